What follows belongs to an exercise in optimizing a design on an open flow for small area; a production flow would make more cautious choices. RTL that was checked went through simulation tests only; none was proved equivalent to the original. Order is by start time. A run may have started before the one above it ended, and the first run may already hold edits. Some runs may be left out. An edit can pass the tests and still lose a function that they never use. Only the layout flow was run in runs 2 and 3; the RTL was not checked for function there. No activity file was given, so power comes from the tool's default toggle rates.

## flow/run.sh

```bash
#!/bin/bash
# synth_recipe.tcl (not shown) runs the flow's synth.tcl, then flattens the netlist and writes it again
# the make line also repeats each setting of config.mk as NAME=value (left out here)
make -C /OpenROAD-flow-scripts/flow DESIGN_CONFIG=/design/flow/config.mk WORK_HOME=/design/flow/orfs CLKGATE_MAP_FILE= SYNTH_SCRIPT=/design/flow/synth_recipe.tcl finish
```

## flow/config.mk

```make
export PLATFORM = sky130hd
export DESIGN_NAME = imgproc_top
export DESIGN_NICKNAME = imgproc_top
export VERILOG_FILES = /design/flow/design.v
export SDC_FILE = /design/flow/constraint.sdc
export NUM_CORES = 4
export LEC_CHECK = 0
export CAP_MARGIN = 20
export CORE_MARGIN = 2
export CORE_UTILIZATION = 40
export SLEW_MARGIN = 20
```

## flow/constraint.sdc

```tcl
create_clock -name core_clock -period 5.0 [get_ports {clk}]
set_input_delay 1.0000 -clock core_clock [delete_from_list [all_inputs] [get_ports {clk}]]
set_output_delay 1.0000 -clock core_clock [all_outputs]
set_load 0.01 [all_outputs]
```

## flow/design.v

```verilog
`default_nettype none
package video_pkg;
	localparam logic [1:0] NONE  = 2'd0;
	localparam logic [1:0] RED   = 2'd1;
	localparam logic [1:0] GREEN = 2'd2;
	localparam logic [1:0] BLUE  = 2'd3;
	localparam logic [3:0] VIDEO_PKT_TYPE = 4'h0;
	localparam logic [23:0] HIGHLIGHT_RED   = 24'hff0000;
	localparam logic [23:0] HIGHLIGHT_GREEN = 24'h00ff00;
	localparam logic [23:0] HIGHLIGHT_BLUE  = 24'h0000ff;
endpackage
`default_nettype wire
`default_nettype none
package regs_pkg;
	localparam logic [7:0] ADDR_CTRL      = 8'h00;
	localparam logic [7:0] ADDR_STATUS    = 8'h04;   
	localparam logic [7:0] ADDR_ID        = 8'h08;   
	localparam logic [7:0] ADDR_COL_RED   = 8'h0C;
	localparam logic [7:0] ADDR_COL_GREEN = 8'h10;
	localparam logic [7:0] ADDR_COL_BLUE  = 8'h14;
	localparam logic [7:0] ADDR_BOX_RED   = 8'h18;   
	localparam logic [7:0] ADDR_BOX_GREEN = 8'h1C;
	localparam logic [7:0] ADDR_BOX_BLUE  = 8'h20;
	localparam logic [31:0] IP_ID = 32'h1234EEE2;
	localparam logic [23:0] BOX_COL_RED_DEF   = 24'hFF0000;
	localparam logic [23:0] BOX_COL_GREEN_DEF = 24'h00FF00;
	localparam logic [23:0] BOX_COL_BLUE_DEF  = 24'h0000FF;
endpackage
`default_nettype wire
`default_nettype none
module stream_reg (
	input  logic        clk,
	input  logic        reset_n,
	input  logic        valid_i,
	input  logic [25:0] data_i,
	output logic        ready_o,
	output logic        valid_o,
	output logic [25:0] data_o,
	input  logic        ready_i
);
	assign ready_o = ~valid_o | ready_i;
	always_ff @(posedge clk) begin
		if (!reset_n) begin
			valid_o <= 1'b0;
		end else if (ready_o) begin
			valid_o <= valid_i;
		end
	end
	always_ff @(posedge clk) begin
		if (ready_o) begin
			data_o <= data_i;
		end
	end
endmodule
`default_nettype wire
`default_nettype none
module frame_tracker #(
	parameter int IMAGE_W = 640
) (
	input  logic        clk,
	input  logic        reset_n,
	input  logic        fire_i,
	input  logic [25:0] beat_i,
	output logic [10:0] pixel_x_o,
	output logic        is_video_o
);
	logic       sop;
	logic [3:0] packet_type;
	assign sop         = beat_i[1];
	assign packet_type = beat_i[5:2];
	always_ff @(posedge clk) begin
		if (!reset_n) begin
			pixel_x_o  <= '0;
			is_video_o <= 1'b0;
		end else if (fire_i) begin
			if (sop) begin
				pixel_x_o  <= '0;
				is_video_o <= (packet_type == video_pkg::VIDEO_PKT_TYPE);
			end else if (pixel_x_o == 11'(IMAGE_W - 1)) begin
				pixel_x_o <= '0;   
			end else begin
				pixel_x_o <= pixel_x_o + 11'd1;
			end
		end
	end
endmodule
`default_nettype wire
`default_nettype none
module colour_classifier #(
	parameter int RUN_LEN = 5
) (
	input  logic        clk,
	input  logic        reset_n,
	input  logic        fire_i,
	input  logic [25:0] beat_i,
	output logic [1:0]  colour_o
);
	logic [8:0]           r, g, b;   
	logic [1:0]           raw;
	logic [2*RUN_LEN-1:0] hist;      
	logic                 run_ok;
	assign r = {1'b0, beat_i[25:18]};
	assign g = {1'b0, beat_i[17:10]};
	assign b = {1'b0, beat_i[9:2]};
	always_comb begin
		if (r > g + 9'd30 && r > b + 9'd30) begin
			raw = video_pkg::RED;
		end else if (g > b + 9'd10 && g > r + 9'd30) begin
			raw = video_pkg::GREEN;
		end else if (b + 9'd20 > g && b > r) begin
			raw = video_pkg::BLUE;
		end else begin
			raw = video_pkg::NONE;
		end
	end
	always_comb begin
		run_ok = 1'b1;
		for (int i = 0; i < RUN_LEN; i++) begin
			if (hist[2*i +: 2] != raw) run_ok = 1'b0;
		end
	end
	assign colour_o = run_ok ? raw : video_pkg::NONE;   
	always_ff @(posedge clk) begin
		if (!reset_n) begin
			hist <= '0;   
		end else if (fire_i) begin
			if (beat_i[1]) begin
				hist <= '0;   
			end else begin
				hist <= {hist[2*RUN_LEN-3:0], raw};
			end
		end
	end
endmodule
`default_nettype wire
`default_nettype none
module box_tracker #(
	parameter int IMAGE_W = 640
) (
	input  logic        clk,
	input  logic        reset_n,
	input  logic        fire_i,
	input  logic [25:0] beat_i,
	input  logic [10:0] pixel_x_i,
	input  logic        is_video_i,
	input  logic [1:0]  colour_i,
	output logic [68:0] boxes_o,        
	output logic        frame_done_o
);
	localparam logic [10:0] X_LAST = 11'(IMAGE_W - 1);
	logic [32:0] run_min, run_max;
	logic [32:0] min_nxt, max_nxt;
	logic [2:0]  run_hit, hit_nxt, match;
	logic        sop, eop;
	assign sop = beat_i[1];
	assign eop = beat_i[0];
	always_comb begin
		for (int c = 1; c <= 3; c++) begin
			match[c-1]           = !sop && (colour_i == 2'(c));
			min_nxt[(c-1)*11 +: 11] = (match[c-1] && pixel_x_i < run_min[(c-1)*11 +: 11]) ? pixel_x_i : run_min[(c-1)*11 +: 11];
			max_nxt[(c-1)*11 +: 11] = (match[c-1] && pixel_x_i > run_max[(c-1)*11 +: 11]) ? pixel_x_i : run_max[(c-1)*11 +: 11];
			hit_nxt[c-1]         = run_hit[c-1] | match[c-1];
		end
	end
	always_ff @(posedge clk) begin
		if (!reset_n) begin
			boxes_o      <= '0;
			frame_done_o <= 1'b0;
			run_hit      <= '0;
			run_min      <= {3{X_LAST}};
			run_max      <= '0;
		end else begin
			frame_done_o <= 1'b0;
			if (fire_i) begin
				if (sop || (eop && is_video_i)) begin
					run_hit <= '0;
					run_min <= {3{X_LAST}};
					run_max <= '0;
				end else begin
					run_min <= min_nxt;
					run_max <= max_nxt;
					run_hit <= hit_nxt;
				end
				if (!sop && eop && is_video_i) begin   
					frame_done_o <= 1'b1;
					for (int c = 1; c <= 3; c++) begin
						boxes_o[(c-1)*23 +: 23] <= {hit_nxt[c-1], min_nxt[(c-1)*11 +: 11], max_nxt[(c-1)*11 +: 11]};
					end
				end
			end
		end
	end
endmodule
`default_nettype wire
`default_nettype none
module overlay_mixer (
	input  logic [25:0] beat_i,
	input  logic [10:0] pixel_x_i,
	input  logic        is_video_i,
	input  logic [1:0]  colour_i,
	input  logic [68:0] boxes_i,        
	input  logic        overlay_en_i,
	input  logic [71:0] box_col_i,      
	output logic [25:0] beat_o
);
	logic [23:0] pix;
	logic [23:0] new_pix;
	logic [7:0]  grey;
	logic [1:0]  box_sel;
	logic [22:0] bx;
	assign pix  = beat_i[25:2];
	assign grey = {1'b0, pix[15:9]} + {2'b0, pix[23:18]} + {2'b0, pix[7:2]};
	always_comb begin
		box_sel = video_pkg::NONE;
		for (int c = 3; c >= 1; c--) begin   
			bx = boxes_i[(c-1)*23 +: 23];
			if (bx[22] && (bx[21:11] == pixel_x_i || bx[10:0] == pixel_x_i))
				box_sel = 2'(c);
		end
		case (box_sel)
			video_pkg::RED:   new_pix = box_col_i[23:0];    
			video_pkg::GREEN: new_pix = box_col_i[47:24];
			video_pkg::BLUE:  new_pix = box_col_i[71:48];
			default: begin
				case (colour_i)
					video_pkg::RED:   new_pix = video_pkg::HIGHLIGHT_RED;
					video_pkg::GREEN: new_pix = video_pkg::HIGHLIGHT_GREEN;
					video_pkg::BLUE:  new_pix = video_pkg::HIGHLIGHT_BLUE;
					default:          new_pix = {grey, grey, grey};
				endcase
			end
		endcase
		beat_o = beat_i;
		if (overlay_en_i && !beat_i[1] && is_video_i) beat_o[25:2] = new_pix;   
	end
endmodule
`default_nettype wire
`default_nettype none
module apb_regs (
	input  logic        clk,
	input  logic        reset_n,
	input  logic        psel_i,
	input  logic        penable_i,
	input  logic        pwrite_i,
	input  logic [7:0]  paddr_i,
	input  logic [31:0] pwdata_i,
	output logic [31:0] prdata_o,
	output logic        pready_o,
	output logic        pslverr_o,
	input  logic [68:0] boxes_i,        
	input  logic        frame_done_i,
	output logic        overlay_en_o,
	output logic [71:0] box_col_o       
);
	logic        access, known, read_only, slverr, wr_ok;
	logic [31:0] rdata;
	logic [15:0] frame_cnt;
	function automatic logic [31:0] box_word(input logic [22:0] bx);
		box_word = {bx[22], 4'b0, bx[21:11], 5'b0, bx[10:0]};
	endfunction
	assign access = psel_i & penable_i;
	always_comb begin
		rdata     = '0;
		known     = 1'b1;
		read_only = 1'b0;
		case (paddr_i)
			regs_pkg::ADDR_CTRL:      rdata = {31'b0, overlay_en_o};
			regs_pkg::ADDR_STATUS:    begin rdata = {16'b0, frame_cnt}; read_only = 1'b1; end
			regs_pkg::ADDR_ID:        begin rdata = regs_pkg::IP_ID; read_only = 1'b1; end
			regs_pkg::ADDR_COL_RED:   rdata = {8'b0, box_col_o[23:0]};
			regs_pkg::ADDR_COL_GREEN: rdata = {8'b0, box_col_o[47:24]};
			regs_pkg::ADDR_COL_BLUE:  rdata = {8'b0, box_col_o[71:48]};
			regs_pkg::ADDR_BOX_RED:   begin rdata = box_word(boxes_i[22:0]); read_only = 1'b1; end
			regs_pkg::ADDR_BOX_GREEN: begin rdata = box_word(boxes_i[45:23]); read_only = 1'b1; end
			regs_pkg::ADDR_BOX_BLUE:  begin rdata = box_word(boxes_i[68:46]); read_only = 1'b1; end
			default:                  known = 1'b0;
		endcase
	end
	assign slverr    = access & (~known | (pwrite_i & read_only));
	assign wr_ok     = access & pwrite_i & ~slverr;
	assign prdata_o  = rdata;
	assign pready_o  = 1'b1;   
	assign pslverr_o = slverr;
	always_ff @(posedge clk) begin
		if (!reset_n) begin
			overlay_en_o      <= 1'b0;
			box_col_o[23:0]   <= regs_pkg::BOX_COL_RED_DEF;
			box_col_o[47:24]  <= regs_pkg::BOX_COL_GREEN_DEF;
			box_col_o[71:48]  <= regs_pkg::BOX_COL_BLUE_DEF;
			frame_cnt         <= '0;
		end else begin
			if (frame_done_i) frame_cnt <= frame_cnt + 16'd1;
			if (wr_ok) begin
				case (paddr_i)
					regs_pkg::ADDR_CTRL:      overlay_en_o     <= pwdata_i[0];
					regs_pkg::ADDR_COL_RED:   box_col_o[23:0]  <= pwdata_i[23:0];
					regs_pkg::ADDR_COL_GREEN: box_col_o[47:24] <= pwdata_i[23:0];
					regs_pkg::ADDR_COL_BLUE:  box_col_o[71:48] <= pwdata_i[23:0];
					default:                  ;   
				endcase
			end
		end
	end
endmodule
`default_nettype wire
`default_nettype none
module imgproc_top
#(
	parameter int IMAGE_W = 640,
	parameter int RUN_LEN = 5
) (
	input  logic         clk,
	input  logic         reset_n,
	input  logic [23:0]  sink_data_i,
	input  logic         sink_sop_i,
	input  logic         sink_eop_i,
	input  logic         sink_valid_i,
	output logic         sink_ready_o,
	output logic [23:0]  source_data_o,
	output logic         source_sop_o,
	output logic         source_eop_o,
	output logic         source_valid_o,
	input  logic         source_ready_i,
	input  logic         apb_psel_i,
	input  logic         apb_penable_i,
	input  logic         apb_pwrite_i,
	input  logic [7:0]   apb_paddr_i,
	input  logic [31:0]  apb_pwdata_i,
	output logic [31:0]  apb_prdata_o,
	output logic         apb_pready_o,
	output logic         apb_pslverr_o
);
	logic [25:0] sink_beat_i, source_beat_o;   
	logic [25:0] in_beat, mix_beat;
	logic        in_valid, out_ready, fire;
	logic [10:0] pixel_x;
	logic        is_video, frame_done, overlay_en;
	logic [1:0]  colour;
	logic [68:0] boxes;     
	logic [71:0] box_col;   
	assign sink_beat_i   = {sink_data_i, sink_sop_i, sink_eop_i};
	assign source_data_o = source_beat_o[25:2];
	assign source_sop_o  = source_beat_o[1];
	assign source_eop_o  = source_beat_o[0];
	assign fire = in_valid & out_ready;   
	stream_reg in_stage (
		.clk, .reset_n,
		.valid_i(sink_valid_i), .data_i(sink_beat_i), .ready_o(sink_ready_o),
		.valid_o(in_valid), .data_o(in_beat), .ready_i(out_ready)
	);
	frame_tracker #(.IMAGE_W(IMAGE_W)) i_frame_tracker (
		.clk, .reset_n, .fire_i(fire), .beat_i(in_beat),
		.pixel_x_o(pixel_x), .is_video_o(is_video)
	);
	colour_classifier #(.RUN_LEN(RUN_LEN)) i_colour_classifier (
		.clk, .reset_n, .fire_i(fire), .beat_i(in_beat), .colour_o(colour)
	);
	box_tracker #(.IMAGE_W(IMAGE_W)) i_box_tracker (
		.clk, .reset_n, .fire_i(fire), .beat_i(in_beat),
		.pixel_x_i(pixel_x), .is_video_i(is_video), .colour_i(colour),
		.boxes_o(boxes), .frame_done_o(frame_done)
	);
	overlay_mixer i_overlay_mixer (
		.beat_i(in_beat), .pixel_x_i(pixel_x), .is_video_i(is_video),
		.colour_i(colour), .boxes_i(boxes), .overlay_en_i(overlay_en),
		.box_col_i(box_col), .beat_o(mix_beat)
	);
	stream_reg out_stage (
		.clk, .reset_n,
		.valid_i(in_valid), .data_i(mix_beat), .ready_o(out_ready),
		.valid_o(source_valid_o), .data_o(source_beat_o), .ready_i(source_ready_i)
	);
	apb_regs i_apb_regs (
		.clk, .reset_n,
		.psel_i(apb_psel_i), .penable_i(apb_penable_i), .pwrite_i(apb_pwrite_i),
		.paddr_i(apb_paddr_i), .pwdata_i(apb_pwdata_i),
		.prdata_o(apb_prdata_o), .pready_o(apb_pready_o), .pslverr_o(apb_pslverr_o),
		.boxes_i(boxes), .frame_done_i(frame_done),
		.overlay_en_o(overlay_en), .box_col_o(box_col)
	);
endmodule
`default_nettype wire
```

==> summary.txt, run 1 <==
outcome=timing/DRC/antenna clean; r2r startpoint=in_stage.data_o[21]$_DFFE_PP_; P_sw=1.445 mW; Endpoint, Worst Hold=i_apb_regs.box_col_o[26]$_SDFFE_PN0P_; Core Footprint=43170 µm²; # setup viols final=0; Pins Over Slew Limit=0; register area share after synthesis=37.60%; Area Growth Syn to Fin=17.24%; Worst Hold Path Cells=2; Internal=4.270 mW; crit-path max cell delay=0.62 ns; pwr/cell area=277.4 nW/µm²; Final period util=89.74%; Final Wtd Congestion=0.9283; postcts setup bufs=0; Hold Buf Count CTS=0; Vias/cell=5.826; met2 Resource Use GR=41.41%; Synthesis Warnings=6; Die H=213.6 µm; Combinational Power Share=9.6%; CTS tree=done; initial drt markers=1405; post_cts resized=0; switching share of total power=25.28%; global route hottest layer=met2; CP arrival=3.49 ns; critical path's top delay family=buffers and inverters; Mapped Avg Cell Area=8.613 µm²; Crit-path slowest cell=clkdlybuf4s50_1; crit-path most repeated cell=clkdlybuf4s50_1; Routed WL per cell=21.80 µm; Max VDD drop=0.0002117 V; post-route ant nets=0; cell taking the most area after synthesis=dfxtp_1; initial core utilization=40.70%; top-area cell type share of the netlist area=28.71%; Synth Flop Type=dfxtp_1; vias in the first global route=15.29k; GR Layer Usage met1=34.89%; f_max=222.9 MHz; worst skew pair latency=0.54 ns; Post-synth EDFFs=52; clock transition at the registers of the reported paths=0.06 ns; clock tree buffer depth=3; Final nets=2327; Ports=135; R2R setup slack=0.62 ns; crit-path cells=clkdlybuf4s50_1 > nor2_1 > nand2_1 > nor4_2 > buf_4 > a22oi_1 > nand3_1 > clkdlybuf4s50_1; Synth top cells by count=nand2_1 (263), dfxtp_1 (252), a21oi_1 (181); FF-to-FF path depth=13; post-DP HPWL=41030 µm; crit-path max FO=23; crit path kind=in -> out; Area contributors post-synth=dfxtp_1 (29%), ha_1 (9.0%), edfxtp_1 (8.9%), nand2_1 (5.6%), a21oi_1 (5.2%); fin util=47.72%; clock skew=0.01770 ns; ant diodes=0; Post-synth ARST share=0%; Pleak=8.272 nW; Critical Path Start=apb_paddr_i[1]; most numerous cell in the Yosys netlist=nand2_1; met3 Usage GRT=4.086%; largest net degree at the start of global routing=97; DIE AREA=45620 µm²; FILL cells=4187; DRT Pass-1 Iters=6; Total Wirelength=59560 µm; Mapped Area=17570 µm²; CTS HTree Levels=2; Post-Synthesis Cells=2040; Seq pwr share=44.9%; RSZ-0062 raised after global routing=no; Yosys cell types=74; Clock power frac=45.5%; first-pass GRT wire length=90000 µm; Final Hold Viols=0; vias=15.92k; Hold Crit Start=i_apb_regs.box_col_o[26]$_SDFFE_PN0P_; clock buffers created by TritonCTS=36; flops & latches, synth=304; row cnt=76; Hold Crit Class=reg -> reg; GR Util All Layers=25.70%; initial antenna violation count=0; worst slew pin tran=1.128 ns; Worst Path Buf+Inv=3; Sum Neg Setup Slack=0 ns; total grt overflow=0; DRC viols=0; total clock sinks=304; total of max-cap violations=0; CP required=4.00 ns; crit path time final=4.487 ns; CP Capture Type=output pin; Slew Limit Headroom=24.60%; Hold WS=0.4684 ns; CTS Root Buffer Type=clkbuf_16; PortBufs=122; reg2reg end=i_box_tracker.run_min[26]$_SDFFE_PN1P_; Die W=213.6 µm; share of cells above drive strength 1=6.986%; Startpoint Class=primary input
[per-layer routing]
metal / up-vias / wire length, µm
met5: - / 0
met4: 0 / 2072
met3: 123 / 4582
met2: 676 / 26850
met1: 7616 / 26060
li1: 7502 / -
[power by group through the flow]
stage | clock, mW | sequential (mW) | combinational [mW]
detailed placement | 0 | 2.62 | 0.540
finish | 2.60 | 2.57 | 0.547
CTS | 2.64 | 2.57 | 0.544
global route | 2.73 | 2.57 | 0.599
global placement | 0 | 2.62 | 0.531
floorplan | 0 | 2.61 | 0.329
[metrics by stage]
stage | power, mW | cells | worst slack [ns] | cell area [µm²]
4_1_cts | 5.749 | 2730 | 0.5724 | 20570
6_report | 5.714 | 2732 | 0.5129 | 20600
5_1_grt | 5.900 | 2732 | 0.3828 | 20600
2_1_floorplan | 2.934 | 2042 | 1.385 | 17580
3_5_place_dp | 3.158 | 2666 | 0.5706 | 19430
3_3_place_gp | 3.150 | 2666 | 0.6046 | 19430
[logic make-up (layout without fill, tap and decap cells)]
| kind of cell | Yosys count | in the layout | share of synthesized area, % |
|---|---|---|---|
| adder cells (fa/ha/maj) | 133 | 133 | 9.770 |
| other | 2 | 4 | 0.04274 |
| buffers and inverters | 253 | 358 | 5.996 |
| AND/OR/NAND/NOR | 600 | 600 | 15.97 |
| XOR/XNOR | 114 | 114 | 5.683 |
| AO/OA/AOI/OAI | 554 | 554 | 20.37 |
| multiplexers | 80 | 80 | 4.565 |
| flip-flops | 304 | 304 | 37.60 |
[final cells by class]
cell class,instances,area (µm²),share of cell area [%]
sequential,304,6606,32.07
clock inverter,9,90.09,0.4373
tap,585,732.0,3.553
timing repair buffer,188,1742,8.455
inverter,106,399.1,1.938
clock buffer,55,1054,5.114
multi-input combinational,1485,9977,48.43
[flip-flops by register name (all words and copies together) (netlist names)]
signal and cells:
out_stage.data_o 26, in_stage.data_o 26, i_apb_regs.overlay_en_o 1, i_box_tracker.boxes_o 69, i_frame_tracker.is_video_o 1, in_stage.valid_o 1, i_box_tracker.run_hit 3, i_frame_tracker.pixel_x_o 11
i_apb_regs.frame_cnt 16, i_box_tracker.run_max 33, i_box_tracker.run_min 33, out_stage.valid_o 1, i_apb_regs.box_col_o 72, i_colour_classifier.hist 10, i_box_tracker.frame_done_o 1
[worst register-to-register path: cells and delay by family, from the launching register on]
| kind | cells | cell delay, ns |
|---|---|---|
| XOR/XNOR | 1 | 0.14 |
| adder cells (fa/ha/maj) | 1 | 0.26 |
| AND/OR/NAND/NOR | 8 | 2.39 |
| flip-flops | 1 | 0.59 |
| AO/OA/AOI/OAI | 3 | 0.93 |
[cell usage in the layout (no fill, tap or decap), drive strengths merged, types with 6 or more instances in the layout]
cell           synthesis  final
a221oi                12     12
fa                     7      7
nor2b                  9      9
a222oi                17     17
a22o                  14     14
clkbuf                97     55
nor2                 117    117
a2bb2oi                6      6
ha                   126    126
xnor2                 93     93
nand3                 78     78
and3                  24     24
dfxtp                252    252
nor4                  13     13
a211oi                13     13
mux2i                 79     79
clkdlybuf4s50          0    121
a21oi                182    182
o32a                   8      8
inv                  105    107
o22ai                 19     19
edfxtp                52     52
o211ai                13     13
a21o                  22     22
a32oi                 11     11
clkinv                 1      7
nor3                  22     22
nand2b                 6      6
nand4                 39     39
a22oi                 44     44
nand2                265    265
a31oi                 18     18
o32ai                 17     17
xor2                  21     21
buf                   50     67
o21a                  10     10
o21ai                116    116
a32o                  14     14
[worst max-delay path by stage]
stage,to,slack [ns],depth (start not counted)
final,apb_prdata_o[19],0.51,8
after global placement,apb_prdata_o[21],0.60,8
after detailed placement,apb_prdata_o[19],0.57,8
after CTS,apb_prdata_o[19],0.57,8
after global routing,i_box_tracker.run_min[22]$_SDFFE_PN1P_,0.38,15
after floorplan,i_box_tracker.run_max[30]$_SDFFE_PN0P_,1.38,17
==> run 2, diff against run 1 <==
--- a/flow/design.v
+++ b/flow/design.v
@@ -8,6 +8,23 @@
 	localparam logic [23:0] HIGHLIGHT_RED   = 24'hff0000;
 	localparam logic [23:0] HIGHLIGHT_GREEN = 24'h00ff00;
 	localparam logic [23:0] HIGHLIGHT_BLUE  = 24'h0000ff;
+	function automatic logic ge10(input logic [9:0] a, input logic [9:0] b);
+		ge10 = 1'b1;
+		for (int i = 0; i < 10; i++) ge10 = (a[i] & ~b[i]) | (a[i] & ge10) | (~b[i] & ge10);
+	endfunction
+	function automatic logic [8:0] diff8(input logic [7:0] a, input logic [7:0] b);
+		logic c;
+		c = 1'b1;
+		for (int i = 0; i < 8; i++) begin
+			diff8[i] = a[i] ^ ~b[i] ^ c;
+			c        = (a[i] & ~b[i]) | (a[i] & c) | (~b[i] & c);
+		end
+		diff8[8] = c;
+	endfunction
+	function automatic logic ge9c(input logic [8:0] a, input logic [8:0] k);
+		ge9c = 1'b1;
+		for (int i = 0; i < 9; i++) ge9c = k[i] ? (a[i] & ge9c) : (a[i] | ge9c);
+	endfunction
 endpackage
 `default_nettype wire
 `default_nettype none
@@ -61,25 +78,35 @@
 	input  logic        reset_n,
 	input  logic        fire_i,
 	input  logic [25:0] beat_i,
-	output logic [10:0] pixel_x_o,
+	output logic [9:0]  pixel_x_o,
 	output logic        is_video_o
 );
 	logic       sop;
+	logic [9:0] x_inc;
+	logic [10:0] cy;
 	logic [3:0] packet_type;
 	assign sop         = beat_i[1];
 	assign packet_type = beat_i[5:2];
 	always_ff @(posedge clk) begin
 		if (!reset_n) begin
-			pixel_x_o  <= '0;
 			is_video_o <= 1'b0;
-		end else if (fire_i) begin
-			if (sop) begin
-				pixel_x_o  <= '0;
-				is_video_o <= (packet_type == video_pkg::VIDEO_PKT_TYPE);
-			end else if (pixel_x_o == 11'(IMAGE_W - 1)) begin
-				pixel_x_o <= '0;   
+		end else if (fire_i && sop) begin
+			is_video_o <= (packet_type == video_pkg::VIDEO_PKT_TYPE);
+		end
+	end
+	always_comb begin
+		cy[0] = 1'b1;
+		for (int i = 0; i < 10; i++) begin
+			x_inc[i]  = pixel_x_o[i] ^ cy[i];
+			cy[i + 1] = pixel_x_o[i] & cy[i];
+		end
+	end
+	always_ff @(posedge clk) begin
+		if (fire_i) begin
+			if (sop || pixel_x_o == 10'(IMAGE_W - 1)) begin
+				pixel_x_o <= '0;
 			end else begin
-				pixel_x_o <= pixel_x_o + 11'd1;
+				pixel_x_o <= x_inc;
 			end
 		end
 	end
@@ -90,44 +117,50 @@
 	parameter int RUN_LEN = 5
 ) (
 	input  logic        clk,
-	input  logic        reset_n,
 	input  logic        fire_i,
 	input  logic [25:0] beat_i,
 	output logic [1:0]  colour_o
 );
-	logic [8:0]           r, g, b;   
-	logic [1:0]           raw;
-	logic [2*RUN_LEN-1:0] hist;      
-	logic                 run_ok;
-	assign r = {1'b0, beat_i[25:18]};
-	assign g = {1'b0, beat_i[17:10]};
-	assign b = {1'b0, beat_i[9:2]};
+	logic [7:0] r, g, b;
+	logic [8:0] d_rg, d_rb, d_gb;   
+	logic [1:0] raw;
+	logic [1:0] prev;      
+	logic [2:0] run;       
+	logic       same;
+	logic       is_red, is_green, is_blue;
+	assign r = beat_i[25:18];
+	assign g = beat_i[17:10];
+	assign b = beat_i[9:2];
+	assign d_rg = video_pkg::diff8(r, g);
+	assign d_rb = video_pkg::diff8(r, b);
+	assign d_gb = video_pkg::diff8(g, b);
+	assign is_red   = video_pkg::ge9c(d_rg, 9'd287) & video_pkg::ge9c(d_rb, 9'd287);
+	assign is_green = video_pkg::ge9c(d_gb, 9'd267) & ~video_pkg::ge9c(d_rg, 9'd226);
+	assign is_blue  = ~video_pkg::ge9c(d_gb, 9'd276) & ~d_rb[8];
 	always_comb begin
-		if (r > g + 9'd30 && r > b + 9'd30) begin
+		if (is_red) begin
 			raw = video_pkg::RED;
-		end else if (g > b + 9'd10 && g > r + 9'd30) begin
+		end else if (is_green) begin
 			raw = video_pkg::GREEN;
-		end else if (b + 9'd20 > g && b > r) begin
+		end else if (is_blue) begin
 			raw = video_pkg::BLUE;
 		end else begin
 			raw = video_pkg::NONE;
 		end
 	end
-	always_comb begin
-		run_ok = 1'b1;
-		for (int i = 0; i < RUN_LEN; i++) begin
-			if (hist[2*i +: 2] != raw) run_ok = 1'b0;
-		end
-	end
-	assign colour_o = run_ok ? raw : video_pkg::NONE;   
+	assign same     = (prev == raw);
+	assign colour_o = (same && run[2]) ? raw : video_pkg::NONE;
 	always_ff @(posedge clk) begin
-		if (!reset_n) begin
-			hist <= '0;   
-		end else if (fire_i) begin
+		if (fire_i) begin
 			if (beat_i[1]) begin
-				hist <= '0;   
+				prev <= video_pkg::NONE;   
 			end else begin
-				hist <= {hist[2*RUN_LEN-3:0], raw};
+				prev <= raw;
+			end
+			if (!same) begin
+				run <= '0;
+			end else if (!run[2]) begin
+				run <= run + 3'd1;
 			end
 		end
 	end
@@ -141,51 +174,49 @@
 	input  logic        reset_n,
 	input  logic        fire_i,
 	input  logic [25:0] beat_i,
-	input  logic [10:0] pixel_x_i,
+	input  logic [9:0]  pixel_x_i,
 	input  logic        is_video_i,
 	input  logic [1:0]  colour_i,
-	output logic [68:0] boxes_o,        
+	output logic [62:0] boxes_o,        
 	output logic        frame_done_o
 );
-	localparam logic [10:0] X_LAST = 11'(IMAGE_W - 1);
-	logic [32:0] run_min, run_max;
-	logic [32:0] min_nxt, max_nxt;
+	localparam logic [9:0] X_LAST = 10'(IMAGE_W - 1);
+	logic [29:0] run_min, run_max;
+	logic [29:0] min_nxt, max_nxt;
 	logic [2:0]  run_hit, hit_nxt, match;
 	logic        sop, eop;
 	assign sop = beat_i[1];
 	assign eop = beat_i[0];
+	logic        clr;
+	logic [2:0]  lower, higher;   
+	assign clr = sop || (eop && is_video_i);
 	always_comb begin
 		for (int c = 1; c <= 3; c++) begin
-			match[c-1]           = !sop && (colour_i == 2'(c));
-			min_nxt[(c-1)*11 +: 11] = (match[c-1] && pixel_x_i < run_min[(c-1)*11 +: 11]) ? pixel_x_i : run_min[(c-1)*11 +: 11];
-			max_nxt[(c-1)*11 +: 11] = (match[c-1] && pixel_x_i > run_max[(c-1)*11 +: 11]) ? pixel_x_i : run_max[(c-1)*11 +: 11];
-			hit_nxt[c-1]         = run_hit[c-1] | match[c-1];
+			match[c-1]              = !sop && (colour_i == 2'(c));
+			lower[c-1]              = match[c-1] && !video_pkg::ge10(pixel_x_i, run_min[(c-1)*10 +: 10]);
+			higher[c-1]             = match[c-1] && !video_pkg::ge10(run_max[(c-1)*10 +: 10], pixel_x_i);
+			min_nxt[(c-1)*10 +: 10] = lower[c-1] ? pixel_x_i : run_min[(c-1)*10 +: 10];
+			max_nxt[(c-1)*10 +: 10] = higher[c-1] ? pixel_x_i : run_max[(c-1)*10 +: 10];
+			hit_nxt[c-1]            = run_hit[c-1] | match[c-1];
+		end
+	end
+	always_ff @(posedge clk) begin
+		for (int c = 1; c <= 3; c++) begin
+			if (fire_i && (clr || lower[c-1]))  run_min[(c-1)*10 +: 10] <= clr ? X_LAST : pixel_x_i;
+			if (fire_i && (clr || higher[c-1])) run_max[(c-1)*10 +: 10] <= clr ? 10'd0 : pixel_x_i;
+			if (fire_i && (clr || match[c-1]))  run_hit[c-1] <= !clr;
 		end
 	end
 	always_ff @(posedge clk) begin
 		if (!reset_n) begin
 			boxes_o      <= '0;
 			frame_done_o <= 1'b0;
-			run_hit      <= '0;
-			run_min      <= {3{X_LAST}};
-			run_max      <= '0;
 		end else begin
 			frame_done_o <= 1'b0;
-			if (fire_i) begin
-				if (sop || (eop && is_video_i)) begin
-					run_hit <= '0;
-					run_min <= {3{X_LAST}};
-					run_max <= '0;
-				end else begin
-					run_min <= min_nxt;
-					run_max <= max_nxt;
-					run_hit <= hit_nxt;
-				end
-				if (!sop && eop && is_video_i) begin   
-					frame_done_o <= 1'b1;
-					for (int c = 1; c <= 3; c++) begin
-						boxes_o[(c-1)*23 +: 23] <= {hit_nxt[c-1], min_nxt[(c-1)*11 +: 11], max_nxt[(c-1)*11 +: 11]};
-					end
+			if (fire_i && !sop && eop && is_video_i) begin   
+				frame_done_o <= 1'b1;
+				for (int c = 1; c <= 3; c++) begin
+					boxes_o[(c-1)*21 +: 21] <= {hit_nxt[c-1], min_nxt[(c-1)*10 +: 10], max_nxt[(c-1)*10 +: 10]};
 				end
 			end
 		end
@@ -195,10 +226,10 @@
 `default_nettype none
 module overlay_mixer (
 	input  logic [25:0] beat_i,
-	input  logic [10:0] pixel_x_i,
+	input  logic [9:0]  pixel_x_i,
 	input  logic        is_video_i,
 	input  logic [1:0]  colour_i,
-	input  logic [68:0] boxes_i,        
+	input  logic [62:0] boxes_i,        
 	input  logic        overlay_en_i,
 	input  logic [71:0] box_col_i,      
 	output logic [25:0] beat_o
@@ -206,30 +237,40 @@
 	logic [23:0] pix;
 	logic [23:0] new_pix;
 	logic [7:0]  grey;
-	logic [1:0]  box_sel;
-	logic [22:0] bx;
+	logic [20:0] bx;
 	assign pix  = beat_i[25:2];
-	assign grey = {1'b0, pix[15:9]} + {2'b0, pix[23:18]} + {2'b0, pix[7:2]};
+	logic [6:0] rb;
+	logic       c1, c2;
 	always_comb begin
-		box_sel = video_pkg::NONE;
-		for (int c = 3; c >= 1; c--) begin   
-			bx = boxes_i[(c-1)*23 +: 23];
-			if (bx[22] && (bx[21:11] == pixel_x_i || bx[10:0] == pixel_x_i))
-				box_sel = 2'(c);
-		end
-		case (box_sel)
-			video_pkg::RED:   new_pix = box_col_i[23:0];    
-			video_pkg::GREEN: new_pix = box_col_i[47:24];
-			video_pkg::BLUE:  new_pix = box_col_i[71:48];
-			default: begin
-				case (colour_i)
-					video_pkg::RED:   new_pix = video_pkg::HIGHLIGHT_RED;
-					video_pkg::GREEN: new_pix = video_pkg::HIGHLIGHT_GREEN;
-					video_pkg::BLUE:  new_pix = video_pkg::HIGHLIGHT_BLUE;
-					default:          new_pix = {grey, grey, grey};
-				endcase
-			end
-		endcase
+		c1 = 1'b0;
+		for (int i = 0; i < 6; i++) begin
+			rb[i] = pix[18 + i] ^ pix[2 + i] ^ c1;
+			c1    = (pix[18 + i] & pix[2 + i]) | (pix[18 + i] & c1) | (pix[2 + i] & c1);
+		end
+		rb[6] = c1;
+		c2 = 1'b0;
+		for (int i = 0; i < 7; i++) begin
+			grey[i] = rb[i] ^ pix[9 + i] ^ c2;
+			c2      = (rb[i] & pix[9 + i]) | (rb[i] & c2) | (pix[9 + i] & c2);
+		end
+		grey[7] = c2;
+	end
+	logic [2:0]  on_box;    
+	logic [2:0]  sel;       
+	logic [23:0] col, hl;
+	always_comb begin
+		for (int c = 0; c < 3; c++) begin
+			bx        = boxes_i[c*21 +: 21];
+			on_box[c] = bx[20] && (bx[19:10] == pixel_x_i || bx[9:0] == pixel_x_i);
+		end
+		sel[0] = on_box[0];
+		sel[1] = on_box[1] && !on_box[0];
+		sel[2] = on_box[2] && !on_box[1] && !on_box[0];
+		col = ({24{sel[0]}} & box_col_i[23:0]) | ({24{sel[1]}} & box_col_i[47:24]) | ({24{sel[2]}} & box_col_i[71:48]);
+		hl  = {{8{colour_i == video_pkg::RED}}, {8{colour_i == video_pkg::GREEN}}, {8{colour_i == video_pkg::BLUE}}};
+		if (|on_box)                         new_pix = col;     
+		else if (colour_i != video_pkg::NONE) new_pix = hl;      
+		else                                 new_pix = {grey, grey, grey};
 		beat_o = beat_i;
 		if (overlay_en_i && !beat_i[1] && is_video_i) beat_o[25:2] = new_pix;   
 	end
@@ -247,19 +288,27 @@
 	output logic [31:0] prdata_o,
 	output logic        pready_o,
 	output logic        pslverr_o,
-	input  logic [68:0] boxes_i,        
+	input  logic [62:0] boxes_i,        
 	input  logic        frame_done_i,
 	output logic        overlay_en_o,
 	output logic [71:0] box_col_o       
 );
 	logic        access, known, read_only, slverr, wr_ok;
 	logic [31:0] rdata;
-	logic [15:0] frame_cnt;
-	function automatic logic [31:0] box_word(input logic [22:0] bx);
-		box_word = {bx[22], 4'b0, bx[21:11], 5'b0, bx[10:0]};
+	logic [15:0] frame_cnt, cnt_inc;
+	logic [16:0] cy;
+	function automatic logic [31:0] box_word(input logic [20:0] bx);
+		box_word = {bx[20], 5'b0, bx[19:10], 6'b0, bx[9:0]};
 	endfunction
 	assign access = psel_i & penable_i;
 	always_comb begin
+		cy[0] = 1'b1;
+		for (int i = 0; i < 16; i++) begin
+			cnt_inc[i] = frame_cnt[i] ^ cy[i];
+			cy[i + 1]  = frame_cnt[i] & cy[i];
+		end
+	end
+	always_comb begin
 		rdata     = '0;
 		known     = 1'b1;
 		read_only = 1'b0;
@@ -270,9 +319,9 @@
 			regs_pkg::ADDR_COL_RED:   rdata = {8'b0, box_col_o[23:0]};
 			regs_pkg::ADDR_COL_GREEN: rdata = {8'b0, box_col_o[47:24]};
 			regs_pkg::ADDR_COL_BLUE:  rdata = {8'b0, box_col_o[71:48]};
-			regs_pkg::ADDR_BOX_RED:   begin rdata = box_word(boxes_i[22:0]); read_only = 1'b1; end
-			regs_pkg::ADDR_BOX_GREEN: begin rdata = box_word(boxes_i[45:23]); read_only = 1'b1; end
-			regs_pkg::ADDR_BOX_BLUE:  begin rdata = box_word(boxes_i[68:46]); read_only = 1'b1; end
+			regs_pkg::ADDR_BOX_RED:   begin rdata = box_word(boxes_i[20:0]); read_only = 1'b1; end
+			regs_pkg::ADDR_BOX_GREEN: begin rdata = box_word(boxes_i[41:21]); read_only = 1'b1; end
+			regs_pkg::ADDR_BOX_BLUE:  begin rdata = box_word(boxes_i[62:42]); read_only = 1'b1; end
 			default:                  known = 1'b0;
 		endcase
 	end
@@ -289,7 +338,7 @@
 			box_col_o[71:48]  <= regs_pkg::BOX_COL_BLUE_DEF;
 			frame_cnt         <= '0;
 		end else begin
-			if (frame_done_i) frame_cnt <= frame_cnt + 16'd1;
+			if (frame_done_i) frame_cnt <= cnt_inc;
 			if (wr_ok) begin
 				case (paddr_i)
 					regs_pkg::ADDR_CTRL:      overlay_en_o     <= pwdata_i[0];
@@ -333,10 +382,10 @@
 	logic [25:0] sink_beat_i, source_beat_o;   
 	logic [25:0] in_beat, mix_beat;
 	logic        in_valid, out_ready, fire;
-	logic [10:0] pixel_x;
+	logic [9:0]  pixel_x;
 	logic        is_video, frame_done, overlay_en;
 	logic [1:0]  colour;
-	logic [68:0] boxes;     
+	logic [62:0] boxes;     
 	logic [71:0] box_col;   
 	assign sink_beat_i   = {sink_data_i, sink_sop_i, sink_eop_i};
 	assign source_data_o = source_beat_o[25:2];
@@ -353,7 +402,7 @@
 		.pixel_x_o(pixel_x), .is_video_o(is_video)
 	);
 	colour_classifier #(.RUN_LEN(RUN_LEN)) i_colour_classifier (
-		.clk, .reset_n, .fire_i(fire), .beat_i(in_beat), .colour_o(colour)
+		.clk, .fire_i(fire), .beat_i(in_beat), .colour_o(colour)
 	);
 	box_tracker #(.IMAGE_W(IMAGE_W)) i_box_tracker (
 		.clk, .reset_n, .fire_i(fire), .beat_i(in_beat),
==> summary.txt, run 2 <==
clock skew=0.01921 ns (was 0.01770 ns); CP arrival=5.61 ns (was 3.49 ns); Vias/cell=5.721 (was 5.826); register area share after synthesis=43.75% (was 37.60%); Final Hold Viols=0 (unchanged); Mapped Avg Cell Area=9.746 µm² (was 8.613 µm²); total of max-cap violations=0 (unchanged); Final Wtd Congestion=0.8855 (was 0.9283); crit path kind=reg -> reg (was in -> out); GR Util All Layers=24.34% (was 25.70%); Hold Crit Class=reg -> reg (unchanged); Die W=204.4 µm (was 213.6 µm); top-area cell type share of the netlist area=24.30% (was 28.71%); DRT Pass-1 Iters=6 (unchanged); PortBufs=121 (was 122); post-DP HPWL=36640 µm (was 41030 µm); Largest regs=i_apb_regs.box_col_o: 72 flops, i_box_tracker.boxes_o: 63 flops (was i_apb_regs.box_col_o: 72 flops, i_box_tracker.boxes_o: 69 flops); DRC viols=0 (unchanged); CP required=5.29 ns (was 4.00 ns); CP Capture Type=flip-flop (was output pin); total grt overflow=0 (unchanged); crit path time final=5.320 ns (was 4.487 ns); Die H=204.4 µm (was 213.6 µm); worst slew pin tran=1.082 ns (was 1.128 ns); ant diodes=0 (unchanged); crit-path most repeated cell=fa_2 (was clkdlybuf4s50_1); Synth top cells by count=dfxtp_1 (156), nand2_1 (147), edfxtp_1 (130) (was nand2_1 (263), dfxtp_1 (252), a21oi_1 (181)); Internal=4.304 mW (was 4.270 mW); CTS tree=done (unchanged); Startpoint Class=flip-flop (was primary input); Post-synth EDFFs=130 (was 52); Final period util=106.4% (was 89.74%); Placed Cells=2264 (was 2666); Stages on worst setup path=22 (was 8); crit-path max cell delay=0.51 ns (was 0.62 ns); commonest cells after routing, fill and taps aside=dfxtp_1 (156), nand2_1 (144), edfxtp_1 (130), clkdlybuf4s50_1 (119), mux2i_1 (112) (was nand2_1 (263), dfxtp_1 (252), a21oi_1 (181), ha_1 (126), clkdlybuf4s50_1 (121)); Hold Buf Count CTS=0 (unchanged); Synth Flop Type=dfxtp_1 (unchanged); critical path's top delay family=adder cells (was buffers and inverters); CTS HTree Levels=2 (unchanged); # setup viols final=137 (was 0); R2R setup slack=-0.32 ns (was 0.62 ns); switching share of total power=25.44% (was 25.28%); clock tree buffer depth=3 (unchanged); Seq pwr share=44.6% (was 44.9%); initial antenna violation count=0 (unchanged); Max VDD drop=0.0001723 V (was 0.0002117 V); Hold Crit Start=i_apb_regs.box_col_o[9]$_SDFFE_PN0P_ (was i_apb_regs.box_col_o[26]$_SDFFE_PN0P_); Post-Synthesis Cells=1648 (was 2040); initial core utilization=40.52% (was 40.70%); initial drt markers=1322 (was 1405); Slew Limit Headroom=27.83% (was 24.60%); f_max=188.0 MHz (was 222.9 MHz); share of cells above drive strength 1=19.55% (was 6.986%); Synthesis Warnings=6 (unchanged); commonest non-fill, non-tap cell in the layout=dfxtp_1 (was nand2_1); most numerous cell in the Yosys netlist=dfxtp_1 (was nand2_1); crit path to=i_box_tracker.run_min[5]$_DFFE_PP_ (was apb_prdata_o[19]); crit-path cells=inv_2 > ha_4 > inv_2 > fa_2 > fa_2 > fa_2 > fa_2 > fa_2 > fa_2 > fa_1 > buf_4 > nor3_2 > o21ai_1 > and4bb_2 > buf_6 > nand2_8 > a2111oi_4 > nor3_2 > buf_4 > a21oi_4 > buf_12 > buf_16 (was clkdlybuf4s50_1 > nor2_1 > nand2_1 > nor4_2 > buf_4 > a22oi_1 > nand3_1 > clkdlybuf4s50_1); Routed WL per cell=22.12 µm (was 21.80 µm); final cell count without fillers=2351 (was 2732); Final nets=1936 (was 2327); Critical Path Start=in_stage.data_o[18]$_DFFE_PP_ (was apb_paddr_i[1]); worst skew pair latency=0.53 ns (was 0.54 ns); Crit-path slowest cell=fa_1 (was clkdlybuf4s50_1); Mapped Area=16060 µm² (was 17570 µm²); Pins Over Slew Limit=0 (unchanged); Pleak=7.503 nW (was 8.272 nW); most flop-heavy register=i_apb_regs.box_col_o (unchanged); DIE AREA=41770 µm² (was 45620 µm²); row cnt=73 (was 76); crit-path max FO=5 (was 23); Sum Neg Setup Slack=-25.60 ns (was 0 ns); vias=13.45k (was 15.92k); r2r startpoint=in_stage.data_o[18]$_DFFE_PP_ (was in_stage.data_o[21]$_DFFE_PP_); Core Footprint=39640 µm² (was 43170 µm²); P_sw=1.468 mW (was 1.445 mW); pwr/cell area=281.8 nW/µm² (was 277.4 nW/µm²); Ports=135 (unchanged); post-route ant nets=0 (unchanged); outcome=finished with violations (was timing/DRC/antenna clean); Yosys cell types=81 (was 74); FILL cells=3529 (was 4187); CTS Root Buffer Type=clkbuf_16 (unchanged); clock transition at the registers of the reported paths=0.06 ns (about the same); Failed Checks=negative setup slack; reg2reg end=i_box_tracker.run_min[5]$_DFFE_PP_ (was i_box_tracker.run_min[26]$_SDFFE_PN1P_); Area Growth Syn to Fin=27.51% (was 17.24%); total clock sinks=286 (was 304); vias in the first global route=12.82k (was 15.29k); Worst Path Buf+Inv=7 (was 3); RSZ-0062 raised after global routing=yes (was no); Combinational Power Share=12.7% (was 9.6%); flip-flop count of the largest register after layout=72 (unchanged); FF-to-FF path depth=22 (was 13); Area contributors post-synth=edfxtp_1 (24%), dfxtp_1 (19%), mux2i_1 (7.7%), fa_1 (4.0%), a21oi_1 (3.8%) (was dfxtp_1 (29%), ha_1 (9.0%), edfxtp_1 (8.9%), nand2_1 (5.6%), a21oi_1 (5.2%)); final setup margin=-0.3200 ns (was 0.5129 ns); Post-synth ARST share=0% (unchanged); clock buffers created by TritonCTS=34 (was 36); first-pass GRT wire length=77630 µm (was 90000 µm); Clock power frac=42.7% (was 45.5%); cell taking the most area after synthesis=edfxtp_1 (was dfxtp_1); Total Wirelength=52000 µm (was 59560 µm); flops & latches, synth=286 (was 304); largest net degree at the start of global routing=110 (was 97)
-- run 2: final cells by class --
| type | count | area (µm²) | share of cell area (%) |
|---|---|---|---|
| clock buffer | 47 | 1005 | 4.906 |
| multi-input combinational | 1175 | 9091 | 44.39 |
| timing repair buffer | 235 | 2335 | 11.40 |
| clock inverter | 13 | 101.3 | 0.4949 |
| inverter | 70 | 264.0 | 1.289 |
| tap | 525 | 656.9 | 3.207 |
| sequential | 286 | 7027 | 34.31 |
-- run 2: worst min-delay path by stage --
stage,cells after the start,to,slack [ns]
2_1_floorplan,0,out_stage.data_o[1]$_DFFE_PN_,0.42
3_3_place_gp,2,i_box_tracker.boxes_o[20]$_SDFFE_PN0P_,0.47
3_5_place_dp,2,i_box_tracker.boxes_o[41]$_SDFFE_PN0P_,0.48
4_1_cts,2,i_apb_regs.box_col_o[9]$_SDFFE_PN0P_,0.49
5_1_grt,0,out_stage.data_o[0]$_DFFE_PN_,0.51
6_report,2,i_apb_regs.box_col_o[9]$_SDFFE_PN0P_,0.49
-- run 2: repair_timing --
action / in CTS / in global routing
setup endpoints to repair: 132 / 156
pin swaps: 30 / 72
cloned: 3 / 1
gates resized for setup: 94 / 93
setup buffers: 17 / 11
-- run 2: cell families after synthesis --
family | synth area share [%]
xor+xnor | 3.490
buf+inv | 5.250
simple gates | 14.21
fa+ha+maj | 7.175
mux | 8.857
compound gates | 17.22
other cells | 0.04676
flops | 43.75
-- run 2: metrics by stage --
| step | cell area, µm² | hold slack (ns) | setup slack [ns] | utilization, % | power [mW] |
|---|---|---|---|---|---|
| 2_1_floorplan | 16190 | 0.4244 | -0.1293 | - | 2.965 |
| 3_3_place_gp | 18250 | 0.4679 | -0.3455 | 46.03 | 3.213 |
| 3_5_place_dp | 18250 | 0.4761 | -0.4048 | 46.03 | 3.227 |
| 4_1_cts | 20060 | 0.4911 | -0.2967 | 50.59 | 5.758 |
| 5_1_grt | 20480 | 0.5078 | -0.4947 | 51.66 | 5.954 |
| 6_report | 20480 | 0.4927 | -0.3200 | 51.66 | 5.772 |
-- run 2: layer usage --
layer	GRT usage, %	vias to the layer above	wire length (µm)
li1	-	6251	-
met1	33.64	6510	22720
met2	38.15	573	23600
met3	3.603	115	3552
met4	10.02	0	2129
met5	0	-	0
-- run 2: worst reg2reg max path: stages (launching register included) --
cell       delay, ns
edfxtp_1        0.40
inv_2           0.09
ha_4            0.12
inv_2           0.04
fa_2            0.37
fa_2            0.38
fa_2            0.37
fa_2            0.34
fa_2            0.34
fa_2            0.35
fa_1            0.51
buf_4           0.17
nor3_2          0.16
o21ai_1         0.11
and4bb_2        0.25
buf_6           0.13
nand2_8         0.10
a2111oi_4       0.05
nor3_2          0.27
buf_4           0.16
a21oi_4         0.06
buf_12          0.18
buf_16          0.12
-- run 2: power by group through the flow --
stage,sequential (mW),combinational [mW],clock [mW]
after floorplan,2.59,0.374,0
after global routing,2.58,0.791,2.58
final,2.58,0.731,2.46
after global placement,2.62,0.593,0
after CTS,2.57,0.686,2.50
after detailed placement,2.62,0.607,0
==> run 3, diff against run 2 <==
--- a/flow/design.v
+++ b/flow/design.v
@@ -187,24 +187,25 @@
 	logic        sop, eop;
 	assign sop = beat_i[1];
 	assign eop = beat_i[0];
-	logic        clr;
-	logic [2:0]  lower, higher;   
-	assign clr = sop || (eop && is_video_i);
 	always_comb begin
 		for (int c = 1; c <= 3; c++) begin
 			match[c-1]              = !sop && (colour_i == 2'(c));
-			lower[c-1]              = match[c-1] && !video_pkg::ge10(pixel_x_i, run_min[(c-1)*10 +: 10]);
-			higher[c-1]             = match[c-1] && !video_pkg::ge10(run_max[(c-1)*10 +: 10], pixel_x_i);
-			min_nxt[(c-1)*10 +: 10] = lower[c-1] ? pixel_x_i : run_min[(c-1)*10 +: 10];
-			max_nxt[(c-1)*10 +: 10] = higher[c-1] ? pixel_x_i : run_max[(c-1)*10 +: 10];
+			min_nxt[(c-1)*10 +: 10] = (match[c-1] && !video_pkg::ge10(pixel_x_i, run_min[(c-1)*10 +: 10])) ? pixel_x_i : run_min[(c-1)*10 +: 10];
+			max_nxt[(c-1)*10 +: 10] = (match[c-1] && !video_pkg::ge10(run_max[(c-1)*10 +: 10], pixel_x_i)) ? pixel_x_i : run_max[(c-1)*10 +: 10];
 			hit_nxt[c-1]            = run_hit[c-1] | match[c-1];
 		end
 	end
 	always_ff @(posedge clk) begin
-		for (int c = 1; c <= 3; c++) begin
-			if (fire_i && (clr || lower[c-1]))  run_min[(c-1)*10 +: 10] <= clr ? X_LAST : pixel_x_i;
-			if (fire_i && (clr || higher[c-1])) run_max[(c-1)*10 +: 10] <= clr ? 10'd0 : pixel_x_i;
-			if (fire_i && (clr || match[c-1]))  run_hit[c-1] <= !clr;
+		if (fire_i) begin
+			if (sop || (eop && is_video_i)) begin
+				run_hit <= '0;
+				run_min <= {3{X_LAST}};
+				run_max <= '0;
+			end else begin
+				run_min <= min_nxt;
+				run_max <= max_nxt;
+				run_hit <= hit_nxt;
+			end
 		end
 	end
 	always_ff @(posedge clk) begin
@@ -237,6 +238,7 @@
 	logic [23:0] pix;
 	logic [23:0] new_pix;
 	logic [7:0]  grey;
+	logic [1:0]  box_sel;
 	logic [20:0] bx;
 	assign pix  = beat_i[25:2];
 	logic [6:0] rb;
@@ -255,22 +257,26 @@
 		end
 		grey[7] = c2;
 	end
-	logic [2:0]  on_box;    
-	logic [2:0]  sel;       
-	logic [23:0] col, hl;
 	always_comb begin
-		for (int c = 0; c < 3; c++) begin
-			bx        = boxes_i[c*21 +: 21];
-			on_box[c] = bx[20] && (bx[19:10] == pixel_x_i || bx[9:0] == pixel_x_i);
-		end
-		sel[0] = on_box[0];
-		sel[1] = on_box[1] && !on_box[0];
-		sel[2] = on_box[2] && !on_box[1] && !on_box[0];
-		col = ({24{sel[0]}} & box_col_i[23:0]) | ({24{sel[1]}} & box_col_i[47:24]) | ({24{sel[2]}} & box_col_i[71:48]);
-		hl  = {{8{colour_i == video_pkg::RED}}, {8{colour_i == video_pkg::GREEN}}, {8{colour_i == video_pkg::BLUE}}};
-		if (|on_box)                         new_pix = col;     
-		else if (colour_i != video_pkg::NONE) new_pix = hl;      
-		else                                 new_pix = {grey, grey, grey};
+		box_sel = video_pkg::NONE;
+		for (int c = 3; c >= 1; c--) begin   
+			bx = boxes_i[(c-1)*21 +: 21];
+			if (bx[20] && (bx[19:10] == pixel_x_i || bx[9:0] == pixel_x_i))
+				box_sel = 2'(c);
+		end
+		case (box_sel)
+			video_pkg::RED:   new_pix = box_col_i[23:0];    
+			video_pkg::GREEN: new_pix = box_col_i[47:24];
+			video_pkg::BLUE:  new_pix = box_col_i[71:48];
+			default: begin
+				case (colour_i)
+					video_pkg::RED:   new_pix = video_pkg::HIGHLIGHT_RED;
+					video_pkg::GREEN: new_pix = video_pkg::HIGHLIGHT_GREEN;
+					video_pkg::BLUE:  new_pix = video_pkg::HIGHLIGHT_BLUE;
+					default:          new_pix = {grey, grey, grey};
+				endcase
+			end
+		endcase
 		beat_o = beat_i;
 		if (overlay_en_i && !beat_i[1] && is_video_i) beat_o[25:2] = new_pix;   
 	end
==> summary.txt, run 3 <==
CP Capture Type=flip-flop (unchanged); Die H=200.9 µm (was 204.4 µm); combinational family with the most area after synthesis=simple AND/OR/NAND/NOR gates (was compound AO/OA/AOI/OAI gates); Core Footprint=38470 µm² (was 39640 µm²); Hold Buf Count CTS=0 (unchanged); clock tree buffer depth=3 (unchanged); CP required=5.27 ns (was 5.29 ns); Post-synth EDFFs=130 (unchanged); DRC viols=0 (unchanged); R2R setup slack=-0.49 ns (was -0.32 ns); first-pass GRT wire length=80560 µm (was 77630 µm); Final period util=109.8% (was 106.4%); CTS Root Buffer Type=clkbuf_16 (unchanged); Adder-Cell Fraction of Synth Area=6.879% (was 7.175%); Hold Crit Class=reg -> reg (unchanged); r2r startpoint=in_stage.data_o[18]$_DFFE_PP_ (unchanged); final setup margin=-0.4900 ns (was -0.3200 ns); Area contributors post-synth=edfxtp_1 (25%), dfxtp_1 (20%), nand2_1 (6.4%), mux2i_1 (5.7%), fa_1 (4.1%) (was edfxtp_1 (24%), dfxtp_1 (19%), mux2i_1 (7.7%), fa_1 (4.0%), a21oi_1 (3.8%)); simple-gate share of the synthesized area=16.61% (was 14.21%); row cnt=72 (was 73); reg2reg end=out_stage.data_o[24]$_DFFE_PN_ (was i_box_tracker.run_min[5]$_DFFE_PP_); Synthesis Warnings=6 (unchanged); most flop-heavy register=i_apb_regs.box_col_o (unchanged); PortBufs=121 (unchanged); top-area cell type share of the netlist area=25.16% (was 24.30%); initial antenna violation count=1 (was 0); vias=13.70k (was 13.45k); most numerous cell in the Yosys netlist=nand2_1 (was dfxtp_1); # setup viols final=133 (was 137); Final Hold Viols=0 (unchanged); Routed WL per cell=22.21 µm (was 22.12 µm); DIE AREA=40380 µm² (was 41770 µm²); Endpoint, Worst Hold=i_apb_regs.box_col_o[61]$_SDFFE_PN0P_ (was i_apb_regs.box_col_o[9]$_SDFFE_PN0P_); Hold Crit Start=i_apb_regs.box_col_o[61]$_SDFFE_PN0P_ (was i_apb_regs.box_col_o[9]$_SDFFE_PN0P_); CP arrival=5.76 ns (was 5.61 ns); Max VDD drop=0.0001896 V (was 0.0001723 V); Final Wtd Congestion=0.9204 (was 0.8855); vias in the first global route=13.28k (was 12.82k); Pins Over Slew Limit=0 (unchanged); outcome=finished with violations (unchanged); Worst Hold Path Cells=2 (unchanged); initial core utilization=40.33% (was 40.52%); Area Growth Syn to Fin=34.19% (was 27.51%); commonest cells after routing, fill and taps aside=nand2_1 (260), dfxtp_1 (155), edfxtp_1 (130), nor2_1 (126), buf_4 (121) (was dfxtp_1 (156), nand2_1 (144), edfxtp_1 (130), clkdlybuf4s50_1 (119), mux2i_1 (112)); total of max-cap violations=0 (unchanged); post-route ant nets=0 (unchanged); clock transition at the registers of the reported paths=0.06 ns (about the same); post-synthesis mux area share=6.258% (was 8.857%); crit path kind=reg -> reg (unchanged); flops & latches, synth=286 (unchanged); CTS tree=done (unchanged); crit-path most repeated cell=fa_2 (unchanged); register area share after synthesis=45.29% (was 43.75%); Failed Checks=negative setup slack (unchanged); RSZ-0062 raised after global routing=yes (unchanged); Design Area, Final=20820 µm² (was 20480 µm²); clock buffers created by TritonCTS=35 (was 34); share of cells above drive strength 1=22.78% (was 19.55%); crit-path max cell delay=0.55 ns (was 0.51 ns); Synth Flop Type=dfxtp_1 (unchanged); Post-synth ARST share=0% (unchanged); Synth top cells by count=nand2_1 (263), dfxtp_1 (156), nor2_1 (137) (was dfxtp_1 (156), nand2_1 (147), edfxtp_1 (130)); worst slew pin tran=1.134 ns (was 1.082 ns); cell taking the most area after synthesis=edfxtp_1 (unchanged); Yosys cell types=78 (was 81); commonest non-fill, non-tap cell in the layout=nand2_1 (was dfxtp_1); final cell count without fillers=2415 (was 2351); total grt overflow=0 (unchanged); area share of xor/xnor cells in the synthesized design=3.669% (was 3.490%); largest net degree at the start of global routing=118 (was 110); Mapped Area=15510 µm² (was 16060 µm²); compound-cell area share of the yosys netlist=16.31% (was 17.22%); pwr/cell area=297.8 nW/µm² (was 281.8 nW/µm²); Ports=135 (unchanged); Sum Neg Setup Slack=-47.18 ns (was -25.60 ns); Startpoint Class=flip-flop (unchanged); post-DP HPWL=36680 µm (was 36640 µm); flip-flop count of the largest register after layout=72 (unchanged); DP Worst Slack=-0.5944 ns (was -0.4048 ns); Post-Synthesis Cells=1664 (was 1648); Largest regs=i_apb_regs.box_col_o: 72 flops, i_box_tracker.boxes_o: 63 flops (unchanged); GR Util All Layers=25.98% (was 24.34%); crit path time final=5.490 ns (was 5.320 ns); Mapped Avg Cell Area=9.324 µm² (was 9.746 µm²); Crit-path slowest cell=fa_1 (unchanged); f_max=182.1 MHz (was 188.0 MHz); Placed Cells=2315 (was 2264); worst skew pair latency=0.56 ns (was 0.53 ns); FF-to-FF path depth=25 (was 22); DRT Pass-1 Iters=6 (unchanged); Placed Area=18020 µm² (was 18250 µm²); crit-path max FO=4 (was 5); Die W=200.9 µm (was 204.4 µm); Slew Limit Headroom=24.41% (was 27.83%); CTS HTree Levels=2 (unchanged); Final nets=2004 (was 1936); fin util=54.12% (was 51.66%); critical path's top delay family=adder cells (unchanged); Pleak=7.633 nW (was 7.503 nW); Worst Path Buf+Inv=8 (was 7); Total Wirelength=53650 µm (was 52000 µm); clock skew=0.02311 ns (was 0.01921 ns); Vias/cell=5.674 (was 5.721); total clock sinks=286 (unchanged); initial drt markers=1399 (was 1322)
## run 3: cell families (layout without fill, tap and decap cells)
| family | count (synthesis) | in the layout |
|---|---|---|
| compound gates | 388 | 388 |
| xor+xnor | 65 | 65 |
| other cells | 2 | 6 |
| simple gates | 576 | 576 |
| fa+ha+maj | 67 | 67 |
| mux | 96 | 96 |
| flops | 286 | 286 |
| buf+inv | 184 | 413 |
## run 3: routing by layer
layer | share of wire (%) | vias up | global-route usage [%]
li1 | - | 6358 | -
met1 | 44 | 6681 | 36.70
met2 | 45 | 562 | 39.17
met3 | 7.8 | 101 | 4.789
met4 | 3.7 | 0 | 10.69
met5 | 0 | - | 0
## run 3: timing repair
item | CTS | global route
setup buffers | 28 | 12
gates resized for setup | 162 | 120
pin swaps | 42 | 15
setup endpoints to repair | 136 | 145
## run 3: worst max path at each step
| stage | to | startpoint | slack [ns] | cells after the start |
|---|---|---|---|---|
| 2_1_floorplan | i_box_tracker.run_max[20]$_SDFFCE_PP0P_ | in_stage.data_o[18]$_DFFE_PP_ | -0.15 | 20 |
| 3_3_place_gp | i_box_tracker.run_max[1]$_SDFFCE_PP0P_ | in_stage.data_o[18]$_DFFE_PP_ | -0.52 | 22 |
| 3_5_place_dp | i_box_tracker.run_max[3]$_SDFFCE_PP0P_ | in_stage.data_o[18]$_DFFE_PP_ | -0.59 | 22 |
| 4_1_cts | i_box_tracker.run_max[3]$_SDFFCE_PP0P_ | in_stage.data_o[18]$_DFFE_PP_ | -0.53 | 22 |
| 5_1_grt | i_box_tracker.run_min[5]$_SDFFCE_PP1P_ | in_stage.data_o[18]$_DFFE_PP_ | -0.68 | 23 |
| 6_report | out_stage.data_o[24]$_DFFE_PN_ | in_stage.data_o[18]$_DFFE_PP_ | -0.49 | 25 |
## run 3: tightest hold or removal path: stages, from the launching register on
cell	delay (ns)
dfxtp_1	0.32
nand2_1	0.05
a21oi_1	0.05
## run 3: report_power, final
group          internal (mW)  switching (mW)  total [mW]
combinational          0.522           0.560        1.08
sequential              2.51          0.0710        2.58
clock                   1.48            1.06        2.53
total                   4.51            1.69        6.20
## run 3: final cells by class
class / count / area [µm²]
Antenna cell: 1 / 2.502
Clock buffer: 52 / 1022
Clock inverter: 11 / 103.9
Fill cell: 3413 / 17650
Inverter: 65 / 244.0
Multi-Input combinational cell: 1197 / 9065
Sequential cell: 286 / 7028
Tap cell: 518 / 648.1
Timing Repair Buffer: 285 / 2706
## run 3: metrics by stage
stage                     hold WS [ns]  power (mW)
after CTS                       0.4698       6.110
after global routing            0.4984       6.386
final                           0.4707       6.201
after floorplan                 0.4244       3.018
after global placement          0.4574       3.416
after detailed placement        0.4610       3.429
==> run 4, diff against run 3 <==
--- a/flow/design.v
+++ b/flow/design.v
@@ -117,20 +117,22 @@
 	parameter int RUN_LEN = 5
 ) (
 	input  logic        clk,
+	input  logic        load_i,         
+	input  logic [23:0] sink_data_i,
 	input  logic        fire_i,
-	input  logic [25:0] beat_i,
+	input  logic [25:0] beat_i,         
 	output logic [1:0]  colour_o
 );
 	logic [7:0] r, g, b;
 	logic [8:0] d_rg, d_rb, d_gb;   
-	logic [1:0] raw;
+	logic [1:0] raw_in, raw;   
 	logic [1:0] prev;      
 	logic [2:0] run;       
 	logic       same;
 	logic       is_red, is_green, is_blue;
-	assign r = beat_i[25:18];
-	assign g = beat_i[17:10];
-	assign b = beat_i[9:2];
+	assign r = sink_data_i[23:16];
+	assign g = sink_data_i[15:8];
+	assign b = sink_data_i[7:0];
 	assign d_rg = video_pkg::diff8(r, g);
 	assign d_rb = video_pkg::diff8(r, b);
 	assign d_gb = video_pkg::diff8(g, b);
@@ -139,15 +141,18 @@
 	assign is_blue  = ~video_pkg::ge9c(d_gb, 9'd276) & ~d_rb[8];
 	always_comb begin
 		if (is_red) begin
-			raw = video_pkg::RED;
+			raw_in = video_pkg::RED;
 		end else if (is_green) begin
-			raw = video_pkg::GREEN;
+			raw_in = video_pkg::GREEN;
 		end else if (is_blue) begin
-			raw = video_pkg::BLUE;
+			raw_in = video_pkg::BLUE;
 		end else begin
-			raw = video_pkg::NONE;
+			raw_in = video_pkg::NONE;
 		end
 	end
+	always_ff @(posedge clk) begin
+		if (load_i) raw <= raw_in;
+	end
 	assign same     = (prev == raw);
 	assign colour_o = (same && run[2]) ? raw : video_pkg::NONE;
 	always_ff @(posedge clk) begin
@@ -187,25 +192,24 @@
 	logic        sop, eop;
 	assign sop = beat_i[1];
 	assign eop = beat_i[0];
+	logic        clr;
+	logic [2:0]  lower, higher;   
+	assign clr = sop || (eop && is_video_i);
 	always_comb begin
 		for (int c = 1; c <= 3; c++) begin
 			match[c-1]              = !sop && (colour_i == 2'(c));
-			min_nxt[(c-1)*10 +: 10] = (match[c-1] && !video_pkg::ge10(pixel_x_i, run_min[(c-1)*10 +: 10])) ? pixel_x_i : run_min[(c-1)*10 +: 10];
-			max_nxt[(c-1)*10 +: 10] = (match[c-1] && !video_pkg::ge10(run_max[(c-1)*10 +: 10], pixel_x_i)) ? pixel_x_i : run_max[(c-1)*10 +: 10];
+			lower[c-1]              = match[c-1] && !video_pkg::ge10(pixel_x_i, run_min[(c-1)*10 +: 10]);
+			higher[c-1]             = match[c-1] && !video_pkg::ge10(run_max[(c-1)*10 +: 10], pixel_x_i);
+			min_nxt[(c-1)*10 +: 10] = lower[c-1] ? pixel_x_i : run_min[(c-1)*10 +: 10];
+			max_nxt[(c-1)*10 +: 10] = higher[c-1] ? pixel_x_i : run_max[(c-1)*10 +: 10];
 			hit_nxt[c-1]            = run_hit[c-1] | match[c-1];
 		end
 	end
 	always_ff @(posedge clk) begin
-		if (fire_i) begin
-			if (sop || (eop && is_video_i)) begin
-				run_hit <= '0;
-				run_min <= {3{X_LAST}};
-				run_max <= '0;
-			end else begin
-				run_min <= min_nxt;
-				run_max <= max_nxt;
-				run_hit <= hit_nxt;
-			end
+		for (int c = 1; c <= 3; c++) begin
+			if (fire_i && (clr || lower[c-1]))  run_min[(c-1)*10 +: 10] <= clr ? X_LAST : pixel_x_i;
+			if (fire_i && (clr || higher[c-1])) run_max[(c-1)*10 +: 10] <= clr ? 10'd0 : pixel_x_i;
+			if (fire_i && (clr || match[c-1]))  run_hit[c-1] <= !clr;
 		end
 	end
 	always_ff @(posedge clk) begin
@@ -238,45 +242,41 @@
 	logic [23:0] pix;
 	logic [23:0] new_pix;
 	logic [7:0]  grey;
-	logic [1:0]  box_sel;
 	logic [20:0] bx;
 	assign pix  = beat_i[25:2];
-	logic [6:0] rb;
-	logic       c1, c2;
+	logic [6:0] cs_s, cs_c;
+	logic       cy;
 	always_comb begin
-		c1 = 1'b0;
-		for (int i = 0; i < 6; i++) begin
-			rb[i] = pix[18 + i] ^ pix[2 + i] ^ c1;
-			c1    = (pix[18 + i] & pix[2 + i]) | (pix[18 + i] & c1) | (pix[2 + i] & c1);
-		end
-		rb[6] = c1;
-		c2 = 1'b0;
 		for (int i = 0; i < 7; i++) begin
-			grey[i] = rb[i] ^ pix[9 + i] ^ c2;
-			c2      = (rb[i] & pix[9 + i]) | (rb[i] & c2) | (pix[9 + i] & c2);
+			cs_s[i] = (i < 6 ? pix[18 + i] : 1'b0) ^ (i < 6 ? pix[2 + i] : 1'b0) ^ pix[9 + i];
+			cs_c[i] = ((i < 6 ? pix[18 + i] : 1'b0) & (i < 6 ? pix[2 + i] : 1'b0))
+			        | ((i < 6 ? pix[18 + i] : 1'b0) & pix[9 + i])
+			        | ((i < 6 ? pix[2 + i] : 1'b0) & pix[9 + i]);
+		end
+		grey[0] = cs_s[0];
+		cy = 1'b0;
+		for (int i = 1; i < 7; i++) begin
+			grey[i] = cs_s[i] ^ cs_c[i-1] ^ cy;
+			cy      = (cs_s[i] & cs_c[i-1]) | (cs_s[i] & cy) | (cs_c[i-1] & cy);
 		end
-		grey[7] = c2;
+		grey[7] = cs_c[6] ^ cy;
 	end
+	logic [2:0]  on_box;    
+	logic [2:0]  sel;       
+	logic [23:0] col, hl;
 	always_comb begin
-		box_sel = video_pkg::NONE;
-		for (int c = 3; c >= 1; c--) begin   
-			bx = boxes_i[(c-1)*21 +: 21];
-			if (bx[20] && (bx[19:10] == pixel_x_i || bx[9:0] == pixel_x_i))
-				box_sel = 2'(c);
+		for (int c = 0; c < 3; c++) begin
+			bx        = boxes_i[c*21 +: 21];
+			on_box[c] = bx[20] && (bx[19:10] == pixel_x_i || bx[9:0] == pixel_x_i);
 		end
-		case (box_sel)
-			video_pkg::RED:   new_pix = box_col_i[23:0];    
-			video_pkg::GREEN: new_pix = box_col_i[47:24];
-			video_pkg::BLUE:  new_pix = box_col_i[71:48];
-			default: begin
-				case (colour_i)
-					video_pkg::RED:   new_pix = video_pkg::HIGHLIGHT_RED;
-					video_pkg::GREEN: new_pix = video_pkg::HIGHLIGHT_GREEN;
-					video_pkg::BLUE:  new_pix = video_pkg::HIGHLIGHT_BLUE;
-					default:          new_pix = {grey, grey, grey};
-				endcase
-			end
-		endcase
+		sel[0] = on_box[0];
+		sel[1] = on_box[1] && !on_box[0];
+		sel[2] = on_box[2] && !on_box[1] && !on_box[0];
+		col = ({24{sel[0]}} & box_col_i[23:0]) | ({24{sel[1]}} & box_col_i[47:24]) | ({24{sel[2]}} & box_col_i[71:48]);
+		hl  = {{8{colour_i == video_pkg::RED}}, {8{colour_i == video_pkg::GREEN}}, {8{colour_i == video_pkg::BLUE}}};
+		if (|on_box)                         new_pix = col;     
+		else if (colour_i != video_pkg::NONE) new_pix = hl;      
+		else                                 new_pix = {grey, grey, grey};
 		beat_o = beat_i;
 		if (overlay_en_i && !beat_i[1] && is_video_i) beat_o[25:2] = new_pix;   
 	end
@@ -408,7 +408,8 @@
 		.pixel_x_o(pixel_x), .is_video_o(is_video)
 	);
 	colour_classifier #(.RUN_LEN(RUN_LEN)) i_colour_classifier (
-		.clk, .fire_i(fire), .beat_i(in_beat), .colour_o(colour)
+		.clk, .load_i(sink_ready_o), .sink_data_i, .fire_i(fire), .beat_i(in_beat),
+		.colour_o(colour)
 	);
 	box_tracker #(.IMAGE_W(IMAGE_W)) i_box_tracker (
 		.clk, .reset_n, .fire_i(fire), .beat_i(in_beat),
==> flow/flow/run.sh (new file) <==
#!/bin/bash
# Own flow: the standard ORFS flow (standard.sh) with a few extra settings
# appended to the standard flow's config.mk. Each tool's output goes to its own log.
set -e
cp standard.sh standard_sh_copy.log
cp config.mk config_orig_mk.log
cat flow/extra.mk >> config.mk
bash standard.sh > standard_run.log 2>&1
==> flow/flow/extra.mk (new file) <==
export BUFFER_PORTS_ARGS = -buffer_cell sky130_fd_sc_hd__buf_1
export CTS_BUF_LIST = sky130_fd_sc_hd__clkbuf_4 sky130_fd_sc_hd__clkbuf_8
export REMOVE_ABC_BUFFERS = 1
export RECOVER_POWER = 100
==> flow/standard.sh (new file) <==
#!/bin/bash
# synth_recipe.tcl (not shown) runs the flow's synth.tcl, then flattens the netlist and writes it again
# the make line also repeats each setting of config.mk as NAME=value (left out here)
make -C /OpenROAD-flow-scripts/flow DESIGN_CONFIG=/design/flow/config.mk WORK_HOME=/design/flow/orfs CLKGATE_MAP_FILE= SYNTH_SCRIPT=/design/flow/synth_recipe.tcl "${@:-finish}"
--- a/flow/config.mk
+++ b/flow/config.mk
@@ -9,3 +9,7 @@
 export CORE_MARGIN = 2
 export CORE_UTILIZATION = 40
 export SLEW_MARGIN = 20
+export BUFFER_PORTS_ARGS = -buffer_cell sky130_fd_sc_hd__buf_1
+export CTS_BUF_LIST = sky130_fd_sc_hd__clkbuf_4 sky130_fd_sc_hd__clkbuf_8
+export REMOVE_ABC_BUFFERS = 1
+export RECOVER_POWER = 100
removed: flow/run.sh
==> summary.txt, run 4 <==
outcome=finished with violations (unchanged); Failed Checks=max-capacitance violations, max-slew violations (was negative setup slack); Vias/cell=5.766 (was 5.674); vias in the first global route=12.85k (was 13.28k); Final Wtd Congestion=0.9245 (was 0.9204); Area contributors post-synth=edfxtp_1 (25%), dfxtp_1 (20%), mux2i_1 (4.7%), nand2_1 (4.4%), fa_1 (4.0%) (was edfxtp_1 (25%), dfxtp_1 (20%), nand2_1 (6.4%), mux2i_1 (5.7%), fa_1 (4.1%)); clock tree buffer depth=3 (unchanged); Post-Synthesis Cells=1602 (was 1664); cell taking the most area after synthesis=edfxtp_1 (unchanged); Seq pwr share=48.1% (was 41.7%); P_sw=1.387 mW (was 1.689 mW); flops & latches, synth=288 (was 286); Pleak=6.667 nW (was 7.633 nW); Ports=135 (unchanged); Total Wirelength=50220 µm (was 53650 µm); top-area cell type share of the netlist area=25.03% (was 25.16%); CP required=4.00 ns (was 5.27 ns); post_cts resized=0 (was 162); worst skew pair latency=0.60 ns (was 0.56 ns); Post-synth EDFFs=132 (was 130); initial drt markers=1211 (was 1399); r2r startpoint=i_frame_tracker.pixel_x_o[8]$_SDFFCE_PP0P_ (was in_stage.data_o[18]$_DFFE_PP_); commonest non-fill, non-tap cell in the layout=nand2_1 (unchanged); total grt overflow=0 (unchanged); switching share of total power=25.74% (was 27.23%); Synth Flop Type=dfxtp_1 (unchanged); row cnt=72 (unchanged); Mapped Avg Cell Area=9.885 µm² (was 9.324 µm²); Hold Buf Count CTS=0 (unchanged); GR Util All Layers=24.35% (was 25.98%); Hold Crit Class=reg -> reg (unchanged); Largest regs=i_apb_regs.box_col_o: 72 flops, i_box_tracker.boxes_o: 63 flops (unchanged); total of max-cap violations=4 (was 0); most flop-heavy register=i_apb_regs.box_col_o (unchanged); Slew Limit Headroom=-74.50% (was 24.41%); post-route ant nets=0 (unchanged); worst slew pin tran=2.617 ns (was 1.134 ns); crit path time final=4.768 ns (was 5.490 ns); FILL cells=3670 (was 3413); CTS HTree Levels=2 (unchanged); Worst Hold Path Cells=2 (unchanged); flip-flop count of the largest register after layout=72 (unchanged); Synthesis Warnings=6 (unchanged); Mapped Area=15840 µm² (was 15510 µm²); Max VDD drop=0.0001540 V (was 0.0001896 V); clock skew=0.02198 ns (was 0.02311 ns); initial core utilization=40.79% (was 40.33%); CP Capture Type=output pin (was flip-flop); reg2reg end=i_box_tracker.run_max[22]$_DFFE_PP_ (was out_stage.data_o[24]$_DFFE_PN_); clock transition at the registers of the reported paths=0.06 ns (about the same); Storage cell area=7087 µm² (was 7028 µm²); Sum Neg Setup Slack=0 ns (was -47.18 ns); CP arrival=3.77 ns (was 5.76 ns); Final Hold Viols=0 (unchanged); pwr/cell area=303.3 nW/µm² (was 297.8 nW/µm²); crit-path max FO=16 (was 4); register area share after synthesis=44.75% (was 45.29%); Internal=4.003 mW (was 4.512 mW); DRT Pass-1 Iters=6 (unchanged); Die H=203.0 µm (was 200.9 µm); R2R setup slack=0.35 ns (was -0.49 ns); Worst Path Buf+Inv=3 (was 8); Combinational Power Share=9.8% (was 17.5%); f_max=209.7 MHz (was 182.1 MHz); RSZ-0062 raised after global routing=no (was yes); first-pass GRT wire length=76960 µm (was 80560 µm); critical path's top delay family=buffers and inverters (was adder cells); Crit-path slowest cell=nor2b_1 (was fa_1); Routed WL per cell=22.18 µm (was 22.21 µm); post-DP HPWL=36420 µm (was 36680 µm); area taken by multi-input logic gates=7974 µm² (was 9065 µm²); total chip power=5.391 mW (was 6.201 mW); Yosys cell types=80 (was 78); PortBufs=121 (unchanged); DRC viols=0 (unchanged); Die W=203.0 µm (was 200.9 µm); Clock power frac=42.1% (was 40.9%); Area Growth Syn to Fin=12.22% (was 34.19%); DIE AREA=41200 µm² (was 40380 µm²); Final nets=1837 (was 2004); Endpoint, Worst Hold=i_apb_regs.box_col_o[65]$_SDFFE_PN0P_ (was i_apb_regs.box_col_o[61]$_SDFFE_PN0P_); largest net degree at the start of global routing=95 (was 118); Startpoint Class=primary input (was flip-flop); initial antenna violation count=0 (was 1); most numerous cell in the Yosys netlist=nand2_1 (unchanged); vias=13.06k (was 13.70k); crit path kind=in -> out (was reg -> reg); total clock sinks=288 (was 286); FF-to-FF path depth=7 (was 25); Synth top cells by count=nand2_1 (184), dfxtp_1 (156), edfxtp_1 (132) (was nand2_1 (263), dfxtp_1 (156), nor2_1 (137)); Final period util=95.35% (was 109.8%); Core Footprint=38830 µm² (was 38470 µm²); postcts setup bufs=0 (was 28); commonest cells after routing, fill and taps aside=nand2_1 (184), dfxtp_1 (156), edfxtp_1 (132), buf_1 (114), o21ai_0 (86) (was nand2_1 (260), dfxtp_1 (155), edfxtp_1 (130), nor2_1 (126), buf_4 (121)); Hold Crit Start=i_apb_regs.box_col_o[65]$_SDFFE_PN0P_ (was i_apb_regs.box_col_o[61]$_SDFFE_PN0P_); # setup viols final=0 (was 133); share of cells above drive strength 1=9.456% (was 22.78%); crit-path cells=clkbuf_1 > nor2b_1 > clkbuf_2 > a22oi_1 > o221ai_1 > buf_1; crit-path max cell delay=1.10 ns (was 0.55 ns); Post-synth ARST share=0% (unchanged); clock buffers created by TritonCTS=50 (was 35); CTS Root Buffer Type=clkbuf_8 (was clkbuf_16); CTS tree=done (unchanged); Pins Over Slew Limit=238 (was 0)
-- run 4: cell count changes after synthesis, sizes merged, moves of 15 or more --
| cell | before | now |
|---|---|---|
| o21ai | 87 | 102 |
| o22ai | 35 | 1 |
| buf | 33 | 50 |
| a31oi | 9 | 31 |
| nand2 | 263 | 184 |
| a21oi | 113 | 56 |
| o22a | 0 | 25 |
| a21boi | 2 | 41 |
| nor2b | 27 | 53 |
| o31ai | 3 | 24 |
| a211oi | 29 | 50 |
| nor2 | 138 | 52 |
-- run 4: tightest hold or removal path, delay by kind of cell (launching register included) --
family | cells | cell delay (ns)
compound gates | 1 | 0.05
flops | 1 | 0.32
simple gates | 1 | 0.06
-- run 4: power by group through the flow --
stage               registers, mW  clock network, mW  logic [mW]
finish                       2.60               2.27       0.529
CTS                          2.59               2.31       0.535
detailed placement           2.64                  0       0.531
floorplan                    2.63                  0       0.313
global placement             2.64                  0       0.521
global route                 2.60               2.41       0.590
-- run 4: cell families (layout without fill, tap and decap cells) --
| family | count (synthesis) | in the layout | synth area share, % |
|---|---|---|---|
| muxes | 97 | 97 | 6.384 |
| AOI/OAI and AO/OA | 447 | 447 | 19.60 |
| xor gates and xnor gates | 64 | 64 | 3.540 |
| other | 2 | 6 | 0.04742 |
| adders and majority gates | 68 | 68 | 6.771 |
| and+or+nand+nor | 452 | 452 | 13.91 |
| buffers and inverters | 184 | 324 | 5.001 |
| DFF | 288 | 288 | 44.75 |
-- run 4: how the worst max path moves through the flow --
| stage | startpoint | end | depth (start not counted) |
|---|---|---|---|
| finish | apb_paddr_i[2] | apb_prdata_o[17] | 6 |
| global placement | sink_data_i[16] | i_colour_classifier.raw[1]$_SDFFCE_PP0P_ | 15 |
| CTS | sink_data_i[16] | i_colour_classifier.raw[1]$_SDFFCE_PP0P_ | 15 |
| floorplan | apb_paddr_i[1] | apb_prdata_o[2] | 4 |
| global route | apb_paddr_i[2] | apb_prdata_o[18] | 7 |
| detailed placement | sink_data_i[16] | i_colour_classifier.raw[1]$_SDFFCE_PP0P_ | 15 |
-- run 4: layer usage --
layer / GRT usage (%) / part of all wire, % / vias up
met3: 3.612 / 6.7 / 134
met1: 32.78 / 43 / 6311
met2: 38.76 / 46 / 543
li1: - / - / 6067
met4: 11.16 / 4.4 / 0
met5: 0 / 0 / -
-- run 4: per-stage QoR --
stage	setup WS [ns]	cell area (µm²)	utilization, %	hold slack [ns]	cells
after floorplan	0.1249	15290	-	0.4447	1482
after global placement	-0.1648	16820	43.32	0.4541	2171
after detailed placement	-0.2344	16820	43.33	0.4624	2171
after CTS	0.3652	17880	46.04	0.4699	2263
after global routing	0.1034	17770	45.77	0.4982	2263
final	0.2323	17770	45.77	0.4784	2264
-- run 4: area by class of cell --
type / count / share of cell area (%)
inverters: 61 / 1.317
clock buffers: 76 / 5.393
repair buffers: 171 / 4.351
multi-input cells: 1133 / 44.87
clock inverters: 16 / 0.5351
well taps: 518 / 3.647
diodes: 1 / 0.01408
flip-flops and latches: 288 / 39.88
==> run 5, diff against run 4 <==
==> flow/run.sh (new file) <==
#!/bin/bash
# synth_recipe.tcl (not shown) runs the flow's synth.tcl, then flattens the netlist and writes it again
# the make line also repeats each setting of config.mk as NAME=value (left out here)
make -C /OpenROAD-flow-scripts/flow DESIGN_CONFIG=/design/flow/config.mk WORK_HOME=/design/flow/orfs CLKGATE_MAP_FILE= SYNTH_SCRIPT=/design/flow/synth_recipe.tcl finish
==> flow/config.mk (replaced) <==
export PLATFORM = sky130hd
export DESIGN_NAME = imgproc_top
export DESIGN_NICKNAME = imgproc_top
export VERILOG_FILES = /design/flow/design.v
export SDC_FILE = /design/flow/constraint.sdc
export NUM_CORES = 4
export LEC_CHECK = 0
export CAP_MARGIN = 20
export CORE_MARGIN = 2
export CORE_UTILIZATION = 40
export SLEW_MARGIN = 20
removed: flow/flow/run.sh
removed: flow/flow/extra.mk
removed: flow/standard.sh
==> summary.txt, run 5 <==
outcome=timing/DRC/antenna clean (was finished with violations); total clock sinks=288 (unchanged); clock transition at the registers of the reported paths=0.06 ns (about the same); Max VDD drop=0.0001870 V (was 0.0001540 V); Mapped Area=15840 µm² (unchanged); CTS tree=done (unchanged); Slew Limit Headroom=28.38% (was -74.50%); row cnt=72 (unchanged); post-DP HPWL=36110 µm (was 36420 µm); crit path time final=4.837 ns (was 4.768 ns); crit-path max cell delay=0.44 ns (was 1.10 ns); compound-cell area share of the yosys netlist=19.60% (unchanged); Final Wtd Congestion=0.9062 (was 0.9245); largest net degree at the start of global routing=113 (was 95); vias=12.94k (was 13.06k); commonest non-fill, non-tap cell in the layout=nand2_1 (unchanged); Seq pwr share=44.7% (was 48.1%); Yosys cell types=80 (unchanged); worst slew pin tran=1.074 ns (was 2.617 ns); clock buffers created by TritonCTS=34 (was 50); # setup viols final=0 (unchanged); Pins Over Slew Limit=0 (was 238); CP Capture Type=flip-flop (was output pin); Design Area, Final=18840 µm² (was 17770 µm²); clock tree buffer depth=3 (unchanged); PortBufs=121 (unchanged); Internal=4.421 mW (was 4.003 mW); Die W=203.0 µm (unchanged); flip-flop count of the largest register after layout=72 (unchanged); Startpoint Class=primary input (unchanged); Vias/cell=5.770 (was 5.766); crit-path most repeated cell=fa_1; Synth Flop Type=dfxtp_1 (unchanged); commonest cells after routing, fill and taps aside=nand2_1 (184), dfxtp_1 (156), edfxtp_1 (132), clkdlybuf4s50_1 (119), o21ai_0 (81) (was nand2_1 (184), dfxtp_1 (156), edfxtp_1 (132), buf_1 (114), o21ai_0 (86)); Combinational Power Share=10.4% (was 9.8%); Post-Synthesis Cells=1602 (unchanged); Largest regs=i_apb_regs.box_col_o: 72 flops, i_box_tracker.boxes_o: 63 flops (unchanged); Hold Crit Class=reg -> reg (unchanged); crit-path cells=clkdlybuf4s50_1 > inv_1 > ha_1 > inv_1 > fa_1 > fa_2 > fa_2 > fa_2 > fa_1 > fa_1 > inv_1 > fa_1 > o311ai_2 > a31oi_1 > or2_2 (was clkbuf_1 > nor2b_1 > clkbuf_2 > a22oi_1 > o221ai_1 > buf_1); Post-synth ARST share=0% (unchanged); share of cells above drive strength 1=9.861% (was 9.456%); Total Wirelength=49640 µm (was 50220 µm); total grt overflow=0 (unchanged); most numerous cell in the Yosys netlist=nand2_1 (unchanged); combinational family with the most area after synthesis=compound AO/OA/AOI/OAI gates (unchanged); initial core utilization=40.79% (unchanged); ant diodes=0 (was 1); total chip power=5.794 mW (was 5.391 mW); cell taking the most area after synthesis=edfxtp_1 (unchanged); crit-path max FO=2 (was 16); Post-synth EDFFs=132 (unchanged); total of max-cap violations=0 (was 4); Ports=135 (unchanged); first-pass GRT wire length=74870 µm (was 76960 µm); fin util=48.51% (was 45.77%); Mapped Avg Cell Area=9.885 µm² (unchanged); post-synthesis mux area share=6.384% (unchanged); initial drt markers=1258 (was 1211); Placed Area=17620 µm² (was 16820 µm²); flops & latches, synth=288 (unchanged); simple-gate share of the synthesized area=13.91% (unchanged); Die H=203.0 µm (unchanged); GR Util All Layers=23.60% (was 24.35%); Sum Neg Setup Slack=0 ns (unchanged); RSZ-0062 raised after global routing=no (unchanged); Crit-path slowest cell=fa_1 (was nor2b_1); Hold Buf Count CTS=0 (unchanged); switching share of total power=23.71% (was 25.74%); DRC viols=0 (unchanged); Routed WL per cell=22.14 µm (was 22.18 µm); CP required=5.26 ns (was 4.00 ns); Final nets=1830 (was 1837); Synth top cells by count=nand2_1 (184), dfxtp_1 (156), edfxtp_1 (132) (unchanged); clock skew=0.01980 ns (was 0.02198 ns); register area share after synthesis=44.75% (unchanged); initial antenna violation count=1 (was 0); pwr/cell area=307.6 nW/µm² (was 303.3 nW/µm²); Area Growth Syn to Fin=18.94% (was 12.22%); critical path's top delay family=adder cells (was buffers and inverters); Final Hold Viols=0 (unchanged); CTS Root Buffer Type=clkbuf_16 (was clkbuf_8); top-area cell type share of the netlist area=25.03% (unchanged); post-route ant nets=0 (unchanged); DIE AREA=41200 µm² (unchanged); most flop-heavy register=i_apb_regs.box_col_o (unchanged); f_max=206.7 MHz (was 209.7 MHz); vias in the first global route=12.26k (was 12.85k); Adder-Cell Fraction of Synth Area=6.771% (unchanged); Worst Path Buf+Inv=4 (was 3); Pleak=7.136 nW (was 6.667 nW); CTS HTree Levels=2 (unchanged); Synthesis Warnings=6 (unchanged); Clock power frac=44.9% (was 42.1%); worst skew pair latency=0.52 ns (was 0.60 ns); Final period util=96.75% (was 95.35%); P_sw=1.374 mW (was 1.387 mW); area share of xor/xnor cells in the synthesized design=3.540% (unchanged); Core Footprint=38830 µm² (unchanged); Area contributors post-synth=edfxtp_1 (25%), dfxtp_1 (20%), mux2i_1 (4.7%), nand2_1 (4.4%), fa_1 (4.0%) (unchanged); DRT Pass-1 Iters=5 (was 6); crit path kind=in -> reg (was in -> out); CP arrival=5.10 ns (was 3.77 ns)
==> run 5: cell counts after synthesis <==
No cell type changed its count.
==> run 5: path summary, 6_finish.rpt <==
check                                                      startpoint                                       end  slack (ns)  cells past startpoint
worst min register to register  i_apb_regs.box_col_o[70]$_SDFFE_PN0P_     i_apb_regs.box_col_o[70]$_SDFFE_PN0P_        0.47                      2
worst min-delay path            i_apb_regs.box_col_o[70]$_SDFFE_PN0P_     i_apb_regs.box_col_o[70]$_SDFFE_PN0P_        0.47                      2
worst max register to register           in_stage.data_o[5]$_DFFE_PP_            out_stage.data_o[16]$_DFFE_PN_        1.05                      9
worst max-delay path                                  sink_data_i[16]  i_colour_classifier.raw[1]$_SDFFCE_PP0P_        0.16                     15
==> run 5: worst register-to-register path: cells and delay by family, from the launching register on <==
kind	cells	cell delay (ns)
AOI/OAI and AO/OA	2	0.38
adders and majority gates	7	2.92
DFF	1	0.46
==> run 5: cell type report <==
| cell class | instances | area, µm² |
|---|---|---|
| clock inverter | 13 | 166.4 |
| inverter | 61 | 234.0 |
| clock buffer | 49 | 1021 |
| tap | 518 | 648.1 |
| fill | 3554 | 19990 |
| multi-input combinational | 1133 | 8008 |
| timing repair buffer | 180 | 1672 |
| sequential | 288 | 7087 |
==> run 5: cell families (layout without fill, tap and decap cells) <==
kind of cell | after synthesis | after routing
compound gates | 447 | 447
xor+xnor | 64 | 64
fa+ha+maj | 68 | 68
buf+inv | 184 | 303
flops | 288 | 288
mux | 97 | 97
other cells | 2 | 5
simple gates | 452 | 452
==> run 5: layer usage <==
| layer | vias to the layer above | GRT usage (%) | share of wire (%) |
|---|---|---|---|
| li1 | 6056 | - | - |
| met1 | 6302 | 32.53 | 44 |
| met2 | 501 | 38.32 | 46 |
| met3 | 77 | 3.628 | 6.4 |
| met4 | 0 | 7.065 | 2.9 |
| met5 | - | 0 | 0 |
==> run 5: per-stage QoR <==
step,setup slack (ns),instances,hold WS (ns)
2_1_floorplan,0.1347,1605,0.4447
3_3_place_gp,-0.4665,2180,0.4542
3_5_place_dp,-0.5208,2180,0.4632
4_1_cts,0.005516,2242,0.4719
5_1_grt,0.009525,2242,0.4933
6_report,0.1627,2242,0.4709
==> run 5: what timing repair did <==
| action | 4_1_cts | 5_1_grt |
|---|---|---|
| gates resized for setup | 0 | 5 |
| setup buffers | 0 | 0 |
| setup endpoints to repair | 0 | 2 |
==> run 5: power groups by stage <==
stage	sequential [mW]	combinational (mW)	clock, mW
floorplan	2.61	0.366	0
global placement	2.64	0.580	0
detailed placement	2.64	0.590	0
CTS	2.59	0.594	2.64
global route	2.60	0.658	2.74
finish	2.59	0.602	2.60
==> run 6, diff against run 5 <==
==> flow/flow/run.sh (new file) <==
#!/bin/bash
# Own flow: the standard ORFS flow (standard.sh) with a few extra settings
# appended to the standard flow's config.mk. Each tool's output goes to its own log.
set -e
cp standard.sh standard_sh_copy.log
cp config.mk config_orig_mk.log
cat flow/extra.mk >> config.mk
bash standard.sh > standard_run.log 2>&1
==> flow/flow/extra.mk (new file) <==
export BUFFER_PORTS_ARGS = -buffer_cell sky130_fd_sc_hd__buf_1
export REMOVE_ABC_BUFFERS = 1
export CTS_ARGS = -sink_clustering_enable -repair_clock_nets -dont_use_dummy_load -buf_list {sky130_fd_sc_hd__clkbuf_8 sky130_fd_sc_hd__clkbuf_16} -sink_clustering_size 30 -sink_clustering_max_diameter 80
==> flow/standard.sh (new file) <==
#!/bin/bash
# synth_recipe.tcl (not shown) runs the flow's synth.tcl, then flattens the netlist and writes it again
# the make line also repeats each setting of config.mk as NAME=value (left out here)
make -C /OpenROAD-flow-scripts/flow DESIGN_CONFIG=/design/flow/config.mk WORK_HOME=/design/flow/orfs CLKGATE_MAP_FILE= SYNTH_SCRIPT=/design/flow/synth_recipe.tcl "${@:-finish}"
--- a/flow/config.mk
+++ b/flow/config.mk
@@ -9,3 +9,6 @@
 export CORE_MARGIN = 2
 export CORE_UTILIZATION = 40
 export SLEW_MARGIN = 20
+export BUFFER_PORTS_ARGS = -buffer_cell sky130_fd_sc_hd__buf_1
+export REMOVE_ABC_BUFFERS = 1
+export CTS_ARGS = -sink_clustering_enable -repair_clock_nets -dont_use_dummy_load -buf_list {sky130_fd_sc_hd__clkbuf_8 sky130_fd_sc_hd__clkbuf_16} -sink_clustering_size 30 -sink_clustering_max_diameter 80
removed: flow/run.sh
==> summary.txt, run 6 <==
total grt overflow=0 (unchanged); Mapped Avg Cell Area=9.885 µm² (unchanged); post-DP HPWL=36420 µm (was 36110 µm); Pins Over Slew Limit=0 (unchanged); Final period util=94.76% (was 96.75%); CTS Root Buffer Type=clkbuf_16 (unchanged); Die W=203.0 µm (unchanged); switching share of total power=25.99% (was 23.71%); crit path kind=in -> reg (unchanged); top-area cell type share of the netlist area=25.03% (unchanged); DRT Pass-1 Iters=5 (unchanged); Final Wtd Congestion=0.9245 (was 0.9062); Routed WL per cell=22.67 µm (was 22.14 µm); CTS HTree Levels=1 (was 2); post-synthesis mux area share=6.384% (unchanged); Hold Buf Count CTS=0 (unchanged); flip-flop count of the largest register after layout=72 (unchanged); combinational family with the most area after synthesis=compound AO/OA/AOI/OAI gates (unchanged); CTS tree=done (unchanged); Startpoint Class=primary input (unchanged); worst slew pin tran=0.9991 ns (was 1.074 ns); initial antenna violation count=0 (was 1); Combinational Power Share=11.9% (was 10.4%); CP Capture Type=flip-flop (unchanged); row cnt=72 (unchanged); global route hottest layer=met2 (unchanged); Ports=135 (unchanged); CP arrival=5.02 ns (was 5.10 ns); Mapped Area=15840 µm² (unchanged); vias in the first global route=12.47k (was 12.26k); total chip power=4.518 mW (was 5.794 mW); Total Wirelength=49620 µm (was 49640 µm); Max VDD drop=0.0001509 V (was 0.0001870 V); Hold Crit Class=reg -> reg (unchanged); Post-Synthesis Cells=1602 (unchanged); initial core utilization=40.79% (unchanged); Internal=3.344 mW (was 4.421 mW); Clock power frac=30.8% (was 44.9%); first-pass GRT wire length=75530 µm (was 74870 µm); RSZ-0062 raised after global routing=no (unchanged); Adder-Cell Fraction of Synth Area=6.771% (unchanged); clock skew=0.05044 ns (was 0.01980 ns); Synth Flop Type=dfxtp_1 (unchanged); final cell count without fillers=2189 (was 2242); postcts setup bufs=0 (unchanged); clock buffers created by TritonCTS=17 (was 34); crit-path max FO=2 (unchanged); compound-cell area share of the yosys netlist=19.60% (unchanged); CP required=5.28 ns (was 5.26 ns); vias=12.72k (was 12.94k); GR Layer Usage met1=32.83% (was 32.53%); Slew Limit Headroom=33.23% (was 28.38%); most numerous cell in the Yosys netlist=nand2_1 (unchanged); commonest non-fill, non-tap cell in the layout=nand2_1 (unchanged); DIE AREA=41200 µm² (unchanged); Synthesis Warnings=6 (unchanged); # setup viols final=0 (unchanged); Pleak=6.415 nW (was 7.136 nW); FILL cells=3682 (was 3554); register area share after synthesis=44.75% (unchanged); area taken by multi-input logic gates=8006 µm² (was 8008 µm²); clock tree buffer depth=3 (unchanged); Final nets=1804 (was 1830); flops & latches, synth=288 (unchanged); met2 Resource Use GR=38.16% (was 38.32%); Vias/cell=5.812 (was 5.770); total clock sinks=288 (unchanged); pwr/cell area=261.7 nW/µm² (was 307.6 nW/µm²); Core Footprint=38830 µm² (unchanged); commonest cells after routing, fill and taps aside=nand2_1 (184), dfxtp_1 (156), edfxtp_1 (132), buf_1 (119), o21ai_0 (81) (was nand2_1 (184), dfxtp_1 (156), edfxtp_1 (132), clkdlybuf4s50_1 (119), o21ai_0 (81)); initial drt markers=1174 (was 1258); Yosys cell types=80 (unchanged); Post-synth EDFFs=132 (unchanged); DRC viols=0 (unchanged); Placed Cells=2171 (was 2180); f_max=211.0 MHz (was 206.7 MHz); outcome=timing/DRC/antenna clean (unchanged); Storage cell area=7087 µm² (unchanged); worst skew pair latency=0.53 ns (was 0.52 ns); final setup margin=0.2618 ns (was 0.1627 ns); Die H=203.0 µm (unchanged); crit path time final=4.738 ns (was 4.837 ns); Area contributors post-synth=edfxtp_1 (25%), dfxtp_1 (20%), mux2i_1 (4.7%), nand2_1 (4.4%), fa_1 (4.0%) (unchanged); Final Hold Viols=0 (unchanged); DP Worst Slack=-0.2344 ns (was -0.5208 ns); Area Growth Syn to Fin=9.007% (was 18.94%); Seq pwr share=57.3% (was 44.7%); post-route ant nets=0 (unchanged); PortBufs=121 (unchanged); Post-synth ARST share=0% (unchanged); clock transition at the registers of the reported paths=0.09 ns (was 0.06 ns); GR Util All Layers=23.80% (was 23.60%); largest net degree at the start of global routing=95 (was 113); share of cells above drive strength 1=7.305% (was 9.861%); area share of xor/xnor cells in the synthesized design=3.540% (unchanged); P_sw=1.174 mW (was 1.374 mW); fin util=44.46% (was 48.51%); total of max-cap violations=0 (unchanged); met3 Usage GRT=2.729% (was 3.628%); post_cts resized=0 (unchanged); most flop-heavy register=i_apb_regs.box_col_o (unchanged); cell taking the most area after synthesis=edfxtp_1 (unchanged); Synth top cells by count=nand2_1 (184), dfxtp_1 (156), edfxtp_1 (132) (unchanged); simple-gate share of the synthesized area=13.91% (unchanged); Largest regs=i_apb_regs.box_col_o: 72 flops, i_box_tracker.boxes_o: 63 flops (unchanged)
## run 6: cell count changes in the layout (fill, tap and decap cells not counted), sizes merged
cell | previous run | this run
clkinv | 12 | 5
clkinvlp | 2 | 0
clkdlybuf4s50 | 119 | 0
diode | 0 | 1
clkbuf | 49 | 19
buf | 61 | 169
bufinv | 4 | 0
## run 6: worst max-delay path: stages
cell,delay [ns]
buf_1,0.08
inv_1,0.07
ha_1,0.15
inv_1,0.05
fa_1,0.41
fa_1,0.41
fa_1,0.41
fa_1,0.40
fa_1,0.42
fa_1,0.37
inv_1,0.07
fa_1,0.42
o311ai_0,0.35
a31oi_1,0.10
or2_2,0.30
## run 6: final cells by class
class                           instances  share of cell area, %
Multi-Input combinational cell       1133                  46.38
Sequential cell                       288                  41.05
Timing Repair Buffer                  171                  4.979
Tap cell                              518                  3.754
Clock buffer                           17                  2.464
Inverter                               61                  1.355
Antenna cell                            1                0.01450
## run 6: cell families after synthesis
logic type	count (synthesis)
AND/OR/NAND/NOR	452
adder cells (fa/ha/maj)	68
multiplexers	97
AO/OA/AOI/OAI	447
buffers and inverters	184
other	2
XOR/XNOR	64
flip-flops	288
## run 6: path summary, 6_finish.rpt
path	from	to	slack, ns	cells past startpoint
setup / recovery	sink_data_i[16]	i_colour_classifier.raw[1]$_SDFFCE_PP0P_	0.26	15
hold / removal	i_apb_regs.box_col_o[59]$_SDFFE_PN0P_	i_apb_regs.box_col_o[59]$_SDFFE_PN0P_	0.47	2
setup reg to reg	in_stage.data_o[5]$_DFFE_PP_	out_stage.data_o[24]$_DFFE_PN_	1.03	9
hold reg to reg	i_apb_regs.box_col_o[59]$_SDFFE_PN0P_	i_apb_regs.box_col_o[59]$_SDFFE_PN0P_	0.47	2
## run 6: power by group through the flow
stage | clock network, mW | registers [mW] | logic (mW)
4_1_cts | 1.40 | 2.59 | 0.534
5_1_grt | 1.49 | 2.60 | 0.597
3_3_place_gp | 0 | 2.64 | 0.521
2_1_floorplan | 0 | 2.63 | 0.313
6_report | 1.39 | 2.59 | 0.536
3_5_place_dp | 0 | 2.64 | 0.531
## run 6: layer usage
layer	up-vias	routed length, µm	part of all wire (%)
met4	0	1906	3.8
met3	91	3146	6.3
met1	6209	21870	44
li1	5964	-	-
met2	459	22700	46
met5	-	0	0
## run 6: per-stage QoR
stage | hold WS (ns) | setup TNS (ns) | instance area, µm²
floorplan | 0.4447 | 0 | 15290
global placement | 0.4541 | -0.1648 | 16820
detailed placement | 0.4624 | -0.2633 | 16820
CTS | 0.4731 | 0 | 17250
global route | 0.4948 | 0 | 17260
finish | 0.4731 | 0 | 17260
==> run 7, diff against run 6 <==
==> flow/flow/run.sh (replaced) <==
#!/bin/bash
# Own flow: the standard ORFS flow (standard.sh), with
#  - synthesis using an area-oriented ABC script (flow/abc_area.script) in
#    place of ORFS's speed script; everything else in synthesis unchanged,
#  - a few extra layout settings (flow/extra.mk) appended to config.mk.
# Each step's output goes to a log file of its own in this folder.
set -euo pipefail
cat flow/extra.mk >> config.mk
rm -rf scripts_area
cp -r "$FLOW_HOME/scripts" scripts_area
cp flow/abc_area.script scripts_area/abc_speed.script
SCRIPTS_DIR=$PWD/scripts_area bash standard.sh synth > synth_run.log 2>&1
bash standard.sh > layout_run.log 2>&1
==> flow/flow/abc_area.script (new file) <==
strash
dch -f
map -a
&get -n
&st
&dch -f
&nf -R 1000 -p
&st
&syn2
&dch -f
&nf -R 1000 -p
&st
&syn2
&dch -f
&nf -R 1000 -p
&put
topo
dnsize -c
==> flow/flow/extra.mk (replaced) <==
export BUFFER_PORTS_ARGS = -buffer_cell sky130_fd_sc_hd__buf_1
export REMOVE_ABC_BUFFERS = 1
export CTS_ARGS = -sink_clustering_enable -repair_clock_nets -dont_use_dummy_load -buf_list {sky130_fd_sc_hd__clkbuf_8 sky130_fd_sc_hd__clkbuf_16} -sink_clustering_size 20 -sink_clustering_max_diameter 60
==> flow/config.mk (replaced) <==
export PLATFORM = sky130hd
export DESIGN_NAME = imgproc_top
export DESIGN_NICKNAME = imgproc_top
export VERILOG_FILES = /design/flow/design.v
export SDC_FILE = /design/flow/constraint.sdc
export NUM_CORES = 4
export LEC_CHECK = 0
export CAP_MARGIN = 20
export CORE_MARGIN = 2
export CORE_UTILIZATION = 65
export SLEW_MARGIN = 20
export BUFFER_PORTS_ARGS = -buffer_cell sky130_fd_sc_hd__buf_1
export REMOVE_ABC_BUFFERS = 1
export CTS_ARGS = -sink_clustering_enable -repair_clock_nets -dont_use_dummy_load -buf_list {sky130_fd_sc_hd__clkbuf_8 sky130_fd_sc_hd__clkbuf_16} -sink_clustering_size 20 -sink_clustering_max_diameter 60
==> summary.txt, run 7 <==
total of max-cap violations=0 (unchanged); Hold Crit Class=reg -> reg (unchanged); flip-flop count of the largest register after layout=72 (unchanged); P_sw=1.168 mW (was 1.174 mW); vias=12.43k (was 12.72k); DRC viols=0 (unchanged); DRT Pass-1 Iters=10 (was 5); Total Wirelength=42710 µm (was 49620 µm); Mapped Avg Cell Area=9.927 µm² (was 9.885 µm²); ant diodes=0 (was 1); switching share of total power=24.88% (was 25.99%); crit path time final=4.630 ns (was 4.738 ns); Area contributors post-synth=edfxtp_1 (28%), dfxtp_1 (22%), o21ai_0 (6.4%), fa_1 (4.5%), nor2_1 (4.5%) (was edfxtp_1 (25%), dfxtp_1 (20%), mux2i_1 (4.7%), nand2_1 (4.4%), fa_1 (4.0%)); Combinational Power Share=10.6% (was 11.9%); # setup viols final=0 (unchanged); Final nets=1753 (was 1804); Sum Neg Setup Slack=0 ns (unchanged); CTS tree=done (unchanged); Synthesis Warnings=6 (unchanged); Post-synth EDFFs=132 (unchanged); CTS Root Buffer Type=clkbuf_16 (unchanged); share of cells above drive strength 1=5.559% (was 7.305%); post-route ant nets=0 (unchanged); total clock sinks=288 (unchanged); Pins Over Slew Limit=0 (unchanged); Final Hold Viols=0 (unchanged); initial drt markers=1659 (was 1174); Final period util=92.60% (was 94.76%); crit path kind=in -> reg (unchanged); row cnt=53 (was 72); clock transition at the registers of the reported paths=0.06 ns (was 0.09 ns); Yosys cell types=46 (was 80); CTS HTree Levels=1 (unchanged); Routed WL per cell=22.55 µm (was 22.67 µm); Die H=151.4 µm (was 203.0 µm); Internal=3.525 mW (was 3.344 mW); most flop-heavy register=i_apb_regs.box_col_o (unchanged); postcts setup bufs=0 (unchanged); flops & latches, synth=288 (unchanged); worst slew pin tran=1.210 ns (was 0.9991 ns); FILL cells=1569 (was 3682); Synth Flop Type=dfxtp_1 (unchanged); Synth top cells by count=o21ai_0 (181), nor2_1 (169), dfxtp_1 (156) (was nand2_1 (184), dfxtp_1 (156), edfxtp_1 (132)); post_cts resized=0 (unchanged); Max VDD drop=0.0002963 V (was 0.0001509 V); Seq pwr share=55.1% (was 57.3%); largest net degree at the start of global routing=128 (was 95); most numerous cell in the Yosys netlist=o21ai_0 (was nand2_1); Startpoint Class=primary input (unchanged); Hold Buf Count CTS=0 (unchanged); DP Worst Slack=-0.1316 ns (was -0.2344 ns); commonest non-fill, non-tap cell in the layout=o21ai_0 (was nand2_1); Final Wtd Congestion=0.9356 (was 0.9245); Clock power frac=34.3% (was 30.8%); post-DP HPWL=30440 µm (was 36420 µm); RSZ-0062 raised after global routing=no (unchanged); DIE AREA=22910 µm² (was 41200 µm²); crit-path max FO=2 (unchanged); register area share after synthesis=50.20% (was 44.75%); GR Util All Layers=36.98% (was 23.80%); vias in the first global route=11.38k (was 12.47k); f_max=216.0 MHz (was 211.0 MHz); commonest cells after routing, fill and taps aside=o21ai_0 (181), nor2_1 (169), dfxtp_1 (156), nand2_1 (151), edfxtp_1 (132) (was nand2_1 (184), dfxtp_1 (156), edfxtp_1 (132), buf_1 (119), o21ai_0 (81)); cell taking the most area after synthesis=edfxtp_1 (unchanged); PortBufs=121 (unchanged); CP required=5.26 ns (was 5.28 ns); Largest regs=i_apb_regs.box_col_o: 72 flops, i_box_tracker.boxes_o: 63 flops (unchanged); Die W=151.4 µm (was 203.0 µm); Ports=135 (unchanged); Post-synth ARST share=0% (unchanged); outcome=timing/DRC/antenna clean (unchanged); initial core utilization=66.73% (was 40.79%); initial antenna violation count=0 (unchanged); clock buffers created by TritonCTS=23 (was 17); CP Capture Type=flip-flop (unchanged); clock skew=0.04740 ns (was 0.05044 ns); Post-Synthesis Cells=1422 (was 1602); Mapped Area=14120 µm² (was 15840 µm²); clock tree buffer depth=3 (unchanged); pwr/cell area=294.5 nW/µm² (was 261.7 nW/µm²); Pleak=6.190 nW (was 6.415 nW); Core Footprint=21150 µm² (was 38830 µm²); top-area cell type share of the netlist area=28.08% (was 25.03%); final setup margin=0.3700 ns (was 0.2618 ns); total grt overflow=0 (unchanged); worst skew pair latency=0.54 ns (was 0.53 ns); first-pass GRT wire length=64280 µm (was 75530 µm); Vias/cell=6.561 (was 5.812); Area Growth Syn to Fin=12.88% (was 9.007%); CP arrival=4.89 ns (was 5.02 ns); Slew Limit Headroom=19.34% (was 33.23%)
[run 7: changes by cell type after synthesis, sizes merged, moves of 32 or more]
cell | before | now
a21boi | 41 | 2
nand2 | 184 | 151
nor2b | 53 | 15
nor2 | 52 | 169
o21ai | 102 | 181
clkbuf | 73 | 0
xnor2 | 49 | 17
inv | 56 | 0
buf | 50 | 5
a211oi | 50 | 0
a21oi | 56 | 97
clkinv | 5 | 55
[run 7: per-layer routing]
metal / track usage (%) / vias to the layer above / share of wire (%)
met3: 5.331 / 101 / 11
li1: - / 5654 / -
met2: 59.14 / 755 / 46
met5: 0 / - / 0
met4: 10.23 / 0 / 3.0
met1: 53.00 / 5916 / 40
[run 7: path summary, 6_finish.rpt]
path | from | end | slack [ns] | cells after the start
setup reg to reg | i_frame_tracker.pixel_x_o[0]$_SDFFCE_PP0P_ | i_box_tracker.run_max[17]$_DFFE_PP_ | 0.85 | 15
hold / removal | i_apb_regs.frame_cnt[10]$_SDFFE_PN0P_ | i_apb_regs.frame_cnt[10]$_SDFFE_PN0P_ | 0.49 | 2
hold reg to reg | i_apb_regs.frame_cnt[10]$_SDFFE_PN0P_ | i_apb_regs.frame_cnt[10]$_SDFFE_PN0P_ | 0.49 | 2
setup / recovery | sink_data_i[16] | i_colour_classifier.raw[1]$_SDFFCE_PP0P_ | 0.37 | 15
[run 7: area by class of cell]
class / instances / area (µm²) / area share (%)
Inverter: 55 / 206.4 / 1.296
Clock buffer: 23 / 575.6 / 3.612
Sequential cell: 288 / 7087 / 44.48
Tap cell: 275 / 344.1 / 2.159
Multi-Input combinational cell: 1077 / 6840 / 42.93
Timing Repair Buffer: 176 / 880.8 / 5.528
[run 7: worst max-delay path: stages]
cell	delay (ns)
buf_1	0.09
clkinv_1	0.08
ha_1	0.17
clkinv_1	0.09
fa_1	0.38
fa_1	0.40
fa_1	0.39
fa_1	0.38
fa_1	0.39
fa_1	0.37
clkinv_1	0.07
fa_1	0.42
o311ai_0	0.37
a31oi_1	0.11
nand2b_1	0.17
[run 7: cells by family (layout without fill, tap and decap cells)]
logic type                 count (synthesis)  count (layout)  share of synthesized area [%]
and+or+nand+nor                          468             468                          14.55
AOI/OAI and AO/OA                        416             416                          17.88
DFF                                      288             288                          50.20
adders and majority gates                 79              79                          8.350
buffers and inverters                     60             254                          1.728
xor gates and xnor gates                  55              55                          3.413
muxes                                     54              54                          3.829
other                                      2               5                        0.05320
[run 7: stage by stage]
step / power [mW] / instance area [µm²] / utilization, % / hold slack [ns] / cells
after CTS: 4.681 / 15910 / 75.19 / 0.4939 / 1892
after global placement: 3.101 / 15330 / 72.47 / 0.4716 / 1869
final: 4.693 / 15930 / 75.32 / 0.4943 / 1894
after floorplan: 2.918 / 14090 / - / 0.4310 / 1420
after detailed placement: 3.123 / 15330 / 72.47 / 0.4823 / 1869
after global routing: 4.826 / 15930 / 75.32 / 0.5181 / 1894
[run 7: power by group through the flow]
stage / clock (mW) / combinational (mW) / sequential [mW]
after global routing: 1.69 / 0.545 / 2.59
after floorplan: 0 / 0.279 / 2.64
after CTS: 1.61 / 0.489 / 2.58
final: 1.61 / 0.496 / 2.59
after detailed placement: 0 / 0.485 / 2.64
after global placement: 0 / 0.465 / 2.64
==> run 8, diff against run 7 <==
--- a/flow/config.mk
+++ b/flow/config.mk
@@ -7,7 +7,7 @@
 export LEC_CHECK = 0
 export CAP_MARGIN = 20
 export CORE_MARGIN = 2
-export CORE_UTILIZATION = 65
+export CORE_UTILIZATION = 40
 export SLEW_MARGIN = 20
 export BUFFER_PORTS_ARGS = -buffer_cell sky130_fd_sc_hd__buf_1
 export REMOVE_ABC_BUFFERS = 1
==> summary.txt, run 8 <==
outcome=timing/DRC/antenna clean (unchanged); most flop-heavy register=i_apb_regs.box_col_o (unchanged); Final Hold Viols=0 (unchanged); combinational family with the most area after synthesis=compound AO/OA/AOI/OAI gates (unchanged); initial core utilization=40.76% (was 66.73%); P_sw=1.216 mW (was 1.168 mW); GR Util All Layers=25.05% (was 36.98%); worst skew pair latency=0.57 ns (was 0.54 ns); Pleak=6.301 nW (was 6.190 nW); commonest non-fill, non-tap cell in the layout=o21ai_0 (unchanged); Area contributors post-synth=edfxtp_1 (28%), dfxtp_1 (22%), o21ai_0 (6.4%), fa_1 (4.5%), nor2_1 (4.5%) (unchanged); total grt overflow=0 (unchanged); total of max-cap violations=0 (unchanged); Largest regs=i_apb_regs.box_col_o: 72 flops, i_box_tracker.boxes_o: 63 flops (unchanged); FILL cells=3235 (was 1569); crit-path max cell delay=0.42 ns (about the same); compound-cell area share of the yosys netlist=17.88% (unchanged); clock skew=0.05445 ns (was 0.04740 ns); Post-synth EDFFs=132 (unchanged); Area Growth Syn to Fin=15.82% (was 12.88%); # setup viols final=0 (unchanged); Slew Limit Headroom=26.29% (was 19.34%); crit path time final=4.497 ns (was 4.630 ns); row cnt=68 (was 53); CTS tree=done (unchanged); clock tree buffer depth=3 (unchanged); Final period util=89.94% (was 92.60%); DRT Pass-1 Iters=6 (was 10); post-synthesis mux area share=3.829% (unchanged); Mapped Area=14120 µm² (unchanged); Startpoint Class=primary input (unchanged); DIE AREA=36810 µm² (was 22910 µm²); Vias/cell=5.848 (was 6.561); Post-synth ARST share=0% (unchanged); Mapped Avg Cell Area=9.927 µm² (unchanged); Sum Neg Setup Slack=0 ns (unchanged); Placed Area=15630 µm² (was 15330 µm²); Core Footprint=34630 µm² (was 21150 µm²); post_cts resized=0 (unchanged); clock buffers created by TritonCTS=28 (was 23); Max VDD drop=0.0002240 V (was 0.0002963 V); Pins Over Slew Limit=0 (unchanged); Clock power frac=37.0% (was 34.3%); Endpoint, Worst Hold=i_apb_regs.box_col_o[18]$_SDFFE_PN1P_ (was i_apb_regs.frame_cnt[10]$_SDFFE_PN0P_); Total Wirelength=46410 µm (was 42710 µm); Hold Crit Start=i_apb_regs.box_col_o[18]$_SDFFE_PN1P_ (was i_apb_regs.frame_cnt[10]$_SDFFE_PN0P_); Final Wtd Congestion=0.8851 (was 0.9356); Worst Hold Path Cells=2 (unchanged); vias=12.23k (was 12.43k); Hold Crit Class=reg -> reg (unchanged); Die H=191.9 µm (was 151.4 µm); most numerous cell in the Yosys netlist=o21ai_0 (unchanged); postcts setup bufs=0 (unchanged); Final nets=1768 (was 1753); crit path kind=in -> reg (unchanged); area share of xor/xnor cells in the synthesized design=3.413% (unchanged); share of cells above drive strength 1=6.365% (was 5.559%); Design Area, Final=16350 µm² (was 15930 µm²); crit-path most repeated cell=fa_1 (unchanged); Synthesis Warnings=6 (unchanged); CP Capture Type=flip-flop (unchanged); Yosys cell types=46 (unchanged); DRC viols=0 (unchanged); post-DP HPWL=33560 µm (was 30440 µm); reg2reg end=out_stage.data_o[24]$_DFFE_PN_ (was i_box_tracker.run_max[17]$_DFFE_PP_); CTS Root Buffer Type=clkbuf_16 (unchanged); Post-Synthesis Cells=1422 (unchanged); CP arrival=4.80 ns (was 4.89 ns); total clock sinks=288 (unchanged); Die W=191.9 µm (was 151.4 µm); clock transition at the registers of the reported paths=0.06 ns (about the same); register area share after synthesis=50.20% (unchanged); Ports=135 (unchanged); f_max=222.4 MHz (was 216.0 MHz); post-route ant nets=0 (unchanged); PortBufs=121 (unchanged); area taken by multi-input logic gates=6835 µm² (was 6840 µm²); commonest cells after routing, fill and taps aside=o21ai_0 (180), nor2_1 (169), dfxtp_1 (156), nand2_1 (151), edfxtp_1 (132) (was o21ai_0 (181), nor2_1 (169), dfxtp_1 (156), nand2_1 (151), edfxtp_1 (132)); flip-flop count of the largest register after layout=72 (unchanged); crit-path max FO=2 (unchanged); Synth top cells by count=o21ai_0 (181), nor2_1 (169), dfxtp_1 (156) (unchanged); FF-to-FF path depth=10 (was 15); Routed WL per cell=22.20 µm (was 22.55 µm); initial antenna violation count=1 (was 0); R2R setup slack=0.69 ns (was 0.85 ns); RSZ-0062 raised after global routing=no (unchanged); r2r startpoint=in_stage.data_o[5]$_DFFE_PP_ (was i_frame_tracker.pixel_x_o[0]$_SDFFCE_PP0P_); switching share of total power=24.75% (was 24.88%); Seq pwr share=52.7% (was 55.1%); Hold Buf Count CTS=0 (unchanged); cell taking the most area after synthesis=edfxtp_1 (unchanged); final setup margin=0.5031 ns (was 0.3700 ns); CTS HTree Levels=1 (unchanged); fin util=47.21% (was 75.32%); flops & latches, synth=288 (unchanged); CP required=5.31 ns (was 5.26 ns); vias in the first global route=11.62k (was 11.38k); largest net degree at the start of global routing=128 (unchanged); Synth Flop Type=dfxtp_1 (unchanged); simple-gate share of the synthesized area=14.55% (unchanged); first-pass GRT wire length=69900 µm (was 64280 µm); pwr/cell area=300.4 nW/µm² (was 294.5 nW/µm²); Storage cell area=7087 µm² (unchanged); crit-path cells=buf_1 > clkinv_1 > ha_1 > clkinv_1 > fa_1 > fa_1 > fa_1 > fa_1 > fa_1 > fa_1 > clkinv_1 > fa_1 > o311ai_0 > a31oi_1 > nand2b_1 (unchanged); Internal=3.697 mW (was 3.525 mW); Crit-path slowest cell=fa_1 (unchanged); Adder-Cell Fraction of Synth Area=8.350% (unchanged); top-area cell type share of the netlist area=28.08% (unchanged); DP Worst Slack=-0.08407 ns (was -0.1316 ns); initial drt markers=1300 (was 1659); worst slew pin tran=1.106 ns (was 1.210 ns); Combinational Power Share=10.3% (was 10.6%)
[run 8: changes by cell type in the layout (fill, tap and decap cells not counted), moves of 2 or more]
cell,delta
buf_4,+13
clkbuf_16,+5
diode_2,+2
a21oi_2,-2
a21oi_1,+2
[run 8: cells by family after synthesis]
logic type               Yosys count
AO/OA/AOI/OAI                    416
XOR/XNOR                          55
adder cells (fa/ha/maj)           79
buffers and inverters             60
flip-flops                       288
multiplexers                      54
other                              2
AND/OR/NAND/NOR                  468
[run 8: per-stage QoR]
step	hold slack [ns]	cells	power, mW
detailed placement	0.4796	2061	3.138
finish	0.4937	2091	4.912
global route	0.5141	2090	5.086
floorplan	0.4310	1420	2.918
CTS	0.4910	2089	4.941
global placement	0.4766	2061	3.126
[run 8: power groups by stage]
stage               Clock [mW]  Combinational [mW]  Sequential, mW
finish                    1.82               0.505            2.59
global route              1.93               0.563            2.59
CTS                       1.85               0.502            2.59
detailed placement           0               0.499            2.64
global placement             0               0.489            2.64
floorplan                    0               0.279            2.64
[run 8: worst max path at each step]
stage               startpoint  slack [ns]                                        to
2_1_floorplan   source_ready_i       -2.87    i_box_tracker.boxes_o[20]$_SDFFE_PN0P_
3_3_place_gp   sink_data_i[16]        0.04  i_colour_classifier.raw[1]$_SDFFCE_PP0P_
3_5_place_dp   sink_data_i[16]       -0.08  i_colour_classifier.raw[1]$_SDFFCE_PP0P_
4_1_cts        sink_data_i[16]        0.51  i_colour_classifier.raw[1]$_SDFFCE_PP0P_
5_1_grt        sink_data_i[16]        0.31  i_colour_classifier.raw[1]$_SDFFCE_PP0P_
6_report       sink_data_i[16]        0.50  i_colour_classifier.raw[1]$_SDFFCE_PP0P_
[run 8: cell type report]
| type | count | share of cell area (%) |
|---|---|---|
| Antenna cell | 2 | 0.03061 |
| Inverter | 55 | 1.263 |
| Timing Repair Buffer | 186 | 5.786 |
| Sequential cell | 288 | 43.35 |
| Multi-Input combinational cell | 1077 | 41.81 |
| Tap cell | 455 | 3.482 |
| Clock buffer | 28 | 4.286 |
[run 8: routing by layer]
layer	routed length, µm	global-route usage, %
met1	19870	35.42
met2	21150	39.50
met4	1111	6.538
met3	4281	4.586
met5	0	0
[run 8: worst max-delay path: cells and delay by family]
family | cells | cell delay [ns]
AOI/OAI and AO/OA | 2 | 0.48
adders and majority gates | 8 | 2.88
buffers and inverters | 4 | 0.29
and+or+nand+nor | 1 | 0.16
==> run 9, diff against run 8 <==
==> flow/flow/extra.mk (replaced) <==
export BUFFER_PORTS_ARGS = -buffer_cell sky130_fd_sc_hd__buf_1
export REMOVE_ABC_BUFFERS = 1
export CTS_ARGS = -sink_clustering_enable -repair_clock_nets -dont_use_dummy_load -buf_list {sky130_fd_sc_hd__clkbuf_8} -sink_clustering_size 20 -sink_clustering_max_diameter 60
==> flow/config.mk (replaced) <==
export PLATFORM = sky130hd
export DESIGN_NAME = imgproc_top
export DESIGN_NICKNAME = imgproc_top
export VERILOG_FILES = /design/flow/design.v
export SDC_FILE = /design/flow/constraint.sdc
export NUM_CORES = 4
export LEC_CHECK = 0
export CAP_MARGIN = 20
export CORE_MARGIN = 2
export CORE_UTILIZATION = 60
export GPL_TIMING_DRIVEN = 0
export SLEW_MARGIN = 20
export BUFFER_PORTS_ARGS = -buffer_cell sky130_fd_sc_hd__buf_1
export REMOVE_ABC_BUFFERS = 1
export CTS_ARGS = -sink_clustering_enable -repair_clock_nets -dont_use_dummy_load -buf_list {sky130_fd_sc_hd__clkbuf_8} -sink_clustering_size 20 -sink_clustering_max_diameter 60
==> summary.txt, run 9 <==
FILL cells=1935 (was 3235); CP required=5.28 ns (was 5.31 ns); commonest cells after routing, fill and taps aside=o21ai_0 (179), nor2_1 (166), dfxtp_1 (156), nand2_1 (150), edfxtp_1 (132) (was o21ai_0 (180), nor2_1 (169), dfxtp_1 (156), nand2_1 (151), edfxtp_1 (132)); Synthesis Warnings=6 (unchanged); Vias/cell=6.376 (was 5.848); GR Util All Layers=35.48% (was 25.05%); Hold WS=0.4946 ns (was 0.4937 ns); CTS HTree Levels=1 (unchanged); Storage cell area=7087 µm² (unchanged); initial antenna violation count=1 (unchanged); Post-Synthesis Cells=1422 (unchanged); crit-path max FO=10 (was 2); largest net degree at the start of global routing=48 (was 128); DP Worst Slack=-0.8288 ns (was -0.08407 ns); CP Capture Type=flip-flop (unchanged); Hold Crit Class=reg -> reg (unchanged); Hold Buf Count CTS=0 (unchanged); GR Layer Usage met1=48.70% (was 35.42%); clock skew=0.09344 ns (was 0.05445 ns); Area contributors post-synth=edfxtp_1 (28%), dfxtp_1 (22%), o21ai_0 (6.4%), fa_1 (4.5%), nor2_1 (4.5%) (unchanged); first-pass GRT wire length=66310 µm (was 69900 µm); CTS tree=done (unchanged); initial core utilization=60.68% (was 40.76%); Max VDD drop=0.0001978 V (was 0.0002240 V); total chip power=4.273 mW (was 4.912 mW); Die W=157.4 µm (was 191.9 µm); global route hottest layer=met2 (unchanged); most flop-heavy register=i_apb_regs.box_col_o (unchanged); vias=12.31k (was 12.23k); initial drt markers=1448 (was 1300); Total Wirelength=44000 µm (was 46410 µm); met2 Resource Use GR=56.12% (was 39.50%); share of cells above drive strength 1=6.141% (was 6.365%); Post-synth EDFFs=132 (unchanged); DRC viols=0 (unchanged); Startpoint Class=flip-flop (was primary input); flip-flop count of the largest register after layout=72 (unchanged); final setup margin=0.2499 ns (was 0.5031 ns); Synth Flop Type=dfxtp_1 (unchanged); Mapped Avg Cell Area=9.927 µm² (unchanged); total of max-cap violations=0 (unchanged); register area share after synthesis=50.20% (unchanged); Die H=157.4 µm (was 191.9 µm); area taken by multi-input logic gates=6894 µm² (was 6835 µm²); worst skew pair latency=0.61 ns (was 0.57 ns); total clock sinks=288 (unchanged); pwr/cell area=269.6 nW/µm² (was 300.4 nW/µm²); Post-synth ARST share=0% (unchanged); CTS Root Buffer Type=clkbuf_8 (was clkbuf_16); Largest regs=i_apb_regs.box_col_o: 72 flops, i_box_tracker.boxes_o: 63 flops (unchanged); Mapped Area=14120 µm² (unchanged); clock buffers created by TritonCTS=24 (was 28); row cnt=56 (was 68); post-route ant nets=0 (unchanged); Pins Over Slew Limit=0 (unchanged); Final nets=1746 (was 1768); post-DP HPWL=31370 µm (was 33560 µm); outcome=timing/DRC/antenna clean (unchanged); Yosys cell types=46 (unchanged); clock transition at the registers of the reported paths=0.10 ns (was 0.06 ns); top-area cell type share of the netlist area=28.08% (unchanged); worst slew pin tran=1.192 ns (was 1.106 ns); # setup viols final=0 (unchanged); ant diodes=0 (was 2); met3 Usage GRT=5.699% (was 4.586%); Ports=135 (unchanged); Final Hold Viols=0 (unchanged); Slew Limit Headroom=20.53% (was 26.29%); flops & latches, synth=288 (unchanged); CP arrival=5.03 ns (was 4.80 ns); Final period util=95.00% (was 89.94%); clock tree buffer depth=3 (unchanged); Synth top cells by count=o21ai_0 (181), nor2_1 (169), dfxtp_1 (156) (unchanged); Final Wtd Congestion=0.8958 (was 0.8851); most numerous cell in the Yosys netlist=o21ai_0 (unchanged); commonest non-fill, non-tap cell in the layout=o21ai_0 (unchanged); PortBufs=121 (unchanged); Core Footprint=23260 µm² (was 34630 µm²); vias in the first global route=11.44k (was 11.62k); RSZ-0062 raised after global routing=no (unchanged); crit path time final=4.750 ns (was 4.497 ns); Routed WL per cell=22.79 µm (was 22.20 µm); crit path kind=reg -> reg (was in -> reg); total grt overflow=0 (unchanged); cell taking the most area after synthesis=edfxtp_1 (unchanged); DRT Pass-1 Iters=6 (unchanged); Area Growth Syn to Fin=12.28% (was 15.82%); DIE AREA=24770 µm² (was 36810 µm²); f_max=210.5 MHz (was 222.4 MHz); Pleak=6.091 nW (was 6.301 nW)
==> run 9: cell counts after synthesis <==
No cell type changed its count.
==> run 9: final timing paths <==
kind	from	end	slack (ns)	cells after the start
worst max register to register	i_frame_tracker.pixel_x_o[1]$_SDFFCE_PP0P_	i_box_tracker.run_min[15]$_DFFE_PP_	0.25	13
worst min register to register	i_apb_regs.box_col_o[18]$_SDFFE_PN1P_	i_apb_regs.box_col_o[18]$_SDFFE_PN1P_	0.49	2
worst max-delay path	i_frame_tracker.pixel_x_o[1]$_SDFFCE_PP0P_	i_box_tracker.run_min[15]$_DFFE_PP_	0.25	13
worst min-delay path	i_apb_regs.box_col_o[18]$_SDFFE_PN1P_	i_apb_regs.box_col_o[18]$_SDFFE_PN1P_	0.49	2
==> run 9: timing repair <==
action	in CTS	in global routing
endpoints found under the setup margin	65	13
resized for setup	6	1
endpoints found under the hold margin	0	0
setup buffers	7	15
==> run 9: area by class of cell <==
class	instances	share of cell area, %
Timing Repair Buffer	168	5.826
Sequential cell	288	44.71
Inverter	55	1.358
Clock buffer	24	2.084
Multi-Input combinational cell	1077	43.50
Tap cell	319	2.518
==> run 9: worst max-delay path, cell delays in order, from the launching register on <==
cell and delay [ns]:
edfxtp_1 0.43, clkinv_1 0.37, maj3_1 0.48, maj3_1 0.36
maj3_1 0.34, maj3_1 0.34, maj3_1 0.35, maj3_1 0.34
maj3_1 0.34, a21oi_1 0.13, nor2_1 0.05, a21oi_1 0.10
nand2b_1 0.50, a21oi_2 0.33
==> run 9: routing by layer <==
layer / vias up / wire (µm) / share of wire (%)
li1: 5648 / - / -
met1: 5883 / 17620 / 40
met2: 666 / 20300 / 46
met3: 113 / 4030 / 9.2
met4: 2 / 2039 / 4.6
met5: - / 11 / 0.025
==> run 9: cell families (layout without fill, tap and decap cells) <==
logic type,Yosys count,count (layout),share of synthesized area [%]
AO/OA/AOI/OAI,416,416,17.88
AND/OR/NAND/NOR,468,468,14.55
flip-flops,288,288,50.20
XOR/XNOR,55,55,3.413
buffers and inverters,60,247,1.728
adder cells (fa/ha/maj),79,79,8.350
other,2,5,0.05320
multiplexers,54,54,3.829
==> run 9: per-stage QoR <==
stage,cell area (µm²),cells,setup TNS [ns],util [%]
global placement,14940,1860,-566.79,64.24
CTS,15700,1915,0,67.49
detailed placement,15300,1884,-29.59,65.78
floorplan,14090,1420,-181.05,-
finish,15850,1931,0,68.13
global route,15850,1931,0,68.13
==> run 9: report_power, final <==
group          switching (mW)  internal (mW)  leakage [nW]
sequential             0.0553           2.53          2.55
combinational           0.322          0.188          3.37
clock                   0.745          0.429         0.173
total                    1.12           3.15          6.09
==> run 10, diff against run 9 <==
==> flow/flow/extra.mk (replaced) <==
export BUFFER_PORTS_ARGS = -buffer_cell sky130_fd_sc_hd__buf_1
export REMOVE_ABC_BUFFERS = 1
export CTS_ARGS = -sink_clustering_enable -repair_clock_nets -dont_use_dummy_load -buf_list {sky130_fd_sc_hd__clkbuf_4 sky130_fd_sc_hd__clkbuf_8} -sink_clustering_size 12 -sink_clustering_max_diameter 40
==> flow/config.mk (replaced) <==
export PLATFORM = sky130hd
export DESIGN_NAME = imgproc_top
export DESIGN_NICKNAME = imgproc_top
export VERILOG_FILES = /design/flow/design.v
export SDC_FILE = /design/flow/constraint.sdc
export NUM_CORES = 4
export LEC_CHECK = 0
export CAP_MARGIN = 20
export CORE_MARGIN = 2
export CORE_UTILIZATION = 40
export GPL_TIMING_DRIVEN = 0
export SLEW_MARGIN = 20
export BUFFER_PORTS_ARGS = -buffer_cell sky130_fd_sc_hd__buf_1
export REMOVE_ABC_BUFFERS = 1
export CTS_ARGS = -sink_clustering_enable -repair_clock_nets -dont_use_dummy_load -buf_list {sky130_fd_sc_hd__clkbuf_4 sky130_fd_sc_hd__clkbuf_8} -sink_clustering_size 12 -sink_clustering_max_diameter 40
==> summary.txt, run 10 <==
FF-to-FF path depth=13 (unchanged); Design Area, Final=16370 µm² (was 15850 µm²); crit-path max FO=28 (was 10); commonest non-fill, non-tap cell in the layout=o21ai_0 (unchanged); reg2reg end=out_stage.data_o[11]$_DFFE_PN_ (was i_box_tracker.run_min[15]$_DFFE_PP_); DRT Pass-1 Iters=7 (was 6); clock skew=0.06644 ns (was 0.09344 ns); share of cells above drive strength 1=8.002% (was 6.141%); clock tree buffer depth=3 (unchanged); vias in the first global route=11.97k (was 11.44k); Final Hold Viols=0 (unchanged); Storage cell area=7087 µm² (unchanged); Synth top cells by count=o21ai_0 (181), nor2_1 (169), dfxtp_1 (156) (unchanged); Endpoint, Worst Hold=i_apb_regs.box_col_o[18]$_SDFFE_PN1P_ (unchanged); CTS tree=done (unchanged); Worst Hold Path Cells=2 (unchanged); r2r startpoint=i_frame_tracker.pixel_x_o[6]$_SDFFCE_PP0P_ (was i_frame_tracker.pixel_x_o[1]$_SDFFCE_PP0P_); Total Wirelength=46630 µm (was 44000 µm); initial antenna violation count=0 (was 1); total grt overflow=0 (unchanged); Startpoint Class=flip-flop (unchanged); Sum Neg Setup Slack=0 ns (unchanged); PortBufs=121 (unchanged); f_max=208.0 MHz (was 210.5 MHz); worst skew pair latency=0.57 ns (was 0.61 ns); Vias/cell=5.895 (was 6.376); Combinational Power Share=10.9% (was 11.9%); Placed Area=15500 µm² (was 15300 µm²); register area share after synthesis=50.20% (unchanged); switching share of total power=25.73% (was 26.26%); outcome=timing/DRC/antenna clean (unchanged); worst slew pin tran=1.197 ns (was 1.192 ns); Post-synth ARST share=0% (unchanged); Yosys cell types=46 (unchanged); cell taking the most area after synthesis=edfxtp_1 (unchanged); Routed WL per cell=22.28 µm (was 22.79 µm); clock transition at the registers of the reported paths=0.08 ns (was 0.10 ns); fin util=47.28% (was 68.13%); Die W=191.9 µm (was 157.4 µm); first-pass GRT wire length=70870 µm (was 66310 µm); Pins Over Slew Limit=0 (unchanged); total clock sinks=288 (unchanged); crit path kind=reg -> reg (unchanged); R2R setup slack=0.19 ns (was 0.25 ns); vias=12.34k (was 12.31k); pwr/cell area=288.1 nW/µm² (was 269.6 nW/µm²); Largest regs=i_apb_regs.box_col_o: 72 flops, i_box_tracker.boxes_o: 63 flops (unchanged); Pleak=6.286 nW (was 6.091 nW); post-route ant nets=0 (unchanged); CP required=5.37 ns (was 5.28 ns); met3 wire length=3603 µm (was 4030 µm); Mapped Area=14120 µm² (unchanged); CTS HTree Levels=2 (was 1); clock buffers created by TritonCTS=44 (was 24); CP arrival=5.18 ns (was 5.03 ns); flip-flop count of the largest register after layout=72 (unchanged); Hold Crit Start=i_apb_regs.box_col_o[18]$_SDFFE_PN1P_ (unchanged); GR Util All Layers=25.38% (was 35.48%); Clock power frac=34.2% (was 27.5%); met2 WL=21770 µm (was 20300 µm); FILL cells=3316 (was 1935); Core Footprint=34630 µm² (was 23260 µm²); top-area cell type share of the netlist area=28.08% (unchanged); most flop-heavy register=i_apb_regs.box_col_o (unchanged); Mapped Avg Cell Area=9.927 µm² (unchanged); highest metal used=met4 (was met5); Max VDD drop=0.0001487 V (was 0.0001978 V); largest net degree at the start of global routing=49 (was 48); DIE AREA=36810 µm² (was 24770 µm²); total of max-cap violations=0 (unchanged); RSZ-0062 raised after global routing=no (unchanged); Hold Crit Class=reg -> reg (unchanged); Post-Synthesis Cells=1422 (unchanged); row cnt=68 (was 56); DRC viols=0 (unchanged); area taken by multi-input logic gates=6923 µm² (was 6894 µm²); Final nets=1771 (was 1746); post-DP HPWL=33240 µm (was 31370 µm); initial core utilization=40.76% (was 60.68%); Synthesis Warnings=6 (unchanged); CP Capture Type=flip-flop (unchanged); Synth Flop Type=dfxtp_1 (unchanged); Hold Buf Count CTS=0 (unchanged); Seq pwr share=54.9% (was 60.6%); Final Wtd Congestion=0.8756 (was 0.8958); Final period util=96.15% (was 95.00%); total chip power=4.718 mW (was 4.273 mW); commonest cells after routing, fill and taps aside=o21ai_0 (179), nor2_1 (165), dfxtp_1 (156), nand2_1 (150), edfxtp_1 (132) (was o21ai_0 (179), nor2_1 (166), dfxtp_1 (156), nand2_1 (150), edfxtp_1 (132)); CTS Root Buffer Type=clkbuf_8 (unchanged); most numerous cell in the Yosys netlist=o21ai_0 (unchanged); Area Growth Syn to Fin=15.98% (was 12.28%); P_sw=1.214 mW (was 1.122 mW); Die H=191.9 µm (was 157.4 µm); Ports=135 (unchanged); flops & latches, synth=288 (unchanged); Hold WS=0.4972 ns (was 0.4946 ns); DRT met1 WL=20220 µm (was 17620 µm); Slew Limit Headroom=20.17% (was 20.53%); Area contributors post-synth=edfxtp_1 (28%), dfxtp_1 (22%), o21ai_0 (6.4%), fa_1 (4.5%), nor2_1 (4.5%) (unchanged); # setup viols final=0 (unchanged); crit path time final=4.808 ns (was 4.750 ns); Internal=3.504 mW (was 3.151 mW); initial drt markers=1326 (was 1448); Post-synth EDFFs=132 (unchanged)
## run 10: cell counts after synthesis
No cell type changed its count.
## run 10: how the worst max path moves through the flow
stage	start	endpoint	slack (ns)	cells after the start
floorplan	source_ready_i	i_box_tracker.boxes_o[20]$_SDFFE_PN0P_	-2.87	6
global placement	source_ready_i	i_box_tracker.boxes_o[41]$_SDFFE_PN0P_	-6.40	7
detailed placement	i_frame_tracker.pixel_x_o[1]$_SDFFCE_PP0P_	i_box_tracker.run_min[19]$_DFFE_PP_	-0.89	13
CTS	i_frame_tracker.pixel_x_o[5]$_SDFFCE_PP0P_	out_stage.data_o[3]$_DFFE_PN_	0.06	11
global route	i_frame_tracker.pixel_x_o[6]$_SDFFCE_PP0P_	out_stage.data_o[11]$_DFFE_PN_	0.05	13
finish	i_frame_tracker.pixel_x_o[6]$_SDFFCE_PP0P_	out_stage.data_o[11]$_DFFE_PN_	0.19	13
## run 10: area by class of cell
cell class / instances / share of cell area [%]
diodes: 1 / 0.01528
repair buffers: 173 / 5.946
multi-input cells: 1077 / 42.28
well taps: 455 / 3.477
flip-flops and latches: 288 / 43.29
clock buffers: 44 / 3.699
inverters: 55 / 1.292
## run 10: through the flow
step                      setup slack [ns]  std cells
after floorplan                     -2.872       1420
final                               0.1925       2093
after detailed placement           -0.8853       2023
after CTS                          0.05685       2075
after global placement              -6.402       1996
after global routing               0.04674       2092
## run 10: cell families (layout without fill, tap and decap cells)
kind of cell | count (synthesis) | count (layout) | synth area share [%]
AO/OA/AOI/OAI | 416 | 416 | 17.88
buffers and inverters | 60 | 272 | 1.728
AND/OR/NAND/NOR | 468 | 468 | 14.55
multiplexers | 54 | 54 | 3.829
other | 2 | 6 | 0.05320
adder cells (fa/ha/maj) | 79 | 79 | 8.350
XOR/XNOR | 55 | 55 | 3.413
flip-flops | 288 | 288 | 50.20
## run 10: what timing repair did
item                                   CTS  global route
setup buffers                            8            17
setup endpoints to repair               62            21
pin swaps                                0             0
gates cloned                             0             0
endpoints found under the hold margin    0             0
resized for setup                        9             5
## run 10: layer usage
metal	up-vias	global-route usage, %
li1	5691	-
met1	6027	35.92
met2	549	40.82
met3	72	3.380
met4	0	6.893
met5	-	0
## run 10: power by group through the flow
stage               Clock (mW)  Combinational [mW]  Sequential, mW
finish                    1.61               0.513            2.59
global route              1.74               0.570            2.60
CTS                       1.64               0.487            2.60
detailed placement           0               0.466            2.66
global placement             0               0.449            2.66
floorplan                    0               0.279            2.64
## run 10: critical path, stage by stage (launching register included)
cell and delay (ns):
edfxtp_1 0.46, clkinv_2 0.29, a221oi_1 0.45, nand4_1 0.15
nor3_1 0.29, o21a_4 0.47, clkinv_1 0.47, nand2_1 0.19
or2_1 0.45, buf_8 0.26, o21ai_1 0.26, nor3_1 0.49
o21ai_0 0.19, o21ai_0 0.14
==> run 11, diff against run 10 <==
==> flow/flow/extra.mk (replaced) <==
export BUFFER_PORTS_ARGS = -buffer_cell sky130_fd_sc_hd__buf_1
export REMOVE_ABC_BUFFERS = 1
export CTS_ARGS = -sink_clustering_enable -repair_clock_nets -dont_use_dummy_load -buf_list {sky130_fd_sc_hd__clkbuf_8} -sink_clustering_size 16 -sink_clustering_max_diameter 50
==> flow/config.mk (replaced) <==
export PLATFORM = sky130hd
export DESIGN_NAME = imgproc_top
export DESIGN_NICKNAME = imgproc_top
export VERILOG_FILES = /design/flow/design.v
export SDC_FILE = /design/flow/constraint.sdc
export NUM_CORES = 4
export LEC_CHECK = 0
export CAP_MARGIN = 20
export CORE_MARGIN = 2
export CORE_UTILIZATION = 60
export GPL_TIMING_DRIVEN = 0
export SLEW_MARGIN = 20
export BUFFER_PORTS_ARGS = -buffer_cell sky130_fd_sc_hd__buf_1
export REMOVE_ABC_BUFFERS = 1
export CTS_ARGS = -sink_clustering_enable -repair_clock_nets -dont_use_dummy_load -buf_list {sky130_fd_sc_hd__clkbuf_8} -sink_clustering_size 16 -sink_clustering_max_diameter 50
==> summary.txt, run 11 <==
flip-flop count of the largest register after layout=72 (unchanged); ant diodes=0 (was 1); most flop-heavy register=i_apb_regs.box_col_o (unchanged); Max VDD drop=0.0002368 V (was 0.0001487 V); Hold WS=0.4962 ns (was 0.4972 ns); Yosys cell types=46 (unchanged); Slew Limit Headroom=20.28% (was 20.17%); largest net degree at the start of global routing=48 (was 49); Crit-path slowest cell=edfxtp_1 (was nor3_1); most numerous cell in the Yosys netlist=o21ai_0 (unchanged); CTS HTree Levels=1 (was 2); crit path kind=reg -> reg (unchanged); Mapped Avg Cell Area=9.927 µm² (unchanged); Hold Crit Class=reg -> reg (unchanged); Post-synth ARST share=0% (unchanged); Vias/cell=6.440 (was 5.895); Synth top cells by count=o21ai_0 (181), nor2_1 (169), dfxtp_1 (156) (unchanged); clock transition at the registers of the reported paths=0.10 ns (was 0.08 ns); Post-Synthesis Cells=1422 (unchanged); post-route ant nets=0 (unchanged); Mapped Area=14120 µm² (unchanged); share of cells above drive strength 1=5.970% (was 8.002%); clock skew=0.03606 ns (was 0.06644 ns); commonest cells after routing, fill and taps aside=o21ai_0 (179), nor2_1 (166), dfxtp_1 (156), nand2_1 (150), edfxtp_1 (132) (was o21ai_0 (179), nor2_1 (165), dfxtp_1 (156), nand2_1 (150), edfxtp_1 (132)); crit-path max FO=28 (unchanged); flops & latches, synth=288 (unchanged); final cell count without fillers=1927 (was 2093); Area contributors post-synth=edfxtp_1 (28%), dfxtp_1 (22%), o21ai_0 (6.4%), fa_1 (4.5%), nor2_1 (4.5%) (unchanged); crit-path max cell delay=0.91 ns (was 0.49 ns); Pins Over Slew Limit=0 (unchanged); f_max=209.4 MHz (was 208.0 MHz); RSZ-0062 raised after global routing=no (unchanged); Final Wtd Congestion=0.8958 (was 0.8756); Area Growth Syn to Fin=12.33% (was 15.98%); crit-path most repeated cell=nand2_1; commonest non-fill, non-tap cell in the layout=o21ai_0 (unchanged); # setup viols final=0 (unchanged); Synth Flop Type=dfxtp_1 (unchanged); critical path's top delay family=simple AND/OR/NAND/NOR gates (unchanged); worst slew pin tran=1.196 ns (was 1.197 ns); top-area cell type share of the netlist area=28.08% (unchanged); Routed WL per cell=22.83 µm (was 22.28 µm); initial core utilization=60.68% (was 40.76%); PortBufs=121 (unchanged); pwr/cell area=277.3 nW/µm² (was 288.1 nW/µm²); DRC viols=0 (unchanged); Worst Path Buf+Inv=2 (was 3); Design Area, Final=15860 µm² (was 16370 µm²); Ports=135 (unchanged); total of max-cap violations=0 (unchanged); CTS Root Buffer Type=clkbuf_8 (unchanged); post-DP HPWL=31370 µm (was 33240 µm); clock tree buffer depth=3 (unchanged); total grt overflow=0 (unchanged); Sum Neg Setup Slack=0 ns (unchanged); Die W=157.4 µm (was 191.9 µm); Final Hold Viols=0 (unchanged); register area share after synthesis=50.20% (unchanged); Post-synth EDFFs=132 (unchanged); worst skew pair latency=0.60 ns (was 0.57 ns); GR Util All Layers=35.43% (was 25.38%); first-pass GRT wire length=66360 µm (was 70870 µm); Final nets=1742 (was 1771); Core Footprint=23260 µm² (was 34630 µm²); vias in the first global route=11.53k (was 11.97k); Placed Cells=1884 (was 2023); DIE AREA=24770 µm² (was 36810 µm²); Hold Buf Count CTS=0 (unchanged); crit-path cells=xor2_1 > nor4_1 > nand4_1 > nor3_1 > o21a_4 > clkinv_1 > nand2_1 > or2_1 > buf_16 > nand2_1 > a221oi_1 > o21ai_0 (was clkinv_2 > a221oi_1 > nand4_1 > nor3_1 > o21a_4 > clkinv_1 > nand2_1 > or2_1 > buf_8 > o21ai_1 > nor3_1 > o21ai_0 > o21ai_0); Largest regs=i_apb_regs.box_col_o: 72 flops, i_box_tracker.boxes_o: 63 flops (unchanged); cell taking the most area after synthesis=edfxtp_1 (unchanged); crit path time final=4.775 ns (was 4.808 ns); initial drt markers=1382 (was 1326); Placed Area=15300 µm² (was 15500 µm²); CTS tree=done (unchanged); clock buffers created by TritonCTS=30 (was 44); initial antenna violation count=1 (was 0); total chip power=4.397 mW (was 4.718 mW); vias=12.41k (was 12.34k); outcome=timing/DRC/antenna clean (unchanged); Die H=157.4 µm (was 191.9 µm); Pleak=6.085 nW (was 6.286 nW); Final period util=95.50% (was 96.15%); DRT Pass-1 Iters=6 (was 7); CP required=5.30 ns (was 5.37 ns); row cnt=56 (was 68); Synthesis Warnings=6 (unchanged); total clock sinks=288 (unchanged); Startpoint Class=flip-flop (unchanged); CP Capture Type=flip-flop (unchanged); CP arrival=5.08 ns (was 5.18 ns); Total Wirelength=43990 µm (was 46630 µm)
-- run 11: path summary, 6_finish.rpt --
path,from,end,slack (ns),cells after the start
max,i_frame_tracker.pixel_x_o[5]$_SDFFCE_PP0P_,out_stage.data_o[3]$_DFFE_PN_,0.23,12
min,i_apb_regs.box_col_o[18]$_SDFFE_PN1P_,i_apb_regs.box_col_o[18]$_SDFFE_PN1P_,0.50,2
max reg2reg,i_frame_tracker.pixel_x_o[5]$_SDFFCE_PP0P_,out_stage.data_o[3]$_DFFE_PN_,0.23,12
min reg2reg,i_apb_regs.box_col_o[18]$_SDFFE_PN1P_,i_apb_regs.box_col_o[18]$_SDFFE_PN1P_,0.50,2
-- run 11: final cells by class --
cell class | instances | area [µm²]
Clock buffer | 30 | 412.9
Fill cell | 1927 | 7406
Inverter | 55 | 215.2
Multi-Input combinational cell | 1077 | 6898
Sequential cell | 288 | 7087
Tap cell | 319 | 399.1
Timing Repair Buffer | 158 | 844.6
-- run 11: timing repair --
item,CTS,global route
setup buffers,7,6
cloned,0,0
gates resized for setup,6,3
pin swaps,0,0
setup endpoints to repair,65,19
-- run 11: cell families after synthesis --
family                   after synthesis  synth area share (%)
AND/OR/NAND/NOR                      468                 14.55
AO/OA/AOI/OAI                        416                 17.88
flip-flops                           288                 50.20
adder cells (fa/ha/maj)               79                 8.350
buffers and inverters                 60                 1.728
XOR/XNOR                              55                 3.413
multiplexers                          54                 3.829
other                                  2               0.05320
-- run 11: worst reg2reg max path: stages, from the launching register on --
cell	delay [ns]
edfxtp_1	0.91
xor2_1	0.14
nor4_1	0.36
nand4_1	0.14
nor3_1	0.26
o21a_4	0.47
clkinv_1	0.46
nand2_1	0.19
or2_1	0.50
buf_16	0.23
nand2_1	0.07
a221oi_1	0.58
o21ai_0	0.19
-- run 11: per-stage QoR --
| step | setup WS (ns) | utilization (%) |
|---|---|---|
| 2_1_floorplan | -2.872 | - |
| 3_3_place_gp | -6.344 | 64.24 |
| 3_5_place_dp | -0.8288 | 65.78 |
| 4_1_cts | 0.003792 | 67.85 |
| 5_1_grt | 0.03901 | 68.16 |
| 6_report | 0.2251 | 68.16 |
-- run 11: power by group --
group / switching, mW / internal, mW
clock network: 0.773 / 0.530
logic: 0.316 / 0.184
registers: 0.0599 / 2.53
-- run 11: per-layer routing --
| metal | GRT usage, % | wire length [µm] | part of all wire [%] | vias up |
|---|---|---|---|---|
| met5 | 0 | 11 | 0.025 | - |
| met4 | 15.28 | 2010 | 4.6 | 2 |
| met3 | 5.259 | 4279 | 9.7 | 123 |
| met2 | 56.21 | 20380 | 46 | 731 |
| met1 | 48.65 | 17310 | 39 | 5912 |
| li1 | - | - | - | 5642 |
==> run 12, diff against run 11 <==
--- a/flow/config.mk
+++ b/flow/config.mk
@@ -8,7 +8,6 @@
 export CAP_MARGIN = 20
 export CORE_MARGIN = 2
 export CORE_UTILIZATION = 60
-export GPL_TIMING_DRIVEN = 0
 export SLEW_MARGIN = 20
 export BUFFER_PORTS_ARGS = -buffer_cell sky130_fd_sc_hd__buf_1
 export REMOVE_ABC_BUFFERS = 1
==> summary.txt, run 12 <==
vias=12.28k (was 12.41k); Synthesis Warnings=6 (unchanged); vias in the first global route=11.47k (was 11.53k); # setup viols final=0 (unchanged); Slew Limit Headroom=34.49% (was 20.28%); largest net degree at the start of global routing=128 (was 48); flip-flop count of the largest register after layout=72 (unchanged); crit path time final=4.575 ns (was 4.775 ns); Mapped Avg Cell Area=9.927 µm² (unchanged); row cnt=56 (unchanged); first-pass GRT wire length=65630 µm (was 66360 µm); share of cells above drive strength 1=6.242% (was 5.970%); Pleak=6.164 nW (was 6.085 nW); Total Wirelength=43260 µm (was 43990 µm); Die W=157.4 µm (unchanged); r2r startpoint=i_frame_tracker.pixel_x_o[1]$_SDFFCE_PP0P_ (was i_frame_tracker.pixel_x_o[5]$_SDFFCE_PP0P_); Ports=135 (unchanged); Yosys cell types=46 (unchanged); CTS HTree Levels=1 (unchanged); Hold Crit Start=i_apb_regs.box_col_o[35]$_SDFFE_PN1P_ (was i_apb_regs.box_col_o[18]$_SDFFE_PN1P_); outcome=timing/DRC/antenna clean (unchanged); CTS tree=done (unchanged); CP arrival=4.90 ns (was 5.08 ns); clock buffers created by TritonCTS=30 (unchanged); clock transition at the registers of the reported paths=0.09 ns (was 0.10 ns); global route hottest layer=met2 (unchanged); Crit-path slowest cell=fa_1 (was edfxtp_1); GR Layer Usage met1=47.94% (was 48.65%); Final nets=1768 (was 1742); Hold Crit Class=reg -> reg (unchanged); total of max-cap violations=0 (unchanged); Hold WS=0.5003 ns (was 0.4962 ns); Area Growth Syn to Fin=12.57% (was 12.33%); initial core utilization=60.68% (unchanged); Post-Synthesis Cells=1422 (unchanged); total chip power=4.383 mW (was 4.397 mW); total grt overflow=0 (unchanged); Worst Path Buf+Inv=4 (was 2); Final Wtd Congestion=0.9107 (was 0.8958); Mapped Area=14120 µm² (unchanged); Synth top cells by count=o21ai_0 (181), nor2_1 (169), dfxtp_1 (156) (unchanged); Area contributors post-synth=edfxtp_1 (28%), dfxtp_1 (22%), o21ai_0 (6.4%), fa_1 (4.5%), nor2_1 (4.5%) (unchanged); clock skew=0.06751 ns (was 0.03606 ns); crit-path most repeated cell=fa_1 (was nand2_1); Final Hold Viols=0 (unchanged); Largest regs=i_apb_regs.box_col_o: 72 flops, i_box_tracker.boxes_o: 63 flops (unchanged); Synth Flop Type=dfxtp_1 (unchanged); CTS Root Buffer Type=clkbuf_8 (unchanged); crit-path cells=buf_1 > clkinv_1 > ha_1 > clkinv_1 > fa_1 > fa_1 > fa_1 > fa_1 > fa_1 > fa_1 > clkinv_1 > fa_1 > o311ai_0 > a31oi_1 > nand2b_1 (was xor2_1 > nor4_1 > nand4_1 > nor3_1 > o21a_4 > clkinv_1 > nand2_1 > or2_1 > buf_16 > nand2_1 > a221oi_1 > o21ai_0); RSZ-0062 raised after global routing=no (unchanged); Max VDD drop=0.0002156 V (was 0.0002368 V); met2 Resource Use GR=56.02% (was 56.21%); Hold Buf Count CTS=0 (unchanged); top-area cell type share of the netlist area=28.08% (unchanged); commonest non-fill, non-tap cell in the layout=o21ai_0 (unchanged); DRC viols=0 (unchanged); Core Footprint=23260 µm² (unchanged); crit path kind=in -> reg (was reg -> reg); Die H=157.4 µm (unchanged); Post-synth EDFFs=132 (unchanged); Vias/cell=6.287 (was 6.440); cell taking the most area after synthesis=edfxtp_1 (unchanged); initial drt markers=1540 (was 1382); most numerous cell in the Yosys netlist=o21ai_0 (unchanged); R2R setup slack=0.69 ns (was 0.23 ns); CP required=5.32 ns (was 5.30 ns); post_cts resized=0 (was 6); Startpoint Class=primary input (was flip-flop); PortBufs=121 (unchanged); worst skew pair latency=0.62 ns (was 0.60 ns); Pins Over Slew Limit=0 (unchanged); post-route ant nets=0 (unchanged); CP Capture Type=flip-flop (unchanged); pwr/cell area=275.9 nW/µm² (was 277.3 nW/µm²); Endpoint, Worst Hold=i_apb_regs.box_col_o[35]$_SDFFE_PN1P_ (was i_apb_regs.box_col_o[18]$_SDFFE_PN1P_); Final period util=91.50% (was 95.50%); crit-path max cell delay=0.43 ns (was 0.91 ns); total clock sinks=288 (unchanged); met3 Usage GRT=5.672% (was 5.259%); ant diodes=0 (unchanged); commonest cells after routing, fill and taps aside=o21ai_0 (179), nor2_1 (169), dfxtp_1 (156), nand2_1 (151), edfxtp_1 (132) (was o21ai_0 (179), nor2_1 (166), dfxtp_1 (156), nand2_1 (150), edfxtp_1 (132)); postcts setup bufs=0 (was 7); Worst Hold Path Cells=2 (unchanged); post-DP HPWL=31290 µm (was 31370 µm); DRT Pass-1 Iters=9 (was 6); Routed WL per cell=22.15 µm (was 22.83 µm); crit-path max FO=2 (was 28); Post-synth ARST share=0% (unchanged); most flop-heavy register=i_apb_regs.box_col_o (unchanged); critical path's top delay family=adder cells (was simple AND/OR/NAND/NOR gates); reg2reg end=i_box_tracker.boxes_o[39]$_SDFFE_PN0P_ (was out_stage.data_o[3]$_DFFE_PN_); FF-to-FF path depth=15 (was 12); worst slew pin tran=0.9826 ns (was 1.196 ns); DIE AREA=24770 µm² (unchanged); register area share after synthesis=50.20% (unchanged); f_max=218.6 MHz (was 209.4 MHz); clock tree buffer depth=3 (unchanged); initial antenna violation count=0 (was 1); flops & latches, synth=288 (unchanged); GR Util All Layers=34.74% (was 35.43%)
run 12: worst max path at each step:
stage	startpoint	to	slack, ns	depth (start not counted)
2_1_floorplan	source_ready_i	i_box_tracker.boxes_o[20]$_SDFFE_PN0P_	-2.87	6
3_3_place_gp	sink_data_i[16]	i_colour_classifier.raw[1]$_SDFFCE_PP0P_	0.01	15
3_5_place_dp	sink_data_i[16]	i_colour_classifier.raw[1]$_SDFFCE_PP0P_	-0.21	15
4_1_cts	sink_data_i[16]	i_colour_classifier.raw[1]$_SDFFCE_PP0P_	0.42	15
5_1_grt	sink_data_i[16]	i_colour_classifier.raw[1]$_SDFFCE_PP0P_	0.30	15
6_report	sink_data_i[16]	i_colour_classifier.raw[1]$_SDFFCE_PP0P_	0.43	15
run 12: cells by family (layout without fill, tap and decap cells):
| kind of cell | after synthesis | after routing | synth area share, % |
|---|---|---|---|
| AO/OA/AOI/OAI | 416 | 416 | 17.88 |
| AND/OR/NAND/NOR | 468 | 468 | 14.55 |
| buffers and inverters | 60 | 269 | 1.728 |
| adder cells (fa/ha/maj) | 79 | 79 | 8.350 |
| other | 2 | 5 | 0.05320 |
| flip-flops | 288 | 288 | 50.20 |
| multiplexers | 54 | 54 | 3.829 |
| XOR/XNOR | 55 | 55 | 3.413 |
run 12: final cells by class:
class / count / area [µm²]
Fill cell: 1974 / 7372
Sequential cell: 288 / 7087
Multi-Input combinational cell: 1077 / 6829
Timing Repair Buffer: 184 / 955.9
Clock buffer: 30 / 412.9
Tap cell: 319 / 399.1
Inverter: 55 / 206.4
run 12: stage by stage:
step | instance area, µm² | cells | setup slack (ns) | utilization (%) | TNS [ns]
floorplan | 14090 | 1420 | -2.872 | - | -181.05
global placement | 15470 | 1922 | 0.01426 | 66.49 | 0
detailed placement | 15470 | 1922 | -0.2104 | 66.49 | -0.2779
CTS | 15880 | 1952 | 0.4184 | 68.26 | 0
global route | 15890 | 1953 | 0.2955 | 68.31 | 0
finish | 15890 | 1953 | 0.4252 | 68.31 | 0
run 12: worst min-delay path, delay by kind of cell (launching register included):
kind | cells | cell delay, ns
DFF | 1 | 0.33
and+or+nand+nor | 2 | 0.13
run 12: where the power goes:
| group | total (mW) | leakage [nW] | internal [mW] | switching, mW |
|---|---|---|---|---|
| Sequential | 2.59 | 2.55 | 2.53 | 0.0542 |
| Clock | 1.30 | 0.216 | 0.530 | 0.768 |
| Combinational | 0.498 | 3.40 | 0.182 | 0.315 |
run 12: metal layers:
metal  share of wire, %  wire length (µm)
met3                9.3              4043
met4                3.4              1484
met1                 40             17460
met5                  0                 0
met2                 47             20270
==> run 13, diff against run 12 <==
==> flow/flow/abc_area.script (replaced) <==
strash
balance
rewrite
refactor
balance
rewrite
rewrite -z
balance
refactor -z
rewrite -z
balance
balance
rewrite
refactor
balance
rewrite
rewrite -z
balance
refactor -z
rewrite -z
balance
dch -f
amap
&get -n
&st
&dch -f
&nf -R 1000 -p
&st
&syn2
&dch -f
&nf -R 1000 -p
&put
topo
dnsize -c
--- a/flow/config.mk
+++ b/flow/config.mk
@@ -7,7 +7,7 @@
 export LEC_CHECK = 0
 export CAP_MARGIN = 20
 export CORE_MARGIN = 2
-export CORE_UTILIZATION = 60
+export CORE_UTILIZATION = 70
 export SLEW_MARGIN = 20
 export BUFFER_PORTS_ARGS = -buffer_cell sky130_fd_sc_hd__buf_1
 export REMOVE_ABC_BUFFERS = 1
==> summary.txt, run 13 <==
DP Worst Slack=-0.1522 ns (was -0.2104 ns); crit-path max cell delay=0.39 ns (was 0.43 ns); Post-synth ARST share=0% (unchanged); critical path's top delay family=adder cells (unchanged); total of max-cap violations=0 (unchanged); Pins Over Slew Limit=0 (unchanged); Die H=145.5 µm (was 157.4 µm); Synthesis Warnings=6 (unchanged); commonest cells after routing, fill and taps aside=o21ai_0 (167), nor2_1 (157), dfxtp_1 (156), nand2_1 (150), edfxtp_1 (132) (was o21ai_0 (179), nor2_1 (169), dfxtp_1 (156), nand2_1 (151), edfxtp_1 (132)); Mapped Avg Cell Area=10.07 µm² (was 9.927 µm²); Max VDD drop=0.0002426 V (was 0.0002156 V); Routed WL per cell=22.41 µm (was 22.15 µm); f_max=212.3 MHz (was 218.6 MHz); total chip power=4.388 mW (was 4.383 mW); Mapped Area=14020 µm² (was 14120 µm²); initial drt markers=1593 (was 1540); RSZ-0062 raised after global routing=no (unchanged); crit path to=i_box_tracker.run_max[25]$_DFFE_PP_ (was i_colour_classifier.raw[1]$_SDFFCE_PP0P_); Adder-Cell Fraction of Synth Area=10.12% (was 8.350%); compound-cell area share of the yosys netlist=18.65% (was 17.88%); first-pass GRT wire length=65220 µm (was 65630 µm); r2r startpoint=i_frame_tracker.pixel_x_o[1]$_SDFFCE_PP0P_ (unchanged); CTS Root Buffer Type=clkbuf_8 (unchanged); DRT Pass-1 Iters=10 (was 9); Core Footprint=19590 µm² (was 23260 µm²); crit-path max FO=12 (was 2); Largest regs=i_apb_regs.box_col_o: 72 flops, i_box_tracker.boxes_o: 63 flops (unchanged); GR Util All Layers=38.99% (was 34.74%); CTS tree=done (unchanged); Ports=135 (unchanged); post-synthesis mux area share=3.855% (was 3.829%); Synth Flop Type=dfxtp_1 (unchanged); flip-flop count of the largest register after layout=72 (unchanged); Placed Area=15250 µm² (was 15470 µm²); Final period util=94.20% (was 91.50%); Area Growth Syn to Fin=11.76% (was 12.57%); Startpoint Class=flip-flop (was primary input); top-area cell type share of the netlist area=28.27% (was 28.08%); DIE AREA=21180 µm² (was 24770 µm²); CP arrival=4.98 ns (was 4.90 ns); share of cells above drive strength 1=5.882% (was 6.242%); row cnt=51 (was 56); Hold Crit Class=reg -> reg (unchanged); Stages on worst setup path=14 (was 15); Hold WS=0.4851 ns (was 0.5003 ns); Critical Path Start=i_frame_tracker.pixel_x_o[1]$_SDFFCE_PP0P_ (was sink_data_i[16]); pwr/cell area=280.0 nW/µm² (was 275.9 nW/µm²); R2R setup slack=0.29 ns (was 0.69 ns); initial antenna violation count=2 (was 0); post-route ant nets=0 (unchanged); most numerous cell in the Yosys netlist=o21ai_0 (unchanged); combinational family with the most area after synthesis=compound AO/OA/AOI/OAI gates (unchanged); Design Area, Final=15670 µm² (was 15890 µm²); most flop-heavy register=i_apb_regs.box_col_o (unchanged); Die W=145.5 µm (was 157.4 µm); Final Wtd Congestion=0.9509 (was 0.9107); Total Wirelength=41800 µm (was 43260 µm); initial core utilization=71.57% (was 60.68%); postcts setup bufs=0 (unchanged); crit-path cells=clkinv_1 > buf_4 > maj3_1 > maj3_1 > maj3_1 > maj3_1 > maj3_1 > maj3_1 > maj3_1 > maj3_1 > a21oi_1 > o21ai_0 > a21oi_1 > buf_4 (was buf_1 > clkinv_1 > ha_1 > clkinv_1 > fa_1 > fa_1 > fa_1 > fa_1 > fa_1 > fa_1 > clkinv_1 > fa_1 > o311ai_0 > a31oi_1 > nand2b_1); register area share after synthesis=50.54% (was 50.20%); PortBufs=121 (unchanged); Synth top cells by count=o21ai_0 (169), nor2_1 (159), dfxtp_1 (156) (was o21ai_0 (181), nor2_1 (169), dfxtp_1 (156)); clock tree buffer depth=3 (unchanged); vias=12.44k (was 12.28k); Pleak=6.130 nW (was 6.164 nW); CTS HTree Levels=1 (unchanged); post_cts resized=0 (unchanged); final setup margin=0.2898 ns (was 0.4252 ns); total clock sinks=288 (unchanged); Crit-path slowest cell=maj3_1 (was fa_1); post-DP HPWL=29010 µm (was 31290 µm); Post-synth EDFFs=132 (unchanged); Final Hold Viols=0 (unchanged); fin util=79.99% (was 68.31%); largest net degree at the start of global routing=128 (unchanged); Area contributors post-synth=edfxtp_1 (28%), dfxtp_1 (22%), o21ai_0 (6.0%), fa_1 (4.6%), nor2_1 (4.3%) (was edfxtp_1 (28%), dfxtp_1 (22%), o21ai_0 (6.4%), fa_1 (4.5%), nor2_1 (4.5%)); cell taking the most area after synthesis=edfxtp_1 (unchanged); clock transition at the registers of the reported paths=0.07 ns (was 0.09 ns); crit path kind=reg -> reg (was in -> reg); Hold Buf Count CTS=0 (unchanged); CP Capture Type=flip-flop (unchanged); crit-path most repeated cell=maj3_1 (was fa_1); commonest non-fill, non-tap cell in the layout=o21ai_0 (unchanged); Final nets=1732 (was 1768); Slew Limit Headroom=25.44% (was 34.49%); DRC viols=0 (unchanged); FILL cells=1342 (was 1974); flops & latches, synth=288 (unchanged); reg2reg end=i_box_tracker.run_max[25]$_DFFE_PP_ (was i_box_tracker.boxes_o[39]$_SDFFE_PN0P_); Yosys cell types=48 (was 46); # setup viols final=0 (unchanged); area share of xor/xnor cells in the synthesized design=1.812% (was 3.413%); worst slew pin tran=1.118 ns (was 0.9826 ns); clock buffers created by TritonCTS=30 (unchanged); Vias/cell=6.668 (was 6.287); outcome=timing/DRC/antenna clean (unchanged); worst skew pair latency=0.62 ns (about the same); FF-to-FF path depth=14 (was 15); CP required=5.27 ns (was 5.32 ns); vias in the first global route=11.88k (was 11.47k); final cell count without fillers=1865 (was 1953); total grt overflow=0 (unchanged); simple-gate share of the synthesized area=13.14% (was 14.55%); clock skew=0.07368 ns (was 0.06751 ns); Placed Cells=1833 (was 1922); Sum Neg Setup Slack=0 ns (unchanged); Post-Synthesis Cells=1392 (was 1422); crit path time final=4.710 ns (was 4.575 ns); Worst Path Buf+Inv=3 (was 4)
==> run 13: cell types whose count changed after synthesis, moves of 12 or more <==
cell	change
a22o_1	+16
a22oi_1	-21
maj3_1	+24
nor3_1	-15
o21ai_0	-12
o22ai_1	+12
xor2_1	-15
==> run 13: area by class of cell <==
type / instances / area (µm²) / area share [%]
Sequential cell: 288 / 7087 / 45.23
Inverter: 58 / 217.7 / 1.389
Tap cell: 265 / 331.6 / 2.116
Clock buffer: 30 / 412.9 / 2.635
Multi-Input combinational cell: 1044 / 6714 / 42.85
Timing Repair Buffer: 178 / 902.1 / 5.757
Antenna cell: 2 / 5.005 / 0.03194
==> run 13: layer usage <==
layer  track usage [%]  routed length [µm]  share of wire, %  vias up
li1                  -                   -                 -     5606
met1             52.41               15320                37     5794
met2             60.47               18660                45      838
met3             6.019                4763                11      198
met4             23.43                3047               7.3        0
met5                 0                   0                 0        -
==> run 13: worst min path at each step <==
stage                                                      from                                     to  slack (ns)  depth (start not counted)
after floorplan                    in_stage.data_o[0]$_DFFE_PP_          out_stage.data_o[0]$_DFFE_PN_        0.45                          0
after global placement    i_apb_regs.box_col_o[53]$_SDFFE_PN1P_  i_apb_regs.box_col_o[53]$_SDFFE_PN1P_        0.47                          2
after detailed placement  i_apb_regs.box_col_o[35]$_SDFFE_PN1P_  i_apb_regs.box_col_o[35]$_SDFFE_PN1P_        0.48                          2
after CTS                 i_apb_regs.box_col_o[35]$_SDFFE_PN1P_  i_apb_regs.box_col_o[35]$_SDFFE_PN1P_        0.48                          2
after global routing      i_apb_regs.box_col_o[35]$_SDFFE_PN1P_  i_apb_regs.box_col_o[35]$_SDFFE_PN1P_        0.51                          2
final                     i_apb_regs.box_col_o[35]$_SDFFE_PN1P_  i_apb_regs.box_col_o[35]$_SDFFE_PN1P_        0.49                          2
==> run 13: cells by family after synthesis <==
family	after synthesis
simple gates	428
compound gates	425
flops	288
fa+ha+maj	103
buf+inv	63
mux	54
xor+xnor	29
other cells	2
==> run 13: worst reg2reg max path: stages (launching register included) <==
cell and delay [ns]:
edfxtp_1 0.35, clkinv_1 0.08, buf_4 0.20, maj3_1 0.38, maj3_1 0.37, maj3_1 0.37
maj3_1 0.38, maj3_1 0.37, maj3_1 0.40, maj3_1 0.37, maj3_1 0.35, a21oi_1 0.15
o21ai_0 0.17, a21oi_1 0.24, buf_4 0.24
==> run 13: where the power goes <==
group          total, mW  internal [mW]  switching [mW]
Combinational      0.513          0.190           0.323
Clock               1.30          0.529           0.767
Sequential          2.58           2.53          0.0451
==> run 14, diff against run 13 <==
==> flow/config.mk (replaced) <==
export PLATFORM = sky130hd
export DESIGN_NAME = imgproc_top
export DESIGN_NICKNAME = imgproc_top
export VERILOG_FILES = /design/flow/design.v
export SDC_FILE = /design/flow/constraint.sdc
export NUM_CORES = 4
export LEC_CHECK = 0
export CAP_MARGIN = 5
export CORE_MARGIN = 2
export CORE_UTILIZATION = 60
export SLEW_MARGIN = 5
export BUFFER_PORTS_ARGS = -buffer_cell sky130_fd_sc_hd__buf_1
export REMOVE_ABC_BUFFERS = 1
export CTS_ARGS = -sink_clustering_enable -repair_clock_nets -dont_use_dummy_load -buf_list {sky130_fd_sc_hd__clkbuf_8} -sink_clustering_size 16 -sink_clustering_max_diameter 50
==> summary.txt, run 14 <==
Post-Synthesis Cells=1392 (unchanged); largest net degree at the start of global routing=128 (unchanged); Synthesis Warnings=6 (unchanged); flops & latches, synth=288 (unchanged); clock skew=0.04501 ns (was 0.07368 ns); CP arrival=5.15 ns (was 4.98 ns); crit-path most repeated cell=maj3_1 (unchanged); clock buffers created by TritonCTS=31 (was 30); Placed Area=15300 µm² (was 15250 µm²); Sum Neg Setup Slack=0 ns (unchanged); initial antenna violation count=0 (was 2); Total Wirelength=42570 µm (was 41800 µm); total of max-cap violations=0 (unchanged); Storage cell area=7087 µm² (unchanged); critical path's top delay family=adder cells (unchanged); Pins Over Slew Limit=0 (unchanged); Worst Hold Path Cells=2 (unchanged); crit-path max FO=9 (was 12); most flop-heavy register=i_apb_regs.box_col_o (unchanged); vias=12.01k (was 12.44k); Placed Cells=1882 (was 1833); FILL cells=1871 (was 1342); first-pass GRT wire length=63800 µm (was 65220 µm); FF-to-FF path depth=14 (unchanged); most numerous cell in the Yosys netlist=o21ai_0 (unchanged); Slew Limit Headroom=27.14% (was 25.44%); # setup viols final=0 (unchanged); worst slew pin tran=1.093 ns (was 1.118 ns); Mapped Area=14020 µm² (unchanged); Startpoint Class=flip-flop (unchanged); commonest non-fill, non-tap cell in the layout=o21ai_0 (unchanged); Post-synth ARST share=0% (unchanged); Final Wtd Congestion=0.8911 (was 0.9509); Routed WL per cell=22.24 µm (was 22.41 µm); DRC viols=0 (unchanged); Core Footprint=22780 µm² (was 19590 µm²); crit-path cells=nor2b_1 > maj3_1 > maj3_1 > maj3_1 > maj3_1 > maj3_1 > maj3_1 > maj3_1 > maj3_1 > maj3_1 > nand2_1 > buf_4 > mux2i_1 > a21oi_1 (was clkinv_1 > buf_4 > maj3_1 > maj3_1 > maj3_1 > maj3_1 > maj3_1 > maj3_1 > maj3_1 > maj3_1 > a21oi_1 > o21ai_0 > a21oi_1 > buf_4); Synth Flop Type=dfxtp_1 (unchanged); Area Growth Syn to Fin=12.21% (was 11.76%); CTS tree=done (unchanged); post-DP HPWL=30030 µm (was 29010 µm); DRT Pass-1 Iters=8 (was 10); total grt overflow=0 (unchanged); Max VDD drop=0.0002639 V (was 0.0002426 V); cell taking the most area after synthesis=edfxtp_1 (unchanged); clock transition at the registers of the reported paths=0.09 ns (was 0.07 ns); clock tree buffer depth=3 (unchanged); DIE AREA=24610 µm² (was 21180 µm²); CP required=5.42 ns (was 5.27 ns); area taken by multi-input logic gates=6714 µm² (unchanged); final cell count without fillers=1914 (was 1865); top-area cell type share of the netlist area=28.27% (unchanged); DP Worst Slack=-0.2583 ns (was -0.1522 ns); Die H=156.9 µm (was 145.5 µm); GR Util All Layers=34.29% (was 38.99%); f_max=211.3 MHz (was 212.3 MHz); vias in the first global route=11.03k (was 11.88k); Final Hold Viols=0 (unchanged); register area share after synthesis=50.54% (unchanged); post-route ant nets=0 (unchanged); share of cells above drive strength 1=6.000% (was 5.882%); Hold Buf Count CTS=0 (unchanged); Mapped Avg Cell Area=10.07 µm² (unchanged); CTS HTree Levels=1 (unchanged); Post-synth EDFFs=132 (unchanged); Vias/cell=6.276 (was 6.668); commonest cells after routing, fill and taps aside=o21ai_0 (167), nor2_1 (157), dfxtp_1 (156), nand2_1 (150), edfxtp_1 (132) (unchanged); PortBufs=121 (unchanged); outcome=timing/DRC/antenna clean (unchanged); flip-flop count of the largest register after layout=72 (unchanged); initial drt markers=1418 (was 1593); Synth top cells by count=o21ai_0 (169), nor2_1 (159), dfxtp_1 (156) (unchanged); Die W=156.9 µm (was 145.5 µm); Stages on worst setup path=14 (unchanged); initial core utilization=61.55% (was 71.57%); row cnt=55 (was 51); crit path time final=4.733 ns (was 4.710 ns); Yosys cell types=48 (unchanged); Largest regs=i_apb_regs.box_col_o: 72 flops, i_box_tracker.boxes_o: 63 flops (unchanged); crit-path max cell delay=0.40 ns (was 0.39 ns); worst skew pair latency=0.61 ns (was 0.62 ns); Worst Path Buf+Inv=1 (was 3); Pleak=6.139 nW (was 6.130 nW); RSZ-0062 raised after global routing=no (unchanged); crit path kind=reg -> reg (unchanged); Crit-path slowest cell=edfxtp_1 (was maj3_1); CP Capture Type=flip-flop (unchanged); pwr/cell area=279.7 nW/µm² (was 280.0 nW/µm²); Final nets=1734 (was 1732); post_cts resized=0 (unchanged); total clock sinks=288 (unchanged); CTS Root Buffer Type=clkbuf_8 (unchanged); fin util=69.07% (was 79.99%); Design Area, Final=15730 µm² (was 15670 µm²); final setup margin=0.2668 ns (was 0.2898 ns); postcts setup bufs=0 (unchanged); Area contributors post-synth=edfxtp_1 (28%), dfxtp_1 (22%), o21ai_0 (6.0%), fa_1 (4.6%), nor2_1 (4.3%) (unchanged); Final period util=94.66% (was 94.20%); Ports=135 (unchanged); Hold Crit Class=reg -> reg (unchanged)
run 14: cell counts after synthesis:
Identical to the previous run, type by type.
run 14: tightest hold or removal path, cell delays in order (launching register included):
cell and delay, ns:
dfxtp_1 0.32, nand2_1 0.06, nand3_1 0.06
run 14: path summary, 6_finish.rpt:
check                                   startpoint                                      to  slack [ns]
max             i_box_tracker.run_min[0]$_DFFE_PP_  i_box_tracker.boxes_o[11]$_SDFFE_PN0P_        0.27
min          i_apb_regs.box_col_o[36]$_SDFFE_PN1P_   i_apb_regs.box_col_o[36]$_SDFFE_PN1P_        0.49
max reg2reg     i_box_tracker.run_min[0]$_DFFE_PP_  i_box_tracker.boxes_o[11]$_SDFFE_PN0P_        0.27
min reg2reg  i_apb_regs.box_col_o[36]$_SDFFE_PN1P_   i_apb_regs.box_col_o[36]$_SDFFE_PN1P_        0.49
run 14: final cells by class:
type,instances,area share (%)
diodes,1,0.01591
flip-flops and latches,288,45.05
well taps,313,2.489
multi-input cells,1044,42.68
inverters,58,1.384
repair buffers,179,5.678
clock buffers,31,2.712
run 14: kinds of logic after synthesis:
logic type,synth area share [%]
and+or+nand+nor,13.14
AOI/OAI and AO/OA,18.65
DFF,50.54
adders and majority gates,10.12
buffers and inverters,1.820
muxes,3.855
xor gates and xnor gates,1.812
other,0.05356
run 14: stage by stage:
step	total power, mW	hold slack [ns]
6_report	4.400	0.4862
3_5_place_dp	3.129	0.4750
3_3_place_gp	3.113	0.4683
5_1_grt	4.557	0.4997
2_1_floorplan	2.928	0.4507
4_1_cts	4.393	0.4846
run 14: report_power, final:
part           total (mW)  internal, mW  switching (mW)
combinational       0.503         0.188           0.315
clock                1.32         0.546           0.770
sequential           2.58          2.53          0.0467
total                4.40          3.27            1.13
run 14: per-layer routing:
| layer | up-vias | GRT usage, % | wire length [µm] |
|---|---|---|---|
| met5 | - | 0 | 0 |
| met4 | 0 | 13.46 | 1810 |
| met3 | 98 | 5.262 | 3672 |
| met2 | 629 | 54.62 | 19520 |
| li1 | 5609 | - | - |
| met1 | 5676 | 47.38 | 17570 |
==> run 15, diff against run 14 <==
--- a/flow/config.mk
+++ b/flow/config.mk
@@ -7,7 +7,7 @@
 export LEC_CHECK = 0
 export CAP_MARGIN = 5
 export CORE_MARGIN = 2
-export CORE_UTILIZATION = 60
+export CORE_UTILIZATION = 70
 export SLEW_MARGIN = 5
 export BUFFER_PORTS_ARGS = -buffer_cell sky130_fd_sc_hd__buf_1
 export REMOVE_ABC_BUFFERS = 1
==> summary.txt, run 15 <==
flops & latches, synth=288 (unchanged); Core Footprint=19590 µm² (was 22780 µm²); Post-Synthesis Cells=1392 (unchanged); row cnt=51 (was 55); Crit-path slowest cell=maj3_1 (was edfxtp_1); Synth top cells by count=o21ai_0 (169), nor2_1 (159), dfxtp_1 (156) (unchanged); GR Util All Layers=38.99% (was 34.29%); Synthesis Warnings=6 (unchanged); initial drt markers=1581 (was 1418); Die W=145.5 µm (was 156.9 µm); initial core utilization=71.57% (was 61.55%); fin util=79.98% (was 69.07%); post-DP HPWL=29010 µm (was 30030 µm); largest net degree at the start of global routing=128 (unchanged); total of max-cap violations=0 (unchanged); CP arrival=4.97 ns (was 5.15 ns); Vias/cell=6.667 (was 6.276); vias=12.44k (was 12.01k); Synth Flop Type=dfxtp_1 (unchanged); Area Growth Syn to Fin=11.75% (was 12.21%); post-route ant nets=0 (unchanged); Area contributors post-synth=edfxtp_1 (28%), dfxtp_1 (22%), o21ai_0 (6.0%), fa_1 (4.6%), nor2_1 (4.3%) (unchanged); met3 Usage GRT=6.019% (was 5.262%); Routed WL per cell=22.42 µm (was 22.24 µm); CP required=5.27 ns (was 5.42 ns); GR Layer Usage met1=52.41% (was 47.38%); DRC viols=0 (unchanged); Largest regs=i_apb_regs.box_col_o: 72 flops, i_box_tracker.boxes_o: 63 flops (unchanged); CTS HTree Levels=1 (unchanged); worst skew pair latency=0.62 ns (was 0.61 ns); Pins Over Slew Limit=0 (unchanged); Yosys cell types=48 (unchanged); DRT Pass-1 Iters=8 (unchanged); RSZ-0062 raised after global routing=no (unchanged); # setup viols final=0 (unchanged); PortBufs=121 (unchanged); Pleak=6.129 nW (was 6.139 nW); first-pass GRT wire length=65220 µm (was 63800 µm); Startpoint Class=flip-flop (unchanged); Post-synth EDFFs=132 (unchanged); clock buffers created by TritonCTS=30 (was 31); total clock sinks=288 (unchanged); outcome=timing/DRC/antenna clean (unchanged); clock transition at the registers of the reported paths=0.07 ns (was 0.09 ns); DIE AREA=21180 µm² (was 24610 µm²); postcts setup bufs=0 (unchanged); f_max=212.7 MHz (was 211.3 MHz); register area share after synthesis=50.54% (unchanged); post_cts resized=0 (unchanged); CTS Root Buffer Type=clkbuf_8 (unchanged); CP Capture Type=flip-flop (unchanged); Final nets=1732 (was 1734); Post-synth ARST share=0% (unchanged); crit-path most repeated cell=maj3_1 (unchanged); vias in the first global route=11.88k (was 11.03k); global route hottest layer=met2 (unchanged); worst slew pin tran=1.107 ns (was 1.093 ns); Final Wtd Congestion=0.9509 (was 0.8911); commonest cells after routing, fill and taps aside=o21ai_0 (167), nor2_1 (157), dfxtp_1 (156), nand2_1 (150), edfxtp_1 (132) (unchanged); top-area cell type share of the netlist area=28.27% (unchanged); commonest non-fill, non-tap cell in the layout=o21ai_0 (unchanged); Final period util=94.05% (was 94.66%); met2 Resource Use GR=60.47% (was 54.62%); most flop-heavy register=i_apb_regs.box_col_o (unchanged); crit-path max cell delay=0.39 ns (was 0.40 ns); crit path time final=4.702 ns (was 4.733 ns); total grt overflow=0 (unchanged); crit-path max FO=12 (was 9); Final Hold Viols=0 (unchanged); Die H=145.5 µm (was 156.9 µm); Mapped Area=14020 µm² (unchanged); pwr/cell area=280.0 nW/µm² (was 279.7 nW/µm²); flip-flop count of the largest register after layout=72 (unchanged); Total Wirelength=41840 µm (was 42570 µm); share of cells above drive strength 1=5.882% (was 6.000%); cell taking the most area after synthesis=edfxtp_1 (unchanged); clock skew=0.06918 ns (was 0.04501 ns); Max VDD drop=0.0002423 V (was 0.0002639 V); Hold Crit Class=reg -> reg (unchanged); Ports=135 (unchanged); crit-path cells=clkinv_1 > buf_4 > maj3_1 > maj3_1 > maj3_1 > maj3_1 > maj3_1 > maj3_1 > maj3_1 > maj3_1 > a21oi_1 > o21ai_0 > a21oi_1 > buf_4 (was nor2b_1 > maj3_1 > maj3_1 > maj3_1 > maj3_1 > maj3_1 > maj3_1 > maj3_1 > maj3_1 > maj3_1 > nand2_1 > buf_4 > mux2i_1 > a21oi_1); Hold Buf Count CTS=0 (unchanged); most numerous cell in the Yosys netlist=o21ai_0 (unchanged); initial antenna violation count=2 (was 0); crit path kind=reg -> reg (unchanged); clock tree buffer depth=3 (unchanged); Slew Limit Headroom=26.23% (was 27.14%); Sum Neg Setup Slack=0 ns (unchanged); CTS tree=done (unchanged); Mapped Avg Cell Area=10.07 µm² (unchanged)
## run 15: cell counts after synthesis
No cell type changed its count.
## run 15: worst max-delay path: cells and delay by family (launching register included)
| kind | cells | cell delay [ns] |
|---|---|---|
| buf+inv | 3 | 0.52 |
| fa+ha+maj | 8 | 2.97 |
| compound gates | 3 | 0.55 |
| flops | 1 | 0.35 |
## run 15: cell families after synthesis
| family | Yosys count | share of synthesized area (%) |
|---|---|---|
| AND/OR/NAND/NOR | 428 | 13.14 |
| AO/OA/AOI/OAI | 425 | 18.65 |
| flip-flops | 288 | 50.54 |
| adder cells (fa/ha/maj) | 103 | 10.12 |
| buffers and inverters | 63 | 1.820 |
| multiplexers | 54 | 3.855 |
| XOR/XNOR | 29 | 1.812 |
| other | 2 | 0.05356 |
## run 15: area by class of cell
class	instances	area (µm²)
Sequential cell	288	7087
Multi-Input combinational cell	1044	6714
Fill cell	1343	3921
Timing Repair Buffer	178	898.4
Clock buffer	30	412.9
Tap cell	265	331.6
Inverter	58	217.7
Antenna cell	3	7.507
## run 15: report_power, final
part / internal, mW / total (mW) / switching, mW
clock: 0.529 / 1.29 / 0.766
sequential: 2.53 / 2.58 / 0.0451
combinational: 0.190 / 0.513 / 0.323
total: 3.25 / 4.39 / 1.13
## run 15: routing by layer
layer	vias up	share of wire [%]
li1	5613	-
met1	5818	37
met2	818	45
met3	192	11
met4	0	6.7
met5	-	0
## run 15: final timing paths
check | startpoint | to | slack, ns | cells after the start
setup / recovery | i_frame_tracker.pixel_x_o[1]$_SDFFCE_PP0P_ | i_box_tracker.run_max[25]$_DFFE_PP_ | 0.30 | 14
hold / removal | i_apb_regs.box_col_o[35]$_SDFFE_PN1P_ | i_apb_regs.box_col_o[35]$_SDFFE_PN1P_ | 0.48 | 2
setup reg to reg | i_frame_tracker.pixel_x_o[1]$_SDFFCE_PP0P_ | i_box_tracker.run_max[25]$_DFFE_PP_ | 0.30 | 14
hold reg to reg | i_apb_regs.box_col_o[35]$_SDFFE_PN1P_ | i_apb_regs.box_col_o[35]$_SDFFE_PN1P_ | 0.48 | 2
## run 15: per-stage QoR
stage / hold WS [ns] / area [µm²] / total power [mW] / setup slack, ns / cells
after CTS: 0.4841 / 15660 / 4.372 / 0.3158 / 1863
after global placement: 0.4669 / 15250 / 3.103 / -0.06719 / 1833
after global routing: 0.5080 / 15660 / 4.530 / 0.1317 / 1864
after floorplan: 0.4507 / 13990 / 2.928 / -2.821 / 1390
final: 0.4819 / 15670 / 4.387 / 0.2975 / 1866
after detailed placement: 0.4766 / 15250 / 3.128 / -0.1522 / 1833
==> run 16, diff against run 15 <==
--- a/flow/config.mk
+++ b/flow/config.mk
@@ -8,6 +8,7 @@
 export CAP_MARGIN = 5
 export CORE_MARGIN = 2
 export CORE_UTILIZATION = 70
+export GPL_TIMING_DRIVEN = 0
 export SLEW_MARGIN = 5
 export BUFFER_PORTS_ARGS = -buffer_cell sky130_fd_sc_hd__buf_1
 export REMOVE_ABC_BUFFERS = 1
==> summary.txt, run 16 <==
outcome=timing/DRC/antenna clean (unchanged); Hold Buf Count CTS=0 (unchanged); Core Footprint=19590 µm² (unchanged); Synthesis Warnings=6 (unchanged); CTS tree=done (unchanged); commonest cells after routing, fill and taps aside=o21ai_0 (166), dfxtp_1 (156), nor2_1 (154), nand2_1 (147), edfxtp_1 (132) (was o21ai_0 (167), nor2_1 (157), dfxtp_1 (156), nand2_1 (150), edfxtp_1 (132)); clock tree buffer depth=3 (unchanged); Final Hold Viols=0 (unchanged); Startpoint Class=flip-flop (unchanged); post-route ant nets=0 (unchanged); CP required=5.28 ns (was 5.27 ns); Post-Synthesis Cells=1392 (unchanged); crit-path most repeated cell=maj3_1 (unchanged); f_max=204.6 MHz (was 212.7 MHz); Mapped Area=14020 µm² (unchanged); Post-synth ARST share=0% (unchanged); PortBufs=121 (unchanged); Routed WL per cell=22.68 µm (was 22.42 µm); clock skew=0.05015 ns (was 0.06918 ns); Sum Neg Setup Slack=0 ns (unchanged); Hold Crit Class=reg -> reg (unchanged); pwr/cell area=279.0 nW/µm² (was 280.0 nW/µm²); Worst Path Buf+Inv=1 (was 3); fin util=80.05% (was 79.98%); most flop-heavy register=i_apb_regs.box_col_o (unchanged); Slew Limit Headroom=18.31% (was 26.23%); crit-path max FO=10 (was 12); Final period util=97.73% (was 94.05%); most numerous cell in the Yosys netlist=o21ai_0 (unchanged); worst skew pair latency=0.61 ns (was 0.62 ns); flops & latches, synth=288 (unchanged); Ports=135 (unchanged); register area share after synthesis=50.54% (unchanged); Vias/cell=6.785 (was 6.667); first-pass GRT wire length=64160 µm (was 65220 µm); crit path kind=reg -> reg (unchanged); DIE AREA=21180 µm² (unchanged); Final Wtd Congestion=0.9356 (was 0.9509); row cnt=51 (unchanged); GR Util All Layers=38.41% (was 38.99%); Total Wirelength=41720 µm (was 41840 µm); DRT Pass-1 Iters=14 (was 8); Die W=145.5 µm (unchanged); Post-synth EDFFs=132 (unchanged); commonest non-fill, non-tap cell in the layout=o21ai_0 (unchanged); Die H=145.5 µm (unchanged); Synth top cells by count=o21ai_0 (169), nor2_1 (159), dfxtp_1 (156) (unchanged); flip-flop count of the largest register after layout=72 (unchanged); Area contributors post-synth=edfxtp_1 (28%), dfxtp_1 (22%), o21ai_0 (6.0%), fa_1 (4.6%), nor2_1 (4.3%) (unchanged); Crit-path slowest cell=edfxtp_1 (was maj3_1); Pleak=6.069 nW (was 6.129 nW); Area Growth Syn to Fin=11.85% (was 11.75%); clock transition at the registers of the reported paths=0.10 ns (was 0.07 ns); FILL cells=1372 (was 1343); cell taking the most area after synthesis=edfxtp_1 (unchanged); CP Capture Type=flip-flop (unchanged); Synth Flop Type=dfxtp_1 (unchanged); post-DP HPWL=28640 µm (was 29010 µm); vias in the first global route=11.81k (was 11.88k); Final nets=1707 (was 1732); worst slew pin tran=1.222 ns (was 1.107 ns); crit-path cells=buf_4 > nor2b_1 > maj3_1 > maj3_1 > maj3_1 > maj3_1 > maj3_1 > maj3_1 > maj3_1 > maj3_1 > maj3_1 > nand2_4 > a21oi_2 (was clkinv_1 > buf_4 > maj3_1 > maj3_1 > maj3_1 > maj3_1 > maj3_1 > maj3_1 > maj3_1 > maj3_1 > a21oi_1 > o21ai_0 > a21oi_1 > buf_4); total grt overflow=0 (unchanged); Max VDD drop=0.0003141 V (was 0.0002423 V); # setup viols final=0 (unchanged); initial core utilization=71.57% (unchanged); Yosys cell types=48 (unchanged); largest net degree at the start of global routing=55 (was 128); CTS HTree Levels=1 (unchanged); CP arrival=5.16 ns (was 4.97 ns); total clock sinks=288 (unchanged); vias=12.48k (was 12.44k); CTS Root Buffer Type=clkbuf_8 (unchanged); clock buffers created by TritonCTS=30 (unchanged); top-area cell type share of the netlist area=28.27% (unchanged); Largest regs=i_apb_regs.box_col_o: 72 flops, i_box_tracker.boxes_o: 63 flops (unchanged); share of cells above drive strength 1=5.531% (was 5.882%); crit-path max cell delay=0.48 ns (was 0.39 ns); total of max-cap violations=0 (unchanged); initial antenna violation count=1 (was 2); critical path's top delay family=adder cells (unchanged); crit path time final=4.887 ns (was 4.702 ns); Mapped Avg Cell Area=10.07 µm² (unchanged); initial drt markers=1703 (was 1581); Pins Over Slew Limit=0 (unchanged); DRC viols=0 (unchanged)
==> run 16: stage by stage <==
step | power [mW] | cells | cell area (µm²) | hold slack [ns] | setup slack [ns]
finish | 4.375 | 1839 | 15680 | 0.4839 | 0.1134
global route | 4.513 | 1839 | 15680 | 0.5078 | -0.005284
CTS | 4.354 | 1835 | 15610 | 0.4851 | 0.04061
detailed placement | 3.109 | 1799 | 15080 | 0.4758 | -1.396
global placement | 3.087 | 1776 | 14780 | 0.4676 | -5.501
floorplan | 2.928 | 1390 | 13990 | 0.4507 | -2.821
==> run 16: worst min-delay path, cell delays in order, from the launching register on <==
cell     delay (ns)
dfxtp_1        0.32
nand2_1        0.05
nand3_1        0.06
==> run 16: report_power, final <==
| part | internal (mW) | switching, mW | total, mW | leakage, nW |
|---|---|---|---|---|
| combinational | 0.186 | 0.307 | 0.493 | 3.31 |
| sequential | 2.53 | 0.0608 | 2.60 | 2.55 |
| clock | 0.529 | 0.758 | 1.29 | 0.216 |
| total | 3.25 | 1.13 | 4.38 | 6.07 |
==> run 16: cells by family after synthesis <==
family / synth area share (%)
AND/OR/NAND/NOR: 13.14
AO/OA/AOI/OAI: 18.65
flip-flops: 50.54
adder cells (fa/ha/maj): 10.12
buffers and inverters: 1.820
multiplexers: 3.855
XOR/XNOR: 1.812
other: 0.05356
==> run 16: layout make-up <==
cell class	instances	area, µm²	area share (%)
flip-flops and latches	288	7087	45.19
multi-input cells	1044	6804	43.39
repair buffers	153	815.8	5.202
clock buffers	30	412.9	2.633
well taps	265	331.6	2.114
inverters	58	229.0	1.460
diodes	1	2.502	0.01596
==> run 16: what timing repair did <==
action / in CTS / in global routing
setup buffers: 6 / 2
pin swaps: 0 / 1
endpoints found under the setup margin: 137 / 46
gates resized for setup: 13 / 8
==> run 16: worst paths after layout <==
path	to	startpoint	cells after the start	slack [ns]
setup / recovery	i_box_tracker.run_min[7]$_DFFE_PP_	i_frame_tracker.pixel_x_o[0]$_SDFFCE_PP0P_	13	0.11
hold / removal	i_apb_regs.box_col_o[38]$_SDFFE_PN1P_	i_apb_regs.box_col_o[38]$_SDFFE_PN1P_	2	0.48
setup reg to reg	i_box_tracker.run_min[7]$_DFFE_PP_	i_frame_tracker.pixel_x_o[0]$_SDFFCE_PP0P_	13	0.11
hold reg to reg	i_apb_regs.box_col_o[38]$_SDFFE_PN1P_	i_apb_regs.box_col_o[38]$_SDFFE_PN1P_	2	0.48
==> run 16: metal layers <==
layer | up-vias | GRT usage, % | share of wire (%)
met4 | 0 | 19.02 | 5.5
met3 | 170 | 7.179 | 11
li1 | 5557 | - | -
met5 | - | 0 | 0
met1 | 5877 | 51.27 | 38
met2 | 873 | 61.00 | 46
==> run 17, diff against run 16 <==
==> flow/flow/extra.mk (replaced) <==
export BUFFER_PORTS_ARGS = -buffer_cell sky130_fd_sc_hd__buf_1
export REMOVE_ABC_BUFFERS = 1
export CTS_ARGS = -sink_clustering_enable -repair_clock_nets -dont_use_dummy_load -buf_list {sky130_fd_sc_hd__clkbuf_4} -sink_clustering_size 10 -sink_clustering_max_diameter 40
==> flow/config.mk (replaced) <==
export PLATFORM = sky130hd
export DESIGN_NAME = imgproc_top
export DESIGN_NICKNAME = imgproc_top
export VERILOG_FILES = /design/flow/design.v
export SDC_FILE = /design/flow/constraint.sdc
export NUM_CORES = 4
export LEC_CHECK = 0
export CAP_MARGIN = 5
export CORE_MARGIN = 2
export CORE_UTILIZATION = 60
export SLEW_MARGIN = 5
export BUFFER_PORTS_ARGS = -buffer_cell sky130_fd_sc_hd__buf_1
export REMOVE_ABC_BUFFERS = 1
export CTS_ARGS = -sink_clustering_enable -repair_clock_nets -dont_use_dummy_load -buf_list {sky130_fd_sc_hd__clkbuf_4} -sink_clustering_size 10 -sink_clustering_max_diameter 40
==> summary.txt, run 17 <==
Post-synth ARST share=0% (unchanged); Mapped Avg Cell Area=10.07 µm² (unchanged); initial antenna violation count=1 (unchanged); outcome=timing/DRC/antenna clean (unchanged); first-pass GRT wire length=63880 µm (was 64160 µm); CP arrival=5.23 ns (was 5.16 ns); Yosys cell types=48 (unchanged); Hold Buf Count CTS=0 (unchanged); initial core utilization=61.55% (was 71.57%); Synth top cells by count=o21ai_0 (169), nor2_1 (159), dfxtp_1 (156) (unchanged); postcts setup bufs=0 (was 6); register area share after synthesis=50.54% (unchanged); Max VDD drop=0.0002372 V (was 0.0003141 V); reg2reg end=i_box_tracker.boxes_o[10]$_SDFFE_PN0P_ (was i_box_tracker.run_min[7]$_DFFE_PP_); DIE AREA=24610 µm² (was 21180 µm²); GR Util All Layers=34.47% (was 38.41%); Worst Hold Path Cells=2 (unchanged); crit path kind=reg -> reg (unchanged); Routed WL per cell=22.12 µm (was 22.68 µm); commonest non-fill, non-tap cell in the layout=o21ai_0 (unchanged); FILL cells=1899 (was 1372); initial drt markers=1418 (was 1703); R2R setup slack=0.29 ns (was 0.11 ns); DRC viols=0 (unchanged); Final Wtd Congestion=0.8911 (was 0.9356); # setup viols final=0 (unchanged); most numerous cell in the Yosys netlist=o21ai_0 (unchanged); Post-synth EDFFs=132 (unchanged); Die W=156.9 µm (was 145.5 µm); flops & latches, synth=288 (unchanged); post_cts resized=0 (was 13); Sum Neg Setup Slack=0 ns (unchanged); total of max-cap violations=0 (unchanged); Final nets=1745 (was 1707); CTS Root Buffer Type=clkbuf_4 (was clkbuf_8); Pleak=6.109 nW (was 6.069 nW); CP required=5.53 ns (was 5.28 ns); row cnt=55 (was 51); crit path time final=4.707 ns (was 4.887 ns); Post-Synthesis Cells=1392 (unchanged); commonest cells after routing, fill and taps aside=o21ai_0 (167), nor2_1 (157), dfxtp_1 (156), nand2_1 (150), edfxtp_1 (132) (was o21ai_0 (166), dfxtp_1 (156), nor2_1 (154), nand2_1 (147), edfxtp_1 (132)); final setup margin=0.2931 ns (was 0.1134 ns); pwr/cell area=270.4 nW/µm² (was 279.0 nW/µm²); Endpoint, Worst Hold=i_apb_regs.box_col_o[17]$_SDFFE_PN1P_ (was i_apb_regs.box_col_o[38]$_SDFFE_PN1P_); DRT Pass-1 Iters=9 (was 14); vias=12.07k (was 12.48k); clock buffers created by TritonCTS=42 (was 30); Area Growth Syn to Fin=11.41% (was 11.85%); DP Worst Slack=-0.2583 ns (was -1.396 ns); RSZ-0062 raised after global routing=no; Hold Crit Class=reg -> reg (unchanged); PortBufs=121 (unchanged); Final Hold Viols=0 (unchanged); Final period util=94.14% (was 97.73%); Total Wirelength=42580 µm (was 41720 µm); FF-to-FF path depth=14 (was 13); CTS tree=done (unchanged); worst skew pair latency=0.68 ns (was 0.61 ns); Core Footprint=22780 µm² (was 19590 µm²); CTS HTree Levels=2 (was 1); cell taking the most area after synthesis=edfxtp_1 (unchanged); flip-flop count of the largest register after layout=72 (unchanged); Area contributors post-synth=edfxtp_1 (28%), dfxtp_1 (22%), o21ai_0 (6.0%), fa_1 (4.6%), nor2_1 (4.3%) (unchanged); largest net degree at the start of global routing=128 (was 55); Hold Crit Start=i_apb_regs.box_col_o[17]$_SDFFE_PN1P_ (was i_apb_regs.box_col_o[38]$_SDFFE_PN1P_); vias in the first global route=11.21k (was 11.81k); total clock sinks=288 (unchanged); total grt overflow=0 (unchanged); Synthesis Warnings=6 (unchanged); Startpoint Class=flip-flop (unchanged); Synth Flop Type=dfxtp_1 (unchanged); clock skew=0.05472 ns (was 0.05015 ns); clock tree buffer depth=3 (unchanged); Vias/cell=6.271 (was 6.785); clock transition at the registers of the reported paths=0.10 ns (about the same); post-DP HPWL=30030 µm (was 28640 µm); f_max=212.5 MHz (was 204.6 MHz); Mapped Area=14020 µm² (unchanged); Largest regs=i_apb_regs.box_col_o: 72 flops, i_box_tracker.boxes_o: 63 flops (unchanged); r2r startpoint=i_box_tracker.run_min[0]$_DFFE_PP_ (was i_frame_tracker.pixel_x_o[0]$_SDFFCE_PP0P_); crit-path max FO=9 (was 10); CP Capture Type=flip-flop (unchanged); Die H=156.9 µm (was 145.5 µm); share of cells above drive strength 1=6.642% (was 5.531%); Ports=135 (unchanged); most flop-heavy register=i_apb_regs.box_col_o (unchanged); top-area cell type share of the netlist area=28.27% (unchanged); post-route ant nets=0 (unchanged); Slew Limit Headroom=27.01% (was 18.31%); Pins Over Slew Limit=0 (unchanged); worst slew pin tran=1.095 ns (was 1.222 ns)
-- run 17: final cells by class --
cell class / instances / area (µm²) / share of cell area, %
diodes: 1 / 2.502 / 0.01602
clock buffers: 42 / 315.3 / 2.018
inverters: 58 / 217.7 / 1.394
multi-input cells: 1044 / 6714 / 42.98
flip-flops and latches: 288 / 7087 / 45.37
well taps: 313 / 391.6 / 2.507
repair buffers: 179 / 893.4 / 5.719
-- run 17: critical path: stages, from the launching register on --
cell and delay [ns]:
edfxtp_1 0.40, nor2b_1 0.15, maj3_1 0.36, maj3_1 0.37, maj3_1 0.40, maj3_1 0.38
maj3_1 0.37, maj3_1 0.37, maj3_1 0.36, maj3_1 0.38, maj3_1 0.36, nand2_1 0.09
buf_4 0.21, mux2i_1 0.26, a21oi_1 0.09
-- run 17: logic make-up after synthesis --
kind of cell | after synthesis | share of synthesized area, %
XOR/XNOR | 29 | 1.812
AO/OA/AOI/OAI | 425 | 18.65
AND/OR/NAND/NOR | 428 | 13.14
multiplexers | 54 | 3.855
other | 2 | 0.05356
buffers and inverters | 63 | 1.820
flip-flops | 288 | 50.54
adder cells (fa/ha/maj) | 103 | 10.12
-- run 17: metal layers --
metal	global-route usage, %	share of wire [%]
met5	0	0
met4	19.75	5.8
met3	6.286	8.8
met2	52.36	45
met1	46.58	41
-- run 17: per-stage QoR --
step	util, %	std cells	hold slack (ns)	power (mW)	cell area [µm²]
global route	68.58	1925	0.4614	4.393	15620
detailed placement	67.18	1882	0.4750	3.129	15300
global placement	67.18	1882	0.4683	3.113	15300
floorplan	-	1390	0.4507	2.928	13990
CTS	68.57	1924	0.4529	4.234	15620
finish	68.58	1925	0.4865	4.224	15620
-- run 17: worst max path at each step --
stage / cells past startpoint / to / slack, ns / start
finish: 14 / i_box_tracker.boxes_o[10]$_SDFFE_PN0P_ / 0.29 / i_box_tracker.run_min[0]$_DFFE_PP_
global route: 16 / i_box_tracker.run_max[11]$_DFFE_PP_ / 0.13 / i_frame_tracker.pixel_x_o[1]$_SDFFCE_PP0P_
CTS: 14 / i_box_tracker.boxes_o[10]$_SDFFE_PN0P_ / 0.31 / i_box_tracker.run_min[0]$_DFFE_PP_
detailed placement: 15 / i_colour_classifier.raw[1]$_SDFFCE_PP0P_ / -0.26 / sink_data_i[16]
global placement: 15 / i_colour_classifier.raw[1]$_SDFFCE_PP0P_ / -0.09 / sink_data_i[16]
floorplan: 6 / i_box_tracker.boxes_o[0]$_SDFFE_PN0P_ / -2.82 / source_ready_i
-- run 17: where the power goes --
| part | switching (mW) | total (mW) | leakage (nW) | internal, mW |
|---|---|---|---|---|
| Clock | 0.755 | 1.14 | 0.193 | 0.386 |
| Sequential | 0.0465 | 2.58 | 2.55 | 2.53 |
| Combinational | 0.315 | 0.504 | 3.37 | 0.188 |

-- separate check: timing with driven ports --
The results above use ideal ports. As a check the final layouts listed here were re-extracted and re-timed, cells and wires unchanged. Step 1, drivers: a clkbuf_16 drives clk and a buf_2 each remaining input, both assumed. Step 2, shift: input delay + t, output delay - t, t = (earliest + latest rising clock arrival at the registers) / 2. This alone moves slack from input paths to output paths. Slacks: ideal / step 1 / step 2; pairs: ideal / step 1.
run | t, ns | slack for setup (ns) | worst register clock-pin slew, ns | worst slew at a driven data input, ns
run 1 | 0.585 | 0.513 / 0.487 / 0.487 | 0.06 / 0.06 | 0.07
run 2 | 0.571 | -0.320 / -0.320 / -0.320 | 0.06 / 0.06 | 0.08
run 3 | 0.597 | -0.490 / -0.490 / -0.490 | 0.06 / 0.06 | 0.04
run 4 | 0.638 | 0.232 / 0.151 / -0.284 | 0.07 / 0.07 | 0.09
run 5 | 0.567 | 0.163 / 0.155 / -0.377 | 0.06 / 0.06 | 0.04
run 6 | 0.567 | 0.262 / 0.300 / -0.267 | 0.12 / 0.12 | 0.08
run 7 | 0.567 | 0.370 / 0.402 / -0.165 | 0.08 / 0.08 | 0.06
run 8 | 0.593 | 0.503 / 0.536 / -0.058 | 0.08 / 0.08 | 0.08
run 9 | 0.613 | 0.250 / 0.250 / -0.272 | 0.12 / 0.12 | 0.07
run 10 | 0.595 | 0.192 / 0.192 / -0.045 | 0.08 / 0.08 | 0.08
run 11 | 0.629 | 0.225 / 0.225 / -0.312 | 0.10 / 0.10 | 0.06
run 12 | 0.631 | 0.425 / 0.445 / -0.185 | 0.10 / 0.10 | 0.06
run 13 | 0.635 | 0.290 / 0.290 / -0.133 | 0.10 / 0.10 | 0.07
run 14 | 0.633 | 0.267 / 0.267 / -0.190 | 0.09 / 0.09 | 0.08
run 15 | 0.633 | 0.298 / 0.298 / -0.136 | 0.10 / 0.10 | 0.08
run 16 | 0.637 | 0.113 / 0.113 / -0.259 | 0.10 / 0.10 | 0.08
run 17 | 0.699 | 0.293 / 0.293 / -0.242 | 0.11 / 0.11 | 0.07
The setup slack of run 12, which loses most, moves by +0.020 ns with the drivers and by -0.610 ns with both steps.
